Background: an optimization exercise with open tools, aiming at small area, a short achievable clock period and few clock cycles. Do not read the settings as production practice. Function was checked by simulation only, so behaviour that the tests miss may differ from the original. Runs are listed by start time; runs that overlapped did not see each other's results, and the first one shown may already differ from the original design. Some runs may be left out. An edit can pass the tests and still lose a function that they never use. Power figures rest on the tool's default switching activity, not on a simulated workload.

--- flow/config.mk ---
export PLATFORM = sky130hd
export DESIGN_NAME = kruskal_minimum_spanning_tree
export DESIGN_NICKNAME = kruskal_minimum_spanning_tree
export VERILOG_FILES = /design/flow/design.v
export SDC_FILE = /design/flow/constraint.sdc
export NUM_CORES = 4
export LEC_CHECK = 0
export CAP_MARGIN = 20
export CORE_MARGIN = 2
export CORE_UTILIZATION = 40
export SLEW_MARGIN = 20
--- flow/constraint.sdc ---
create_clock -name core_clock -period 7.0 [get_ports {clk_i}]
set_input_delay 1.4000 -clock core_clock [delete_from_list [all_inputs] [get_ports {clk_i}]]
set_output_delay 1.4000 -clock core_clock [all_outputs]
set_load 0.01 [all_outputs]
--- flow/design.v ---
package kmst_pkg;
  localparam int MaxNodes     = 32;
  localparam int MaxEdges     = 64;
  localparam int WeightBits   = 16;
  localparam int TotalW       = 21;
  localparam int CfgW         = 6;
  localparam int NodeCountRst = 32;
  localparam int DataW        = 32;
  localparam int AddrW        = 3;
  localparam logic RegNodeCount = 1'b0;
endpackage
module kmst_edge_mem #(
  parameter int MAX_NODES   = kmst_pkg::MaxNodes,
  parameter int MAX_EDGES   = kmst_pkg::MaxEdges,
  parameter int WEIGHT_BITS = kmst_pkg::WeightBits,
  localparam int NodeW = $clog2(MAX_NODES),
  localparam int EdgeA = (MAX_EDGES > 1) ? $clog2(MAX_EDGES) : 1,
  localparam int EdW   = 2 * NodeW + WEIGHT_BITS
) (
  input  logic             clk_i,
  input  logic             we_i,
  input  logic [EdgeA-1:0] waddr_i,
  input  logic [EdW-1:0]   wdata_i,
  input  logic [EdgeA-1:0] raddr_i,
  output logic [EdW-1:0]   rdata_o
);
  logic [EdW-1:0] mem_q [MAX_EDGES];
  always_ff @(posedge clk_i) begin
    if (we_i) begin
      mem_q[waddr_i] <= wdata_i;
    end
    rdata_o <= mem_q[raddr_i];
  end
endmodule
module kmst_uf_mem #(
  parameter int MAX_NODES = kmst_pkg::MaxNodes,
  localparam int NodeW = $clog2(MAX_NODES),
  localparam int RankW = $clog2($clog2(MAX_NODES) + 1)
) (
  input  logic             clk_i,
  input  logic             we_i,
  input  logic [NodeW-1:0] waddr_i,
  input  logic [NodeW-1:0] wparent_i,
  input  logic [RankW-1:0] wrank_i,
  input  logic [NodeW-1:0] raddr_i,
  output logic [NodeW-1:0] rparent_o,
  output logic [RankW-1:0] rrank_o
);
  logic [NodeW+RankW-1:0] mem_q [MAX_NODES];
  always_ff @(posedge clk_i) begin
    if (we_i) begin
      mem_q[waddr_i] <= {wparent_i, wrank_i};
    end
    {rparent_o, rrank_o} <= mem_q[raddr_i];
  end
endmodule
module kruskal_minimum_spanning_tree #(
  parameter int MAX_NODES   = kmst_pkg::MaxNodes,
  parameter int MAX_EDGES   = kmst_pkg::MaxEdges,
  parameter int WEIGHT_BITS = kmst_pkg::WeightBits,
  localparam int NodeW = $clog2(MAX_NODES),
  localparam int RankW = $clog2($clog2(MAX_NODES) + 1),
  localparam int EdgeA = (MAX_EDGES > 1) ? $clog2(MAX_EDGES) : 1,
  localparam int CntW  = $clog2(MAX_EDGES + 1),
  localparam int EdW   = 2 * NodeW + WEIGHT_BITS
) (
  input  logic                                 clk_i,
  input  logic                                 rst_ni,
  input  logic                                 psel,
  input  logic                                 penable,
  input  logic                                 pwrite,
  input  logic [kmst_pkg::AddrW-1:0]           paddr,
  input  logic [kmst_pkg::DataW-1:0]           pwdata,
  output logic [kmst_pkg::DataW-1:0]           prdata,
  output logic                                 pready,
  input  logic                                 in_valid_i,
  output logic                                 in_stall_o,
  input  logic [NodeW-1:0]                     first_node_i,
  input  logic [NodeW-1:0]                     second_node_i,
  input  logic signed [WEIGHT_BITS-1:0]        weight_i,
  input  logic                                 last_edge_i,
  output logic                                 out_valid_o,
  input  logic                                 out_stall_i,
  output logic [NodeW-1:0]                     tree_first_node_o,
  output logic [NodeW-1:0]                     tree_second_node_o,
  output logic signed [kmst_pkg::TotalW-1:0]   total_weight_o,
  output logic                                 is_total_o,
  output logic                                 overflow_o,
  output logic                                 last_o
);
  typedef enum logic [3:0] {
    S_LOAD, S_INIT, S_SCAN, S_FA, S_FB, S_UNION, S_UNION2, S_EMIT, S_TOTAL
  } state_e;
  state_e state_q, state_d;
  logic [kmst_pkg::CfgW-1:0] node_count_q, node_count_d;
  logic [CntW-1:0] cnt_q, cnt_d, sel_q, sel_d, rd_q, rd_d;
  logic drop_q, drop_d;
  logic [NodeW:0] init_q, init_d, n_eff;
  logic have_last_q, have_last_d, found_q, found_d, pend_q, pend_d, look_q, look_d;
  logic signed [WEIGHT_BITS-1:0] last_w_q, last_w_d, best_w_q, best_w_d;
  logic [EdgeA-1:0] last_i_q, last_i_d, best_i_q, best_i_d, pend_i_q, pend_i_d;
  logic [NodeW-1:0] best_u_q, best_u_d, best_v_q, best_v_d, walk_q, walk_d;
  logic [NodeW-1:0] root_a_q, root_a_d, root_b_q, root_b_d;
  logic [RankW-1:0] rank_a_q, rank_a_d, rank_b_q, rank_b_d;
  logic signed [kmst_pkg::TotalW-1:0] total_q, total_d;
  logic out_valid_q, out_valid_d, out_total_q, out_total_d, out_ovf_q, out_ovf_d;
  logic [NodeW-1:0] out_u_q, out_u_d, out_v_q, out_v_d;
  logic signed [kmst_pkg::TotalW-1:0] out_sum_q, out_sum_d;
  logic in_acc, cfg_wr, out_free, edge_ok;
  logic em_we;
  logic [EdgeA-1:0] em_waddr, em_raddr;
  logic [EdW-1:0] em_wdata, em_rdata;
  logic [NodeW-1:0] du, dv;
  logic signed [WEIGHT_BITS-1:0] dw;
  logic gt_last, better;
  logic uf_we;
  logic [NodeW-1:0] uf_waddr, uf_wparent, uf_raddr, uf_rparent;
  logic [RankW-1:0] uf_wrank, uf_rrank;
  assign pready = 1'b1;
  assign cfg_wr = psel && penable && pwrite && pready;
  assign prdata = (paddr[2] == kmst_pkg::RegNodeCount) ?
                  kmst_pkg::DataW'(node_count_q) : '0;
  assign in_stall_o = (state_q != S_LOAD);
  assign in_acc     = in_valid_i && !in_stall_o;
  assign out_free   = !out_valid_q || !out_stall_i;
  always_comb begin
    if (32'(node_count_q) > 32'(MAX_NODES)) begin
      n_eff = (NodeW + 1)'(MAX_NODES);
    end else begin
      n_eff = (NodeW + 1)'(node_count_q);
    end
  end
  assign edge_ok = ((NodeW + 1)'(first_node_i) < n_eff) &&
                   ((NodeW + 1)'(second_node_i) < n_eff) &&
                   (cnt_q != CntW'(MAX_EDGES));
  assign em_we    = in_acc && edge_ok;
  assign em_waddr = cnt_q[EdgeA-1:0];
  assign em_wdata = {first_node_i, second_node_i, weight_i};
  assign em_raddr = rd_q[EdgeA-1:0];
  assign {du, dv, dw} = em_rdata;
  assign gt_last = !have_last_q || (dw > last_w_q) ||
                   ((dw == last_w_q) && (pend_i_q > last_i_q));
  assign better  = !found_q || (dw < best_w_q);
  kmst_edge_mem #(
    .MAX_NODES  (MAX_NODES),
    .MAX_EDGES  (MAX_EDGES),
    .WEIGHT_BITS(WEIGHT_BITS)
  ) u_edge_mem (
    .clk_i  (clk_i),
    .we_i   (em_we),
    .waddr_i(em_waddr),
    .wdata_i(em_wdata),
    .raddr_i(em_raddr),
    .rdata_o(em_rdata)
  );
  assign uf_raddr = look_q ? uf_rparent : walk_q;
  always_comb begin
    uf_we      = 1'b0;
    uf_waddr   = root_b_q;
    uf_wparent = root_a_q;
    uf_wrank   = rank_b_q;
    case (state_q)
      S_INIT: begin
        uf_we      = (init_q < n_eff);
        uf_waddr   = init_q[NodeW-1:0];
        uf_wparent = init_q[NodeW-1:0];
        uf_wrank   = '0;
      end
      S_UNION: begin
        uf_we = 1'b1;
        if (rank_a_q < rank_b_q) begin
          uf_waddr   = root_a_q;
          uf_wparent = root_b_q;
          uf_wrank   = rank_a_q;
        end
      end
      S_UNION2: begin
        uf_we      = 1'b1;
        uf_waddr   = root_a_q;
        uf_wparent = root_a_q;
        uf_wrank   = rank_a_q + RankW'(1);
      end
      default: begin
        uf_we = 1'b0;
      end
    endcase
  end
  kmst_uf_mem #(
    .MAX_NODES(MAX_NODES)
  ) u_uf_mem (
    .clk_i    (clk_i),
    .we_i     (uf_we),
    .waddr_i  (uf_waddr),
    .wparent_i(uf_wparent),
    .wrank_i  (uf_wrank),
    .raddr_i  (uf_raddr),
    .rparent_o(uf_rparent),
    .rrank_o  (uf_rrank)
  );
  always_comb begin
    state_d      = state_q;
    node_count_d = node_count_q;
    cnt_d        = cnt_q;
    sel_d        = sel_q;
    rd_d         = rd_q;
    drop_d       = drop_q;
    init_d       = init_q;
    have_last_d  = have_last_q;
    found_d      = found_q;
    pend_d       = 1'b0;
    pend_i_d     = pend_i_q;
    look_d       = look_q;
    last_w_d     = last_w_q;
    last_i_d     = last_i_q;
    best_w_d     = best_w_q;
    best_i_d     = best_i_q;
    best_u_d     = best_u_q;
    best_v_d     = best_v_q;
    walk_d       = walk_q;
    root_a_d     = root_a_q;
    root_b_d     = root_b_q;
    rank_a_d     = rank_a_q;
    rank_b_d     = rank_b_q;
    total_d      = total_q;
    out_valid_d  = out_valid_q && out_stall_i;
    out_total_d  = out_total_q;
    out_ovf_d    = out_ovf_q;
    out_u_d      = out_u_q;
    out_v_d      = out_v_q;
    out_sum_d    = out_sum_q;
    if (cfg_wr && (paddr[2] == kmst_pkg::RegNodeCount)) begin
      node_count_d = pwdata[kmst_pkg::CfgW-1:0];
    end
    case (state_q)
      S_LOAD: begin
        if (in_acc) begin
          if (edge_ok) begin
            cnt_d = cnt_q + CntW'(1);
          end else begin
            drop_d = 1'b1;
          end
          if (last_edge_i) begin
            init_d  = '0;
            state_d = S_INIT;
          end
        end
      end
      S_INIT: begin
        if (init_q >= n_eff) begin
          rd_d        = '0;
          found_d     = 1'b0;
          have_last_d = 1'b0;
          sel_d       = '0;
          state_d     = (cnt_q == '0) ? S_TOTAL : S_SCAN;
        end else begin
          init_d = init_q + (NodeW + 1)'(1);
        end
      end
      S_SCAN: begin
        if (rd_q < cnt_q) begin
          pend_d   = 1'b1;
          pend_i_d = rd_q[EdgeA-1:0];
          rd_d     = rd_q + CntW'(1);
        end
        if (pend_q && gt_last && better) begin
          found_d  = 1'b1;
          best_w_d = dw;
          best_i_d = pend_i_q;
          best_u_d = du;
          best_v_d = dv;
        end
        if ((rd_q == cnt_q) && !pend_q) begin
          have_last_d = 1'b1;
          last_w_d    = best_w_q;
          last_i_d    = best_i_q;
          sel_d       = sel_q + CntW'(1);
          walk_d      = best_u_q;
          look_d      = 1'b0;
          state_d     = S_FA;
        end
      end
      S_FA, S_FB: begin
        if (!look_q) begin
          look_d = 1'b1;
        end else if (uf_rparent == walk_q) begin
          look_d = 1'b0;
          if (state_q == S_FA) begin
            root_a_d = walk_q;
            rank_a_d = uf_rrank;
            walk_d   = best_v_q;
            state_d  = S_FB;
          end else begin
            root_b_d = walk_q;
            rank_b_d = uf_rrank;
            if (walk_q == root_a_q) begin
              rd_d    = '0;
              found_d = 1'b0;
              state_d = (sel_q == cnt_q) ? S_TOTAL : S_SCAN;
            end else begin
              state_d = S_UNION;
            end
          end
        end else begin
          walk_d = uf_rparent;
        end
      end
      S_UNION: begin
        state_d = (rank_a_q == rank_b_q) ? S_UNION2 : S_EMIT;
      end
      S_UNION2: begin
        state_d = S_EMIT;
      end
      S_EMIT: begin
        if (out_free) begin
          out_valid_d = 1'b1;
          out_total_d = 1'b0;
          out_ovf_d   = 1'b0;
          out_u_d     = best_u_q;
          out_v_d     = best_v_q;
          out_sum_d   = '0;
          total_d     = total_q + kmst_pkg::TotalW'(best_w_q);
          rd_d        = '0;
          found_d     = 1'b0;
          state_d     = (sel_q == cnt_q) ? S_TOTAL : S_SCAN;
        end
      end
      S_TOTAL: begin
        if (out_free) begin
          out_valid_d = 1'b1;
          out_total_d = 1'b1;
          out_ovf_d   = drop_q;
          out_u_d     = '0;
          out_v_d     = '0;
          out_sum_d   = total_q;
          total_d     = '0;
          cnt_d       = '0;
          sel_d       = '0;
          drop_d      = 1'b0;
          state_d     = S_LOAD;
        end
      end
      default: begin
        state_d = S_LOAD;
      end
    endcase
  end
  always_ff @(posedge clk_i or negedge rst_ni) begin
    if (!rst_ni) begin
      state_q      <= S_LOAD;
      node_count_q <= kmst_pkg::CfgW'(kmst_pkg::NodeCountRst);
      cnt_q        <= '0;
      sel_q        <= '0;
      rd_q         <= '0;
      drop_q       <= 1'b0;
      init_q       <= '0;
      have_last_q  <= 1'b0;
      found_q      <= 1'b0;
      pend_q       <= 1'b0;
      look_q       <= 1'b0;
      total_q      <= '0;
      out_valid_q  <= 1'b0;
    end else begin
      state_q      <= state_d;
      node_count_q <= node_count_d;
      cnt_q        <= cnt_d;
      sel_q        <= sel_d;
      rd_q         <= rd_d;
      drop_q       <= drop_d;
      init_q       <= init_d;
      have_last_q  <= have_last_d;
      found_q      <= found_d;
      pend_q       <= pend_d;
      look_q       <= look_d;
      total_q      <= total_d;
      out_valid_q  <= out_valid_d;
    end
  end
  always_ff @(posedge clk_i) begin
    pend_i_q    <= pend_i_d;
    last_w_q    <= last_w_d;
    last_i_q    <= last_i_d;
    best_w_q    <= best_w_d;
    best_i_q    <= best_i_d;
    best_u_q    <= best_u_d;
    best_v_q    <= best_v_d;
    walk_q      <= walk_d;
    root_a_q    <= root_a_d;
    root_b_q    <= root_b_d;
    rank_a_q    <= rank_a_d;
    rank_b_q    <= rank_b_d;
    out_total_q <= out_total_d;
    out_ovf_q   <= out_ovf_d;
    out_u_q     <= out_u_d;
    out_v_q     <= out_v_d;
    out_sum_q   <= out_sum_d;
  end
  assign out_valid_o        = out_valid_q;
  assign tree_first_node_o  = out_u_q;
  assign tree_second_node_o = out_v_q;
  assign total_weight_o     = out_sum_q;
  assign is_total_o         = out_total_q;
  assign overflow_o         = out_ovf_q;
  assign last_o             = out_total_q;
endmodule
--- flow/run.sh ---
#!/bin/bash
# synth_recipe.tcl (not shown) runs the flow's synth.tcl, then flattens the netlist and writes it again
# the make line also repeats each setting of config.mk as NAME=value (left out here)
make -C /OpenROAD-flow-scripts/flow DESIGN_CONFIG=/design/flow/config.mk WORK_HOME=/design/flow/orfs CLKGATE_MAP_FILE= SYNTH_SCRIPT=/design/flow/synth_recipe.tcl finish
==> summary.txt, run 1 <==
Clock network
  – Clock transition at the registers of the reported paths: 0.06 ns
  – Setup bufs post-CTS: 0
  – H-tree depth: 4
  – Cts bufs inserted: 209
  – CTS root buf: clkbuf_16
  – CTS tree: built
  – Max clock buf depth: 3
  – Sink Count: 2132
  – Worst skew pair latency: 0.86 ns
  – Hold buffers post-CTS: 0
  – CTS resizes: 0

Yosys
  – Sequential-to-total area share from yosys stat: 75.45%
  – Synthesized instance count: 3917
  – Synth area leader: edfxtp_1
  – EDFF count, synth: 2034
  – #FFs+latches synth: 2132
  – Post-synth top area share: 72.73%
  – Area contributors post-synth: edfxtp_1 (73%), mux4_2 (16%), dfrtp_1 (1.9%), ha_1 (1.3%), dfxtp_1 (0.81%)
  – Synth Flop Type: edfxtp_1
  – Post-synth ARST share: 3.002%
  – Commonest cells in the synthesized netlist: edfxtp_1 (2034), mux4_2 (610), nand2_1 (152), nor2_1 (152), clkbuf_1 (104)
  – Avg Cell Area, Syn: 21.44 um2
  – Cell Area, Synth: 83970 um2
  – Cell variety after synth: 75
  – Count leader, synth: edfxtp_1
  – Yosys Warn Count: 3

Detailed routing
  – Vias per cell: 5.601
  – Drt wl/cell: 28.20 um
  – DRC Markers: 0
  – Final wirelength: 200500 um
  – Post-route ant nets: 0
  – Via count: 39830
  – Iteration-0 DRC count of the detailed router: 4670
  – First-pass DRT Iterations: 6

Global routing
  – First-pass GRT wire length: 289100 um
  – Most used routing layer in global routing: met2
  – GRT overflow: 0
  – GRT Util Overall: 18.92%
  – Met2 usage: 30.35%
  – Initial antenna violation count: 20
  – Vias in the first global route: 40602
  – Met1 Use GR: 26.80%
  – Pin count of the biggest net entering global routing: 137
  – Met3 Use GR: 3.681%

Place
  – PortBufs: 82
  – GPL Wtd Cong: 0.8295
  – Post-DP HPWL: 116800 um

Timing
  – Tcrit/Tclk final: 70.07%
  – Setup TNS: 0 ns
  – Final worst path period need: 4.905 ns
  – Final Hold Violating Endpoints: 0
  – Setup violations, final: 0
  – Achievable frequency: 203.9 MHz
  – WHS: 0.4040 ns
  – Least-Margin Pin Slew: 1.157 ns
  – Clock skew: 0.04257 ns
  – Fin. max-slew vios: 0
  – RSZ-0062 raised after global routing: false
  – Slew margin rel.: 22.65%

Critical path
  – Classification of the worst setup path: flip-flop to flip-flop
  – CP max stage cell: or3_1
  – Critical Path End Type: flip-flop
  – CP max stage delay: 0.93 ns
  – R2r worst-path depth: 10
  – CP delay by family, top: simple AND/OR/NAND/NOR gates
  – CP Launch Type: flip-flop
  – Total stage count of the critical path: 10
  – Crit-path cells: inv_1 -> nand2_1 -> ha_1 -> o21a_1 -> o21ai_0 -> a21o_1 -> a21oi_1 -> or3_1 -> nor2_4 -> buf_4
  – Required @ worst endpoint: 7.53 ns
  – WP data arrival: 5.43 ns
  – Buf/Inv on CP: 2
  – Worst Path Max Fanout: 16

Layout
  – Area growth from synthesis to layout: 13.81%
  – # fillers: 17299
  – Nets: 4287
  – Ratio of cells with drive above 1 in the final layout: 26.37%
  – Final core utilization: 45.69%

Pwr
  – Pwr/cell area: 349.7 nW/um2
  – Leakage power: 29.71 nW
  – Maximum vdd drop: 0.0002714 V

Die
  – Chip height: 462.2 um
  – FP Rows: 168
  – Placeable core area: 209200 um2
  – Io pins: 138
  – Starting density of the core: 40.15%
  – Die area: 213600 um2
  – Die width: 462.2 um

Min path
  – Worst Hold Class: flip-flop to flip-flop
  – Worst Hold Depth: 0

Status
  – Status: timing/DRC/antenna clean

Job
  – Max cap viols: 0
cell families after synthesis:
kind of cell / share of synthesized area, %
simple gates: 2.739
buf+inv: 1.573
other cells: 0.008943
xor+xnor: 0.4589
mux: 16.62
compound gates: 1.807
fa+ha+maj: 1.335
flops: 75.45
through the flow:
step | setup slack (ns) | instance area, um2 | power, mW | instances
6_report | 2.095 | 95570 | 33.42 | 7111
5_1_grt | 2.031 | 95550 | 34.73 | 7103
4_1_cts | 2.139 | 95210 | 33.75 | 7087
3_5_place_dp | 1.855 | 88740 | 23.07 | 6709
3_3_place_gp | 1.899 | 88500 | 22.98 | 6700
2_1_floorplan | 2.688 | 84070 | 20.41 | 3942
registers in the layout, summed over array words and instances, names as in the netlist, 6 cells and up:
signal and cells:
u_uf_mem.mem_q 256, cnt_q 7, rd_q 7, sel_q 7, u_edge_mem.rdata_o 26, best_i_q 6
out_sum_q 21, pend_i_q 6, total_q 21, node_count_q 6, u_edge_mem.mem_q 1664, init_q 6
last_w_q 16, last_i_q 6, best_w_q 16
layout by cell type (no fill, tap or decap), types with 15 or more instances in the layout:
cell type        count
xnor2_1             24
buf_12              18
nand2_1            152
a21oi_1             36
clkinv_1            50
conb_1              27
dfrtp_1             57
clkbuf_16          213
nand4_1             20
nand2b_1            15
mux4_2             610
nor2_1              88
nor2b_1             15
edfxtp_1          2034
buf_4               71
ha_1                88
clkdlybuf4s50_1     55
clkinv_2            44
dfxtp_1             34
o21ai_0             84
nor2_4              64
xor2_1              20
nor3_1              19
and3_1              29
nand3_1             47
clkbuf_1            35
buf_2               26
inv_1               74
report_power, final:
part           switching, mW  internal [mW]  leakage [nW]
logic                   4.26           3.23          7.13
clock network           4.78           5.96          3.18
registers              0.456           14.7          19.4
worst register-to-register path: stages (launching register included):
cell     delay, ns
dfstp_2       0.73
inv_1         0.24
nand2_1       0.45
ha_1          0.34
o21a_1        0.10
o21ai_0       0.16
a21o_1        0.15
a21oi_1       0.30
or3_1         0.94
nor2_4        0.78
buf_4         0.38
routing by layer:
metal	wire length, um	up-vias
met5	94	-
met4	4058	14
met3	13620	251
met2	96080	1319
met1	86670	21552
li1	-	16694
area by class of cell:
cell class | instances | area, um2 | share of cell area, %
repair buffers | 184 | 1959 | 2.050
diodes | 10 | 25.02 | 0.02618
clock buffers | 255 | 5558 | 5.816
multi-input cells | 1524 | 19930 | 20.85
flip-flops and latches | 2132 | 63380 | 66.32
well taps | 2805 | 3510 | 3.672
clock inverters | 123 | 914.6 | 0.9570
inverters | 78 | 292.8 | 0.3064
final timing paths:
| path | startpoint | endpoint | slack [ns] |
|---|---|---|---|
| min reg2reg | u_edge_mem.rdata_o[19]$_DFF_P_ | best_v_q[3]$_DFFE_PP_ | 0.40 |
| max | node_count_q[5]$_DFFE_PN1P_ | u_edge_mem.mem_q[63][11]$_DFFE_PP_ | 2.10 |
| max reg2reg | node_count_q[5]$_DFFE_PN1P_ | u_edge_mem.mem_q[63][11]$_DFFE_PP_ | 2.10 |
| min in group asynchronous | rst_ni | total_q[11]$_DFFE_PN0P_ | 0.68 |
| max in group asynchronous | rst_ni | rd_q[1]$_DFFE_PN0P_ | 5.58 |
| min | u_edge_mem.rdata_o[19]$_DFF_P_ | best_v_q[3]$_DFFE_PP_ | 0.40 |
Testbench counts, summed over its fixed seeds: cycles 266,029.
==> inputs of run 2 (changes only) <==
==> flow/design.v (replaced) <==
package kmst_pkg;
  localparam int MaxNodes     = 32;
  localparam int MaxEdges     = 64;
  localparam int WeightBits   = 16;
  localparam int TotalW       = 21;
  localparam int CfgW         = 6;
  localparam int NodeCountRst = 32;
  localparam int DataW        = 32;
  localparam int AddrW        = 3;
  localparam logic RegNodeCount = 1'b0;
endpackage
module kmst_edge_mem #(
  parameter int MAX_NODES   = kmst_pkg::MaxNodes,
  parameter int MAX_EDGES   = kmst_pkg::MaxEdges,
  parameter int WEIGHT_BITS = kmst_pkg::WeightBits,
  localparam int NodeW = $clog2(MAX_NODES),
  localparam int EdW   = 2 * NodeW + WEIGHT_BITS
) (
  input  logic           clk_i,
  input  logic           rst_ni,
  input  logic           ins_i,       
  input  logic           seal_i,      
  input  logic [EdW-1:0] wdata_i,
  input  logic           pop_i,       
  output logic [EdW-1:0] head_o
);
  logic [EdW-1:0]       data_q [MAX_EDGES];
  logic [MAX_EDGES-1:0] valid_q, new_q;
  logic [MAX_EDGES:0]   le;           
  logic signed [WEIGHT_BITS-1:0] dw;
  logic signed [WEIGHT_BITS-1:0] ew [MAX_EDGES];
  assign dw = wdata_i[WEIGHT_BITS-1:0];
  always_comb begin
    for (int i = 0; i < MAX_EDGES; i++) begin
      ew[i] = data_q[i][WEIGHT_BITS-1:0];
      le[i] = valid_q[i] && (!new_q[i] || (ew[i] <= dw));
    end
    le[MAX_EDGES] = 1'b0;
  end
  always_ff @(posedge clk_i or negedge rst_ni) begin
    if (!rst_ni) begin
      valid_q <= '0;
    end else begin
      for (int i = 0; i < MAX_EDGES; i++) begin
        if (pop_i && (!ins_i || le[i+1])) begin
          valid_q[i] <= (i == MAX_EDGES - 1) ? 1'b0 : valid_q[(i+1) % MAX_EDGES];
        end else if (ins_i && (pop_i ? le[i] : !le[i])) begin
          valid_q[i] <= (pop_i || i == 0) ? 1'b1 :
                        (le[(i+MAX_EDGES-1) % MAX_EDGES] ? 1'b1 : valid_q[(i+MAX_EDGES-1) % MAX_EDGES]);
        end
      end
    end
  end
  always_ff @(posedge clk_i) begin
    for (int i = 0; i < MAX_EDGES; i++) begin
      if (pop_i && (!ins_i || le[i+1])) begin
        if (i != MAX_EDGES - 1) begin
          data_q[i] <= data_q[(i+1) % MAX_EDGES];
          new_q[i]  <= new_q[(i+1) % MAX_EDGES] && !seal_i;
        end
      end else if (ins_i && (pop_i ? le[i] : !le[i])) begin
        if (pop_i || i == 0 || le[(i+MAX_EDGES-1) % MAX_EDGES]) begin
          data_q[i] <= wdata_i;
          new_q[i]  <= !seal_i;
        end else begin
          data_q[i] <= data_q[(i+MAX_EDGES-1) % MAX_EDGES];
          new_q[i]  <= new_q[(i+MAX_EDGES-1) % MAX_EDGES] && !seal_i;
        end
      end else begin
        new_q[i] <= new_q[i] && !seal_i;
      end
    end
  end
  assign head_o = data_q[0];
endmodule
module kmst_uf_mem #(
  parameter int MAX_NODES = kmst_pkg::MaxNodes,
  localparam int NodeW = $clog2(MAX_NODES)
) (
  input  logic             clk_i,
  input  logic             clear_i,    
  input  logic             join_i,     
  input  logic [NodeW-1:0] a_i,
  input  logic [NodeW-1:0] b_i,
  output logic             diff_o      
);
  logic [NodeW-1:0] lab_q [MAX_NODES];
  logic [NodeW-1:0] la, lb;
  assign la     = lab_q[a_i];
  assign lb     = lab_q[b_i];
  assign diff_o = (la != lb);
  always_ff @(posedge clk_i) begin
    for (int i = 0; i < MAX_NODES; i++) begin
      if (clear_i) begin
        lab_q[i] <= NodeW'(i);
      end else if (join_i && diff_o && (lab_q[i] == lb)) begin
        lab_q[i] <= la;
      end
    end
  end
endmodule
module kruskal_minimum_spanning_tree #(
  parameter int MAX_NODES   = kmst_pkg::MaxNodes,
  parameter int MAX_EDGES   = kmst_pkg::MaxEdges,
  parameter int WEIGHT_BITS = kmst_pkg::WeightBits,
  localparam int NodeW = $clog2(MAX_NODES),
  localparam int CntW  = $clog2(MAX_EDGES + 1),
  localparam int EdW   = 2 * NodeW + WEIGHT_BITS
) (
  input  logic                                 clk_i,
  input  logic                                 rst_ni,
  input  logic                                 psel,
  input  logic                                 penable,
  input  logic                                 pwrite,
  input  logic [kmst_pkg::AddrW-1:0]           paddr,
  input  logic [kmst_pkg::DataW-1:0]           pwdata,
  output logic [kmst_pkg::DataW-1:0]           prdata,
  output logic                                 pready,
  input  logic                                 in_valid_i,
  output logic                                 in_stall_o,
  input  logic [NodeW-1:0]                     first_node_i,
  input  logic [NodeW-1:0]                     second_node_i,
  input  logic signed [WEIGHT_BITS-1:0]        weight_i,
  input  logic                                 last_edge_i,
  output logic                                 out_valid_o,
  input  logic                                 out_stall_i,
  output logic [NodeW-1:0]                     tree_first_node_o,
  output logic [NodeW-1:0]                     tree_second_node_o,
  output logic signed [kmst_pkg::TotalW-1:0]   total_weight_o,
  output logic                                 is_total_o,
  output logic                                 overflow_o,
  output logic                                 last_o
);
  localparam int GqD = 4;               
  localparam int GqA = $clog2(GqD);
  logic [kmst_pkg::CfgW-1:0] node_count_q;
  logic [kmst_pkg::CfgW-1:0] prdata_q;
  logic [NodeW:0]            n_eff;
  logic                   ir_ins_q, ir_last_q, ir_drop_q;
  logic [CntW-1:0]        ir_cnt_q;
  logic [EdW-1:0]         ir_data_q;
  logic                   stall_q;
  logic [CntW-1:0]        load_cnt_q;      
  logic                   load_drop_q;
  logic [CntW-1:0]        old_cnt_q;       
  logic [GqA:0]           gcnt_q;          
  logic [CntW-1:0]        gq_cnt_q  [GqD];
  logic                   gq_drop_q [GqD];
  logic [GqA-1:0]         gq_wp_q, gq_rp_q;
  logic [GqA:0]           gq_n_q;
  logic [CntW-1:0]        popped_q;
  logic                   p1_edge_q, p1_mark_q, p1_drop_q, init_q;
  logic [NodeW-1:0]       p1_u_q, p1_v_q;
  logic signed [WEIGHT_BITS-1:0] p1_w_q;
  logic signed [kmst_pkg::TotalW-1:0] total_q;
  logic                   out_valid_q, out_total_q, out_ovf_q;
  logic [NodeW-1:0]       out_u_q, out_v_q;
  logic signed [kmst_pkg::TotalW-1:0] out_sum_q;
  assign pready = 1'b1;
  assign prdata = kmst_pkg::DataW'(prdata_q);
  always_ff @(posedge clk_i or negedge rst_ni) begin
    if (!rst_ni) begin
      node_count_q <= kmst_pkg::CfgW'(kmst_pkg::NodeCountRst);
    end else if (psel && penable && pwrite && (paddr[2] == kmst_pkg::RegNodeCount)) begin
      node_count_q <= pwdata[kmst_pkg::CfgW-1:0];
    end
  end
  always_ff @(posedge clk_i) begin
    prdata_q <= (paddr[2] == kmst_pkg::RegNodeCount) ? node_count_q : '0;
  end
  assign n_eff = (node_count_q > kmst_pkg::CfgW'(MAX_NODES)) ?
                 (NodeW + 1)'(MAX_NODES) : (NodeW + 1)'(node_count_q);
  logic acc, acc_last, edge_ok;
  logic [CntW-1:0] cnt_inc;
  assign in_stall_o = stall_q;
  assign acc      = in_valid_i && !stall_q;
  assign acc_last = acc && last_edge_i;
  assign edge_ok  = ((NodeW + 1)'(first_node_i) < n_eff) &&
                    ((NodeW + 1)'(second_node_i) < n_eff) &&
                    (load_cnt_q != CntW'(MAX_EDGES));
  assign cnt_inc  = load_cnt_q + CntW'(edge_ok);
  logic adv, gq_has, pop, mark;
  logic [CntW-1:0] head_cnt;
  assign adv      = !out_valid_q || !out_stall_i;
  assign gq_has   = (gq_n_q != '0);
  assign head_cnt = gq_cnt_q[gq_rp_q];
  assign pop      = adv && gq_has && (popped_q != head_cnt);
  assign mark     = adv && gq_has && (popped_q == head_cnt);
  logic [CntW-1:0] old_d, load_d;
  logic [GqA:0]    gcnt_d;
  always_comb begin
    old_d  = old_cnt_q - CntW'(pop);
    load_d = load_cnt_q;
    if (acc) begin
      if (last_edge_i) begin
        old_d  = old_d + cnt_inc;
        load_d = '0;
      end else begin
        load_d = cnt_inc;
      end
    end
    gcnt_d = gcnt_q + (GqA + 1)'(acc_last) - (GqA + 1)'(mark);
  end
  always_ff @(posedge clk_i or negedge rst_ni) begin
    if (!rst_ni) begin
      stall_q     <= 1'b0;
      load_cnt_q  <= '0;
      load_drop_q <= 1'b0;
      old_cnt_q   <= '0;
      gcnt_q      <= '0;
      ir_ins_q    <= 1'b0;
      ir_last_q   <= 1'b0;
    end else begin
      old_cnt_q  <= old_d;
      load_cnt_q <= load_d;
      gcnt_q     <= gcnt_d;
      stall_q    <= ((old_d != '0) && ((CntW + 1)'(old_d) + (CntW + 1)'(load_d) >=
                                        (CntW + 1)'(MAX_EDGES))) ||
                    (gcnt_d == (GqA + 1)'(GqD));
      if (acc) begin
        load_drop_q <= last_edge_i ? 1'b0 : (load_drop_q || !edge_ok);
      end
      ir_ins_q  <= acc && edge_ok;
      ir_last_q <= acc_last;
    end
  end
  always_ff @(posedge clk_i) begin
    if (acc) begin
      ir_data_q <= {first_node_i, second_node_i, weight_i};
      ir_cnt_q  <= cnt_inc;
      ir_drop_q <= load_drop_q || !edge_ok;
    end
  end
  logic [EdW-1:0] head;
  kmst_edge_mem #(
    .MAX_NODES  (MAX_NODES),
    .MAX_EDGES  (MAX_EDGES),
    .WEIGHT_BITS(WEIGHT_BITS)
  ) u_edge_mem (
    .clk_i  (clk_i),
    .rst_ni (rst_ni),
    .ins_i  (ir_ins_q),
    .seal_i (ir_last_q),
    .wdata_i(ir_data_q),
    .pop_i  (pop),
    .head_o (head)
  );
  always_ff @(posedge clk_i or negedge rst_ni) begin
    if (!rst_ni) begin
      gq_wp_q  <= '0;
      gq_rp_q  <= '0;
      gq_n_q   <= '0;
      popped_q <= '0;
    end else begin
      if (ir_last_q) begin
        gq_wp_q <= gq_wp_q + GqA'(1);
      end
      if (mark) begin
        gq_rp_q  <= gq_rp_q + GqA'(1);
        popped_q <= '0;
      end else if (pop) begin
        popped_q <= popped_q + CntW'(1);
      end
      gq_n_q <= gq_n_q + (GqA + 1)'(ir_last_q) - (GqA + 1)'(mark);
    end
  end
  always_ff @(posedge clk_i) begin
    if (ir_last_q) begin
      gq_cnt_q[gq_wp_q]  <= ir_cnt_q;
      gq_drop_q[gq_wp_q] <= ir_drop_q;
    end
  end
  logic diff, p1_join;
  assign p1_join = adv && p1_edge_q;
  kmst_uf_mem #(
    .MAX_NODES(MAX_NODES)
  ) u_uf_mem (
    .clk_i  (clk_i),
    .clear_i(init_q || (adv && p1_mark_q)),
    .join_i (p1_join),
    .a_i    (p1_u_q),
    .b_i    (p1_v_q),
    .diff_o (diff)
  );
  always_ff @(posedge clk_i or negedge rst_ni) begin
    if (!rst_ni) begin
      init_q      <= 1'b1;
      p1_edge_q   <= 1'b0;
      p1_mark_q   <= 1'b0;
      out_valid_q <= 1'b0;
    end else begin
      init_q <= 1'b0;
      if (adv) begin
        p1_edge_q   <= pop;
        p1_mark_q   <= mark;
        out_valid_q <= (p1_edge_q && diff) || p1_mark_q;
      end
    end
  end
  always_ff @(posedge clk_i) begin
    if (pop) begin
      {p1_u_q, p1_v_q, p1_w_q} <= head;
    end
    if (mark) begin
      p1_drop_q <= gq_drop_q[gq_rp_q];
    end
    if (init_q || (adv && p1_mark_q)) begin
      total_q <= '0;
    end else if (p1_join && diff) begin
      total_q <= total_q + kmst_pkg::TotalW'(p1_w_q);
    end
    if (adv) begin
      out_total_q <= p1_mark_q;
      out_ovf_q   <= p1_mark_q && p1_drop_q;
      out_u_q     <= p1_mark_q ? '0 : p1_u_q;
      out_v_q     <= p1_mark_q ? '0 : p1_v_q;
      out_sum_q   <= p1_mark_q ? total_q : '0;
    end
  end
  assign out_valid_o        = out_valid_q;
  assign tree_first_node_o  = out_u_q;
  assign tree_second_node_o = out_v_q;
  assign total_weight_o     = out_sum_q;
  assign is_total_o         = out_total_q;
  assign overflow_o         = out_ovf_q;
  assign last_o             = out_total_q;
endmodule
==> run 2 against run 1 <==
Highest routed layer is now met4. Hold slack improved by 0.037 ns. Largest cell class is now multi-input gates. First-iteration DRC count increased by 120%. Utilization shrank 1.1 points. Fmax shrank 12%. Clock-buffer cell count grew 88. Setup slack lost 0.69 ns. Via count rose to 2.6 times the previous value. Clock skew grew 0.025 ns.
==> summary.txt, run 2 <==
Status
  – Status: timing/DRC/antenna clean

Critical path
  – Reg2Reg Setup Slack: 1.41 ns
  – WP data arrival: 6.35 ns
  – R2r worst-path depth: 21
  – Required @ worst endpoint: 7.76 ns
  – R2R Path End: stall_q$_DFF_PN0_
  – FF-to-FF Start: gq_rp_q[0]$_DFFE_PN0P_
  – CP Launch Type: flip-flop
  – CP endpoint: stall_q$_DFF_PN0_
  – Classification of the worst setup path: flip-flop to flip-flop
  – Worst Path Max Fanout: 10
  – Worst Setup SP: gq_rp_q[0]$_DFFE_PN0P_
  – Critical Path End Type: flip-flop

Global routing
  – GRT overflow: 0
  – First-pass GRT wire length: 652200 um
  – Initial antenna violation count: 5
  – Pin count of the biggest net entering global routing: 105
  – GRT Util Overall: 24.09%
  – Vias in the first global route: 101286

Yosys
  – Sequential-to-total area share from yosys stat: 45.01%
  – Yosys Warn Count: 6
  – EDFF count, synth: 1791
  – Area contributors post-synth: edfxtp_1 (39%), mux2i_1 (13%), ha_1 (10%), o21ai_0 (4.9%), nand2_1 (4.0%)
  – Cell Area, Synth: 136700 um2
  – Cell variety after synth: 106
  – Commonest cells in the synthesized netlist: mux2i_1 (1833), edfxtp_1 (1791), nand2_1 (1448)
  – Synth Flop Type: edfxtp_1
  – Count leader, synth: mux2i_1
  – Post-synth ARST share: 5.070%
  – Synthesized instance count: 13248
  – Synth area leader: edfxtp_1
  – Post-synth top area share: 39.35%
  – #FFs+latches synth: 2150
  – Avg Cell Area, Syn: 10.32 um2

Clock network
  – Worst skew pair latency: 0.91 ns
  – CTS root buf: clkbuf_16
  – Sink Count: 2150
  – Clock transition at the registers of the reported paths: 0.06 ns
  – CTS tree: built
  – CTS resizes: 0
  – Cts bufs inserted: 265
  – Max clock buf depth: 4
  – Hold buffers post-CTS: 0
  – Setup bufs post-CTS: 0
  – H-tree depth: 5

Pwr
  – Maximum vdd drop: 0.0004476 V
  – Leakage power: 58.99 nW
  – Pwr/cell area: 571.1 nW/um2

Layout
  – Final core utilization: 44.56%
  – Area growth from synthesis to layout: 10.85%
  – Largest Register: u_edge_mem.data_q
  – Commonest non-fill, non-tap cell in the layout: mux2i_1
  – Regs by FF count: u_edge_mem.data_q: 1664 flops, u_uf_mem.lab_q: 160 flops
  – Largest register FFs: 1664
  – Ratio of cells with drive above 1 in the final layout: 7.788%
  – Final Cell Area: 151500 um2
  – Nets: 14264
  – Most frequent cells in the layout: mux2i_1 (1832), edfxtp_1 (1791), nand2_1 (1444)

Die
  – Chip height: 588.6 um
  – Die width: 588.6 um
  – Starting density of the core: 40.20%
  – FP Rows: 214
  – Io pins: 138
  – Placeable core area: 340100 um2
  – Die area: 346400 um2

Timing
  – Final Hold Violating Endpoints: 0
  – Final worst path period need: 5.592 ns
  – Fin. max-slew vios: 0
  – Least-Margin Pin Slew: 1.179 ns
  – Clock skew: 0.06711 ns
  – Achievable frequency: 178.8 MHz
  – PnR worst setup slack: 1.408 ns
  – WHS: 0.4414 ns
  – Setup TNS: 0 ns
  – Slew margin rel.: 20.89%
  – RSZ-0062 raised after global routing: false
  – Tcrit/Tclk final: 79.89%
  – Setup violations, final: 0

Detailed routing
  – First-pass DRT Iterations: 9
  – Vias per cell: 5.865
  – Drt wl/cell: 24.17 um
  – Post-route ant nets: 0
  – Via count: 104340
  – Final wirelength: 429900 um
  – DRC Markers: 0
  – Iteration-0 DRC count of the detailed router: 10129

Place
  – Dpl ws: 0.6896 ns
  – PortBufs: 82
  – Placed instance area: 142900 um2
  – Post-DP HPWL: 306400 um
  – GPL Wtd Cong: 1.002

Min path
  – Worst Hold Class: input pin to async pin

Job
  – Max cap viols: 0
## run 2: changes by cell type after synthesis, moves of 615 or more
cell and delta:
nor2_1 +682, nand2_1 +1296, mux2i_1 +1821, clkbuf_1 +615, o21ai_0 +1248, a21oi_1 +920
ha_1 +1052
## run 2: how the worst min path moves through the flow
| stage | cells past startpoint | start | end |
|---|---|---|---|
| after global placement | 0 | u_edge_mem.data_q[0][17]$_DFFE_PP_ | p1_v_q[1]$_DFFE_PP_ |
| after global routing | 1 | rst_ni | gcnt_q[2]$_DFF_PN0_ |
| after CTS | 1 | rst_ni | gcnt_q[2]$_DFF_PN0_ |
| final | 1 | rst_ni | gcnt_q[2]$_DFF_PN0_ |
| after floorplan | 0 | p1_mark_q$_DFFE_PN0N_ | out_total_q$_DFFE_PN_ |
| after detailed placement | 0 | u_edge_mem.data_q[0][21]$_DFFE_PP_ | p1_u_q[0]$_DFFE_PP_ |
## run 2: layer usage
layer / up-vias / share of wire [%] / global-route usage [%]
li1: 48627 / - / -
met1: 51250 / 46 / 35.18
met4: 0 / 3.0 / 7.121
met3: 739 / 6.9 / 2.877
met2: 3724 / 44 / 37.29
met5: - / 0 / 0
## run 2: critical path, stage by stage, from the launching register on
cell and delay (ns):
dfrtp_1 0.72, mux4_2 0.59, xnor2_1 0.19, nand4_1 0.18
nor4_4 0.39, or2_4 0.26, inv_8 0.05, ha_1 0.22
ha_1 0.31, inv_1 0.07, ha_1 0.29, a21o_1 0.18
a21oi_1 0.26, xnor2_1 0.10, a21oi_1 0.35, ha_1 0.32
o21a_1 0.12, o21a_1 0.18, nor2_1 0.10, a211oi_1 0.06
a2111oi_0 0.38, o21ai_0 0.14
## run 2: power breakdown
group	internal, mW	total, mW	switching [mW]
clock network	8.08	13.8	5.73
logic	15.4	41.7	26.3
registers	24.7	31.0	6.32
## run 2: metrics by stage
stage | power, mW | instances
after global routing | 92.42 | 17788
after CTS | 86.15 | 17783
after global placement | 71.22 | 17315
after floorplan | 58.46 | 13274
final | 86.53 | 17789
after detailed placement | 72.16 | 17315
## run 2: kinds of logic (layout without fill, tap and decap cells)
| group | after synthesis | in the layout | synth area share, % |
|---|---|---|---|
| AND/OR/NAND/NOR | 3385 | 3385 | 11.49 |
| AO/OA/AOI/OAI | 3207 | 3207 | 13.66 |
| flip-flops | 2150 | 2150 | 45.01 |
| multiplexers | 1938 | 1938 | 14.35 |
| buffers and inverters | 1215 | 1192 | 3.643 |
| adder cells (fa/ha/maj) | 1145 | 1145 | 10.51 |
| XOR/XNOR | 206 | 206 | 1.331 |
| other | 2 | 30 | 0.005494 |
## run 2: cell type report
class | count | area (um2)
Tap cell | 4536 | 5675
Fill cell | 32172 | 188500
Multi-Input combinational cell | 9909 | 70910
Clock buffer | 343 | 7203
Sequential cell | 2150 | 61520
Antenna cell | 2 | 5.005
Inverter | 292 | 1144
Clock inverter | 125 | 1270
Timing Repair Buffer | 432 | 3780
Testbench counts for the RTL of run 2, summed over its fixed seeds: cycles 5,234.
==> inputs of run 3 (changes only) <==
--- a/flow/design.v
+++ b/flow/design.v
@@ -25,53 +25,84 @@
   output logic [EdW-1:0] head_o
 );
   logic [EdW-1:0]       data_q [MAX_EDGES];
-  logic [MAX_EDGES-1:0] valid_q, new_q;
-  logic [MAX_EDGES:0]   le;           
+  logic [MAX_EDGES-1:0] valid_q, new_q, hot_q;    
+  logic [MAX_EDGES-1:0] gt, st, mv, at;
   logic signed [WEIGHT_BITS-1:0] dw;
   logic signed [WEIGHT_BITS-1:0] ew [MAX_EDGES];
   assign dw = wdata_i[WEIGHT_BITS-1:0];
+  for (genvar i = 0; i < MAX_EDGES; i++) begin : g_cmp
+    assign ew[i] = data_q[i][WEIGHT_BITS-1:0];
+    kmst_sgt #(.W(WEIGHT_BITS)) u_gt (.a_i(ew[i]), .b_i(dw), .gt_o(gt[i]));
+  end
   always_comb begin
     for (int i = 0; i < MAX_EDGES; i++) begin
-      ew[i] = data_q[i][WEIGHT_BITS-1:0];
-      le[i] = valid_q[i] && (!new_q[i] || (ew[i] <= dw));
+      st[i] = valid_q[i] && (!new_q[i] || !gt[i]);
+      mv[i] = valid_q[i] && new_q[i] && gt[i];
+    end
+    for (int i = 0; i < MAX_EDGES; i++) begin
+      at[i] = !st[i] && (st[(i + MAX_EDGES - 1) % MAX_EDGES] || hot_q[i]);
     end
-    le[MAX_EDGES] = 1'b0;
   end
   always_ff @(posedge clk_i or negedge rst_ni) begin
     if (!rst_ni) begin
       valid_q <= '0;
+      hot_q   <= MAX_EDGES'(1);
     end else begin
       for (int i = 0; i < MAX_EDGES; i++) begin
-        if (pop_i && (!ins_i || le[i+1])) begin
-          valid_q[i] <= (i == MAX_EDGES - 1) ? 1'b0 : valid_q[(i+1) % MAX_EDGES];
-        end else if (ins_i && (pop_i ? le[i] : !le[i])) begin
-          valid_q[i] <= (pop_i || i == 0) ? 1'b1 :
-                        (le[(i+MAX_EDGES-1) % MAX_EDGES] ? 1'b1 : valid_q[(i+MAX_EDGES-1) % MAX_EDGES]);
+        if (ins_i && (at[i] || mv[(i + MAX_EDGES - 1) % MAX_EDGES])) begin
+          valid_q[i] <= 1'b1;
+        end else if (pop_i && hot_q[i]) begin
+          valid_q[i] <= 1'b0;
         end
       end
+      if (pop_i) begin
+        hot_q <= {hot_q[MAX_EDGES-2:0], hot_q[MAX_EDGES-1]};
+      end
     end
   end
   always_ff @(posedge clk_i) begin
     for (int i = 0; i < MAX_EDGES; i++) begin
-      if (pop_i && (!ins_i || le[i+1])) begin
-        if (i != MAX_EDGES - 1) begin
-          data_q[i] <= data_q[(i+1) % MAX_EDGES];
-          new_q[i]  <= new_q[(i+1) % MAX_EDGES] && !seal_i;
-        end
-      end else if (ins_i && (pop_i ? le[i] : !le[i])) begin
-        if (pop_i || i == 0 || le[(i+MAX_EDGES-1) % MAX_EDGES]) begin
-          data_q[i] <= wdata_i;
-          new_q[i]  <= !seal_i;
-        end else begin
-          data_q[i] <= data_q[(i+MAX_EDGES-1) % MAX_EDGES];
-          new_q[i]  <= new_q[(i+MAX_EDGES-1) % MAX_EDGES] && !seal_i;
-        end
+      if (ins_i && (at[i] || mv[(i + MAX_EDGES - 1) % MAX_EDGES])) begin
+        data_q[i] <= at[i] ? wdata_i : data_q[(i + MAX_EDGES - 1) % MAX_EDGES];
+        new_q[i]  <= !seal_i;
       end else begin
-        new_q[i] <= new_q[i] && !seal_i;
+        new_q[i]  <= new_q[i] && !seal_i;
       end
     end
   end
-  assign head_o = data_q[0];
+  always_comb begin
+    head_o = '0;
+    for (int i = 0; i < MAX_EDGES; i++) begin
+      head_o = head_o | ({EdW{hot_q[i]}} & data_q[i]);
+    end
+  end
+endmodule
+module kmst_sgt #(
+  parameter int W = 16
+) (
+  input  logic [W-1:0] a_i,
+  input  logic [W-1:0] b_i,
+  output logic         gt_o
+);
+  localparam int L = $clog2(W);
+  logic [W-1:0] ua, ub;
+  logic [W-1:0] g [L+1];
+  logic [W-1:0] s [L+1];
+  assign ua = {~a_i[W-1], a_i[W-2:0]};
+  assign ub = {~b_i[W-1], b_i[W-2:0]};
+  assign g[0] = ua & ~ub;
+  assign s[0] = ~ua & ub;
+  for (genvar l = 0; l < L; l++) begin : g_lvl
+    for (genvar j = 0; j < (W >> (l + 1)); j++) begin : g_node
+      assign g[l+1][j] = g[l][2*j+1] | (!s[l][2*j+1] & g[l][2*j]);
+      assign s[l+1][j] = s[l][2*j+1] | (!g[l][2*j+1] & s[l][2*j]);
+    end
+    if ((W >> (l + 1)) < W) begin : g_pad
+      assign g[l+1][W-1:(W >> (l + 1))] = '0;
+      assign s[l+1][W-1:(W >> (l + 1))] = '0;
+    end
+  end
+  assign gt_o = g[L][0];
 endmodule
 module kmst_uf_mem #(
   parameter int MAX_NODES = kmst_pkg::MaxNodes,
@@ -131,8 +162,9 @@
   output logic                                 overflow_o,
   output logic                                 last_o
 );
-  localparam int GqD = 4;               
-  localparam int GqA = $clog2(GqD);
+  localparam int GqD  = 3;              
+  localparam int GMax = GqD + 1;
+  localparam int GcW  = $clog2(GMax + 1);
   logic [kmst_pkg::CfgW-1:0] node_count_q;
   logic [kmst_pkg::CfgW-1:0] prdata_q;
   logic [NodeW:0]            n_eff;
@@ -143,12 +175,13 @@
   logic [CntW-1:0]        load_cnt_q;      
   logic                   load_drop_q;
   logic [CntW-1:0]        old_cnt_q;       
-  logic [GqA:0]           gcnt_q;          
+  logic [CntW-1:0]        tot_cnt_q;       
+  logic [GcW-1:0]         gcnt_q;          
   logic [CntW-1:0]        gq_cnt_q  [GqD];
   logic                   gq_drop_q [GqD];
-  logic [GqA-1:0]         gq_wp_q, gq_rp_q;
-  logic [GqA:0]           gq_n_q;
-  logic [CntW-1:0]        popped_q;
+  logic [GqD-1:0]         gq_v_q;
+  logic                   act_q, act_drop_q;
+  logic [CntW-1:0]        rem_q;
   logic                   p1_edge_q, p1_mark_q, p1_drop_q, init_q;
   logic [NodeW-1:0]       p1_u_q, p1_v_q;
   logic signed [WEIGHT_BITS-1:0] p1_w_q;
@@ -179,48 +212,39 @@
                     ((NodeW + 1)'(second_node_i) < n_eff) &&
                     (load_cnt_q != CntW'(MAX_EDGES));
   assign cnt_inc  = load_cnt_q + CntW'(edge_ok);
-  logic adv, gq_has, pop, mark;
-  logic [CntW-1:0] head_cnt;
-  assign adv      = !out_valid_q || !out_stall_i;
-  assign gq_has   = (gq_n_q != '0);
-  assign head_cnt = gq_cnt_q[gq_rp_q];
-  assign pop      = adv && gq_has && (popped_q != head_cnt);
-  assign mark     = adv && gq_has && (popped_q == head_cnt);
-  logic [CntW-1:0] old_d, load_d;
-  logic [GqA:0]    gcnt_d;
-  always_comb begin
-    old_d  = old_cnt_q - CntW'(pop);
-    load_d = load_cnt_q;
-    if (acc) begin
-      if (last_edge_i) begin
-        old_d  = old_d + cnt_inc;
-        load_d = '0;
-      end else begin
-        load_d = cnt_inc;
-      end
-    end
-    gcnt_d = gcnt_q + (GqA + 1)'(acc_last) - (GqA + 1)'(mark);
-  end
+  logic adv, pop, mark, free, ins;
+  assign adv  = !out_valid_q || !out_stall_i;
+  assign pop  = adv && act_q && (rem_q != '0);
+  assign mark = adv && act_q && (rem_q == '0);
+  assign free = !act_q || mark;                
+  assign ins  = acc && edge_ok;
+  logic old_nz_d, full_d;
+  logic [GcW-1:0] gcnt_d;
+  assign old_nz_d = (old_cnt_q > CntW'(1)) || ((old_cnt_q == CntW'(1)) && !pop) ||
+                    (acc_last && ((load_cnt_q != '0) || edge_ok));
+  assign full_d   = ((tot_cnt_q == CntW'(MAX_EDGES)) && !(pop && !ins)) ||
+                    ((tot_cnt_q == CntW'(MAX_EDGES - 1)) && ins && !pop);
+  assign gcnt_d   = gcnt_q + GcW'(acc_last) - GcW'(mark);
   always_ff @(posedge clk_i or negedge rst_ni) begin
     if (!rst_ni) begin
       stall_q     <= 1'b0;
       load_cnt_q  <= '0;
       load_drop_q <= 1'b0;
       old_cnt_q   <= '0;
+      tot_cnt_q   <= '0;
       gcnt_q      <= '0;
       ir_ins_q    <= 1'b0;
       ir_last_q   <= 1'b0;
     end else begin
-      old_cnt_q  <= old_d;
-      load_cnt_q <= load_d;
-      gcnt_q     <= gcnt_d;
-      stall_q    <= ((old_d != '0) && ((CntW + 1)'(old_d) + (CntW + 1)'(load_d) >=
-                                        (CntW + 1)'(MAX_EDGES))) ||
-                    (gcnt_d == (GqA + 1)'(GqD));
+      old_cnt_q <= old_cnt_q - CntW'(pop) + (acc_last ? cnt_inc : '0);
+      tot_cnt_q <= tot_cnt_q + CntW'(ins) - CntW'(pop);
+      gcnt_q    <= gcnt_d;
+      stall_q   <= (old_nz_d && full_d) || (gcnt_d == GcW'(GMax));
       if (acc) begin
+        load_cnt_q  <= last_edge_i ? '0 : cnt_inc;
         load_drop_q <= last_edge_i ? 1'b0 : (load_drop_q || !edge_ok);
       end
-      ir_ins_q  <= acc && edge_ok;
+      ir_ins_q  <= ins;
       ir_last_q <= acc_last;
     end
   end
@@ -245,29 +269,42 @@
     .pop_i  (pop),
     .head_o (head)
   );
+  logic take_q0, push;
+  assign take_q0 = free && gq_v_q[0];
+  assign push    = ir_last_q && !(free && !gq_v_q[0]);
   always_ff @(posedge clk_i or negedge rst_ni) begin
     if (!rst_ni) begin
-      gq_wp_q  <= '0;
-      gq_rp_q  <= '0;
-      gq_n_q   <= '0;
-      popped_q <= '0;
+      gq_v_q <= '0;
+      act_q  <= 1'b0;
+      rem_q  <= '0;
     end else begin
-      if (ir_last_q) begin
-        gq_wp_q <= gq_wp_q + GqA'(1);
-      end
-      if (mark) begin
-        gq_rp_q  <= gq_rp_q + GqA'(1);
-        popped_q <= '0;
+      if (free) begin
+        act_q <= gq_v_q[0] || ir_last_q;
+        rem_q <= gq_v_q[0] ? gq_cnt_q[0] : ir_cnt_q;
       end else if (pop) begin
-        popped_q <= popped_q + CntW'(1);
+        rem_q <= rem_q - CntW'(1);
+      end
+      for (int i = 0; i < GqD; i++) begin
+        if (take_q0) begin
+          gq_v_q[i] <= ((i < GqD - 1) && gq_v_q[(i + 1) % GqD]) || (push && gq_v_q[i]);
+        end else if (push) begin
+          gq_v_q[i] <= (i == 0) || gq_v_q[(i + GqD - 1) % GqD];
+        end
       end
-      gq_n_q <= gq_n_q + (GqA + 1)'(ir_last_q) - (GqA + 1)'(mark);
     end
   end
   always_ff @(posedge clk_i) begin
-    if (ir_last_q) begin
-      gq_cnt_q[gq_wp_q]  <= ir_cnt_q;
-      gq_drop_q[gq_wp_q] <= ir_drop_q;
+    if (free) begin
+      act_drop_q <= gq_v_q[0] ? gq_drop_q[0] : ir_drop_q;
+    end
+    for (int i = 0; i < GqD; i++) begin
+      if (take_q0 && (i < GqD - 1) && gq_v_q[(i + 1) % GqD]) begin
+        gq_cnt_q[i]  <= gq_cnt_q[(i + 1) % GqD];
+        gq_drop_q[i] <= gq_drop_q[(i + 1) % GqD];
+      end else if (push && (take_q0 ? gq_v_q[i] : (!gq_v_q[i] && ((i == 0) || gq_v_q[(i + GqD - 1) % GqD])))) begin
+        gq_cnt_q[i]  <= ir_cnt_q;
+        gq_drop_q[i] <= ir_drop_q;
+      end
     end
   end
   logic diff, p1_join;
@@ -302,7 +339,7 @@
       {p1_u_q, p1_v_q, p1_w_q} <= head;
     end
     if (mark) begin
-      p1_drop_q <= gq_drop_q[gq_rp_q];
+      p1_drop_q <= act_drop_q;
     end
     if (init_q || (adv && p1_mark_q)) begin
       total_q <= '0;
--- a/flow/config.mk
+++ b/flow/config.mk
@@ -7,5 +7,6 @@
 export LEC_CHECK = 0
 export CAP_MARGIN = 20
 export CORE_MARGIN = 2
-export CORE_UTILIZATION = 40
+export CORE_UTILIZATION = 50
+export SETUP_SLACK_MARGIN = 3.2
 export SLEW_MARGIN = 20
==> run 3 against run 2 <==
Synthesized cell count is 15% lower. The flow now stops in 5_1_grt. Synthesized area is 8.4% lower.
==> summary.txt, run 3 <==
Status
  – Err: [ERROR GRT-0232] Routing congestion too high. Check the congestion heatmap in the GUI.
  – Failing step: 5_1_grt
  – Status: aborted with a tool error

Clock network
  – Cts bufs inserted: 274
  – CTS root buf: clkbuf_16
  – Hold buffers post-CTS: 0
  – H-tree depth: 5
  – Max clock buf depth: 4
  – Sink Count: 2211

Global routing
  – GRT Util Overall: 73.12%
  – GRT overflow: 6
  – Pin count of the biggest net entering global routing: 108

Yosys
  – Synth Flop Type: edfxtp_1
  – Post-synth ARST share: 8.005%
  – Commonest cells in the synthesized netlist: edfxtp_1 (1783), mux2_2 (1083), nand2_1 (963)
  – EDFF count, synth: 1783
  – #FFs+latches synth: 2211
  – Avg Cell Area, Syn: 11.15 um2
  – Area contributors post-synth: edfxtp_1 (43%), mux2_2 (9.7%), dfxtp_1 (4.0%), maj3_1 (3.5%), dfrtp_1 (3.5%)
  – Cell Area, Synth: 125200 um2
  – Count leader, synth: edfxtp_1
  – Synthesized instance count: 11223
  – Cell variety after synth: 123
  – Yosys Warn Count: 13
  – Sequential-to-total area share from yosys stat: 50.33%
  – Synth area leader: edfxtp_1
  – Post-synth top area share: 42.77%

Die
  – Chip height: 504.4 um
  – Starting density of the core: 50.29%
  – FP Rows: 183
  – Io pins: 138
  – Die width: 504.4 um

Place
  – GPL Wtd Cong: 1.167
  – Post-DP HPWL: 530900 um
  – PortBufs: 82
  – Dpl ws: 1.294 ns
[run 3: repair_timing]
item	CTS
resized for setup	2096
pin swaps	324
setup buffers	688
endpoints found under the setup margin	3649
gates cloned	223
[run 3: worst min path at each step]
| stage | end | depth (start not counted) |
|---|---|---|
| 2_1_floorplan | p1_drop_q$_DFFE_PP_ | 0 |
| 3_5_place_dp | p1_drop_q$_DFFE_PP_ | 0 |
| 4_1_cts | p1_edge_q$_DFFE_PN0N_ | 1 |
| 3_3_place_gp | p1_drop_q$_DFFE_PP_ | 0 |
[run 3: per-layer routing]
layer	track usage (%)	overflow
met2	83.18	5
met4	63.57	1
met5	46.06	0
met1	76.63	0
met3	63.93	0
[run 3: logic make-up after synthesis]
group                      share of synthesized area, %
AOI/OAI and AO/OA                                 15.49
other                                          0.006000
buffers and inverters                             5.076
DFF                                               50.33
and+or+nand+nor                                   10.07
xor gates and xnor gates                          1.364
adders and majority gates                         4.277
muxes                                             13.39
[run 3: stage by stage]
| stage | cells | hold slack, ns | cell area, um2 | util [%] |
|---|---|---|---|---|
| 2_1_floorplan | 11249 | 0.4003 | 125700 | - |
| 3_5_place_dp | 14120 | 0.4099 | 131200 | 52.72 |
| 4_1_cts | 15498 | 0.4140 | 160900 | 64.66 |
| 3_3_place_gp | 14119 | 0.4124 | 131200 | 52.71 |
[run 3: power by group through the flow]
stage               Combinational [mW]  Clock (mW)  Sequential [mW]
floorplan                         22.7           0             20.9
global placement                  38.2           0             23.8
detailed placement                38.9           0             23.9
CTS                               56.6        13.8             23.6
Testbench counts for the RTL of run 3, summed over its fixed seeds: cycles 5,234.
==> inputs of run 4 (changes only) <==
--- a/flow/design.v
+++ b/flow/design.v
@@ -22,60 +22,63 @@
   input  logic           seal_i,      
   input  logic [EdW-1:0] wdata_i,
   input  logic           pop_i,       
+  input  logic [WEIGHT_BITS-1:0] nxw_i,   
   output logic [EdW-1:0] head_o
 );
-  logic [EdW-1:0]       data_q [MAX_EDGES];
-  logic [MAX_EDGES-1:0] valid_q, new_q, hot_q;    
-  logic [MAX_EDGES-1:0] gt, st, mv, at;
+  localparam int N = MAX_EDGES;
+  logic [EdW-1:0] data_q [N];
+  logic [N-1:0]   valid_q, new_q;
+  logic [N-1:0]   gt_q, gtc;         
+  logic [N:0]     st;                
+  logic           gtw;
+  logic [N-1:0]   s_nx, s_pv, s_nw, s_kp;    
   logic signed [WEIGHT_BITS-1:0] dw;
-  logic signed [WEIGHT_BITS-1:0] ew [MAX_EDGES];
+  logic signed [WEIGHT_BITS-1:0] ew [N];
   assign dw = wdata_i[WEIGHT_BITS-1:0];
-  for (genvar i = 0; i < MAX_EDGES; i++) begin : g_cmp
+  for (genvar i = 0; i < N; i++) begin : g_cmp
     assign ew[i] = data_q[i][WEIGHT_BITS-1:0];
-    kmst_sgt #(.W(WEIGHT_BITS)) u_gt (.a_i(ew[i]), .b_i(dw), .gt_o(gt[i]));
+    kmst_sgt #(.W(WEIGHT_BITS)) u_gt (.a_i(ew[i]), .b_i(nxw_i), .gt_o(gtc[i]));
   end
+  kmst_sgt #(.W(WEIGHT_BITS)) u_gtw (.a_i(dw), .b_i(nxw_i), .gt_o(gtw));
   always_comb begin
-    for (int i = 0; i < MAX_EDGES; i++) begin
-      st[i] = valid_q[i] && (!new_q[i] || !gt[i]);
-      mv[i] = valid_q[i] && new_q[i] && gt[i];
+    for (int i = 0; i < N; i++) begin
+      st[i] = valid_q[i] && (!new_q[i] || !gt_q[i]);
     end
-    for (int i = 0; i < MAX_EDGES; i++) begin
-      at[i] = !st[i] && (st[(i + MAX_EDGES - 1) % MAX_EDGES] || hot_q[i]);
+    st[N] = 1'b0;
+    for (int i = 0; i < N; i++) begin
+      s_nx[i] = pop_i && (!ins_i || st[i+1]);
+      s_nw[i] = ins_i && (pop_i ? (st[i] && !st[i+1])
+                                : (!st[i] && ((i == 0) || st[(i + N - 1) % N])));
+      s_pv[i] = ins_i && !pop_i && (i != 0) && !st[i] && !st[(i + N - 1) % N];
+      s_kp[i] = !(s_nx[i] || s_nw[i] || s_pv[i]);
     end
   end
   always_ff @(posedge clk_i or negedge rst_ni) begin
     if (!rst_ni) begin
       valid_q <= '0;
-      hot_q   <= MAX_EDGES'(1);
     end else begin
-      for (int i = 0; i < MAX_EDGES; i++) begin
-        if (ins_i && (at[i] || mv[(i + MAX_EDGES - 1) % MAX_EDGES])) begin
-          valid_q[i] <= 1'b1;
-        end else if (pop_i && hot_q[i]) begin
-          valid_q[i] <= 1'b0;
-        end
-      end
-      if (pop_i) begin
-        hot_q <= {hot_q[MAX_EDGES-2:0], hot_q[MAX_EDGES-1]};
+      for (int i = 0; i < N; i++) begin
+        valid_q[i] <= (s_kp[i] && valid_q[i]) || s_nw[i] ||
+                      (s_nx[i] && (i != N - 1) && valid_q[(i + 1) % N]) ||
+                      (s_pv[i] && valid_q[(i + N - 1) % N]);
       end
     end
   end
   always_ff @(posedge clk_i) begin
-    for (int i = 0; i < MAX_EDGES; i++) begin
-      if (ins_i && (at[i] || mv[(i + MAX_EDGES - 1) % MAX_EDGES])) begin
-        data_q[i] <= at[i] ? wdata_i : data_q[(i + MAX_EDGES - 1) % MAX_EDGES];
-        new_q[i]  <= !seal_i;
-      end else begin
-        new_q[i]  <= new_q[i] && !seal_i;
-      end
-    end
-  end
-  always_comb begin
-    head_o = '0;
-    for (int i = 0; i < MAX_EDGES; i++) begin
-      head_o = head_o | ({EdW{hot_q[i]}} & data_q[i]);
+    for (int i = 0; i < N; i++) begin
+      data_q[i] <= ({EdW{s_kp[i]}} & data_q[i]) |
+                   ({EdW{s_nx[i]}} & data_q[(i + 1) % N]) |
+                   ({EdW{s_pv[i]}} & data_q[(i + N - 1) % N]) |
+                   ({EdW{s_nw[i]}} & wdata_i);
+      new_q[i]  <= ((s_kp[i] && new_q[i]) || s_nw[i] ||
+                    (s_nx[i] && new_q[(i + 1) % N]) ||
+                    (s_pv[i] && new_q[(i + N - 1) % N])) && !seal_i;
+      gt_q[i]   <= (s_kp[i] && gtc[i]) || (s_nw[i] && gtw) ||
+                   (s_nx[i] && gtc[(i + 1) % N]) ||
+                   (s_pv[i] && gtc[(i + N - 1) % N]);
     end
   end
+  assign head_o = data_q[0];
 endmodule
 module kmst_sgt #(
   parameter int W = 16
@@ -110,23 +113,35 @@
 ) (
   input  logic             clk_i,
   input  logic             clear_i,    
-  input  logic             join_i,     
+  input  logic             fresh_i,    
   input  logic [NodeW-1:0] a_i,
   input  logic [NodeW-1:0] b_i,
-  output logic             diff_o      
+  output logic [NodeW-1:0] la_o,
+  output logic [NodeW-1:0] lb_o,
+  input  logic             join_i,
+  input  logic [NodeW-1:0] ja_i,
+  input  logic [NodeW-1:0] jb_i
 );
   logic [NodeW-1:0] lab_q [MAX_NODES];
-  logic [NodeW-1:0] la, lb;
-  assign la     = lab_q[a_i];
-  assign lb     = lab_q[b_i];
-  assign diff_o = (la != lb);
+  logic [NodeW-1:0] ra, rb;
+  assign ra = lab_q[a_i];
+  assign rb = lab_q[b_i];
+  always_comb begin
+    if (fresh_i) begin
+      la_o = a_i;
+      lb_o = b_i;
+    end else begin
+      la_o = (join_i && (ra == jb_i)) ? ja_i : ra;
+      lb_o = (join_i && (rb == jb_i)) ? ja_i : rb;
+    end
+  end
   always_ff @(posedge clk_i) begin
     for (int i = 0; i < MAX_NODES; i++) begin
-      if (clear_i) begin
-        lab_q[i] <= NodeW'(i);
-      end else if (join_i && diff_o && (lab_q[i] == lb)) begin
-        lab_q[i] <= la;
-      end
+      logic upd, kp;
+      upd = join_i && !clear_i && (lab_q[i] == jb_i);
+      kp  = !clear_i && !upd;
+      lab_q[i] <= ({NodeW{kp}} & lab_q[i]) | ({NodeW{upd}} & ja_i) |
+                  ({NodeW{clear_i}} & NodeW'(i));
     end
   end
 endmodule
@@ -174,17 +189,22 @@
   logic                   stall_q;
   logic [CntW-1:0]        load_cnt_q;      
   logic                   load_drop_q;
-  logic [CntW-1:0]        old_cnt_q;       
-  logic [CntW-1:0]        tot_cnt_q;       
+  logic [CntW-1:0]        old_q;           
+  logic [CntW-1:0]        ring_q;          
   logic [GcW-1:0]         gcnt_q;          
   logic [CntW-1:0]        gq_cnt_q  [GqD];
   logic                   gq_drop_q [GqD];
   logic [GqD-1:0]         gq_v_q;
   logic                   act_q, act_drop_q;
   logic [CntW-1:0]        rem_q;
-  logic                   p1_edge_q, p1_mark_q, p1_drop_q, init_q;
+  logic                   p1_edge_q, p1_first_q, p1_last_q, p1_mark_q, p1_drop_q;
   logic [NodeW-1:0]       p1_u_q, p1_v_q;
   logic signed [WEIGHT_BITS-1:0] p1_w_q;
+  logic                   p2_edge_q, p2_last_q, p2_mark_q, p2_drop_q;
+  logic [NodeW-1:0]       p2_u_q, p2_v_q, p2_la_q, p2_lb_q;
+  logic signed [WEIGHT_BITS-1:0] p2_w_q;
+  logic                   init_q, first_q;
+  logic                   pend_q, pend_drop_q;    
   logic signed [kmst_pkg::TotalW-1:0] total_q;
   logic                   out_valid_q, out_total_q, out_ovf_q;
   logic [NodeW-1:0]       out_u_q, out_v_q;
@@ -212,34 +232,41 @@
                     ((NodeW + 1)'(second_node_i) < n_eff) &&
                     (load_cnt_q != CntW'(MAX_EDGES));
   assign cnt_inc  = load_cnt_q + CntW'(edge_ok);
-  logic adv, pop, mark, free, ins;
+  logic adv, go, pop, last, mark, free, ins;
   assign adv  = !out_valid_q || !out_stall_i;
-  assign pop  = adv && act_q && (rem_q != '0);
-  assign mark = adv && act_q && (rem_q == '0);
-  assign free = !act_q || mark;                
+  assign go   = adv && !pend_q;
+  assign pop  = go && act_q && (rem_q != '0);
+  assign last = pop && (rem_q == CntW'(1));
+  assign mark = go && act_q && (rem_q == '0);
+  assign free = !act_q || mark || last;        
   assign ins  = acc && edge_ok;
-  logic old_nz_d, full_d;
-  logic [GcW-1:0] gcnt_d;
-  assign old_nz_d = (old_cnt_q > CntW'(1)) || ((old_cnt_q == CntW'(1)) && !pop) ||
-                    (acc_last && ((load_cnt_q != '0) || edge_ok));
-  assign full_d   = ((tot_cnt_q == CntW'(MAX_EDGES)) && !(pop && !ins)) ||
-                    ((tot_cnt_q == CntW'(MAX_EDGES - 1)) && ins && !pop);
-  assign gcnt_d   = gcnt_q + GcW'(acc_last) - GcW'(mark);
+  logic [CntW-1:0] base, old_s;
+  logic [GcW-1:0]  g_s;
+  logic            fin, old_nz_d, full_d, gfull_d;
+  assign base  = ring_q + CntW'(ir_ins_q);
+  assign old_s = old_q + (ir_last_q ? ir_cnt_q : '0);
+  assign g_s   = gcnt_q + GcW'(ir_last_q);
+  assign fin   = mark || last;
+  assign full_d   = acc ? (pop ? (base >= CntW'(MAX_EDGES)) : (base >= CntW'(MAX_EDGES - 1)))
+                        : (!pop && (base >= CntW'(MAX_EDGES)));
+  assign old_nz_d = acc_last || (pop ? (old_s >= CntW'(2)) : (old_s != '0));
+  assign gfull_d  = acc_last ? (fin ? (g_s >= GcW'(GMax)) : (g_s >= GcW'(GMax - 1)))
+                             : (!fin && (g_s >= GcW'(GMax)));
   always_ff @(posedge clk_i or negedge rst_ni) begin
     if (!rst_ni) begin
       stall_q     <= 1'b0;
       load_cnt_q  <= '0;
       load_drop_q <= 1'b0;
-      old_cnt_q   <= '0;
-      tot_cnt_q   <= '0;
+      old_q       <= '0;
+      ring_q      <= '0;
       gcnt_q      <= '0;
       ir_ins_q    <= 1'b0;
       ir_last_q   <= 1'b0;
     end else begin
-      old_cnt_q <= old_cnt_q - CntW'(pop) + (acc_last ? cnt_inc : '0);
-      tot_cnt_q <= tot_cnt_q + CntW'(ins) - CntW'(pop);
-      gcnt_q    <= gcnt_d;
-      stall_q   <= (old_nz_d && full_d) || (gcnt_d == GcW'(GMax));
+      ring_q  <= pop ? base - CntW'(1) : base;
+      old_q   <= pop ? old_s - CntW'(1) : old_s;
+      gcnt_q  <= fin ? g_s - GcW'(1) : g_s;
+      stall_q <= (old_nz_d && full_d) || gfull_d;
       if (acc) begin
         load_cnt_q  <= last_edge_i ? '0 : cnt_inc;
         load_drop_q <= last_edge_i ? 1'b0 : (load_drop_q || !edge_ok);
@@ -267,6 +294,7 @@
     .seal_i (ir_last_q),
     .wdata_i(ir_data_q),
     .pop_i  (pop),
+    .nxw_i  (weight_i),
     .head_o (head)
   );
   logic take_q0, push;
@@ -307,51 +335,88 @@
       end
     end
   end
-  logic diff, p1_join;
-  assign p1_join = adv && p1_edge_q;
+  logic diff, p2_join, e_out, t_out, clr;
+  logic [NodeW-1:0] la, lb;
+  assign diff    = (p2_la_q != p2_lb_q);
+  assign p2_join = adv && !pend_q && p2_edge_q;
+  assign e_out   = !pend_q && p2_edge_q && diff;
+  assign t_out   = !pend_q && (p2_mark_q || (p2_edge_q && p2_last_q && !diff));
+  assign clr     = init_q || (adv && (pend_q || t_out));
   kmst_uf_mem #(
     .MAX_NODES(MAX_NODES)
   ) u_uf_mem (
     .clk_i  (clk_i),
-    .clear_i(init_q || (adv && p1_mark_q)),
-    .join_i (p1_join),
+    .clear_i(clr),
+    .fresh_i(p1_first_q),
     .a_i    (p1_u_q),
     .b_i    (p1_v_q),
-    .diff_o (diff)
+    .la_o   (la),
+    .lb_o   (lb),
+    .join_i (p2_join),
+    .ja_i   (p2_la_q),
+    .jb_i   (p2_lb_q)
   );
   always_ff @(posedge clk_i or negedge rst_ni) begin
     if (!rst_ni) begin
       init_q      <= 1'b1;
+      first_q     <= 1'b0;
       p1_edge_q   <= 1'b0;
       p1_mark_q   <= 1'b0;
+      p2_edge_q   <= 1'b0;
+      p2_mark_q   <= 1'b0;
+      pend_q      <= 1'b0;
       out_valid_q <= 1'b0;
     end else begin
       init_q <= 1'b0;
+      if (free) begin
+        first_q <= 1'b1;
+      end else if (pop) begin
+        first_q <= 1'b0;
+      end
+      if (go) begin
+        p1_edge_q <= pop;
+        p1_mark_q <= mark;
+        p2_edge_q <= p1_edge_q;
+        p2_mark_q <= p1_mark_q;
+      end
       if (adv) begin
-        p1_edge_q   <= pop;
-        p1_mark_q   <= mark;
-        out_valid_q <= (p1_edge_q && diff) || p1_mark_q;
+        pend_q      <= !pend_q && p2_edge_q && p2_last_q && diff;
+        out_valid_q <= pend_q || e_out || t_out;
       end
     end
   end
   always_ff @(posedge clk_i) begin
     if (pop) begin
       {p1_u_q, p1_v_q, p1_w_q} <= head;
+      p1_first_q <= first_q;
     end
-    if (mark) begin
+    if (go) begin
+      p1_last_q <= last;
+      p2_last_q <= p1_last_q;
+      p2_drop_q <= p1_drop_q;
+      p2_u_q    <= p1_u_q;
+      p2_v_q    <= p1_v_q;
+      p2_w_q    <= p1_w_q;
+      p2_la_q   <= la;
+      p2_lb_q   <= lb;
+    end
+    if (last || mark) begin
       p1_drop_q <= act_drop_q;
     end
-    if (init_q || (adv && p1_mark_q)) begin
+    if (adv && !pend_q) begin
+      pend_drop_q <= p2_drop_q;
+    end
+    if (clr) begin
       total_q <= '0;
-    end else if (p1_join && diff) begin
-      total_q <= total_q + kmst_pkg::TotalW'(p1_w_q);
+    end else if (p2_join && diff) begin
+      total_q <= total_q + kmst_pkg::TotalW'(p2_w_q);
     end
     if (adv) begin
-      out_total_q <= p1_mark_q;
-      out_ovf_q   <= p1_mark_q && p1_drop_q;
-      out_u_q     <= p1_mark_q ? '0 : p1_u_q;
-      out_v_q     <= p1_mark_q ? '0 : p1_v_q;
-      out_sum_q   <= p1_mark_q ? total_q : '0;
+      out_total_q <= pend_q || t_out;
+      out_ovf_q   <= pend_q ? pend_drop_q : (t_out && p2_drop_q);
+      out_u_q     <= e_out ? p2_u_q : '0;
+      out_v_q     <= e_out ? p2_v_q : '0;
+      out_sum_q   <= (pend_q || t_out) ? total_q : '0;
     end
   end
   assign out_valid_o        = out_valid_q;
--- a/flow/config.mk
+++ b/flow/config.mk
@@ -7,6 +7,8 @@
 export LEC_CHECK = 0
 export CAP_MARGIN = 20
 export CORE_MARGIN = 2
-export CORE_UTILIZATION = 50
-export SETUP_SLACK_MARGIN = 3.2
+export CORE_UTILIZATION = 40
+export CTS_BUF_LIST = sky130_fd_sc_hd__clkbuf_4 sky130_fd_sc_hd__clkbuf_8
+export CTS_CLUSTER_SIZE = 20
+export SETUP_SLACK_MARGIN = 3.6
 export SLEW_MARGIN = 20
==> run 4 against run 3 <==
Now clean on timing, DRC and antenna. Synthesized cell count up 25%. Synthesized area down 8.4%.
==> summary.txt, run 4 <==
Status
  – Status: timing/DRC/antenna clean

Yosys
  – Cell variety after synth: 104
  – #FFs+latches synth: 2256
  – EDFF count, synth: 160
  – Cell Area, Synth: 114700 um2
  – Commonest cells in the synthesized netlist: nand2_1 (4126), dfxtp_1 (1979), a222oi_1 (1695)
  – Sequential-to-total area share from yosys stat: 41.29%
  – Avg Cell Area, Syn: 8.196 um2
  – Post-synth top area share: 34.55%
  – Synth area leader: dfxtp_1
  – Post-synth ARST share: 5.186%
  – Yosys Warn Count: 13
  – Synthesized instance count: 13992
  – Area contributors post-synth: dfxtp_1 (35%), a222oi_1 (15%), nand2_1 (14%), edfxtp_1 (4.2%), clkbuf_1 (3.6%)
  – Synth Flop Type: dfxtp_1
  – Count leader, synth: nand2_1

Timing
  – Final worst path period need: 3.663 ns
  – Final Hold Violating Endpoints: 0
  – Clock skew: 0.1268 ns
  – Tcrit/Tclk final: 52.33%
  – Fin. max-slew vios: 0
  – Setup TNS: 0 ns
  – Achievable frequency: 273.0 MHz
  – Slew margin rel.: 15.92%
  – Least-Margin Pin Slew: 1.261 ns
  – RSZ-0062 raised after global routing: true
  – WHS: 0.2639 ns
  – Setup violations, final: 0

Global routing
  – Pin count of the biggest net entering global routing: 74
  – Initial antenna violation count: 10
  – GRT overflow: 0
  – First-pass GRT wire length: 715500 um
  – Vias in the first global route: 108654
  – GRT Util Overall: 31.15%

Critical path
  – R2r worst-path depth: 13
  – Worst Path Max Fanout: 6
  – CP Launch Type: flip-flop
  – WP data arrival: 4.53 ns
  – R2R Path End: p2_lb_q[1]$_DFFE_PP_
  – FF-to-FF Start: p1_v_q[3]$_DFFE_PP_
  – Required @ worst endpoint: 7.86 ns
  – Classification of the worst setup path: flip-flop to flip-flop
  – Critical Path End Type: flip-flop
  – Reg2Reg Setup Slack: 3.34 ns

Layout
  – Largest register FFs: 1664
  – Finished Layout Cells: 18019
  – Most frequent cells in the layout: nand2_1 (4116), dfxtp_1 (1979), a222oi_1 (1695)
  – Final core utilization: 47.17%
  – Area growth from synthesis to layout: 17.31%
  – Commonest non-fill, non-tap cell in the layout: nand2_1
  – Largest Register: u_edge_mem.data_q
  – Regs by FF count: u_edge_mem.data_q: 1664 flops, u_uf_mem.lab_q: 160 flops
  – Ratio of cells with drive above 1 in the final layout: 15.13%
  – Final Cell Area: 134500 um2
  – Nets: 14050

Place
  – Placed instance area: 119300 um2
  – PortBufs: 82
  – Post-DP HPWL: 314200 um
  – GPL Wtd Cong: 0.9919
  – Placed cells: 16950

Die
  – Die width: 539.4 um
  – Placeable core area: 285200 um2
  – Io pins: 138
  – Die area: 291000 um2
  – Chip height: 539.4 um
  – Starting density of the core: 40.21%
  – FP Rows: 196

Pwr
  – Logic gate share of total power: 40.9%
  – Cell-internal power: 31.17 mW
  – Pwr/cell area: 417.8 nW/um2
  – Psw: 25.04 mW
  – Clk network pwr share: 23.7%
  – Maximum vdd drop: 0.0002569 V
  – Net Sw Frac: 44.54%
  – Flop pwr share: 35.4%
  – Leakage power: 54.60 nW

Clock network
  – H-tree depth: 5
  – CTS root buf: clkbuf_8
  – Max clock buf depth: 4
  – Worst skew pair latency: 1.13 ns
  – CTS tree: built
  – Cts bufs inserted: 399
  – Sink Count: 2256
  – Clock transition at the registers of the reported paths: 0.07 ns
  – Hold buffers post-CTS: 0

Detailed routing
  – DRC Markers: 0
  – Iteration-0 DRC count of the detailed router: 26277
  – First-pass DRT Iterations: 15
  – Final wirelength: 493200 um
  – Post-route ant nets: 0
  – Drt wl/cell: 27.37 um
  – Vias per cell: 6.633
  – Via count: 119516

Job
  – Max cap viols: 0

Min path
  – Worst Hold Class: input pin to async pin
[run 4: cell count changes after synthesis, sizes merged, moves of 519 or more]
cell / delta
mux2: -1097
dfxtp: +1728
edfxtp: -1623
a222oi: +1657
nand2: +3162
clkbuf: +519
[run 4: worst max-delay path by stage]
stage	from	to
floorplan	weight_i[2]	u_edge_mem.gt_q[53]$_DFF_P_
global placement	out_stall_i	u_edge_mem.data_q[4][0]$_DFF_P_
detailed placement	weight_i[0]	u_edge_mem.gt_q[52]$_DFF_P_
CTS	p1_v_q[1]$_DFFE_PP_	p2_lb_q[0]$_DFFE_PP_
global route	p1_v_q[4]$_DFFE_PP_	p2_lb_q[4]$_DFFE_PP_
finish	p1_v_q[3]$_DFFE_PP_	p2_lb_q[1]$_DFFE_PP_
[run 4: area by class of cell]
class	instances	area [um2]
Antenna cell	8	20.02
Clock buffer	654	7963
Clock inverter	67	565.5
Fill cell	27495	150700
Inverter	310	1391
Multi-Input combinational cell	10110	63690
Sequential cell	2256	47360
Tap cell	3762	4707
Timing Repair Buffer	843	8695
Timing Repair inverter	9	131.4
[run 4: stage by stage]
step | worst slack [ns] | power [mW]
6_report | 3.337 | 56.20
5_1_grt | 3.281 | 58.47
4_1_cts | 3.458 | 53.73
3_5_place_dp | 1.348 | 39.26
3_3_place_gp | 1.334 | 39.11
2_1_floorplan | 3.063 | 31.70
[run 4: metal layers]
metal  global-route usage (%)  wire (um)  up-vias
li1                         -          -    52796
met4                    14.81      26260        6
met2                    46.40     209600     8119
met5                        0         43        -
met3                    6.998      61800     1340
met1                    42.44     195500    57255
[run 4: power groups by stage]
| stage | registers, mW | clock network [mW] | logic, mW |
|---|---|---|---|
| 6_report | 19.9 | 13.3 | 23.0 |
| 5_1_grt | 20.1 | 14.0 | 24.4 |
| 4_1_cts | 19.7 | 13.4 | 20.7 |
| 3_5_place_dp | 20.2 | 0 | 19.1 |
| 3_3_place_gp | 20.1 | 0 | 19.0 |
| 2_1_floorplan | 18.3 | 0 | 13.4 |
[run 4: repair_timing]
| action | 4_1_cts | 5_1_grt |
|---|---|---|
| setup buffers | 111 | 174 |
| pin swaps | 53 | 173 |
| setup endpoints to repair | 2117 | 914 |
| cloned | 20 | 35 |
| resized for setup | 408 | 379 |
[run 4: kinds of logic after synthesis]
group	after synthesis	synth area share (%)
adder cells (fa/ha/maj)	267	2.505
flip-flops	2256	41.29
buffers and inverters	1659	5.750
AO/OA/AOI/OAI	3985	27.76
AND/OR/NAND/NOR	5498	20.05
XOR/XNOR	225	1.718
other	2	0.006549
multiplexers	100	0.9230
[run 4: critical path, stage by stage, from the launching register on]
cell and delay, ns:
edfxtp_1 0.43, buf_12 0.18, buf_4 0.15, buf_4 0.16, and3b_2 0.20, buf_4 0.17
a32oi_1 0.42, o221ai_1 0.23, o32a_1 0.47, xor2_1 0.20, nor4_4 0.27, buf_4 0.19
mux2i_2 0.24, o21ai_1 0.07
Testbench counts for the RTL of run 4, summed over its fixed seeds: cycles 5,175.
==> inputs of run 5 (changes only) <==
--- a/flow/config.mk
+++ b/flow/config.mk
@@ -6,8 +6,10 @@
 export NUM_CORES = 4
 export LEC_CHECK = 0
 export CAP_MARGIN = 20
+export CELL_PAD_IN_SITES_DETAIL_PLACEMENT = 1
+export CELL_PAD_IN_SITES_GLOBAL_PLACEMENT = 2
 export CORE_MARGIN = 2
-export CORE_UTILIZATION = 40
+export CORE_UTILIZATION = 35
 export CTS_BUF_LIST = sky130_fd_sc_hd__clkbuf_4 sky130_fd_sc_hd__clkbuf_8
 export CTS_CLUSTER_SIZE = 20
 export SETUP_SLACK_MARGIN = 3.6
==> run 5 against run 4 <==
Cell count increased by 3.8%. Power increased by 5.2%. Highest routed layer unchanged. Die area increased by 14%.
==> summary.txt, run 5 <==
Yosys
  – Area contributors post-synth: dfxtp_1 (35%), a222oi_1 (15%), nand2_1 (14%), edfxtp_1 (4.2%), clkbuf_1 (3.6%)
  – Count leader, synth: nand2_1
  – #FFs+latches synth: 2256
  – EDFF count, synth: 160
  – Post-synth ARST share: 5.186%
  – Synthesized instance count: 13992
  – Cell variety after synth: 104
  – Avg Cell Area, Syn: 8.196 um2
  – Commonest cells in the synthesized netlist: nand2_1 (4126), dfxtp_1 (1979), a222oi_1 (1695)
  – Yosys Warn Count: 13
  – Post-synth top area share: 34.55%
  – Cell Area, Synth: 114700 um2
  – Synth area leader: dfxtp_1
  – Synth Flop Type: dfxtp_1
  – Sequential-to-total area share from yosys stat: 41.29%

Die
  – Io pins: 138
  – FP Rows: 210
  – Die width: 576.4 um
  – Starting density of the core: 35.11%
  – Chip height: 576.4 um
  – Placeable core area: 326600 um2
  – Die area: 332300 um2

Min path
  – Worst Hold Class: input pin to async pin

Timing
  – Tcrit/Tclk final: 50.98%
  – WHS: 0.3196 ns
  – Fin. max-slew vios: 0
  – Slew margin rel.: 21.39%
  – Clock skew: 0.06540 ns
  – Setup TNS: 0 ns
  – Least-Margin Pin Slew: 1.179 ns
  – Achievable frequency: 280.2 MHz
  – Final worst path period need: 3.569 ns
  – Setup violations, final: 0
  – Final Hold Violating Endpoints: 0
  – RSZ-0062 raised after global routing: true

Clock network
  – Cts bufs inserted: 430
  – Clock transition at the registers of the reported paths: 0.06 ns
  – CTS tree: built
  – Sink Count: 2256
  – Max clock buf depth: 4
  – H-tree depth: 5
  – CTS root buf: clkbuf_8
  – Hold buffers post-CTS: 0
  – Worst skew pair latency: 1.16 ns

Pwr
  – Pwr/cell area: 431.8 nW/um2
  – Maximum vdd drop: 0.0002570 V
  – Overall Power: 59.12 mW
  – Leakage power: 55.39 nW

Place
  – PortBufs: 82
  – Placed cells: 17545
  – Post-DP HPWL: 392400 um
  – Placed instance area: 120300 um2
  – GPL Wtd Cong: 0.9135

Layout
  – Reg area: 47360 um2
  – Ratio of cells with drive above 1 in the final layout: 15.75%
  – Commonest non-fill, non-tap cell in the layout: nand2_1
  – Final Cell Area: 136900 um2
  – Regs by FF count: u_edge_mem.data_q: 1664 flops, u_uf_mem.lab_q: 160 flops
  – Area growth from synthesis to layout: 19.41%
  – Nets: 14101
  – Most frequent cells in the layout: nand2_1 (4117), dfxtp_1 (1979), a222oi_1 (1695)
  – # fillers: 37668
  – Largest Register: u_edge_mem.data_q
  – Largest register FFs: 1664
  – Multi-input gate area: 63790 um2
  – Finished Layout Cells: 18696

Critical path
  – WP data arrival: 4.61 ns
  – Critical Path End Type: flip-flop
  – Reg2Reg Setup Slack: 3.47 ns
  – CP max stage cell: maj3_2
  – CP dominant cell by count: maj3_2
  – Required @ worst endpoint: 8.04 ns
  – CP max stage delay: 0.37 ns
  – Crit-path cells: buf_16 -> nor2_4 -> buf_12 -> buf_12 -> buf_8 -> a222oi_1 -> a221oi_1 -> o22ai_1 -> a2bb2oi_2 -> a2111oi_2 -> a311oi_1 -> maj3_2 -> maj3_2 -> maj3_2 -> a221o_1
  – Classification of the worst setup path: input pin to flip-flop
  – Worst Path Max Fanout: 5
  – CP Launch Type: input pin

Detailed routing
  – Iteration-0 DRC count of the detailed router: 21789
  – First-pass DRT Iterations: 13
  – Via count: 122460
  – Post-route ant nets: 0
  – Final wirelength: 602600 um
  – DRC Markers: 0
  – Vias per cell: 6.550
  – Drt wl/cell: 32.23 um

Global routing
  – GRT overflow: 0
  – Initial antenna violation count: 23
  – First-pass GRT wire length: 854200 um
  – Vias in the first global route: 121666
  – Pin count of the biggest net entering global routing: 74
  – GRT Util Overall: 33.86%

Job
  – Max cap viols: 0

Status
  – Status: timing/DRC/antenna clean
-- run 5: cell counts after synthesis --
Identical to the previous run, type by type.
-- run 5: final cells by class --
class / count / area share [%]
Multi-Input combinational cell: 10109 / 46.58
Sequential cell: 2256 / 34.59
Timing Repair Buffer: 868 / 6.959
Clock buffer: 751 / 6.602
Tap cell: 4346 / 3.971
Inverter: 310 / 0.9941
Clock inverter: 38 / 0.2412
Timing Repair inverter: 5 / 0.03746
Antenna cell: 13 / 0.02376
-- run 5: stage by stage --
step                worst slack (ns)  utilization [%]
floorplan                      3.063                -
global placement               1.436            36.83
detailed placement             1.428            36.83
CTS                            3.495            40.87
global route                   3.379            41.92
finish                         3.431            41.93
-- run 5: critical path, delay by kind of cell --
family	cells	cell delay, ns
AND/OR/NAND/NOR	1	0.09
adder cells (fa/ha/maj)	3	1.02
AO/OA/AOI/OAI	7	1.53
buffers and inverters	4	0.53
-- run 5: per-layer routing --
metal | vias to the layer above | wire [um] | GRT usage (%)
li1 | 52894 | - | -
met1 | 62406 | 255200 | 46.06
met2 | 5917 | 266300 | 53.13
met3 | 1233 | 50420 | 5.013
met4 | 10 | 30570 | 14.71
met5 | - | 69 | 0
-- run 5: cell families (layout without fill, tap and decap cells) --
logic type | count (synthesis) | count (layout) | synth area share (%)
simple gates | 5498 | 5502 | 20.05
compound gates | 3985 | 3986 | 27.76
flops | 2256 | 2256 | 41.29
buf+inv | 1659 | 1972 | 5.750
fa+ha+maj | 267 | 268 | 2.505
xor+xnor | 225 | 225 | 1.718
mux | 100 | 100 | 0.9230
other cells | 2 | 41 | 0.006549
-- run 5: timing repair --
item / in CTS / in global routing
pin swaps: 70 / 143
resized for setup: 467 / 298
setup endpoints to repair: 2133 / 723
setup buffers: 130 / 156
cloned: 34 / 26
-- run 5: where the power goes --
part           total, mW  switching, mW  leakage (nW)  internal (mW)
Sequential          20.2           4.11          19.2           16.1
Clock               14.4           6.32          5.02           8.12
Combinational       24.5           16.5          31.2           8.05
Total               59.1           26.9          55.4           32.2
-- run 5: path summary, 6_finish.rpt --
path,endpoint,cells after the start,startpoint
min in group core_clock,p2_w_q[1]$_DFFE_PP_,0,p1_w_q[1]$_DFFE_PP_
hold reg to reg,p2_w_q[1]$_DFFE_PP_,0,p1_w_q[1]$_DFFE_PP_
setup reg to reg,p2_lb_q[4]$_DFFE_PP_,15,p1_v_q[2]$_DFFE_PP_
setup / recovery,u_edge_mem.gt_q[53]$_DFF_P_,15,weight_i[0]
max in group asynchronous,u_edge_mem.valid_q[63]$_DFF_PN0_,2,rst_ni
hold / removal,stall_q$_DFF_PN0_,1,rst_ni
==> inputs of run 6 (changes only) <==
--- a/flow/design.v
+++ b/flow/design.v
@@ -122,8 +122,14 @@
   input  logic [NodeW-1:0] ja_i,
   input  logic [NodeW-1:0] jb_i
 );
-  logic [NodeW-1:0] lab_q [MAX_NODES];
-  logic [NodeW-1:0] ra, rb;
+  logic [NodeW-1:0]     lab_q [MAX_NODES];
+  logic [NodeW-1:0]     ra, rb;
+  logic [MAX_NODES-1:0] upd;        
+  always_comb begin
+    for (int i = 0; i < MAX_NODES; i++) begin
+      upd[i] = join_i && (lab_q[i] == jb_i);
+    end
+  end
   assign ra = lab_q[a_i];
   assign rb = lab_q[b_i];
   always_comb begin
@@ -131,16 +137,16 @@
       la_o = a_i;
       lb_o = b_i;
     end else begin
-      la_o = (join_i && (ra == jb_i)) ? ja_i : ra;
-      lb_o = (join_i && (rb == jb_i)) ? ja_i : rb;
+      la_o = upd[a_i] ? ja_i : ra;
+      lb_o = upd[b_i] ? ja_i : rb;
     end
   end
   always_ff @(posedge clk_i) begin
     for (int i = 0; i < MAX_NODES; i++) begin
-      logic upd, kp;
-      upd = join_i && !clear_i && (lab_q[i] == jb_i);
-      kp  = !clear_i && !upd;
-      lab_q[i] <= ({NodeW{kp}} & lab_q[i]) | ({NodeW{upd}} & ja_i) |
+      logic u, kp;
+      u  = upd[i] && !clear_i;
+      kp = !clear_i && !upd[i];
+      lab_q[i] <= ({NodeW{kp}} & lab_q[i]) | ({NodeW{u}} & ja_i) |
                   ({NodeW{clear_i}} & NodeW'(i));
     end
   end
@@ -208,7 +214,6 @@
   logic signed [kmst_pkg::TotalW-1:0] total_q;
   logic                   out_valid_q, out_total_q, out_ovf_q;
   logic [NodeW-1:0]       out_u_q, out_v_q;
-  logic signed [kmst_pkg::TotalW-1:0] out_sum_q;
   assign pready = 1'b1;
   assign prdata = kmst_pkg::DataW'(prdata_q);
   always_ff @(posedge clk_i or negedge rst_ni) begin
@@ -234,10 +239,11 @@
   assign cnt_inc  = load_cnt_q + CntW'(edge_ok);
   logic adv, go, pop, last, mark, free, ins;
   assign adv  = !out_valid_q || !out_stall_i;
+  logic popok_q, one_q, mk_q;
   assign go   = adv && !pend_q;
-  assign pop  = go && act_q && (rem_q != '0);
-  assign last = pop && (rem_q == CntW'(1));
-  assign mark = go && act_q && (rem_q == '0);
+  assign pop  = adv && popok_q;
+  assign last = pop && one_q;
+  assign mark = go && mk_q;
   assign free = !act_q || mark || last;        
   assign ins  = acc && edge_ok;
   logic [CntW-1:0] base, old_s;
@@ -300,18 +306,32 @@
   logic take_q0, push;
   assign take_q0 = free && gq_v_q[0];
   assign push    = ir_last_q && !(free && !gq_v_q[0]);
+  logic            act_n, pend_n;
+  logic [CntW-1:0] rem_n;
+  always_comb begin
+    act_n = act_q;
+    rem_n = rem_q;
+    if (free) begin
+      act_n = gq_v_q[0] || ir_last_q;
+      rem_n = gq_v_q[0] ? gq_cnt_q[0] : ir_cnt_q;
+    end else if (pop) begin
+      rem_n = rem_q - CntW'(1);
+    end
+  end
   always_ff @(posedge clk_i or negedge rst_ni) begin
     if (!rst_ni) begin
-      gq_v_q <= '0;
-      act_q  <= 1'b0;
-      rem_q  <= '0;
+      gq_v_q  <= '0;
+      act_q   <= 1'b0;
+      rem_q   <= '0;
+      popok_q <= 1'b0;
+      one_q   <= 1'b0;
+      mk_q    <= 1'b0;
     end else begin
-      if (free) begin
-        act_q <= gq_v_q[0] || ir_last_q;
-        rem_q <= gq_v_q[0] ? gq_cnt_q[0] : ir_cnt_q;
-      end else if (pop) begin
-        rem_q <= rem_q - CntW'(1);
-      end
+      act_q   <= act_n;
+      rem_q   <= rem_n;
+      popok_q <= act_n && (rem_n != '0) && !pend_n;
+      one_q   <= (rem_n == CntW'(1));
+      mk_q    <= act_n && (rem_n == '0);
       for (int i = 0; i < GqD; i++) begin
         if (take_q0) begin
           gq_v_q[i] <= ((i < GqD - 1) && gq_v_q[(i + 1) % GqD]) || (push && gq_v_q[i]);
@@ -342,6 +362,11 @@
   assign e_out   = !pend_q && p2_edge_q && diff;
   assign t_out   = !pend_q && (p2_mark_q || (p2_edge_q && p2_last_q && !diff));
   assign clr     = init_q || (adv && (pend_q || t_out));
+  assign pend_n  = adv ? (!pend_q && p2_edge_q && p2_last_q && diff) : pend_q;
+  logic                               restart;
+  logic signed [kmst_pkg::TotalW-1:0] total_sum;
+  assign restart   = init_q || (adv && out_valid_q && out_total_q);
+  assign total_sum = total_q + kmst_pkg::TotalW'(p2_w_q);
   kmst_uf_mem #(
     .MAX_NODES(MAX_NODES)
   ) u_uf_mem (
@@ -380,7 +405,7 @@
         p2_mark_q <= p1_mark_q;
       end
       if (adv) begin
-        pend_q      <= !pend_q && p2_edge_q && p2_last_q && diff;
+        pend_q      <= pend_n;
         out_valid_q <= pend_q || e_out || t_out;
       end
     end
@@ -406,23 +431,19 @@
     if (adv && !pend_q) begin
       pend_drop_q <= p2_drop_q;
     end
-    if (clr) begin
-      total_q <= '0;
-    end else if (p2_join && diff) begin
-      total_q <= total_q + kmst_pkg::TotalW'(p2_w_q);
-    end
+    total_q <= (p2_join && diff) ? (restart ? kmst_pkg::TotalW'(p2_w_q) : total_sum)
+                                 : (restart ? '0 : total_q);
     if (adv) begin
       out_total_q <= pend_q || t_out;
       out_ovf_q   <= pend_q ? pend_drop_q : (t_out && p2_drop_q);
       out_u_q     <= e_out ? p2_u_q : '0;
       out_v_q     <= e_out ? p2_v_q : '0;
-      out_sum_q   <= (pend_q || t_out) ? total_q : '0;
     end
   end
   assign out_valid_o        = out_valid_q;
   assign tree_first_node_o  = out_u_q;
   assign tree_second_node_o = out_v_q;
-  assign total_weight_o     = out_sum_q;
+  assign total_weight_o     = out_total_q ? total_q : '0;
   assign is_total_o         = out_total_q;
   assign overflow_o         = out_ovf_q;
   assign last_o             = out_total_q;
--- a/flow/config.mk
+++ b/flow/config.mk
@@ -9,8 +9,8 @@
 export CELL_PAD_IN_SITES_DETAIL_PLACEMENT = 1
 export CELL_PAD_IN_SITES_GLOBAL_PLACEMENT = 2
 export CORE_MARGIN = 2
-export CORE_UTILIZATION = 35
+export CORE_UTILIZATION = 40
 export CTS_BUF_LIST = sky130_fd_sc_hd__clkbuf_4 sky130_fd_sc_hd__clkbuf_8
 export CTS_CLUSTER_SIZE = 20
-export SETUP_SLACK_MARGIN = 3.6
+export SETUP_SLACK_MARGIN = 3.75
 export SLEW_MARGIN = 20
==> run 6 against run 5 <==
Still clean. Clock power is 3% lower. Register-to-register slack better by 0.22 ns. Fmax is 2.1% higher. Utilization is 4.5 points higher. First-iteration DRC count down 3.2%. Final area is 2.6% lower. Synthesized cell count hardly changed. Flip-flop and latch count decreased by 18. Critical endpoint is now total_weight_o[15].
==> summary.txt, run 6 <==
Yosys
  – Synthesized instance count: 13996
  – #FFs+latches synth: 2238
  – Commonest cells in the synthesized netlist: nand2_1 (3914), dfxtp_1 (1958), a222oi_1 (1668)
  – Post-synth ARST share: 5.362%
  – Cell variety after synth: 95
  – EDFF count, synth: 160
  – Sequential-to-total area share from yosys stat: 40.76%
  – Yosys Warn Count: 13
  – Synth area leader: dfxtp_1
  – Post-synth top area share: 33.99%
  – Synth Flop Type: dfxtp_1
  – Area contributors post-synth: dfxtp_1 (34%), a222oi_1 (14%), nand2_1 (13%), edfxtp_1 (4.2%), clkbuf_1 (3.7%)
  – Avg Cell Area, Syn: 8.239 um2
  – Count leader, synth: nand2_1
  – Cell Area, Synth: 115300 um2

Global routing
  – Met3 Use GR: 5.308%
  – Most used routing layer in global routing: met2
  – Met2 usage: 56.37%
  – Vias in the first global route: 119365
  – Initial antenna violation count: 22
  – First-pass GRT wire length: 804500 um
  – GRT Util Overall: 35.46%
  – Pin count of the biggest net entering global routing: 82
  – Met1 Use GR: 47.59%
  – GRT overflow: 0

Timing
  – Setup violations, final: 0
  – Setup TNS: 0 ns
  – PnR worst setup slack: 3.505 ns
  – Slew margin rel.: 22.10%
  – Fin. max-slew vios: 0
  – Final worst path period need: 3.495 ns
  – Least-Margin Pin Slew: 1.168 ns
  – Final Hold Violating Endpoints: 0
  – Tcrit/Tclk final: 49.93%
  – Clock skew: 0.06814 ns
  – Achievable frequency: 286.1 MHz
  – RSZ-0062 raised after global routing: true

Detailed routing
  – Iteration-0 DRC count of the detailed router: 21090
  – First-pass DRT Iterations: 14
  – Drt wl/cell: 31.21 um
  – Vias per cell: 6.816
  – Post-route ant nets: 0
  – DRC Markers: 0
  – Final wirelength: 557600 um
  – Via count: 121776

Critical path
  – CP max stage cell: edfxtp_1
  – Reg2Reg Setup Slack: 3.69 ns
  – Required @ worst endpoint: 5.60 ns
  – CP dominant cell by count: buf_6
  – R2R Path End: p2_la_q[0]$_DFFE_PP_
  – Critical Path End Type: primary output
  – R2r worst-path depth: 9
  – Crit-path cells: buf_6 -> buf_8 -> and2_4 -> buf_6
  – FF-to-FF Start: p1_u_q[1]$_DFFE_PP_
  – WP data arrival: 2.10 ns
  – CP max stage delay: 0.43 ns
  – CP Launch Type: flip-flop
  – Worst Path Max Fanout: 7
  – Worst Setup SP: out_total_q$_DFFE_PN_
  – Classification of the worst setup path: flip-flop to primary output

Die
  – Starting density of the core: 40.12%
  – FP Rows: 197
  – Io pins: 138
  – Placeable core area: 287400 um2
  – Die width: 540.9 um
  – Chip height: 540.9 um
  – Die area: 292600 um2

Place
  – PortBufs: 82
  – GPL Wtd Cong: 0.9528
  – Post-DP HPWL: 369900 um
  – Dpl ws: 1.545 ns

Min path
  – Worst Hold Class: input pin to async pin

Clock network
  – Max clock buf depth: 4
  – Cts bufs inserted: 413
  – CTS root buf: clkbuf_8
  – Clock transition at the registers of the reported paths: 0.07 ns
  – H-tree depth: 5
  – Worst skew pair latency: 1.13 ns
  – CTS tree: built
  – Hold buffers post-CTS: 0
  – Sink Count: 2238

Pwr
  – Overall Power: 54.97 mW
  – Pwr/cell area: 412.2 nW/um2
  – Leakage power: 53.25 nW
  – Maximum vdd drop: 0.0002411 V

Layout
  – Largest Register: u_edge_mem.data_q
  – Ratio of cells with drive above 1 in the final layout: 13.95%
  – Most frequent cells in the layout: nand2_1 (3900), dfxtp_1 (1958), a222oi_1 (1668)
  – Largest register FFs: 1664
  – Area growth from synthesis to layout: 15.63%
  – Final core utilization: 46.40%
  – Commonest non-fill, non-tap cell in the layout: nand2_1
  – Nets: 13849
  – Regs by FF count: u_edge_mem.data_q: 1664 flops, u_uf_mem.lab_q: 160 flops

Job
  – Max cap viols: 0

Status
  – Status: timing/DRC/antenna clean
run 6: cell count changes after synthesis, moves of 32 or more:
cell      delta
nand2b_1    +35
xor2_1      -36
maj3_1      +87
buf_2       -40
clkbuf_1    +50
mux2i_1    +138
nor3_2      -46
o21ai_0     -57
a22oi_1     +34
a221o_1     +32
nand2_1    -212
run 6: kinds of logic (layout without fill, tap and decap cells):
logic type / after synthesis / in the layout / share of synthesized area, %
compound gates: 3979 / 3985 / 27.67
xor+xnor: 213 / 213 / 1.618
fa+ha+maj: 328 / 328 / 2.990
buf+inv: 1707 / 1748 / 5.756
flops: 2238 / 2238 / 40.76
mux: 241 / 241 / 2.252
other cells: 2 / 41 / 0.006512
simple gates: 5288 / 5292 / 18.94
run 6: area by class of cell:
type | count | area [um2]
inverter | 342 | 1515
multi-input combinational | 10087 | 64570
tap | 3781 | 4731
timing repair inverter | 7 | 71.32
fill | 33181 | 154100
sequential | 2238 | 47020
clock inverter | 74 | 664.4
antenna | 13 | 32.53
timing repair buffer | 641 | 6364
clock buffer | 684 | 8376
run 6: critical path, delay by kind of cell, from the launching register on:
| kind | cells | cell delay (ns) |
|---|---|---|
| flip-flops | 1 | 0.43 |
| buffers and inverters | 3 | 0.41 |
| AND/OR/NAND/NOR | 1 | 0.14 |
run 6: worst max path at each step:
stage,end,slack (ns),cells past startpoint
3_3_place_gp,u_edge_mem.gt_q[63]$_DFF_P_,1.25,9
6_report,total_weight_o[15],3.50,4
5_1_grt,total_weight_o[15],3.45,4
3_5_place_dp,u_edge_mem.gt_q[28]$_DFF_P_,1.54,10
2_1_floorplan,u_edge_mem.gt_q[62]$_DFF_P_,3.23,12
4_1_cts,total_weight_o[18],3.44,4
run 6: report_power, final:
group | switching, mW | internal [mW]
clock | 6.19 | 7.74
combinational | 13.5 | 6.78
sequential | 4.51 | 16.2
run 6: metrics by stage:
| stage | area, um2 | hold slack [ns] | instances |
|---|---|---|---|
| 3_5_place_dp | 120400 | 0.4099 | 16906 |
| 3_3_place_gp | 120400 | 0.4049 | 16905 |
| 2_1_floorplan | 116600 | 0.4003 | 14022 |
| 6_report | 133300 | 0.3007 | 17867 |
| 5_1_grt | 133300 | 0.2587 | 17856 |
| 4_1_cts | 131100 | 0.2116 | 17758 |
run 6: routing by layer:
layer	part of all wire, %	vias up
met5	0.015	-
met4	4.3	12
met3	8.6	1161
met2	45	5997
met1	42	62203
li1	-	52403
run 6: repair_timing:
| item | in CTS | in global routing |
|---|---|---|
| gates resized for setup | 326 | 257 |
| setup buffers | 80 | 73 |
| cloned | 14 | 22 |
| pin swaps | 37 | 59 |
| setup endpoints to repair | 2042 | 391 |
Testbench counts for the RTL of run 6, summed over its fixed seeds: cycles 5,175.
==> inputs of run 7 (changes only) <==
--- a/flow/design.v
+++ b/flow/design.v
@@ -213,6 +213,7 @@
   logic                   pend_q, pend_drop_q;    
   logic signed [kmst_pkg::TotalW-1:0] total_q;
   logic                   out_valid_q, out_total_q, out_ovf_q;
+  logic signed [kmst_pkg::TotalW-1:0] out_sum_q;
   logic [NodeW-1:0]       out_u_q, out_v_q;
   assign pready = 1'b1;
   assign prdata = kmst_pkg::DataW'(prdata_q);
@@ -363,10 +364,6 @@
   assign t_out   = !pend_q && (p2_mark_q || (p2_edge_q && p2_last_q && !diff));
   assign clr     = init_q || (adv && (pend_q || t_out));
   assign pend_n  = adv ? (!pend_q && p2_edge_q && p2_last_q && diff) : pend_q;
-  logic                               restart;
-  logic signed [kmst_pkg::TotalW-1:0] total_sum;
-  assign restart   = init_q || (adv && out_valid_q && out_total_q);
-  assign total_sum = total_q + kmst_pkg::TotalW'(p2_w_q);
   kmst_uf_mem #(
     .MAX_NODES(MAX_NODES)
   ) u_uf_mem (
@@ -431,19 +428,23 @@
     if (adv && !pend_q) begin
       pend_drop_q <= p2_drop_q;
     end
-    total_q <= (p2_join && diff) ? (restart ? kmst_pkg::TotalW'(p2_w_q) : total_sum)
-                                 : (restart ? '0 : total_q);
+    if (clr) begin
+      total_q <= '0;
+    end else if (p2_join && diff) begin
+      total_q <= total_q + kmst_pkg::TotalW'(p2_w_q);
+    end
     if (adv) begin
       out_total_q <= pend_q || t_out;
       out_ovf_q   <= pend_q ? pend_drop_q : (t_out && p2_drop_q);
       out_u_q     <= e_out ? p2_u_q : '0;
       out_v_q     <= e_out ? p2_v_q : '0;
+      out_sum_q   <= (pend_q || t_out) ? total_q : '0;
     end
   end
   assign out_valid_o        = out_valid_q;
   assign tree_first_node_o  = out_u_q;
   assign tree_second_node_o = out_v_q;
-  assign total_weight_o     = out_total_q ? total_q : '0;
+  assign total_weight_o     = out_sum_q;
   assign is_total_o         = out_total_q;
   assign overflow_o         = out_ovf_q;
   assign last_o             = out_total_q;
==> run 7 against run 6 <==
First-iteration DRC count fell by 7.8%. Setup slack got worse by 0.13 ns. Power down 3.0%. Synthesized area rose by 0.34%. Fmax is 3.5% lower. Sequential power down 3%. Cell count up 0.86%. Critical path depth is 10 higher. Non-clock buffer count up 40. Clock skew is 0.018 ns higher. Clock power about the same. Synthesized cell count increased by 0.77%. Largest cell class unchanged. Largest power group unchanged. Highest routed layer unchanged.
==> summary.txt, run 7 <==
Die
  – Chip height: 541.9 um
  – Starting density of the core: 40.19%
  – Die area: 293600 um2
  – FP Rows: 197
  – Die width: 541.9 um
  – Placeable core area: 287900 um2
  – Io pins: 138

Place
  – PortBufs: 82
  – Placed instance area: 121000 um2
  – GPL Wtd Cong: 0.9952
  – Post-DP HPWL: 385600 um
  – Dpl ws: 1.340 ns

Yosys
  – #FFs+latches synth: 2259
  – Sequential-to-total area share from yosys stat: 40.99%
  – Synthesized instance count: 14104
  – Avg Cell Area, Syn: 8.204 um2
  – Cell variety after synth: 104
  – Synth Flop Type: dfxtp_1
  – Count leader, synth: nand2_1
  – Post-synth top area share: 34.24%
  – Cell Area, Synth: 115700 um2
  – Area contributors post-synth: dfxtp_1 (34%), a222oi_1 (14%), nand2_1 (13%), edfxtp_1 (4.2%), clkbuf_1 (3.9%)
  – Synth area leader: dfxtp_1
  – Post-synth ARST share: 5.312%
  – Yosys Warn Count: 13
  – EDFF count, synth: 160
  – Commonest cells in the synthesized netlist: nand2_1 (3973), dfxtp_1 (1979), a222oi_1 (1646)

Job
  – Max cap viols: 0

Pwr
  – Pwr/cell area: 398.7 nW/um2
  – Psw: 23.13 mW
  – Clk network pwr share: 26.0%
  – Net Sw Frac: 43.38%
  – Maximum vdd drop: 0.0005226 V
  – Logic gate share of total power: 36.0%
  – Flop pwr share: 38.0%
  – Leakage power: 53.64 nW
  – Cell-internal power: 30.19 mW

Timing
  – Fin. max-slew vios: 0
  – Final worst path period need: 3.621 ns
  – PnR worst setup slack: 3.379 ns
  – Final Hold Violating Endpoints: 0
  – Achievable frequency: 276.1 MHz
  – Setup violations, final: 0
  – Slew margin rel.: 24.39%
  – Setup TNS: 0 ns
  – WHS: 0.2523 ns
  – Tcrit/Tclk final: 51.73%
  – Clock skew: 0.08581 ns
  – Least-Margin Pin Slew: 1.134 ns
  – RSZ-0062 raised after global routing: true

Layout
  – # fillers: 33432
  – Largest register FFs: 1664
  – Most frequent cells in the layout: nand2_1 (3953), dfxtp_1 (1979), a222oi_1 (1646)
  – Final Cell Area: 133700 um2
  – Nets: 14003
  – Reg area: 47440 um2
  – Commonest non-fill, non-tap cell in the layout: nand2_1
  – Multi-input gate area: 64870 um2
  – Regs by FF count: u_edge_mem.data_q: 1664 flops, u_uf_mem.lab_q: 160 flops
  – Area growth from synthesis to layout: 15.55%
  – Largest Register: u_edge_mem.data_q
  – Ratio of cells with drive above 1 in the final layout: 13.82%

Critical path
  – Worst Path Max Fanout: 58
  – Classification of the worst setup path: input pin to flip-flop
  – CP max stage delay: 0.38 ns
  – CP Launch Type: input pin
  – Required @ worst endpoint: 7.98 ns
  – CP delay by family, top: compound AO/OA/AOI/OAI gates
  – CP dominant cell by count: o211ai_1
  – Crit-path cells: buf_6 -> inv_16 -> maj3_2 -> o221a_1 -> o211ai_1 -> a31oi_2 -> o41ai_4 -> a311oi_4 -> buf_4 -> buf_8 -> a41o_4 -> buf_12 -> a221oi_4 -> o211ai_1
  – CP max stage cell: o41ai_4
  – WP data arrival: 4.60 ns
  – Buf/Inv on CP: 5
  – Critical Path End Type: flip-flop

Detailed routing
  – Vias per cell: 6.780
  – Drt wl/cell: 31.34 um
  – Via count: 122179
  – First-pass DRT Iterations: 14
  – Post-route ant nets: 0
  – Iteration-0 DRC count of the detailed router: 19440
  – DRC Markers: 0
  – Final wirelength: 564800 um

Clock network
  – Sink Count: 2259
  – CTS root buf: clkbuf_8
  – Worst skew pair latency: 1.13 ns
  – H-tree depth: 5
  – Cts bufs inserted: 417
  – Clock transition at the registers of the reported paths: 0.06 ns
  – CTS tree: built
  – Max clock buf depth: 4

Global routing
  – GRT Util Overall: 36.78%
  – Vias in the first global route: 121777
  – Initial antenna violation count: 18
  – First-pass GRT wire length: 828900 um
  – Pin count of the biggest net entering global routing: 85
  – GRT overflow: 0

Status
  – Status: timing/DRC/antenna clean

Min path
  – Worst Hold Class: input pin to async pin
==> run 7: cell count changes after synthesis, moves of 36 or more <==
cell      change
nand2_1      +59
nor2b_1      +52
inv_1        -51
maj3_1       -47
clkbuf_1     +46
nor2_1       +39
xnor2_1      -39
buf_1        -38
xor2_1       +36
==> run 7: final timing paths <==
path	from	to	slack [ns]	depth (start not counted)
hold reg to reg	p1_w_q[14]$_DFFE_PP_	p2_w_q[14]$_DFFE_PP_	0.42	0
max in group asynchronous	rst_ni	u_edge_mem.valid_q[45]$_DFF_PN0_	5.46	2
min in group core_clock	p1_w_q[14]$_DFFE_PP_	p2_w_q[14]$_DFFE_PP_	0.42	0
hold / removal	rst_ni	old_q[1]$_DFF_PN0_	0.25	1
setup reg to reg	ir_data_q[8]$_DFFE_PP_	u_edge_mem.gt_q[61]$_DFF_P_	3.39	11
setup / recovery	weight_i[1]	u_edge_mem.gt_q[61]$_DFF_P_	3.38	14
==> run 7: through the flow <==
step           cells  util, %  power, mW
5_1_grt        18011    46.43      55.71
6_report       18021    46.44      53.31
3_3_place_gp   17044    42.01      36.77
3_5_place_dp   17046    42.03      37.56
2_1_floorplan  14130        -      30.11
4_1_cts        17937    46.01      52.55
==> run 7: timing repair <==
item / 4_1_cts / 5_1_grt
hold buffers: 0 / 0
endpoints found under the setup margin: 1990 / 698
setup buffers: 112 / 70
cloned: 16 / 2
pin swaps: 67 / 59
resized for setup: 324 / 133
==> run 7: cells by family (layout without fill, tap and decap cells) <==
kind of cell,after synthesis,count (layout),share of synthesized area (%)
multiplexers,238,238,2.169
buffers and inverters,1653,1741,5.543
other,2,40,0.006490
AO/OA/AOI/OAI,4020,4021,27.71
AND/OR/NAND/NOR,5456,5465,19.57
flip-flops,2259,2259,40.99
adder cells (fa/ha/maj),266,266,2.428
XOR/XNOR,210,210,1.590
==> run 7: layer usage <==
metal	vias up	GRT usage, %	wire length (um)
met5	-	0	49
met2	5926	60.18	261600
li1	52940	-	-
met1	61806	45.35	221300
met3	1499	6.572	46510
met4	8	21.24	35410
==> run 7: cell type report <==
class | instances | share of cell area [%]
Clock inverter | 89 | 0.5465
Multi-Input combinational cell | 10228 | 48.52
Sequential cell | 2259 | 35.48
Clock buffer | 674 | 6.166
Timing Repair inverter | 1 | 0.008422
Antenna cell | 12 | 0.02246
Tap cell | 3781 | 3.538
Timing Repair Buffer | 681 | 4.792
Inverter | 296 | 0.9311
==> run 7: power groups by stage <==
stage	Clock (mW)	Sequential (mW)	Combinational, mW
final	13.9	20.2	19.2
after global routing	14.7	20.5	20.5
after CTS	14.1	20.0	18.4
after detailed placement	0	20.4	17.2
after global placement	0	20.2	16.5
after floorplan	0	18.4	11.7
==> run 7: worst register-to-register path: stages (launching register included) <==
cell	delay (ns)
edfxtp_1	0.79
nor2b_1	0.33
maj3_1	0.37
nor2b_1	0.19
o41ai_4	0.44
a311oi_4	0.17
buf_4	0.17
buf_8	0.14
a41o_4	0.29
buf_12	0.16
a221oi_4	0.29
o211ai_1	0.12
Testbench counts for the RTL of run 7, summed over its fixed seeds: cycles 5,175.
==> inputs of run 8 (changes only) <==
--- a/flow/design.v
+++ b/flow/design.v
@@ -30,7 +30,8 @@
   logic [N-1:0]   valid_q, new_q;
   logic [N-1:0]   gt_q, gtc;         
   logic [N:0]     st;                
-  logic           gtw;
+  logic           gtw, gtw_q;        
+  logic [N-1:0]   jf_q;              
   logic [N-1:0]   s_nx, s_pv, s_nw, s_kp;    
   logic signed [WEIGHT_BITS-1:0] dw;
   logic signed [WEIGHT_BITS-1:0] ew [N];
@@ -42,7 +43,7 @@
   kmst_sgt #(.W(WEIGHT_BITS)) u_gtw (.a_i(dw), .b_i(nxw_i), .gt_o(gtw));
   always_comb begin
     for (int i = 0; i < N; i++) begin
-      st[i] = valid_q[i] && (!new_q[i] || !gt_q[i]);
+      st[i] = valid_q[i] && (!new_q[i] || !(jf_q[i] ? gtw_q : gt_q[i]));
     end
     st[N] = 1'b0;
     for (int i = 0; i < N; i++) begin
@@ -73,11 +74,15 @@
       new_q[i]  <= ((s_kp[i] && new_q[i]) || s_nw[i] ||
                     (s_nx[i] && new_q[(i + 1) % N]) ||
                     (s_pv[i] && new_q[(i + N - 1) % N])) && !seal_i;
-      gt_q[i]   <= (s_kp[i] && gtc[i]) || (s_nw[i] && gtw) ||
+      gt_q[i]   <= (s_kp[i] && gtc[i]) ||
                    (s_nx[i] && gtc[(i + 1) % N]) ||
                    (s_pv[i] && gtc[(i + N - 1) % N]);
+      jf_q[i]   <= s_nw[i];
     end
   end
+  always_ff @(posedge clk_i) begin
+    gtw_q <= gtw;
+  end
   assign head_o = data_q[0];
 endmodule
 module kmst_sgt #(
==> run 8 against run 7 <==
Still clean on timing, DRC and antenna. Combinational power is 2% higher. Register-to-register slack better by 0.32 ns. Synthesized area is 0.93% higher. Synthesized cell count is 0.50% lower. Non-clock buffer count is 39 higher. Cell count is 0.62% higher. Fmax is 4.7% higher. Global-route usage is 0.77 points higher. Hold slack worse by 0.051 ns. Die area is 0.92% higher. Highest routed layer unchanged.
==> summary.txt, run 8 <==
Status
  – Status: timing/DRC/antenna clean

Yosys
  – Cell Area, Synth: 116800 um2
  – Synth area leader: dfxtp_1
  – Synth Flop Type: dfxtp_1
  – Post-synth ARST share: 5.164%
  – Avg Cell Area, Syn: 8.322 um2
  – Area contributors post-synth: dfxtp_1 (35%), a222oi_1 (15%), nand2_1 (12%), edfxtp_1 (4.1%), clkbuf_1 (3.7%)
  – Synthesized instance count: 14034
  – Cell variety after synth: 98
  – Count leader, synth: nand2_1
  – EDFF count, synth: 160
  – #FFs+latches synth: 2324
  – Commonest cells in the synthesized netlist: nand2_1 (3870), dfxtp_1 (2044), a222oi_1 (1706)
  – Post-synth top area share: 35.04%
  – Sequential-to-total area share from yosys stat: 41.72%
  – Yosys Warn Count: 13

Layout
  – # fillers: 33626
  – Commonest non-fill, non-tap cell in the layout: nand2_1
  – Ratio of cells with drive above 1 in the final layout: 15.29%
  – Most frequent cells in the layout: nand2_1 (3856), dfxtp_1 (2042), a222oi_1 (1706)
  – Area growth from synthesis to layout: 16.40%
  – Multi-input gate area: 64370 um2
  – Largest Register: u_edge_mem.data_q
  – Nets: 14000
  – Reg area: 48750 um2
  – Final core utilization: 46.74%
  – Regs by FF count: u_edge_mem.data_q: 1664 flops, u_uf_mem.lab_q: 160 flops
  – Largest register FFs: 1664

Die
  – FP Rows: 198
  – Die area: 296300 um2
  – Placeable core area: 290800 um2
  – Io pins: 138
  – Chip height: 544.3 um
  – Starting density of the core: 40.15%
  – Die width: 544.3 um

Critical path
  – Crit-path cells: buf_16 -> buf_12 -> buf_16 -> and2b_1 -> maj3_2 -> maj3_2 -> maj3_2 -> maj3_2 -> maj3_2 -> a221o_1 -> o2111ai_2 -> a31oi_1 -> nor2_2 -> buf_6 -> o221ai_2
  – WP data arrival: 4.47 ns
  – CP endpoint: u_edge_mem.gt_q[43]$_DFF_P_
  – Worst Path Max Fanout: 6
  – Required @ worst endpoint: 8.01 ns
  – R2R Path End: p2_lb_q[2]$_DFFE_PP_
  – CP max stage cell: a221o_1
  – Critical Path End Type: flip-flop
  – Worst Setup SP: weight_i[0]
  – CP max stage delay: 0.39 ns
  – Buf/Inv on CP: 4
  – CP delay by family, top: adder cells
  – FF-to-FF Start: p2_lb_q[0]$_DFFE_PP_
  – CP dominant cell by count: maj3_2
  – Classification of the worst setup path: input pin to flip-flop
  – Reg2Reg Setup Slack: 3.71 ns
  – Total stage count of the critical path: 15
  – CP Launch Type: input pin
  – R2r worst-path depth: 11

Timing
  – Setup TNS: 0 ns
  – Slew margin rel.: 25.02%
  – Least-Margin Pin Slew: 1.125 ns
  – Setup violations, final: 0
  – Clock skew: 0.07157 ns
  – Tcrit/Tclk final: 49.39%
  – Final Hold Violating Endpoints: 0
  – Achievable frequency: 289.2 MHz
  – RSZ-0062 raised after global routing: true
  – Final worst path period need: 3.457 ns
  – Fin. max-slew vios: 0

Detailed routing
  – Post-route ant nets: 0
  – Via count: 123026
  – Drt wl/cell: 32.11 um
  – First-pass DRT Iterations: 15
  – Iteration-0 DRC count of the detailed router: 20940
  – Final wirelength: 582200 um
  – Vias per cell: 6.785
  – DRC Markers: 0

Clock network
  – Sink Count: 2324
  – H-tree depth: 5
  – Clock transition at the registers of the reported paths: 0.06 ns
  – Hold buffers post-CTS: 0
  – CTS root buf: clkbuf_8
  – CTS tree: built
  – Cts bufs inserted: 427
  – Worst skew pair latency: 1.14 ns
  – Max clock buf depth: 4

Job
  – Max cap viols: 0

Place
  – PortBufs: 82
  – Post-DP HPWL: 399500 um
  – GPL Wtd Cong: 0.9639

Pwr
  – Leakage power: 54.45 nW
  – Flop pwr share: 38.2%
  – Cell-internal power: 30.84 mW
  – Pwr/cell area: 403.6 nW/um2
  – Net Sw Frac: 43.78%
  – Logic gate share of total power: 35.8%
  – Psw: 24.02 mW
  – Clk network pwr share: 26.0%
  – Maximum vdd drop: 0.0002191 V

Global routing
  – GRT overflow: 0
  – Initial antenna violation count: 24
  – GRT Util Overall: 37.55%
  – Pin count of the biggest net entering global routing: 57
  – First-pass GRT wire length: 842900 um
  – Vias in the first global route: 120962

Min path
  – Worst Hold Class: input pin to async pin
[run 8: power by group through the flow]
stage | sequential (mW) | combinational (mW) | clock (mW)
5_1_grt | 21.2 | 21.0 | 15.0
6_report | 21.0 | 19.6 | 14.2
4_1_cts | 20.7 | 18.6 | 14.4
3_5_place_dp | 21.1 | 17.8 | 0
3_3_place_gp | 20.9 | 17.2 | 0
2_1_floorplan | 18.8 | 12.2 | 0
[run 8: logic make-up after synthesis]
group,Yosys count,synth area share (%)
other,2,0.006431
XOR/XNOR,209,1.567
AND/OR/NAND/NOR,5192,18.34
multiplexers,309,2.798
adder cells (fa/ha/maj),267,2.434
flip-flops,2324,41.72
AO/OA/AOI/OAI,3968,27.22
buffers and inverters,1763,5.905
[run 8: how the worst min path moves through the flow]
| stage | startpoint | endpoint | slack [ns] | depth (start not counted) |
|---|---|---|---|---|
| CTS | rst_ni | u_edge_mem.valid_q[14]$_DFF_PN0_ | 0.15 | 1 |
| global placement | p1_last_q$_DFFE_PP_ | p2_last_q$_DFFE_PP_ | 0.41 | 0 |
| floorplan | act_drop_q$_DFFE_PN_ | p1_drop_q$_DFFE_PN_ | 0.40 | 0 |
| global route | rst_ni | u_edge_mem.valid_q[14]$_DFF_PN0_ | 0.20 | 1 |
| detailed placement | p1_w_q[1]$_DFFE_PP_ | p2_w_q[1]$_DFFE_PP_ | 0.41 | 0 |
| finish | rst_ni | u_edge_mem.valid_q[14]$_DFF_PN0_ | 0.20 | 1 |
[run 8: final cells by class]
| class | instances | share of cell area (%) |
|---|---|---|
| Timing Repair inverter | 7 | 0.05522 |
| Timing Repair Buffer | 720 | 5.023 |
| Multi-Input combinational cell | 9982 | 47.35 |
| Tap cell | 3900 | 3.590 |
| Clock inverter | 84 | 0.4952 |
| Clock buffer | 687 | 6.270 |
| Antenna cell | 9 | 0.01657 |
| Inverter | 419 | 1.342 |
| Sequential cell | 2324 | 35.86 |
[run 8: through the flow]
| step | hold WS (ns) | total power, mW | setup slack (ns) | cells | area (um2) |
|---|---|---|---|---|---|
| 3_5_place_dp | 0.4120 | 38.91 | 1.478 | 17125 | 122300 |
| 2_1_floorplan | 0.4003 | 30.95 | 3.025 | 14060 | 118400 |
| 4_1_cts | 0.1478 | 53.78 | 3.617 | 18020 | 133800 |
| 6_report | 0.2010 | 54.86 | 3.543 | 18132 | 135900 |
| 5_1_grt | 0.2027 | 57.19 | 3.489 | 18127 | 135900 |
| 3_3_place_gp | 0.4055 | 38.12 | 1.506 | 17124 | 122300 |
[run 8: per-layer routing]
metal | vias to the layer above | global-route usage (%) | part of all wire [%]
met2 | 6543 | 57.25 | 44
met1 | 62428 | 50.54 | 42
met4 | 8 | 19.34 | 5.4
met3 | 1313 | 6.839 | 9.4
met5 | - | 0 | 0.0094
li1 | 52734 | - | -
[run 8: repair_timing]
| item | CTS | global route |
|---|---|---|
| gates resized for setup | 380 | 269 |
| endpoints found under the hold margin | 0 | 0 |
| cloned | 19 | 2 |
| setup buffers | 105 | 99 |
| setup endpoints to repair | 2086 | 445 |
| pin swaps | 86 | 147 |
Testbench counts for the RTL of run 8, summed over its fixed seeds: cycles 5,175.
==> inputs of run 9 (changes only) <==
--- a/flow/config.mk
+++ b/flow/config.mk
@@ -12,5 +12,5 @@
 export CORE_UTILIZATION = 40
 export CTS_BUF_LIST = sky130_fd_sc_hd__clkbuf_4 sky130_fd_sc_hd__clkbuf_8
 export CTS_CLUSTER_SIZE = 20
-export SETUP_SLACK_MARGIN = 3.75
+export SETUP_SLACK_MARGIN = 4.0
 export SLEW_MARGIN = 20
==> run 9 against run 8 <==
Clock skew up 0.0028 ns. Sequential share of layout area down 1.2 points. Register-to-register slack worse by 0.04 ns. Clock power about the same. Setup slack better by 0.016 ns. Via count up 1.7%. Routed wire length up 4.0%. Synthesized cell count unchanged. Power up 3.8%. Cell count up 0.98%. Clock-buffer cell count up 3. Critical path type unchanged.
==> summary.txt, run 9 <==
Status
  – Status: timing/DRC/antenna clean

Layout
  – Ratio of cells with drive above 1 in the final layout: 17.91%
  – Nets: 14149
  – Largest Register: u_edge_mem.data_q
  – Largest register FFs: 1664
  – Regs by FF count: u_edge_mem.data_q: 1664 flops, u_uf_mem.lab_q: 160 flops
  – Final core utilization: 48.32%
  – Area growth from synthesis to layout: 20.33%
  – Most frequent cells in the layout: nand2_1 (3847), dfxtp_1 (2040), a222oi_1 (1706)
  – Commonest non-fill, non-tap cell in the layout: nand2_1

Timing
  – Setup TNS: 0 ns
  – Tcrit/Tclk final: 49.17%
  – PnR worst setup slack: 3.558 ns
  – Fin. max-slew vios: 0
  – Final worst path period need: 3.442 ns
  – Least-Margin Pin Slew: 1.176 ns
  – Clock skew: 0.07440 ns
  – Setup violations, final: 0
  – Final Hold Violating Endpoints: 0
  – Slew margin rel.: 21.60%
  – Achievable frequency: 290.6 MHz
  – RSZ-0062 raised after global routing: true

Place
  – PortBufs: 82
  – GPL Wtd Cong: 1.008
  – Dpl ws: 1.371 ns
  – Post-DP HPWL: 387300 um

Yosys
  – Post-synth top area share: 35.04%
  – Synth area leader: dfxtp_1
  – Post-synth ARST share: 5.164%
  – Sequential-to-total area share from yosys stat: 41.72%
  – Cell Area, Synth: 116800 um2
  – #FFs+latches synth: 2324
  – EDFF count, synth: 160
  – Synth Flop Type: dfxtp_1
  – Count leader, synth: nand2_1
  – Cell variety after synth: 98
  – Yosys Warn Count: 13
  – Commonest cells in the synthesized netlist: nand2_1 (3870), dfxtp_1 (2044), a222oi_1 (1706)
  – Avg Cell Area, Syn: 8.322 um2
  – Synthesized instance count: 14034
  – Area contributors post-synth: dfxtp_1 (35%), a222oi_1 (15%), nand2_1 (12%), edfxtp_1 (4.1%), clkbuf_1 (3.7%)

Clock network
  – Worst skew pair latency: 1.17 ns
  – CTS tree: built
  – Cts bufs inserted: 425
  – Sink Count: 2324
  – Max clock buf depth: 4
  – H-tree depth: 5
  – Clock transition at the registers of the reported paths: 0.07 ns
  – Hold buffers post-CTS: 0
  – CTS root buf: clkbuf_8

Detailed routing
  – First-pass DRT Iterations: 15
  – Drt wl/cell: 33.06 um
  – Via count: 125089
  – DRC Markers: 0
  – Iteration-0 DRC count of the detailed router: 21438
  – Vias per cell: 6.832
  – Final wirelength: 605400 um
  – Post-route ant nets: 0

Global routing
  – First-pass GRT wire length: 868300 um
  – GRT overflow: 0
  – GRT Util Overall: 38.84%
  – Pin count of the biggest net entering global routing: 79
  – Vias in the first global route: 124225
  – Initial antenna violation count: 29

Pwr
  – Pwr/cell area: 405.3 nW/um2
  – Leakage power: 56.10 nW
  – Maximum vdd drop: 0.0002092 V

Critical path
  – CP Launch Type: input pin
  – CP max stage cell: a222oi_1
  – Required @ worst endpoint: 7.97 ns
  – CP max stage delay: 0.36 ns
  – Classification of the worst setup path: input pin to flip-flop
  – Worst Path Max Fanout: 6
  – CP delay by family, top: compound AO/OA/AOI/OAI gates
  – WP data arrival: 4.42 ns
  – Buf/Inv on CP: 6
  – Critical Path End Type: flip-flop
  – CP dominant cell by count: buf_6
  – Total stage count of the critical path: 17
  – R2r worst-path depth: 9
  – Reg2Reg Setup Slack: 3.67 ns
  – Crit-path cells: buf_16 -> nor2_4 -> buf_6 -> buf_6 -> buf_6 -> buf_8 -> buf_16 -> a21o_1 -> a222oi_1 -> o221ai_1 -> o211ai_1 -> a21oi_2 -> maj3_2 -> maj3_2 -> o21a_1 -> a21oi_2 -> o221ai_2

Die
  – FP Rows: 198
  – Chip height: 544.3 um
  – Die width: 544.3 um
  – Placeable core area: 290800 um2
  – Die area: 296300 um2
  – Starting density of the core: 40.15%
  – Io pins: 138

Job
  – Max cap viols: 0

Min path
  – Worst Hold Class: input pin to async pin
run 9: cell counts after synthesis:
No cell type changed its count.
run 9: through the flow:
| stage | cells | instance area (um2) | power (mW) | hold WS (ns) |
|---|---|---|---|---|
| after floorplan | 14060 | 120600 | 31.70 | 0.4003 |
| after global placement | 17063 | 122300 | 37.93 | 0.4032 |
| after detailed placement | 17066 | 122300 | 38.70 | 0.4070 |
| after CTS | 18185 | 137800 | 55.43 | 0.2096 |
| after global routing | 18299 | 140500 | 59.18 | 0.2317 |
| final | 18309 | 140500 | 56.96 | 0.2494 |
run 9: logic make-up after synthesis:
| group | count (synthesis) | synth area share, % |
|---|---|---|
| xor+xnor | 209 | 1.567 |
| compound gates | 3968 | 27.22 |
| flops | 2324 | 41.72 |
| mux | 309 | 2.798 |
| simple gates | 5192 | 18.34 |
| buf+inv | 1763 | 5.905 |
| fa+ha+maj | 267 | 2.434 |
| other cells | 2 | 0.006431 |
run 9: power by group:
group | switching [mW] | internal, mW | leakage [nW]
combinational | 14.4 | 7.31 | 31.4
clock | 6.44 | 8.03 | 5.03
sequential | 4.27 | 16.5 | 19.7
run 9: worst register-to-register path, cell delays in order (launching register included):
cell and delay [ns]:
edfxtp_1 0.44, inv_1 0.42, nor3_1 0.28, a22o_1 0.32, a221oi_1 0.22, nand4_1 0.41
nor3_4 0.32, nor2_1 0.11, mux2_4 0.28, mux2_2 0.26
run 9: path summary, 6_finish.rpt:
check	start	to
setup / recovery	weight_i[1]	u_edge_mem.gt_q[2]$_DFF_P_
hold / removal	rst_ni	node_count_q[2]$_DFFE_PN0P_
setup reg to reg	p1_v_q[1]$_DFFE_PP_	p2_lb_q[2]$_DFFE_PP_
hold reg to reg	p1_w_q[6]$_DFFE_PP_	p2_w_q[6]$_DFFE_PP_
max in group asynchronous	rst_ni	u_edge_mem.valid_q[4]$_DFF_PN0_
min in group core_clock	p1_w_q[6]$_DFFE_PP_	p2_w_q[6]$_DFFE_PP_
run 9: final cells by class:
type                            instances  area (um2)
Clock inverter                        100       823.3
Multi-Input combinational cell      10021       66720
Inverter                              419        1823
Sequential cell                      2324       48750
Tap cell                             3900        4880
Fill cell                           33248      150300
Antenna cell                           16       40.04
Clock buffer                          690        8571
Timing Repair inverter                  9       125.1
Timing Repair Buffer                  830        8803
run 9: repair_timing:
item	CTS	global route
endpoints found under the setup margin	2180	1579
gates cloned	70	14
setup buffers	259	93
resized for setup	836	321
pin swaps	230	240
run 9: routing by layer:
metal	GRT usage, %	up-vias	share of wire, %
li1	-	53142	-
met1	50.96	63572	41
met2	59.81	6824	44
met3	7.195	1541	9.2
met4	22.02	10	6.0
met5	0	-	0.010
==> inputs of run 10 (changes only) <==
==> flow/design.v: back to that of run 6 <==
==> run 10 against run 9 <==
Critical endpoint is now total_weight_o[1]. Via count decreased by 2.2%. Critical path type is now flip-flop to primary output. Hold slack improved by 0.041 ns. Non-clock buffer count decreased by 70. Largest cell class unchanged. Highest routed layer unchanged. Power decreased by 1.0%.
==> summary.txt, run 10 <==
Yosys
  – Adder-cell area share of the yosys netlist: 2.990%
  – Mux contribution to synthesized area: 2.252%
  – XOR/XNOR share of the synthesized area: 1.618%
  – Yosys Warn Count: 13
  – Avg Cell Area, Syn: 8.239 um2
  – Area share of and/or/nand/nor cells after synthesis: 18.94%
  – #FFs+latches synth: 2238
  – Post-synth ARST share: 5.362%
  – EDFF count, synth: 160
  – Synth area leader: dfxtp_1
  – Largest family of logic cells by synthesized area: compound AO/OA/AOI/OAI gates
  – Area contributors post-synth: dfxtp_1 (34%), a222oi_1 (14%), nand2_1 (13%), edfxtp_1 (4.2%), clkbuf_1 (3.7%)
  – Commonest cells in the synthesized netlist: nand2_1 (3914), dfxtp_1 (1958), a222oi_1 (1668)
  – Post-synthesis compound-gate area fraction: 27.67%
  – Count leader, synth: nand2_1
  – Sequential-to-total area share from yosys stat: 40.76%
  – Cell variety after synth: 95
  – Post-synth top area share: 33.99%
  – Synth Flop Type: dfxtp_1
  – Cell Area, Synth: 115300 um2
  – Synthesized instance count: 13996

Die
  – Io pins: 138
  – Die area: 292600 um2
  – Starting density of the core: 40.12%
  – Chip height: 540.9 um
  – Die width: 540.9 um
  – FP Rows: 197
  – Placeable core area: 287400 um2

Timing
  – Setup violations, final: 0
  – Final worst path period need: 3.499 ns
  – Setup TNS: 0 ns
  – PnR worst setup slack: 3.501 ns
  – Least-Margin Pin Slew: 1.148 ns
  – Final Hold Violating Endpoints: 0
  – RSZ-0062 raised after global routing: true
  – Tcrit/Tclk final: 49.98%
  – Clock skew: 0.05729 ns
  – Fin. max-slew vios: 0
  – Slew margin rel.: 23.48%
  – Achievable frequency: 285.8 MHz

Clock network
  – Worst skew pair latency: 1.15 ns
  – Clock transition at the registers of the reported paths: 0.06 ns
  – CTS tree: built
  – H-tree depth: 5
  – Cts bufs inserted: 417
  – CTS root buf: clkbuf_8
  – Max clock buf depth: 4
  – Sink Count: 2238

Critical path
  – Critical Path End Type: primary output
  – Worst Path Max Fanout: 7
  – CP Launch Type: flip-flop
  – R2r worst-path depth: 13
  – CP max stage cell: edfxtp_1
  – R2R Path End: u_edge_mem.gt_q[47]$_DFF_P_
  – Required @ worst endpoint: 5.60 ns
  – CP dominant cell by count: buf_6
  – Reg2Reg Setup Slack: 3.71 ns
  – WP data arrival: 2.10 ns
  – Crit-path cells: buf_6 -> buf_12 -> and2_4 -> buf_6
  – FF-to-FF Start: ir_data_q[0]$_DFFE_PP_
  – Classification of the worst setup path: flip-flop to primary output
  – CP max stage delay: 0.41 ns

Pwr
  – Net Sw Frac: 44.23%
  – Leakage power: 54.43 nW
  – Clk network pwr share: 24.7%
  – Flop pwr share: 36.7%
  – Maximum vdd drop: 0.0002166 V
  – Psw: 24.93 mW
  – Pwr/cell area: 413.8 nW/um2
  – Logic gate share of total power: 38.6%
  – Cell-internal power: 31.44 mW

Layout
  – Nets: 13981
  – Area growth from synthesis to layout: 18.14%
  – Regs by FF count: u_edge_mem.data_q: 1664 flops, u_uf_mem.lab_q: 160 flops
  – Finished Layout Cells: 18008
  – Largest register FFs: 1664
  – Largest Register: u_edge_mem.data_q
  – Most frequent cells in the layout: nand2_1 (3886), dfxtp_1 (1958), a222oi_1 (1668)
  – Ratio of cells with drive above 1 in the final layout: 16.06%
  – Commonest non-fill, non-tap cell in the layout: nand2_1

Min path
  – Worst Hold Class: input pin to async pin

Detailed routing
  – Post-route ant nets: 0
  – Iteration-0 DRC count of the detailed router: 20731
  – Vias per cell: 6.796
  – First-pass DRT Iterations: 13
  – DRC Markers: 0
  – Drt wl/cell: 31.61 um
  – Final wirelength: 569200 um
  – Via count: 122387

Global routing
  – Initial antenna violation count: 30
  – First-pass GRT wire length: 828200 um
  – Vias in the first global route: 120979
  – Pin count of the biggest net entering global routing: 81
  – GRT overflow: 0
  – GRT Util Overall: 36.80%

Place
  – Dpl ws: 1.040 ns
  – Post-DP HPWL: 372700 um
  – PortBufs: 82
  – GPL Wtd Cong: 0.9506
  – Placed cells: 16920

Job
  – Max cap viols: 0

Status
  – Status: timing/DRC/antenna clean
[run 10: cell count changes after synthesis, moves of 35 or more]
cell / before / now
nor2b_1: 137 / 102
dfxtp_1: 2044 / 1958
a221o_1: 14 / 56
o21ai_0: 491 / 456
a21oi_1: 600 / 662
mux2i_1: 232 / 192
nand2_1: 3870 / 3914
and2_1: 73 / 131
a222oi_1: 1706 / 1668
nor3_1: 154 / 204
inv_1: 412 / 333
maj3_1: 193 / 258
[run 10: worst max path at each step]
| stage | from | cells after the start | endpoint | slack, ns |
|---|---|---|---|---|
| finish | out_total_q$_DFFE_PN_ | 4 | total_weight_o[1] | 3.50 |
| detailed placement | out_stall_i | 9 | u_edge_mem.gt_q[36]$_DFF_P_ | 1.04 |
| CTS | out_total_q$_DFFE_PN_ | 4 | total_weight_o[12] | 3.44 |
| floorplan | weight_i[1] | 12 | u_edge_mem.gt_q[62]$_DFF_P_ | 3.23 |
| global placement | out_stall_i | 9 | u_edge_mem.gt_q[36]$_DFF_P_ | 1.14 |
| global route | out_total_q$_DFFE_PN_ | 4 | total_weight_o[12] | 3.44 |
[run 10: kinds of logic after synthesis]
logic type | count (synthesis)
fa+ha+maj | 328
xor+xnor | 213
mux | 241
buf+inv | 1707
simple gates | 5288
other cells | 2
flops | 2238
compound gates | 3979
[run 10: timing repair]
item / 4_1_cts / 5_1_grt
setup buffers: 158 / 100
gates cloned: 36 / 10
resized for setup: 631 / 314
endpoints found under the setup margin: 2156 / 836
endpoints found under the hold margin: 0 / 0
pin swaps: 107 / 167
hold buffers: 0 / 0
[run 10: per-stage QoR]
stage | total power, mW | utilization, % | area, um2 | hold WS (ns)
2_1_floorplan | 31.63 | - | 117600 | 0.4003
3_3_place_gp | 38.44 | 41.96 | 120600 | 0.4043
3_5_place_dp | 39.25 | 41.97 | 120600 | 0.4098
4_1_cts | 54.79 | 46.48 | 133600 | 0.2272
5_1_grt | 58.90 | 47.39 | 136200 | 0.2929
6_report | 56.37 | 47.40 | 136200 | 0.2902
[run 10: cell type report]
| type | instances | area (um2) |
|---|---|---|
| diodes | 14 | 35.03 |
| clock buffers | 677 | 8317 |
| clock inverters | 93 | 711.9 |
| fillers | 33022 | 151200 |
| inverters | 342 | 1508 |
| multi-input cells | 10098 | 66210 |
| flip-flops and latches | 2238 | 47020 |
| well taps | 3781 | 4731 |
| repair buffers | 760 | 7625 |
| repair inverters | 5 | 78.83 |
[run 10: critical path: cells and delay by family, from the launching register on]
family        cells  cell delay (ns)
flops             1             0.41
buf+inv           3             0.43
simple gates      1             0.17
[run 10: power groups by stage]
| stage | combinational, mW | sequential (mW) | clock, mW |
|---|---|---|---|
| finish | 21.7 | 20.7 | 13.9 |
| global route | 23.2 | 21.0 | 14.7 |
| CTS | 20.2 | 20.5 | 14.1 |
| detailed placement | 18.4 | 20.8 | 0 |
| global placement | 17.7 | 20.7 | 0 |
| floorplan | 12.9 | 18.7 | 0 |
[run 10: layer usage]
| layer | track usage, % | routed length [um] | up-vias |
|---|---|---|---|
| li1 | - | - | 52708 |
| met4 | 17.88 | 29030 | 10 |
| met2 | 57.03 | 251800 | 6205 |
| met5 | 0.7398 | 376 | - |
| met1 | 49.10 | 234900 | 62202 |
| met3 | 6.747 | 53120 | 1262 |
Testbench counts for the RTL of run 10, summed over its fixed seeds: cycles 5,175.
==> inputs of run 11 (changes only) <==
--- a/flow/config.mk
+++ b/flow/config.mk
@@ -9,8 +9,8 @@
 export CELL_PAD_IN_SITES_DETAIL_PLACEMENT = 1
 export CELL_PAD_IN_SITES_GLOBAL_PLACEMENT = 2
 export CORE_MARGIN = 2
-export CORE_UTILIZATION = 40
+export CORE_UTILIZATION = 45
 export CTS_BUF_LIST = sky130_fd_sc_hd__clkbuf_4 sky130_fd_sc_hd__clkbuf_8
 export CTS_CLUSTER_SIZE = 20
-export SETUP_SLACK_MARGIN = 4.0
+export SETUP_SLACK_MARGIN = 3.75
 export SLEW_MARGIN = 20
==> run 11 against run 10 <==
Die area fell by 11%. Global-route usage rose by 2.1 points. Highest routed layer unchanged. Via count barely moved. Still clean. Sequential power barely moved. Hold slack got worse by 0.014 ns. Final area fell by 3.3%. Sequential share of layout area rose by 1.2 points. Synthesized cell count did not move. Combinational power fell by 7%. Register-to-register slack got worse by 0.07 ns. Clock-buffer cell count fell by 24.
==> summary.txt, run 11 <==
Layout
  – Area growth from synthesis to layout: 14.20%
  – Regs by FF count: u_edge_mem.data_q: 1664 flops, u_uf_mem.lab_q: 160 flops
  – Largest Register: u_edge_mem.data_q
  – Finished Layout Cells: 17413
  – Commonest non-fill, non-tap cell in the layout: nand2_1
  – Ratio of cells with drive above 1 in the final layout: 13.35%
  – Most frequent cells in the layout: nand2_1 (3902), dfxtp_1 (1958), a222oi_1 (1668)
  – Nets: 13826
  – Largest register FFs: 1664
  – Final Cell Area: 131700 um2

Yosys
  – Cell Area, Synth: 115300 um2
  – Commonest cells in the synthesized netlist: nand2_1 (3914), dfxtp_1 (1958), a222oi_1 (1668)
  – Synth area leader: dfxtp_1
  – Count leader, synth: nand2_1
  – Avg Cell Area, Syn: 8.239 um2
  – Synthesized instance count: 13996
  – EDFF count, synth: 160
  – Yosys Warn Count: 13
  – Area contributors post-synth: dfxtp_1 (34%), a222oi_1 (14%), nand2_1 (13%), edfxtp_1 (4.2%), clkbuf_1 (3.7%)
  – Cell variety after synth: 95
  – #FFs+latches synth: 2238
  – Post-synth top area share: 33.99%
  – Post-synth ARST share: 5.362%
  – Sequential-to-total area share from yosys stat: 40.76%
  – Synth Flop Type: dfxtp_1

Global routing
  – Vias in the first global route: 120414
  – Initial antenna violation count: 20
  – Pin count of the biggest net entering global routing: 81
  – GRT overflow: 0
  – GRT Util Overall: 38.95%
  – First-pass GRT wire length: 787600 um

Critical path
  – CP dominant cell by count: buf_6
  – CP Launch Type: flip-flop
  – WP data arrival: 2.13 ns
  – CP delay by family, top: flip-flops
  – Worst Path Max Fanout: 7
  – CP max stage cell: edfxtp_1
  – Required @ worst endpoint: 5.60 ns
  – CP max stage delay: 0.44 ns
  – Crit-path cells: buf_6 -> buf_8 -> and2_4 -> buf_6
  – Buf/Inv on CP: 3
  – Critical Path End Type: primary output
  – Classification of the worst setup path: flip-flop to primary output

Timing
  – Tcrit/Tclk final: 50.44%
  – Setup TNS: 0 ns
  – Final Hold Violating Endpoints: 0
  – Achievable frequency: 283.2 MHz
  – Clock skew: 0.07406 ns
  – Fin. max-slew vios: 0
  – Setup violations, final: 0
  – Least-Margin Pin Slew: 1.140 ns
  – RSZ-0062 raised after global routing: true
  – Slew margin rel.: 23.40%
  – Final worst path period need: 3.531 ns
  – WHS: 0.2758 ns

Detailed routing
  – Drt wl/cell: 30.82 um
  – Final wirelength: 536700 um
  – DRC Markers: 0
  – Post-route ant nets: 0
  – Vias per cell: 7.034
  – Iteration-0 DRC count of the detailed router: 22806
  – Via count: 122478
  – First-pass DRT Iterations: 12

Die
  – Placeable core area: 254400 um2
  – Starting density of the core: 45.33%
  – Chip height: 510.2 um
  – Io pins: 138
  – Die width: 510.2 um
  – FP Rows: 185
  – Die area: 260300 um2

Min path
  – Worst Hold Class: input pin to async pin

Pwr
  – Overall Power: 54.50 mW
  – Maximum vdd drop: 0.0002676 V
  – Pwr/cell area: 413.8 nW/um2
  – Leakage power: 52.80 nW

Clock network
  – CTS root buf: clkbuf_8
  – Cts bufs inserted: 405
  – Sink Count: 2238
  – Max clock buf depth: 4
  – Worst skew pair latency: 1.15 ns
  – Clock transition at the registers of the reported paths: 0.06 ns
  – CTS tree: built
  – Hold buffers post-CTS: 0
  – H-tree depth: 5

Place
  – PortBufs: 82
  – Post-DP HPWL: 359400 um
  – Placed cells: 16499
  – Placed instance area: 119800 um2
  – GPL Wtd Cong: 0.9652

Job
  – Max cap viols: 0

Status
  – Status: timing/DRC/antenna clean
==> run 11: changes by cell type in the layout (fill, tap and decap cells not counted), moves of 18 or more <==
cell      delta
buf_6       -25
buf_2       -18
clkbuf_4    -19
buf_4       -59
xor2_1      +18
xnor2_1     +22
nor3_2      +31
a21oi_1     +19
nor3_4      -39
==> run 11: kinds of logic (layout without fill, tap and decap cells) <==
| kind of cell | Yosys count | in the layout | synth area share (%) |
|---|---|---|---|
| adder cells (fa/ha/maj) | 328 | 328 | 2.990 |
| buffers and inverters | 1707 | 1703 | 5.756 |
| AO/OA/AOI/OAI | 3979 | 3984 | 27.67 |
| multiplexers | 241 | 241 | 2.252 |
| other | 2 | 42 | 0.006512 |
| AND/OR/NAND/NOR | 5288 | 5298 | 18.94 |
| XOR/XNOR | 213 | 213 | 1.618 |
| flip-flops | 2238 | 2238 | 40.76 |
==> run 11: worst paths after layout <==
check	startpoint	to	slack, ns	cells after the start
min in group core_clock	p1_w_q[3]$_DFFE_PP_	p2_w_q[3]$_DFFE_PP_	0.40	0
worst max-delay path	out_total_q$_DFFE_PN_	total_weight_o[19]	3.47	4
worst min register to register	p1_w_q[3]$_DFFE_PP_	p2_w_q[3]$_DFFE_PP_	0.40	0
max in group asynchronous	rst_ni	u_edge_mem.valid_q[57]$_DFF_PN0_	5.56	2
worst min-delay path	rst_ni	old_q[2]$_DFF_PN0_	0.28	1
worst max register to register	p1_u_q[3]$_DFFE_PP_	p2_la_q[4]$_DFFE_PP_	3.64	8
==> run 11: final cells by class <==
class,count,area [um2]
diodes,14,35.03
clock buffers,653,8099
repair inverters,2,20.02
repair buffers,626,5918
clock inverters,80,641.9
inverters,342,1499
well taps,3366,4212
multi-input cells,10092,64250
fillers,29470,122700
flip-flops and latches,2238,47020
==> run 11: repair_timing <==
action / 4_1_cts / 5_1_grt
gates cloned: 16 / 14
endpoints found under the setup margin: 1848 / 362
resized for setup: 297 / 192
setup buffers: 68 / 69
pin swaps: 35 / 46
==> run 11: per-stage QoR <==
stage / setup slack (ns) / utilization [%]
after global placement: 1.338 / 47.07
after global routing: 3.447 / 51.76
after detailed placement: 1.341 / 47.09
final: 3.469 / 51.77
after CTS: 3.439 / 51.08
after floorplan: 3.226 / -
==> run 11: routing by layer <==
metal  vias up  share of wire, %  track usage (%)
met3      1262                10            7.502
met4         6               4.9            19.34
met1     61977                41            52.40
met2      6875                44            59.58
met5         -             0.036                0
li1      52358                 -                -
==> run 11: where the power goes <==
group / total, mW / switching, mW / internal [mW] / leakage [nW]
registers: 20.7 / 4.44 / 16.2 / 19.0
logic: 20.2 / 13.5 / 6.76 / 29.1
clock network: 13.6 / 6.04 / 7.53 / 4.68
total: 54.5 / 24.0 / 30.5 / 52.8

afterwards: timing with drivers on the ports:
How much do the figures lean on ideal ports? The routed layouts below were timed once more, with nothing changed but the port constraints.
Step 1 (the two cells are an assumption about what drives the block):
set clk [get_ports {clk_i}]
set_driving_cell -lib_cell sky130_fd_sc_hd__clkbuf_16 $clk
set_driving_cell -lib_cell sky130_fd_sc_hd__buf_2 [delete_from_list [all_inputs] $clk]
Step 2 times the ports against the registers' clock, not the clock port: input delays grow and output delays shrink by t, the midpoint of the rising clock arrivals with the driver on.
Slacks: ideal ports / drivers / drivers and shift; pairs: ideal ports / drivers.
run	t (ns)	setup WS [ns]	worst register clock-pin slew, ns
run 1	0.920	2.095 / 2.095 / 1.829	0.07 / 0.07
run 2	0.982	1.408 / 1.408 / 0.677	0.07 / 0.07
run 4	1.167	3.337 / 3.337 / 2.291	0.08 / 0.08
run 5	1.233	3.431 / 3.295 / 2.062	0.08 / 0.08
run 6	1.188	3.505 / 3.406 / 2.349	0.08 / 0.08
run 7	1.205	3.379 / 3.387 / 2.254	0.07 / 0.07
run 8	1.208	3.543 / 3.469 / 2.261	0.07 / 0.07
run 9	1.233	3.558 / 3.506 / 2.273	0.07 / 0.07
run 10	1.219	3.501 / 3.399 / 2.245	0.07 / 0.07
run 11	1.210	3.469 / 3.366 / 2.224	0.08 / 0.08
After both steps every run listed still meets setup and hold. For run 5, which loses most, drivers alone change the setup slack by -0.136 ns; drivers and shift together by -1.369 ns.
